Background: an optimization exercise with open tools, aiming at small area, a short achievable clock period and few clock cycles per item. Do not read the settings as production practice.
Where RTL was checked, it was by simulation tests only, not by an equivalence proof against the original.
Runs are listed by start time; runs that overlapped did not see each other's results, and the first one shown may already differ from the original design.
Some runs may be left out. An edit can pass the tests and still lose a function that they never use.
For runs 2 and 3, only the layout was checked, not whether the RTL still works.
Power figures rest on the tool's default switching activity, not on a simulated workload.

==> flow/config.mk <==
export PLATFORM = sky130hd
export DESIGN_NAME = duty_gated_waveform_sample
export DESIGN_NICKNAME = duty_gated_waveform_sample
export VERILOG_FILES = /design/flow/design.v
export SDC_FILE = /design/flow/constraint.sdc
export NUM_CORES = 4
export LEC_CHECK = 0
export CAP_MARGIN = 20
export CORE_MARGIN = 2
export CORE_UTILIZATION = 40
export SLEW_MARGIN = 20
==> flow/constraint.sdc <==
create_clock -name core_clock -period 7.0 [get_ports {clock}]
set_input_delay 1.4000 -clock core_clock [delete_from_list [all_inputs] [get_ports {clock}]]
set_output_delay 1.4000 -clock core_clock [all_outputs]
set_load 0.01 [all_outputs]
==> flow/design.v <==
`timescale 1ns / 1ps
package dgws_pkg;
   localparam int PHASE_FRAC_BITS  = 16;
   localparam int SINE_TABLE_DEPTH = 256;
   localparam int COUNT_BITS     = 17;
   localparam int DUTY_BITS      = 7;
   localparam int KIND_BITS      = 3;
   localparam int CODE_BITS      = 12;
   localparam int CSR_INDEX_BITS = 2;
   localparam int CSR_DATA_BITS  = 17;
   localparam int REQ_DATA_BITS  = 24;
   localparam int RSP_DATA_BITS  = 16;
   localparam int WINDOW_BITS = COUNT_BITS + DUTY_BITS;
   localparam int QUAD_REM_BITS   = PHASE_FRAC_BITS - 2;
   localparam int SINE_ENTRY_BITS = 11;
   localparam int SINE_IDX_BITS   = $clog2(SINE_TABLE_DEPTH + 1);
   localparam int SINE_ADDR_BITS  = $clog2(SINE_TABLE_DEPTH);
   localparam logic [CODE_BITS-1:0]     CODE_MAX     = 12'd4095;
   localparam logic [CODE_BITS-1:0]     SINE_MID     = 12'd2047;
   localparam logic [COUNT_BITS-1:0]    PERIOD_RESET = 17'd1000;
   localparam logic [DUTY_BITS-1:0]     DUTY_RESET   = 7'd50;
   localparam logic [63:0]              HALF_PI_Q30  = 64'd1686629713;
   typedef enum logic [KIND_BITS-1:0] {
      WAVE_SQUARE,
      WAVE_SINE,
      WAVE_TRIANGLE,
      WAVE_FLAT_TOP,
      WAVE_SAWTOOTH
   } wave_kind_type;
   typedef enum logic [CSR_INDEX_BITS-1:0] {
      CSR_PERIOD,
      CSR_DUTY,
      CSR_KIND
   } csr_index_type;
   typedef enum logic [1:0] {
      FLAT_RISE,
      FLAT_HOLD,
      FLAT_FALL
   } flat_seg_type;
   typedef struct packed {
      logic valid;
      logic win;
      logic sat;
   } item_tag_type;
   function automatic logic [SINE_ENTRY_BITS-1:0] sine_entry(input logic [SINE_ADDR_BITS-1:0] a);
      case (a)
         8'd0: sine_entry = 11'd13; 8'd1: sine_entry = 11'd25; 8'd2: sine_entry = 11'd38; 8'd3: sine_entry = 11'd50; 8'd4: sine_entry = 11'd63; 8'd5: sine_entry = 11'd75; 8'd6: sine_entry = 11'd88; 8'd7: sine_entry = 11'd100;
         8'd8: sine_entry = 11'd113; 8'd9: sine_entry = 11'd126; 8'd10: sine_entry = 11'd138; 8'd11: sine_entry = 11'd151; 8'd12: sine_entry = 11'd163; 8'd13: sine_entry = 11'd176; 8'd14: sine_entry = 11'd188; 8'd15: sine_entry = 11'd201;
         8'd16: sine_entry = 11'd213; 8'd17: sine_entry = 11'd226; 8'd18: sine_entry = 11'd238; 8'd19: sine_entry = 11'd251; 8'd20: sine_entry = 11'd263; 8'd21: sine_entry = 11'd275; 8'd22: sine_entry = 11'd288; 8'd23: sine_entry = 11'd300;
         8'd24: sine_entry = 11'd313; 8'd25: sine_entry = 11'd325; 8'd26: sine_entry = 11'd338; 8'd27: sine_entry = 11'd350; 8'd28: sine_entry = 11'd362; 8'd29: sine_entry = 11'd375; 8'd30: sine_entry = 11'd387; 8'd31: sine_entry = 11'd399;
         8'd32: sine_entry = 11'd412; 8'd33: sine_entry = 11'd424; 8'd34: sine_entry = 11'd436; 8'd35: sine_entry = 11'd449; 8'd36: sine_entry = 11'd461; 8'd37: sine_entry = 11'd473; 8'd38: sine_entry = 11'd485; 8'd39: sine_entry = 11'd497;
         8'd40: sine_entry = 11'd510; 8'd41: sine_entry = 11'd522; 8'd42: sine_entry = 11'd534; 8'd43: sine_entry = 11'd546; 8'd44: sine_entry = 11'd558; 8'd45: sine_entry = 11'd570; 8'd46: sine_entry = 11'd582; 8'd47: sine_entry = 11'd594;
         8'd48: sine_entry = 11'd606; 8'd49: sine_entry = 11'd618; 8'd50: sine_entry = 11'd630; 8'd51: sine_entry = 11'd642; 8'd52: sine_entry = 11'd654; 8'd53: sine_entry = 11'd666; 8'd54: sine_entry = 11'd678; 8'd55: sine_entry = 11'd690;
         8'd56: sine_entry = 11'd701; 8'd57: sine_entry = 11'd713; 8'd58: sine_entry = 11'd725; 8'd59: sine_entry = 11'd737; 8'd60: sine_entry = 11'd748; 8'd61: sine_entry = 11'd760; 8'd62: sine_entry = 11'd772; 8'd63: sine_entry = 11'd783;
         8'd64: sine_entry = 11'd795; 8'd65: sine_entry = 11'd807; 8'd66: sine_entry = 11'd818; 8'd67: sine_entry = 11'd830; 8'd68: sine_entry = 11'd841; 8'd69: sine_entry = 11'd852; 8'd70: sine_entry = 11'd864; 8'd71: sine_entry = 11'd875;
         8'd72: sine_entry = 11'd887; 8'd73: sine_entry = 11'd898; 8'd74: sine_entry = 11'd909; 8'd75: sine_entry = 11'd920; 8'd76: sine_entry = 11'd932; 8'd77: sine_entry = 11'd943; 8'd78: sine_entry = 11'd954; 8'd79: sine_entry = 11'd965;
         8'd80: sine_entry = 11'd976; 8'd81: sine_entry = 11'd987; 8'd82: sine_entry = 11'd998; 8'd83: sine_entry = 11'd1009; 8'd84: sine_entry = 11'd1020; 8'd85: sine_entry = 11'd1031; 8'd86: sine_entry = 11'd1042; 8'd87: sine_entry = 11'd1052;
         8'd88: sine_entry = 11'd1063; 8'd89: sine_entry = 11'd1074; 8'd90: sine_entry = 11'd1085; 8'd91: sine_entry = 11'd1095; 8'd92: sine_entry = 11'd1106; 8'd93: sine_entry = 11'd1116; 8'd94: sine_entry = 11'd1127; 8'd95: sine_entry = 11'd1137;
         8'd96: sine_entry = 11'd1148; 8'd97: sine_entry = 11'd1158; 8'd98: sine_entry = 11'd1168; 8'd99: sine_entry = 11'd1179; 8'd100: sine_entry = 11'd1189; 8'd101: sine_entry = 11'd1199; 8'd102: sine_entry = 11'd1209; 8'd103: sine_entry = 11'd1219;
         8'd104: sine_entry = 11'd1229; 8'd105: sine_entry = 11'd1239; 8'd106: sine_entry = 11'd1249; 8'd107: sine_entry = 11'd1259; 8'd108: sine_entry = 11'd1269; 8'd109: sine_entry = 11'd1279; 8'd110: sine_entry = 11'd1289; 8'd111: sine_entry = 11'd1299;
         8'd112: sine_entry = 11'd1308; 8'd113: sine_entry = 11'd1318; 8'd114: sine_entry = 11'd1328; 8'd115: sine_entry = 11'd1337; 8'd116: sine_entry = 11'd1347; 8'd117: sine_entry = 11'd1356; 8'd118: sine_entry = 11'd1365; 8'd119: sine_entry = 11'd1375;
         8'd120: sine_entry = 11'd1384; 8'd121: sine_entry = 11'd1393; 8'd122: sine_entry = 11'd1402; 8'd123: sine_entry = 11'd1411; 8'd124: sine_entry = 11'd1421; 8'd125: sine_entry = 11'd1430; 8'd126: sine_entry = 11'd1439; 8'd127: sine_entry = 11'd1447;
         8'd128: sine_entry = 11'd1456; 8'd129: sine_entry = 11'd1465; 8'd130: sine_entry = 11'd1474; 8'd131: sine_entry = 11'd1483; 8'd132: sine_entry = 11'd1491; 8'd133: sine_entry = 11'd1500; 8'd134: sine_entry = 11'd1508; 8'd135: sine_entry = 11'd1517;
         8'd136: sine_entry = 11'd1525; 8'd137: sine_entry = 11'd1533; 8'd138: sine_entry = 11'd1542; 8'd139: sine_entry = 11'd1550; 8'd140: sine_entry = 11'd1558; 8'd141: sine_entry = 11'd1566; 8'd142: sine_entry = 11'd1574; 8'd143: sine_entry = 11'd1582;
         8'd144: sine_entry = 11'd1590; 8'd145: sine_entry = 11'd1598; 8'd146: sine_entry = 11'd1606; 8'd147: sine_entry = 11'd1614; 8'd148: sine_entry = 11'd1621; 8'd149: sine_entry = 11'd1629; 8'd150: sine_entry = 11'd1637; 8'd151: sine_entry = 11'd1644;
         8'd152: sine_entry = 11'd1652; 8'd153: sine_entry = 11'd1659; 8'd154: sine_entry = 11'd1666; 8'd155: sine_entry = 11'd1674; 8'd156: sine_entry = 11'd1681; 8'd157: sine_entry = 11'd1688; 8'd158: sine_entry = 11'd1695; 8'd159: sine_entry = 11'd1702;
         8'd160: sine_entry = 11'd1709; 8'd161: sine_entry = 11'd1716; 8'd162: sine_entry = 11'd1723; 8'd163: sine_entry = 11'd1729; 8'd164: sine_entry = 11'd1736; 8'd165: sine_entry = 11'd1743; 8'd166: sine_entry = 11'd1749; 8'd167: sine_entry = 11'd1756;
         8'd168: sine_entry = 11'd1762; 8'd169: sine_entry = 11'd1769; 8'd170: sine_entry = 11'd1775; 8'd171: sine_entry = 11'd1781; 8'd172: sine_entry = 11'd1787; 8'd173: sine_entry = 11'd1793; 8'd174: sine_entry = 11'd1799; 8'd175: sine_entry = 11'd1805;
         8'd176: sine_entry = 11'd1811; 8'd177: sine_entry = 11'd1817; 8'd178: sine_entry = 11'd1823; 8'd179: sine_entry = 11'd1828; 8'd180: sine_entry = 11'd1834; 8'd181: sine_entry = 11'd1840; 8'd182: sine_entry = 11'd1845; 8'd183: sine_entry = 11'd1850;
         8'd184: sine_entry = 11'd1856; 8'd185: sine_entry = 11'd1861; 8'd186: sine_entry = 11'd1866; 8'd187: sine_entry = 11'd1871; 8'd188: sine_entry = 11'd1876; 8'd189: sine_entry = 11'd1881; 8'd190: sine_entry = 11'd1886; 8'd191: sine_entry = 11'd1891;
         8'd192: sine_entry = 11'd1896; 8'd193: sine_entry = 11'd1901; 8'd194: sine_entry = 11'd1905; 8'd195: sine_entry = 11'd1910; 8'd196: sine_entry = 11'd1914; 8'd197: sine_entry = 11'd1919; 8'd198: sine_entry = 11'd1923; 8'd199: sine_entry = 11'd1927;
         8'd200: sine_entry = 11'd1932; 8'd201: sine_entry = 11'd1936; 8'd202: sine_entry = 11'd1940; 8'd203: sine_entry = 11'd1944; 8'd204: sine_entry = 11'd1948; 8'd205: sine_entry = 11'd1951; 8'd206: sine_entry = 11'd1955; 8'd207: sine_entry = 11'd1959;
         8'd208: sine_entry = 11'd1962; 8'd209: sine_entry = 11'd1966; 8'd210: sine_entry = 11'd1969; 8'd211: sine_entry = 11'd1973; 8'd212: sine_entry = 11'd1976; 8'd213: sine_entry = 11'd1979; 8'd214: sine_entry = 11'd1983; 8'd215: sine_entry = 11'd1986;
         8'd216: sine_entry = 11'd1989; 8'd217: sine_entry = 11'd1992; 8'd218: sine_entry = 11'd1994; 8'd219: sine_entry = 11'd1997; 8'd220: sine_entry = 11'd2000; 8'd221: sine_entry = 11'd2003; 8'd222: sine_entry = 11'd2005; 8'd223: sine_entry = 11'd2008;
         8'd224: sine_entry = 11'd2010; 8'd225: sine_entry = 11'd2012; 8'd226: sine_entry = 11'd2015; 8'd227: sine_entry = 11'd2017; 8'd228: sine_entry = 11'd2019; 8'd229: sine_entry = 11'd2021; 8'd230: sine_entry = 11'd2023; 8'd231: sine_entry = 11'd2025;
         8'd232: sine_entry = 11'd2027; 8'd233: sine_entry = 11'd2028; 8'd234: sine_entry = 11'd2030; 8'd235: sine_entry = 11'd2032; 8'd236: sine_entry = 11'd2033; 8'd237: sine_entry = 11'd2035; 8'd238: sine_entry = 11'd2036; 8'd239: sine_entry = 11'd2037;
         8'd240: sine_entry = 11'd2038; 8'd241: sine_entry = 11'd2039; 8'd242: sine_entry = 11'd2040; 8'd243: sine_entry = 11'd2041; 8'd244: sine_entry = 11'd2042; 8'd245: sine_entry = 11'd2043; 8'd246: sine_entry = 11'd2044; 8'd247: sine_entry = 11'd2045;
         8'd248: sine_entry = 11'd2045; 8'd249: sine_entry = 11'd2046; 8'd250: sine_entry = 11'd2046; 8'd251: sine_entry = 11'd2046; 8'd252: sine_entry = 11'd2047; 8'd253: sine_entry = 11'd2047; 8'd254: sine_entry = 11'd2047; 8'd255: sine_entry = 11'd2047;
         default: sine_entry = '0;
      endcase
   endfunction
endpackage
`timescale 1ns / 1ps
module dgws_div_pipe (
   input  logic                                  clock,
   input  logic                                  reset,
   input  logic                                  adv,
   input  dgws_pkg::item_tag_type                in_tag,
   input  logic [dgws_pkg::COUNT_BITS-1:0]       in_rem,
   input  logic [dgws_pkg::COUNT_BITS-1:0]       divisor,
   output dgws_pkg::item_tag_type                out_tag,
   output logic [dgws_pkg::PHASE_FRAC_BITS-1:0]  out_quo
);
   localparam int F  = dgws_pkg::PHASE_FRAC_BITS;
   localparam int RB = dgws_pkg::COUNT_BITS;
   logic [F-1:0][2:0]      tag_ff;
   logic [F-1:0][RB-1:0]   rem_ff;
   logic [F-1:0][F-1:0]    quo_ff;
   logic [F-1:0][RB-1:0]   rem_in;
   logic [F-1:0][F-1:0]    quo_in;
   for (genvar k = 0; k < F; k++) begin : g_stage
      dgws_pkg::item_tag_type tag_prev;
      logic [RB-1:0]          rem_prev;
      logic [F-1:0]           quo_prev;
      logic [RB:0]            shifted;
      logic [RB:0]            diff;
      logic                   take;
      if (k == 0) begin : g_first
         assign tag_prev = in_tag;
         assign rem_prev = in_rem;
         assign quo_prev = '0;
      end else begin : g_next
         assign tag_prev = tag_ff[k-1];
         assign rem_prev = rem_ff[k-1];
         assign quo_prev = quo_ff[k-1];
      end
      assign shifted   = {rem_prev, 1'b0};
      assign take      = (shifted >= {1'b0, divisor});
      assign diff      = shifted - {1'b0, divisor};
      assign rem_in[k] = take ? diff[RB-1:0] : shifted[RB-1:0];
      assign quo_in[k] = {quo_prev[F-2:0], take};
      always_ff @(posedge clock) begin
         if (reset) begin
            tag_ff[k] <= '0;
         end else if (adv) begin
            tag_ff[k] <= tag_prev;
         end
      end
      always_ff @(posedge clock) begin
         if (adv) begin
            rem_ff[k] <= rem_in[k];
            quo_ff[k] <= quo_in[k];
         end
      end
   end
   assign out_tag = tag_ff[F-1];
   assign out_quo = quo_ff[F-1];
endmodule
`timescale 1ns / 1ps
module dgws_shape (
   input  logic                                  clock,
   input  logic                                  reset,
   input  logic                                  adv,
   input  dgws_pkg::item_tag_type                in_tag,
   input  logic [dgws_pkg::PHASE_FRAC_BITS-1:0]  in_quo,
   input  logic [dgws_pkg::KIND_BITS-1:0]        wave_kind,
   output logic                                  out_valid,
   output logic [dgws_pkg::CODE_BITS-1:0]        out_code,
   output logic                                  out_win
);
   localparam int F   = dgws_pkg::PHASE_FRAC_BITS;
   localparam int CB  = dgws_pkg::CODE_BITS;
   localparam int QB  = dgws_pkg::QUAD_REM_BITS;
   localparam int IB  = dgws_pkg::SINE_IDX_BITS;
   localparam int AB  = dgws_pkg::SINE_ADDR_BITS;
   logic [F-1:0]      phase;
   logic [F+11:0]     saw_prod;
   logic [F-1:0]      tri_arg;
   logic [F+13:0]     tri_prod;
   logic [F+2:0]      p5;
   logic [F+11:0]     flat_prod;
   logic [QB+IB-1:0]  j_prod;
   logic [AB-1:0]     sine_j;
   logic [CB-1:0]          saw_in, tri_in, flat_in;
   dgws_pkg::flat_seg_type flat_seg_in;
   logic [IB-1:0]          sine_idx_in;
   dgws_pkg::item_tag_type tag_ff;
   logic [CB-1:0]          saw_ff, tri_ff, flat_ff;
   dgws_pkg::flat_seg_type flat_seg_ff;
   logic [IB-1:0]          sine_idx_ff;
   logic                   sine_neg_ff;
   always_comb begin
      phase    = in_tag.sat ? '1 : in_quo;
      saw_prod = {phase, 12'b0} - (F+12)'(phase);
      saw_in   = saw_prod[F+11:F];
      tri_arg  = phase[F-1] ? F'(~phase + F'(1)) : phase;
      tri_prod = {tri_arg, 14'b0} - {tri_arg, 2'b0};
      tri_prod = tri_prod >> 1;
      tri_in   = (tri_prod[F+13:F] > (F+14-F)'(dgws_pkg::CODE_MAX))
                 ? dgws_pkg::CODE_MAX : tri_prod[F+11:F];
      p5        = {phase, 2'b0} + (F+3)'(phase);
      flat_prod = {p5[F-1:0], 12'b0} - (F+12)'(p5[F-1:0]);
      flat_in   = flat_prod[F+11:F];
      if (p5[F+2:F] == 3'd0) begin
         flat_seg_in = dgws_pkg::FLAT_RISE;
      end else if (p5 <= {3'b100, {F{1'b0}}}) begin
         flat_seg_in = dgws_pkg::FLAT_HOLD;
      end else begin
         flat_seg_in = dgws_pkg::FLAT_FALL;
      end
      j_prod = (QB+IB)'(phase[QB-1:0]) * (QB+IB)'(dgws_pkg::SINE_TABLE_DEPTH);
      sine_j = j_prod[QB+AB-1:QB];
      sine_idx_in = phase[F-2] ? IB'(IB'(dgws_pkg::SINE_TABLE_DEPTH) - IB'(sine_j))
                               : IB'(sine_j);
   end
   always_ff @(posedge clock) begin
      if (reset) begin
         tag_ff <= '0;
      end else if (adv) begin
         tag_ff <= in_tag;
      end
   end
   always_ff @(posedge clock) begin
      if (adv) begin
         saw_ff      <= saw_in;
         tri_ff      <= tri_in;
         flat_ff     <= flat_in;
         flat_seg_ff <= flat_seg_in;
         sine_idx_ff <= sine_idx_in;
         sine_neg_ff <= phase[F-1];
      end
   end
   logic [IB-1:0]               idx_m1;
   logic [dgws_pkg::SINE_ENTRY_BITS-1:0] sine_entry;
   logic [CB-1:0]               sine_code;
   logic [CB-1:0]               flat_code;
   logic [CB-1:0]               shape_code;
   logic [CB-1:0]               code_in;
   logic          valid_ff;
   logic [CB-1:0] code_ff;
   logic          win_ff;
   always_comb begin
      idx_m1     = sine_idx_ff - IB'(1);
      sine_entry = (sine_idx_ff == '0) ? '0 : dgws_pkg::sine_entry(idx_m1[AB-1:0]);
      sine_code  = sine_neg_ff ? (dgws_pkg::SINE_MID - CB'(sine_entry))
                               : (dgws_pkg::SINE_MID + CB'(sine_entry));
      case (flat_seg_ff)
         dgws_pkg::FLAT_RISE: flat_code = flat_ff;
         dgws_pkg::FLAT_HOLD: flat_code = dgws_pkg::CODE_MAX;
         dgws_pkg::FLAT_FALL: flat_code = dgws_pkg::CODE_MAX - flat_ff;
         default:             flat_code = '0;
      endcase
      case (wave_kind)
         dgws_pkg::WAVE_SQUARE:   shape_code = dgws_pkg::CODE_MAX;
         dgws_pkg::WAVE_SINE:     shape_code = sine_code;
         dgws_pkg::WAVE_TRIANGLE: shape_code = tri_ff;
         dgws_pkg::WAVE_FLAT_TOP: shape_code = flat_code;
         dgws_pkg::WAVE_SAWTOOTH: shape_code = saw_ff;
         default:                 shape_code = '0;
      endcase
      code_in = tag_ff.win ? shape_code : '0;
   end
   always_ff @(posedge clock) begin
      if (reset) begin
         valid_ff <= 1'b0;
      end else if (adv) begin
         valid_ff <= tag_ff.valid;
      end
   end
   always_ff @(posedge clock) begin
      if (adv) begin
         code_ff <= code_in;
         win_ff  <= tag_ff.win;
      end
   end
   assign out_valid = valid_ff;
   assign out_code  = code_ff;
   assign out_win   = win_ff;
endmodule
`timescale 1ns / 1ps
module duty_gated_waveform_sample (
   input  logic                                   clock,
   input  logic                                   reset,
   input  logic                                   req_tvalid,
   output logic                                   req_tready,
   input  logic [dgws_pkg::REQ_DATA_BITS-1:0]     req_tdata,   
   output logic                                   rsp_tvalid,
   input  logic                                   rsp_tready,
   output logic [dgws_pkg::RSP_DATA_BITS-1:0]     rsp_tdata,   
   output logic                                   rsp_tuser,   
   input  logic                                   csr_we,
   input  logic [dgws_pkg::CSR_INDEX_BITS-1:0]    csr_index,
   input  logic [dgws_pkg::CSR_DATA_BITS-1:0]     csr_wdata
);
   localparam int CNT = dgws_pkg::COUNT_BITS;
   localparam int WB  = dgws_pkg::WINDOW_BITS;
   logic [CNT-1:0]                  period_ticks_ff, period_ticks_in;
   logic [dgws_pkg::DUTY_BITS-1:0]  duty_percent_ff, duty_percent_in;
   logic [dgws_pkg::KIND_BITS-1:0]  wave_kind_ff, wave_kind_in;
   always_comb begin
      period_ticks_in = period_ticks_ff;
      duty_percent_in = duty_percent_ff;
      wave_kind_in    = wave_kind_ff;
      if (csr_we) begin
         case (csr_index)
            dgws_pkg::CSR_PERIOD: period_ticks_in = csr_wdata;
            dgws_pkg::CSR_DUTY:   duty_percent_in = csr_wdata[dgws_pkg::DUTY_BITS-1:0];
            dgws_pkg::CSR_KIND:   wave_kind_in    = csr_wdata[dgws_pkg::KIND_BITS-1:0];
            default: ;
         endcase
      end
   end
   always_ff @(posedge clock) begin
      if (reset) begin
         period_ticks_ff <= dgws_pkg::PERIOD_RESET;
         duty_percent_ff <= dgws_pkg::DUTY_RESET;
         wave_kind_ff    <= dgws_pkg::WAVE_SQUARE;
      end else begin
         period_ticks_ff <= period_ticks_in;
         duty_percent_ff <= duty_percent_in;
         wave_kind_ff    <= wave_kind_in;
      end
   end
   logic adv;
   logic accept;
   logic out_valid;
   logic [dgws_pkg::CODE_BITS-1:0] out_code;
   logic out_win;
   assign adv        = !out_valid || rsp_tready;
   assign req_tready = adv && !reset;
   assign accept     = req_tvalid && req_tready;
   logic [CNT-1:0]          count;
   logic [CNT-1:0]          period_eff;
   logic [WB-1:0]           count_x100;
   logic [WB-1:0]           window_limit;
   dgws_pkg::item_tag_type  s1_tag_in, s1_tag_ff;
   logic [CNT-1:0]          s1_count_ff;
   always_comb begin
      count        = req_tdata[CNT-1:0];
      period_eff   = (period_ticks_ff == '0) ? CNT'(1) : period_ticks_ff;
      count_x100   = (WB'(count) << 6) + (WB'(count) << 5) + (WB'(count) << 2);
      window_limit = WB'(period_eff) * WB'(duty_percent_ff);
      s1_tag_in.valid = accept;
      s1_tag_in.win   = (count_x100 <= window_limit);
      s1_tag_in.sat   = (count >= period_eff);
   end
   always_ff @(posedge clock) begin
      if (reset) begin
         s1_tag_ff <= '0;
      end else if (adv) begin
         s1_tag_ff <= s1_tag_in;
      end
   end
   always_ff @(posedge clock) begin
      if (adv) begin
         s1_count_ff <= count;
      end
   end
   dgws_pkg::item_tag_type                div_tag;
   logic [dgws_pkg::PHASE_FRAC_BITS-1:0]  div_quo;
   dgws_div_pipe u_div (
      .clock   (clock),
      .reset   (reset),
      .adv     (adv),
      .in_tag  (s1_tag_ff),
      .in_rem  (s1_count_ff),
      .divisor (period_eff),
      .out_tag (div_tag),
      .out_quo (div_quo)
   );
   dgws_shape u_shape (
      .clock     (clock),
      .reset     (reset),
      .adv       (adv),
      .in_tag    (div_tag),
      .in_quo    (div_quo),
      .wave_kind (wave_kind_ff),
      .out_valid (out_valid),
      .out_code  (out_code),
      .out_win   (out_win)
   );
   assign rsp_tvalid = out_valid;
   assign rsp_tdata  = {{(dgws_pkg::RSP_DATA_BITS - dgws_pkg::CODE_BITS){1'b0}}, out_code};
   assign rsp_tuser  = out_win;
endmodule
==> flow/run.sh <==
#!/bin/bash
# synth_recipe.tcl (not shown) runs the flow's synth.tcl, then flattens the netlist and writes it again
# the make line also repeats each setting of config.mk as NAME=value (left out here)
make -C /OpenROAD-flow-scripts/flow DESIGN_CONFIG=/design/flow/config.mk WORK_HOME=/design/flow/orfs CLKGATE_MAP_FILE= SYNTH_SCRIPT=/design/flow/synth_recipe.tcl finish
==> flow_summary.yaml, run 1 <==
outcome:
  status: "finished clean"
synthesis:
  ys_seq_area_share_pct: 36.2
  synth-xor-area-share_pct: 5.88
  async_reset_ff_share_pct: 0
  yosys-top-cells-count: "nand2_1, edfxtp_1, a21oi_1"
  syn-cell-area_um2: 43400
  synthAdderAreaFrac_pct: 16.7
  synth.avg_cell_area_um2: 9.38
  synth_cell_types: 104
  synthMuxAreaShare_pct: 2.48
  yosys.area_share.simple_pct: 16.3
  yosysWarnings: 3
  syn_inst: 4632
  synth_area_leaders: "edfxtp_1, ha_1, a21oi_1"
  synth-edff-count: 469
  synth.most_common_cell: "nand2_1"
  synth_flop_cell: "edfxtp_1"
  synth_top_area_share_pct: 32.4
  synth_top_area_cell: "edfxtp_1"
  ys_ff_latch: 550
  synth_compound_area_share_pct: 18.5
  synth_comb_area_leader: "compound AO/OA/AOI/OAI gates"
floorplan:
  pin_count: 67
  dieArea_um2: 111000
  start_util_pct: 40.5
  fp.coreArea_um2: 107000
  rows: 120
  die_height_um: 334
  die_w_um: 334
grt:
  antenna_found_initial: 3
  grt_use_met1_pct: 28.7
  overflow: 0
  grt_start_max_net_pins: 121
  grt_util_met2_pct: 33.7
  top_usage_layer: "met2"
  grt_pass1_vias: 33100
  grt_pass1_wl_um: 186000
  grt_usage_pct: 20.6
  met3_usage_pct: 2.32
routing:
  drc: 0
  routed_wl_um: 117000
  firstDrtPassIters: 5
  ant_nets: 0
  via_per_inst: 5.68
  drtIter0Drc: 3107
  vias: 34700
  wl_per_cell_um: 19.1
flow_run:
  cap_violations: 0
setup_path:
  worstSetupStartpointType: "flip-flop"
  worstSetupEndpointType: "flip-flop"
  cp.arrival_ns: 7.10
  cp_max_fo: 3
  required_ns: 7.55
  cp_slowest_stage_delay_ns: 0.56
  crit_slowest_cell: "fa_1"
  critPathKind: "reg2reg"
min_path:
  min_path_type: "reg2reg"
finish:
  drive_gt1_share_pct: 8.09
  fillers: 10200
  final_util_pct: 44.7
  area_delta_synth_final_pct: 10.5
  nets: 5226
clocking:
  cts.sinks: 550
  cts-hold-fix-buffers: 0
  htreeDepth: 2
  clock_insertion_delay_worst_skew_ns: 0.64
  cts_tree: "built"
  clockBufferDepth: 3
  root_buffer: "clkbuf_16"
  numCtsBuffers: 61
  path_clk_slew_ns: 0.07
pwr:
  p_sw_share_pct: 42.9
  p_int_uw: 12300
  ir_worst_vdd_v: 0.000254
  p_per_area_nw_per_um2: 449
  p_comb_share_pct: 56.5
  leakagePower_uw: 0.0189
  p_switching_uw: 9230
  p_seq_share_pct: 27.4
  p_clk_share_pct: 16.1
sta:
  slew_viol_final: 0
  period_needed_ns: 6.55
  finalSetupViolCount: 0
  fin_crit_sh_pct: 93.6
  fmax_mhz: 153
  fin_tns_setup_ns: 0
  slew_headroom_pct: 26.5
  holdWs_ns: 0.417
  rsz0062_at_grt: "no"
  finClkSkew_ns: 0.0317
  worstMarginPinSlew_ns: 1.09
  timing_hold_violations_final: 0
placement:
  dp_hpwl_um: 84000
  io_buffers: 55
  globalplace.congestion: 0.928
-- critical path: cells and delay by family (launching register included) --
family | cells | cell delay, ns
adder cells (fa/ha/maj) | 6 | 2.71
XOR/XNOR | 1 | 0.15
flip-flops | 1 | 0.31
AO/OA/AOI/OAI | 10 | 1.88
AND/OR/NAND/NOR | 7 | 0.80
buffers and inverters | 6 | 0.65
-- logic make-up (layout without fill, tap and decap cells) --
kind of cell,after synthesis,after routing
multiplexers,97,97
other,1,5
AND/OR/NAND/NOR,1463,1463
adder cells (fa/ha/maj),519,519
buffers and inverters,430,503
AO/OA/AOI/OAI,1282,1282
flip-flops,550,550
XOR/XNOR,290,290
-- metal layers --
metal / share of wire (%) / up-vias
met3: 4.9 / 182
li1: - / 17000
met1: 46 / 16600
met5: 0.021 / -
met4: 2.7 / 4
met2: 46 / 904
-- path summary, 6_finish.rpt --
kind / start / to / slack [ns] / cells past startpoint
max: period_ticks_ff[16] / s1_tag_ff[1] / 0.45 / 30
min: u_div.quo_ff[187] / u_div.quo_ff[204] / 0.42 / 0
max reg2reg: period_ticks_ff[16] / s1_tag_ff[1] / 0.45 / 30
min reg2reg: u_div.quo_ff[187] / u_div.quo_ff[204] / 0.42 / 0
-- power groups by stage --
stage	Clock [uW]	Combinational, uW	Sequential, uW
finish	3460	12200	5900
CTS	3550	12000	5910
floorplan	0	9220	5660
global route	3670	13500	6030
detailed placement	0	11900	5960
global placement	0	11800	5950
-- layout by cell type (no fill, tap or decap), types with 53 or more instances in the layout --
cell | Yosys | routed
nand2_1 | 536 | 536
buf_4 | 11 | 92
fa_1 | 104 | 104
clkdlybuf4s50_1 | 0 | 54
edfxtp_1 | 469 | 469
ha_1 | 415 | 414
a21oi_1 | 422 | 422
nor3_1 | 108 | 106
nand2b_1 | 73 | 72
o21ai_0 | 306 | 304
nand3_1 | 74 | 74
a21o_1 | 103 | 103
mux2_2 | 74 | 74
dfxtp_1 | 81 | 81
inv_1 | 235 | 234
nor2b_1 | 54 | 53
xnor2_1 | 186 | 184
clkbuf_16 | 0 | 61
xor2_1 | 102 | 102
and2_1 | 91 | 91
nor2_1 | 286 | 285
-- per-stage QoR --
step	power, uW	cell area [um2]	cells	setup WS (ns)
2_1_floorplan	14900	43500	4635	0.141
3_3_place_gp	17800	45800	5998	0.221
3_5_place_dp	17900	45800	5998	0.330
4_1_cts	21400	47900	6110	0.259
5_1_grt	23200	48000	6111	0.00867
6_report	21500	48000	6112	0.450
-- state kept, by name (all words and copies together), names as in the netlist, 17 cells and up --
register / cells
period_ticks_ff: 17
s1_count_ff: 17
u_div.quo_ff: 136
u_div.rem_ff: 255
u_div.tag_ff: 48
-- layout make-up --
class,instances,area (um2),area share [%]
multi-input cells,3655,26100,54.5
flip-flops and latches,550,15700,32.7
well taps,1403,1760,3.66
clock buffers,66,1550,3.22
repair buffers,152,1340,2.79
inverters,239,905,1.89
clock inverters,46,589,1.23
diodes,1,2.50,0.00522
-- what timing repair did --
item | CTS | global route
endpoints found under the setup margin | 0 | 1
endpoints found under the hold margin | 0 | 0
setup buffers | 0 | 1
gates resized for setup | 0 | 7
Testbench counts, summed over its fixed seeds: cycles 20,112, items 19,200.
==> inputs of run 2 (changes only) <==
--- a/flow/design.v
+++ b/flow/design.v
@@ -82,179 +82,95 @@
 endpackage
 `timescale 1ns / 1ps
-module dgws_div_pipe (
-   input  logic                                  clock,
-   input  logic                                  reset,
-   input  logic                                  adv,
-   input  dgws_pkg::item_tag_type                in_tag,
-   input  logic [dgws_pkg::COUNT_BITS-1:0]       in_rem,
-   input  logic [dgws_pkg::COUNT_BITS-1:0]       divisor,
-   output dgws_pkg::item_tag_type                out_tag,
-   output logic [dgws_pkg::PHASE_FRAC_BITS-1:0]  out_quo
+module dgws_div_step (
+   input  logic [16:0] rem,       
+   input  logic [16:0] pe,        
+   input  logic [18:0] pe3,       
+   output logic [16:0] rem_out,
+   output logic [1:0]  digit
 );
-   localparam int F  = dgws_pkg::PHASE_FRAC_BITS;
-   localparam int RB = dgws_pkg::COUNT_BITS;
-   logic [F-1:0][2:0]      tag_ff;
-   logic [F-1:0][RB-1:0]   rem_ff;
-   logic [F-1:0][F-1:0]    quo_ff;
-   logic [F-1:0][RB-1:0]   rem_in;
-   logic [F-1:0][F-1:0]    quo_in;
-   for (genvar k = 0; k < F; k++) begin : g_stage
-      dgws_pkg::item_tag_type tag_prev;
-      logic [RB-1:0]          rem_prev;
-      logic [F-1:0]           quo_prev;
-      logic [RB:0]            shifted;
-      logic [RB:0]            diff;
-      logic                   take;
-      if (k == 0) begin : g_first
-         assign tag_prev = in_tag;
-         assign rem_prev = in_rem;
-         assign quo_prev = '0;
-      end else begin : g_next
-         assign tag_prev = tag_ff[k-1];
-         assign rem_prev = rem_ff[k-1];
-         assign quo_prev = quo_ff[k-1];
-      end
-      assign shifted   = {rem_prev, 1'b0};
-      assign take      = (shifted >= {1'b0, divisor});
-      assign diff      = shifted - {1'b0, divisor};
-      assign rem_in[k] = take ? diff[RB-1:0] : shifted[RB-1:0];
-      assign quo_in[k] = {quo_prev[F-2:0], take};
-      always_ff @(posedge clock) begin
-         if (reset) begin
-            tag_ff[k] <= '0;
-         end else if (adv) begin
-            tag_ff[k] <= tag_prev;
-         end
-      end
-      always_ff @(posedge clock) begin
-         if (adv) begin
-            rem_ff[k] <= rem_in[k];
-            quo_ff[k] <= quo_in[k];
-         end
+   logic [18:0] a;
+   logic [19:0] d1, d2, d3;
+   always_comb begin
+      a  = {rem, 2'b00};
+      d1 = {1'b0, a} - {3'b000, pe};
+      d2 = {1'b0, a} - {2'b00, pe, 1'b0};
+      d3 = {1'b0, a} - {1'b0, pe3};
+      if (!d3[19]) begin
+         digit   = 2'd3;
+         rem_out = d3[16:0];
+      end else if (!d2[19]) begin
+         digit   = 2'd2;
+         rem_out = d2[16:0];
+      end else if (!d1[19]) begin
+         digit   = 2'd1;
+         rem_out = d1[16:0];
+      end else begin
+         digit   = 2'd0;
+         rem_out = a[16:0];
       end
    end
-   assign out_tag = tag_ff[F-1];
-   assign out_quo = quo_ff[F-1];
 endmodule
 `timescale 1ns / 1ps
-module dgws_shape (
-   input  logic                                  clock,
-   input  logic                                  reset,
-   input  logic                                  adv,
-   input  dgws_pkg::item_tag_type                in_tag,
-   input  logic [dgws_pkg::PHASE_FRAC_BITS-1:0]  in_quo,
-   input  logic [dgws_pkg::KIND_BITS-1:0]        wave_kind,
-   output logic                                  out_valid,
-   output logic [dgws_pkg::CODE_BITS-1:0]        out_code,
-   output logic                                  out_win
+module dgws_shape_a (
+   input  logic [15:0] ph,
+   input  logic [2:0]  kind,
+   output logic [16:0] f,         
+   output logic        flat_fall,
+   output logic        hold_max   
 );
-   localparam int F   = dgws_pkg::PHASE_FRAC_BITS;
-   localparam int CB  = dgws_pkg::CODE_BITS;
-   localparam int QB  = dgws_pkg::QUAD_REM_BITS;
-   localparam int IB  = dgws_pkg::SINE_IDX_BITS;
-   localparam int AB  = dgws_pkg::SINE_ADDR_BITS;
-   logic [F-1:0]      phase;
-   logic [F+11:0]     saw_prod;
-   logic [F-1:0]      tri_arg;
-   logic [F+13:0]     tri_prod;
-   logic [F+2:0]      p5;
-   logic [F+11:0]     flat_prod;
-   logic [QB+IB-1:0]  j_prod;
-   logic [AB-1:0]     sine_j;
-   logic [CB-1:0]          saw_in, tri_in, flat_in;
-   dgws_pkg::flat_seg_type flat_seg_in;
-   logic [IB-1:0]          sine_idx_in;
-   dgws_pkg::item_tag_type tag_ff;
-   logic [CB-1:0]          saw_ff, tri_ff, flat_ff;
-   dgws_pkg::flat_seg_type flat_seg_ff;
-   logic [IB-1:0]          sine_idx_ff;
-   logic                   sine_neg_ff;
+   logic [18:0] p5;
+   logic [16:0] two_t;
+   logic [7:0]  idx;
+   logic        z;
+   logic [7:0]  addr;
+   logic [10:0] mag;
    always_comb begin
-      phase    = in_tag.sat ? '1 : in_quo;
-      saw_prod = {phase, 12'b0} - (F+12)'(phase);
-      saw_in   = saw_prod[F+11:F];
-      tri_arg  = phase[F-1] ? F'(~phase + F'(1)) : phase;
-      tri_prod = {tri_arg, 14'b0} - {tri_arg, 2'b0};
-      tri_prod = tri_prod >> 1;
-      tri_in   = (tri_prod[F+13:F] > (F+14-F)'(dgws_pkg::CODE_MAX))
-                 ? dgws_pkg::CODE_MAX : tri_prod[F+11:F];
-      p5        = {phase, 2'b0} + (F+3)'(phase);
-      flat_prod = {p5[F-1:0], 12'b0} - (F+12)'(p5[F-1:0]);
-      flat_in   = flat_prod[F+11:F];
-      if (p5[F+2:F] == 3'd0) begin
-         flat_seg_in = dgws_pkg::FLAT_RISE;
-      end else if (p5 <= {3'b100, {F{1'b0}}}) begin
-         flat_seg_in = dgws_pkg::FLAT_HOLD;
-      end else begin
-         flat_seg_in = dgws_pkg::FLAT_FALL;
-      end
-      j_prod = (QB+IB)'(phase[QB-1:0]) * (QB+IB)'(dgws_pkg::SINE_TABLE_DEPTH);
-      sine_j = j_prod[QB+AB-1:QB];
-      sine_idx_in = phase[F-2] ? IB'(IB'(dgws_pkg::SINE_TABLE_DEPTH) - IB'(sine_j))
-                               : IB'(sine_j);
-   end
-   always_ff @(posedge clock) begin
-      if (reset) begin
-         tag_ff <= '0;
-      end else if (adv) begin
-         tag_ff <= in_tag;
-      end
-   end
-   always_ff @(posedge clock) begin
-      if (adv) begin
-         saw_ff      <= saw_in;
-         tri_ff      <= tri_in;
-         flat_ff     <= flat_in;
-         flat_seg_ff <= flat_seg_in;
-         sine_idx_ff <= sine_idx_in;
-         sine_neg_ff <= phase[F-1];
-      end
-   end
-   logic [IB-1:0]               idx_m1;
-   logic [dgws_pkg::SINE_ENTRY_BITS-1:0] sine_entry;
-   logic [CB-1:0]               sine_code;
-   logic [CB-1:0]               flat_code;
-   logic [CB-1:0]               shape_code;
-   logic [CB-1:0]               code_in;
-   logic          valid_ff;
-   logic [CB-1:0] code_ff;
-   logic          win_ff;
-   always_comb begin
-      idx_m1     = sine_idx_ff - IB'(1);
-      sine_entry = (sine_idx_ff == '0) ? '0 : dgws_pkg::sine_entry(idx_m1[AB-1:0]);
-      sine_code  = sine_neg_ff ? (dgws_pkg::SINE_MID - CB'(sine_entry))
-                               : (dgws_pkg::SINE_MID + CB'(sine_entry));
-      case (flat_seg_ff)
-         dgws_pkg::FLAT_RISE: flat_code = flat_ff;
-         dgws_pkg::FLAT_HOLD: flat_code = dgws_pkg::CODE_MAX;
-         dgws_pkg::FLAT_FALL: flat_code = dgws_pkg::CODE_MAX - flat_ff;
-         default:             flat_code = '0;
-      endcase
-      case (wave_kind)
-         dgws_pkg::WAVE_SQUARE:   shape_code = dgws_pkg::CODE_MAX;
-         dgws_pkg::WAVE_SINE:     shape_code = sine_code;
-         dgws_pkg::WAVE_TRIANGLE: shape_code = tri_ff;
-         dgws_pkg::WAVE_FLAT_TOP: shape_code = flat_code;
-         dgws_pkg::WAVE_SAWTOOTH: shape_code = saw_ff;
-         default:                 shape_code = '0;
+      p5    = {3'b000, ph} + {1'b0, ph, 2'b00};
+      two_t = ph[15] ? 17'(18'h20000 - {1'b0, ph, 1'b0}) : {ph, 1'b0};
+      idx   = ph[13:6];
+      z     = !ph[14] && (idx == 8'd0);
+      addr  = ph[14] ? ~idx : (idx - 8'd1);
+      mag   = z ? 11'd0 : dgws_pkg::sine_entry(addr);
+      flat_fall = 1'b0;
+      hold_max  = 1'b0;
+      case (kind)
+         3'd1: f = {5'b0, ph[15], mag};
+         3'd2: f = two_t;
+         3'd3: begin
+            f         = {1'b0, p5[15:0]};
+            flat_fall = p5[18];
+            hold_max  = !p5[18] && (p5[17:16] != 2'b00);
+         end
+         3'd4: f = {1'b0, ph};
+         default: begin
+            f        = {1'b0, ph};
+            hold_max = 1'b1;
+         end
       endcase
-      code_in = tag_ff.win ? shape_code : '0;
    end
-   always_ff @(posedge clock) begin
-      if (reset) begin
-         valid_ff <= 1'b0;
-      end else if (adv) begin
-         valid_ff <= tag_ff.valid;
-      end
-   end
-   always_ff @(posedge clock) begin
-      if (adv) begin
-         code_ff <= code_in;
-         win_ff  <= tag_ff.win;
-      end
+endmodule
+module dgws_shape_b (
+   input  logic [16:0] f,
+   input  logic        flat_fall,
+   input  logic        hold_max,
+   input  logic        win,
+   input  logic [2:0]  kind,
+   output logic [11:0] code
+);
+   logic [28:0] prod;
+   logic [11:0] y;
+   logic [11:0] sine_code;
+   logic [11:0] shape;
+   always_comb begin
+      prod      = {f, 12'b0} - {12'b0, f};
+      y         = prod[27:16];
+      sine_code = f[11] ? {1'b0, ~f[10:0]} : (12'd2047 + {1'b0, f[10:0]});
+      if (kind == 3'd1)        shape = sine_code;
+      else if (kind[2:1] == 2'b11 || kind == 3'd5) shape = 12'd0;
+      else if (hold_max)       shape = 12'd4095;
+      else if (flat_fall)      shape = ~y;
+      else                     shape = y;
+      code = win ? shape : 12'd0;
    end
-   assign out_valid = valid_ff;
-   assign out_code  = code_ff;
-   assign out_win   = win_ff;
 endmodule
 `timescale 1ns / 1ps
@@ -273,93 +189,162 @@
    input  logic [dgws_pkg::CSR_DATA_BITS-1:0]     csr_wdata
 );
-   localparam int CNT = dgws_pkg::COUNT_BITS;
-   localparam int WB  = dgws_pkg::WINDOW_BITS;
-   logic [CNT-1:0]                  period_ticks_ff, period_ticks_in;
-   logic [dgws_pkg::DUTY_BITS-1:0]  duty_percent_ff, duty_percent_in;
-   logic [dgws_pkg::KIND_BITS-1:0]  wave_kind_ff, wave_kind_in;
-   always_comb begin
-      period_ticks_in = period_ticks_ff;
-      duty_percent_in = duty_percent_ff;
-      wave_kind_in    = wave_kind_ff;
-      if (csr_we) begin
-         case (csr_index)
-            dgws_pkg::CSR_PERIOD: period_ticks_in = csr_wdata;
-            dgws_pkg::CSR_DUTY:   duty_percent_in = csr_wdata[dgws_pkg::DUTY_BITS-1:0];
-            dgws_pkg::CSR_KIND:   wave_kind_in    = csr_wdata[dgws_pkg::KIND_BITS-1:0];
-            default: ;
-         endcase
+   localparam int NS = 8;    
+   logic [16:0] pe_ff;
+   logic [6:0]  duty_ff;
+   logic [2:0]  kind_ff;
+   logic [18:0] pe3_ff;
+   logic        wr_pe, wr_duty;
+   assign wr_pe   = csr_we && (csr_index == 2'd0);
+   assign wr_duty = csr_we && (csr_index == 2'd1);
+   always_ff @(posedge clock) begin
+      if (reset) begin
+         pe_ff   <= 17'd1000;
+         duty_ff <= 7'd50;
+         kind_ff <= 3'd0;
+      end else begin
+         if (wr_pe)   pe_ff   <= (csr_wdata == 17'd0) ? 17'd1 : csr_wdata;
+         if (wr_duty) duty_ff <= csr_wdata[6:0];
+         if (csr_we && csr_index == 2'd2) kind_ff <= csr_wdata[2:0];
       end
    end
    always_ff @(posedge clock) begin
+      pe3_ff <= {2'b00, pe_ff} + {1'b0, pe_ff, 1'b0};
+   end
+   logic [4:0]  thr_cnt;
+   logic [17:0] thr_ff;
+   logic [6:0]  thr_rem;
+   logic        thr_bit;
+   logic [8:0]  thr_t;
+   logic [1:0]  thr_dig;
+   logic [8:0]  thr_sub;
+   always_comb begin
+      thr_bit = pe_ff[thr_cnt - 5'd1];
+      thr_t   = {1'b0, thr_rem, 1'b0} + (thr_bit ? {2'b00, duty_ff} : 9'd0);
+      if (thr_t >= 9'd300)      begin thr_dig = 2'd3; thr_sub = 9'd300; end
+      else if (thr_t >= 9'd200) begin thr_dig = 2'd2; thr_sub = 9'd200; end
+      else if (thr_t >= 9'd100) begin thr_dig = 2'd1; thr_sub = 9'd100; end
+      else                      begin thr_dig = 2'd0; thr_sub = 9'd0;   end
+   end
+   always_ff @(posedge clock) begin
       if (reset) begin
-         period_ticks_ff <= dgws_pkg::PERIOD_RESET;
-         duty_percent_ff <= dgws_pkg::DUTY_RESET;
-         wave_kind_ff    <= dgws_pkg::WAVE_SQUARE;
-      end else begin
-         period_ticks_ff <= period_ticks_in;
-         duty_percent_ff <= duty_percent_in;
-         wave_kind_ff    <= wave_kind_in;
+         thr_cnt <= 5'd0;
+         thr_ff  <= 18'd500;
+         thr_rem <= 7'd0;
+      end else if (wr_pe || wr_duty) begin
+         thr_cnt <= 5'd17;
+         thr_ff  <= 18'd0;
+         thr_rem <= 7'd0;
+      end else if (thr_cnt != 5'd0) begin
+         thr_cnt <= thr_cnt - 5'd1;
+         thr_ff  <= {thr_ff[16:0], 1'b0} + {16'd0, thr_dig};
+         thr_rem <= 7'(thr_t - thr_sub);
       end
    end
    logic adv;
+   logic rdy_ff;
    logic accept;
-   logic out_valid;
-   logic [dgws_pkg::CODE_BITS-1:0] out_code;
-   logic out_win;
-   assign adv        = !out_valid || rsp_tready;
-   assign req_tready = adv && !reset;
-   assign accept     = req_tvalid && req_tready;
-   logic [CNT-1:0]          count;
-   logic [CNT-1:0]          period_eff;
-   logic [WB-1:0]           count_x100;
-   logic [WB-1:0]           window_limit;
-   dgws_pkg::item_tag_type  s1_tag_in, s1_tag_ff;
-   logic [CNT-1:0]          s1_count_ff;
-   always_comb begin
-      count        = req_tdata[CNT-1:0];
-      period_eff   = (period_ticks_ff == '0) ? CNT'(1) : period_ticks_ff;
-      count_x100   = (WB'(count) << 6) + (WB'(count) << 5) + (WB'(count) << 2);
-      window_limit = WB'(period_eff) * WB'(duty_percent_ff);
-      s1_tag_in.valid = accept;
-      s1_tag_in.win   = (count_x100 <= window_limit);
-      s1_tag_in.sat   = (count >= period_eff);
+   logic out_v, sk_v;
+   logic [12:0] out_d, sk_d;
+   assign adv        = !sk_v;
+   assign req_tready = rdy_ff;
+   assign accept     = req_tvalid && rdy_ff && !reset;
+   logic        v0;
+   logic [16:0] c0;
+   always_ff @(posedge clock) begin
+      if (reset)    v0 <= 1'b0;
+      else if (adv) v0 <= accept;
    end
    always_ff @(posedge clock) begin
-      if (reset) begin
-         s1_tag_ff <= '0;
-      end else if (adv) begin
-         s1_tag_ff <= s1_tag_in;
+      if (adv) c0 <= req_tdata[16:0];
+   end
+   logic [NS:1]         dv, dw;
+   logic [NS:1][16:0]   drem;
+   logic [NS:1][15:0]   dq;
+   for (genvar k = 1; k <= NS; k++) begin : g_div
+      logic [16:0] rin, rout;
+      logic [1:0]  dig;
+      logic [15:0] qin;
+      logic        vin, win_in;
+      if (k == 1) begin : g_first
+         logic sat;
+         logic [16:0] r1;
+         logic [1:0]  d1;
+         assign sat    = (c0 >= pe_ff);
+         assign rin    = c0;
+         dgws_div_step u_step (.rem(rin), .pe(pe_ff), .pe3(pe3_ff), .rem_out(r1), .digit(d1));
+         assign rout   = sat ? pe_ff : r1;
+         assign dig    = sat ? 2'b11 : d1;
+         assign qin    = 16'd0;
+         assign vin    = v0;
+         assign win_in = ({1'b0, c0} <= thr_ff);
+      end else begin : g_next
+         assign rin    = drem[k-1];
+         dgws_div_step u_step (.rem(rin), .pe(pe_ff), .pe3(pe3_ff), .rem_out(rout), .digit(dig));
+         assign qin    = dq[k-1];
+         assign vin    = dv[k-1];
+         assign win_in = dw[k-1];
       end
+      always_ff @(posedge clock) begin
+         if (reset)    dv[k] <= 1'b0;
+         else if (adv) dv[k] <= vin;
+      end
+      always_ff @(posedge clock) begin
+         if (adv) begin
+            dw[k] <= win_in;
+            dq[k] <= {qin[13:0], dig};
+            if (k < NS) drem[k] <= rout;
+         end
+      end
+   end
+   logic [16:0] sa_f;
+   logic        sa_fall, sa_max;
+   logic [16:0] sf_f;
+   logic        sf_fall, sf_max, sf_w, sf_v;
+   dgws_shape_a u_sa (.ph(dq[NS]), .kind(kind_ff), .f(sa_f), .flat_fall(sa_fall), .hold_max(sa_max));
+   always_ff @(posedge clock) begin
+      if (reset)    sf_v <= 1'b0;
+      else if (adv) sf_v <= dv[NS];
    end
    always_ff @(posedge clock) begin
       if (adv) begin
-         s1_count_ff <= count;
+         sf_f    <= sa_f;
+         sf_fall <= sa_fall;
+         sf_max  <= sa_max;
+         sf_w    <= dw[NS];
       end
    end
-   dgws_pkg::item_tag_type                div_tag;
-   logic [dgws_pkg::PHASE_FRAC_BITS-1:0]  div_quo;
-   dgws_div_pipe u_div (
-      .clock   (clock),
-      .reset   (reset),
-      .adv     (adv),
-      .in_tag  (s1_tag_ff),
-      .in_rem  (s1_count_ff),
-      .divisor (period_eff),
-      .out_tag (div_tag),
-      .out_quo (div_quo)
-   );
-   dgws_shape u_shape (
-      .clock     (clock),
-      .reset     (reset),
-      .adv       (adv),
-      .in_tag    (div_tag),
-      .in_quo    (div_quo),
-      .wave_kind (wave_kind_ff),
-      .out_valid (out_valid),
-      .out_code  (out_code),
-      .out_win   (out_win)
-   );
-   assign rsp_tvalid = out_valid;
-   assign rsp_tdata  = {{(dgws_pkg::RSP_DATA_BITS - dgws_pkg::CODE_BITS){1'b0}}, out_code};
-   assign rsp_tuser  = out_win;
+   logic [11:0] sb_code;
+   dgws_shape_b u_sb (.f(sf_f), .flat_fall(sf_fall), .hold_max(sf_max), .win(sf_w),
+                      .kind(kind_ff), .code(sb_code));
+   logic take;
+   logic out_load;
+   assign take     = out_v && rsp_tready;
+   assign out_load = !out_v || rsp_tready;
+   always_ff @(posedge clock) begin
+      if (reset) begin
+         out_v  <= 1'b0;
+         sk_v   <= 1'b0;
+         rdy_ff <= 1'b1;
+      end else begin
+         if (sk_v) begin
+            if (out_load) begin
+               out_v <= 1'b1;
+               sk_v  <= 1'b0;
+            end
+         end else if (out_load) begin
+            out_v <= sf_v;
+         end else begin
+            sk_v <= sf_v;
+         end
+         rdy_ff <= (sk_v ? out_load : (out_load || !sf_v)) &&
+                   !(wr_pe || wr_duty) && (thr_cnt <= 5'd1);
+      end
+   end
+   always_ff @(posedge clock) begin
+      if (out_load) out_d <= sk_v ? sk_d : {sf_w, sb_code};
+      if (!sk_v)    sk_d  <= {sf_w, sb_code};
+   end
+   assign rsp_tvalid = out_v;
+   assign rsp_tdata  = {4'b0000, out_d[11:0]};
+   assign rsp_tuser  = out_d[12];
 endmodule
==> run 2 against run 1 <==
  * Still clean on timing, DRC and antenna
  * Non-clock buffer count shrank 28
  * Count of clock-buffer cells in the layout shrank 15
  * Clock skew grew 0.0043 ns
  * Synthesized area shrank 14%
  * Highest routed layer is now met4
==> flow_summary.yaml, run 2 <==
setup_path:
  required_ns: 7.52
  worstSetupStartpointType: "flip-flop"
  critPathKind: "reg2reg"
  ff2ff_path_depth: 28
  crit_slowest_cell: "dfxtp_1"
  r2r-start: "thr_cnt[0]"
  cp-startpoint: "thr_cnt[0]"
  cp_slowest_stage_delay_ns: 0.59
  ff2ff_setup_slack_ns: 0.70
  cp.arrival_ns: 6.81
  cp_max_fo: 9
  cp_common_cell: "ha_1"
  r2r-end: "thr_ff[17]"
  worstSetupEndpointType: "flip-flop"
synthesis:
  synth.avg_cell_area_um2: 8.48
  synth-edff-count: 249
  synth_area_leaders: "edfxtp_1, ha_1, xnor2_1"
  synth_top_area_share_pct: 19.9
  synth_flop_cell: "edfxtp_1"
  yosysWarnings: 4
  synth.most_common_cell: "ha_1"
  async_reset_ff_share_pct: 0
  syn_inst: 4430
  syn-cell-area_um2: 37600
  yosys-top-cells-count: "ha_1, a21oi_1, nor2_1"
  synth_cell_types: 106
  synth_top_area_cell: "edfxtp_1"
  ys_ff_latch: 351
  ys_seq_area_share_pct: 25.3
clocking:
  path_clk_slew_ns: 0.07
  cts.sinks: 351
  numCtsBuffers: 44
  cts-hold-fix-buffers: 0
  htreeDepth: 2
  clockBufferDepth: 3
  root_buffer: "clkbuf_16"
  cts_tree: "built"
  clock_insertion_delay_worst_skew_ns: 0.62
routing:
  wl_per_cell_um: 20.7
  firstDrtPassIters: 8
  via_per_inst: 6.05
  ant_nets: 0
  routed_wl_um: 118000
  drtIter0Drc: 3156
  drc: 0
  vias: 34600
sta:
  timing_hold_violations_final: 0
  period_needed_ns: 6.30
  holdWs_ns: 0.385
  fmax_mhz: 159
  slew_viol_final: 0
  fin_crit_sh_pct: 89.9
  finClkSkew_ns: 0.0360
  finalSetupViolCount: 0
  fin_tns_setup_ns: 0
  rsz0062_at_grt: "no"
  slew_headroom_pct: 30.3
  worstMarginPinSlew_ns: 1.04
finish:
  largest_reg_flops: 119
  final_area_um2: 41100
  antenna_cells: 0
  nets: 4967
  final_util_pct: 44.1
  final_common_cell: "ha_1"
  final_cell_mix: "ha_1, a21oi_1, nor2_1"
  fillers: 9206
  area_delta_synth_final_pct: 9.45
  drive_gt1_share_pct: 5.98
grt:
  overflow: 0
  grt_usage_pct: 24.1
  grt_pass1_vias: 32300
  antenna_found_initial: 1
  grt_pass1_wl_um: 184000
  grt_start_max_net_pins: 124
min_path:
  min_path_cells: 0
  whs_endpoint: "dq[90]"
  worstHoldStart: "dq[72]"
  min_path_type: "reg2reg"
pwr:
  ir_worst_vdd_v: 0.000498
  leakagePower_uw: 0.0164
  p_per_area_nw_per_um2: 464
placement:
  io_buffers: 55
  dp_hpwl_um: 85700
  globalplace.congestion: 0.948
  dpl-instance-area_um2: 39500
outcome:
  status: "finished clean"
floorplan:
  fp.coreArea_um2: 93200
  die_height_um: 310
  dieArea_um2: 96300
  start_util_pct: 40.3
  pin_count: 67
  rows: 112
  die_w_um: 310
flow_run:
  cap_violations: 0
## run 2: cell types whose count changed in the layout (fill, tap and decap cells not counted), sizes merged, moves of 76 or more
cell    delta
inv       -76
fa        -93
nand2    -219
edfxtp   -220
nor2      +90
## run 2: worst max-delay path by stage
stage,endpoint,slack (ns),cells after the start
global placement,thr_ff[17],0.65,27
global route,thr_ff[17],0.005,28
detailed placement,thr_ff[17],0.64,26
floorplan,out_d[11],0.70,5
finish,thr_ff[17],0.70,28
CTS,thr_ff[17],0.61,26
## run 2: cells by family after synthesis
group / share of synthesized area, %
flops: 25.3
mux: 3.67
xor+xnor: 8.14
compound gates: 26.4
other cells: 0.00999
simple gates: 16.2
buf+inv: 3.65
fa+ha+maj: 16.6
## run 2: what timing repair did
action / CTS / global route
endpoints found under the hold margin: 0 / 0
gates resized for setup: 0 / 3
setup buffers: 0 / 0
endpoints found under the setup margin: 0 / 3
## run 2: through the flow
step,power (uW),std cells,worst slack [ns]
final,19100,5717,0.704
after global placement,16300,5635,0.646
after detailed placement,16400,5635,0.640
after floorplan,13500,4433,0.703
after CTS,18900,5717,0.608
after global routing,20700,5717,0.00493
## run 2: routing by layer
metal	vias to the layer above	global-route usage, %	wire length (um)
li1	16800	-	-
met1	16300	32.4	52400
met2	1189	38.5	52200
met3	276	3.04	7670
met4	0	10.9	5810
met5	-	0	0
## run 2: area by class of cell
type / instances / area, um2 / share of cell area (%)
well taps: 1254 / 1570 / 3.82
flip-flops and latches: 351 / 9520 / 23.2
clock buffers: 51 / 1160 / 2.82
clock inverters: 31 / 368 / 0.895
multi-input cells: 3744 / 26800 / 65.2
inverters: 162 / 616 / 1.50
repair buffers: 124 / 1080 / 2.62
## run 2: where the power goes
part / internal [uW] / switching (uW)
logic: 5330 / 7220
clock network: 1390 / 1000
registers: 3290 / 832
total: 10000 / 9060
## run 2: worst max-delay path, delay by kind of cell, from the launching register on
family	cells	cell delay, ns
muxes	3	0.74
and+or+nand+nor	9	1.74
adders and majority gates	5	1.25
xor gates and xnor gates	1	0.14
AOI/OAI and AO/OA	8	1.52
buffers and inverters	2	0.21
DFF	1	0.59
==> inputs of run 3 (changes only) <==
--- a/flow/design.v
+++ b/flow/design.v
@@ -85,28 +85,14 @@
    input  logic [16:0] rem,       
    input  logic [16:0] pe,        
-   input  logic [18:0] pe3,       
    output logic [16:0] rem_out,
-   output logic [1:0]  digit
+   output logic        q
 );
-   logic [18:0] a;
-   logic [19:0] d1, d2, d3;
+   logic [17:0] s;
+   logic [18:0] d;
    always_comb begin
-      a  = {rem, 2'b00};
-      d1 = {1'b0, a} - {3'b000, pe};
-      d2 = {1'b0, a} - {2'b00, pe, 1'b0};
-      d3 = {1'b0, a} - {1'b0, pe3};
-      if (!d3[19]) begin
-         digit   = 2'd3;
-         rem_out = d3[16:0];
-      end else if (!d2[19]) begin
-         digit   = 2'd2;
-         rem_out = d2[16:0];
-      end else if (!d1[19]) begin
-         digit   = 2'd1;
-         rem_out = d1[16:0];
-      end else begin
-         digit   = 2'd0;
-         rem_out = a[16:0];
-      end
+      s       = {rem, 1'b0};
+      d       = {1'b0, s} - {2'b00, pe};
+      q       = !d[18];
+      rem_out = q ? d[16:0] : s[16:0];
    end
 endmodule
@@ -189,9 +175,8 @@
    input  logic [dgws_pkg::CSR_DATA_BITS-1:0]     csr_wdata
 );
-   localparam int NS = 8;    
+   localparam int NS = 16;   
    logic [16:0] pe_ff;
    logic [6:0]  duty_ff;
    logic [2:0]  kind_ff;
-   logic [18:0] pe3_ff;
    logic        wr_pe, wr_duty;
    assign wr_pe   = csr_we && (csr_index == 2'd0);
@@ -208,35 +193,44 @@
       end
    end
-   always_ff @(posedge clock) begin
-      pe3_ff <= {2'b00, pe_ff} + {1'b0, pe_ff, 1'b0};
-   end
    logic [4:0]  thr_cnt;
    logic [17:0] thr_ff;
    logic [6:0]  thr_rem;
-   logic        thr_bit;
+   logic [1:0]  thr_dig_ff;
+   logic        thr_bit_ff;
+   logic [31:0] thr_pad;
    logic [8:0]  thr_t;
+   logic [9:0]  thr_m1, thr_m2, thr_m3;
    logic [1:0]  thr_dig;
-   logic [8:0]  thr_sub;
+   logic [6:0]  thr_rem_in;
    always_comb begin
-      thr_bit = pe_ff[thr_cnt - 5'd1];
-      thr_t   = {1'b0, thr_rem, 1'b0} + (thr_bit ? {2'b00, duty_ff} : 9'd0);
-      if (thr_t >= 9'd300)      begin thr_dig = 2'd3; thr_sub = 9'd300; end
-      else if (thr_t >= 9'd200) begin thr_dig = 2'd2; thr_sub = 9'd200; end
-      else if (thr_t >= 9'd100) begin thr_dig = 2'd1; thr_sub = 9'd100; end
-      else                      begin thr_dig = 2'd0; thr_sub = 9'd0;   end
+      thr_pad = {15'd0, pe_ff};
+      thr_t   = {1'b0, thr_rem, 1'b0} + (thr_bit_ff ? {2'b00, duty_ff} : 9'd0);
+      thr_m1  = {1'b0, thr_t} - 10'd100;
+      thr_m2  = {1'b0, thr_t} - 10'd200;
+      thr_m3  = {1'b0, thr_t} - 10'd300;
+      if (!thr_m3[9])      begin thr_dig = 2'd3; thr_rem_in = thr_m3[6:0]; end
+      else if (!thr_m2[9]) begin thr_dig = 2'd2; thr_rem_in = thr_m2[6:0]; end
+      else if (!thr_m1[9]) begin thr_dig = 2'd1; thr_rem_in = thr_m1[6:0]; end
+      else                 begin thr_dig = 2'd0; thr_rem_in = thr_t[6:0];  end
    end
    always_ff @(posedge clock) begin
       if (reset) begin
-         thr_cnt <= 5'd0;
-         thr_ff  <= 18'd500;
-         thr_rem <= 7'd0;
+         thr_cnt    <= 5'd0;
+         thr_ff     <= 18'd500;
+         thr_rem    <= 7'd0;
+         thr_dig_ff <= 2'd0;
+         thr_bit_ff <= 1'b0;
       end else if (wr_pe || wr_duty) begin
-         thr_cnt <= 5'd17;
-         thr_ff  <= 18'd0;
-         thr_rem <= 7'd0;
+         thr_cnt    <= 5'd19;
+         thr_ff     <= 18'd0;
+         thr_rem    <= 7'd0;
+         thr_dig_ff <= 2'd0;
+         thr_bit_ff <= 1'b0;
       end else if (thr_cnt != 5'd0) begin
-         thr_cnt <= thr_cnt - 5'd1;
-         thr_ff  <= {thr_ff[16:0], 1'b0} + {16'd0, thr_dig};
-         thr_rem <= 7'(thr_t - thr_sub);
+         thr_cnt    <= thr_cnt - 5'd1;
+         thr_ff     <= {thr_ff[16:0], 1'b0} + {16'd0, thr_dig_ff};
+         thr_rem    <= thr_rem_in;
+         thr_dig_ff <= (thr_cnt == 5'd1) ? 2'd0 : thr_dig;
+         thr_bit_ff <= (thr_cnt >= 5'd3) && thr_pad[5'(thr_cnt - 5'd3)];
       end
    end
@@ -249,6 +243,8 @@
    assign req_tready = rdy_ff;
    assign accept     = req_tvalid && rdy_ff && !reset;
-   logic        v0;
+   logic        v0, w0;
    logic [16:0] c0;
+   logic [16:0] cin;
+   assign cin = req_tdata[16:0];
    always_ff @(posedge clock) begin
       if (reset)    v0 <= 1'b0;
@@ -256,33 +252,29 @@
    end
    always_ff @(posedge clock) begin
-      if (adv) c0 <= req_tdata[16:0];
+      if (adv) begin
+         c0 <= (cin >= pe_ff) ? pe_ff : cin;
+         w0 <= ({1'b0, cin} <= thr_ff);
+      end
    end
    logic [NS:1]         dv, dw;
-   logic [NS:1][16:0]   drem;
+   logic [NS-1:1][16:0] drem;
    logic [NS:1][15:0]   dq;
    for (genvar k = 1; k <= NS; k++) begin : g_div
       logic [16:0] rin, rout;
-      logic [1:0]  dig;
+      logic        qb;
       logic [15:0] qin;
       logic        vin, win_in;
       if (k == 1) begin : g_first
-         logic sat;
-         logic [16:0] r1;
-         logic [1:0]  d1;
-         assign sat    = (c0 >= pe_ff);
          assign rin    = c0;
-         dgws_div_step u_step (.rem(rin), .pe(pe_ff), .pe3(pe3_ff), .rem_out(r1), .digit(d1));
-         assign rout   = sat ? pe_ff : r1;
-         assign dig    = sat ? 2'b11 : d1;
          assign qin    = 16'd0;
          assign vin    = v0;
-         assign win_in = ({1'b0, c0} <= thr_ff);
+         assign win_in = w0;
       end else begin : g_next
          assign rin    = drem[k-1];
-         dgws_div_step u_step (.rem(rin), .pe(pe_ff), .pe3(pe3_ff), .rem_out(rout), .digit(dig));
          assign qin    = dq[k-1];
          assign vin    = dv[k-1];
          assign win_in = dw[k-1];
       end
+      dgws_div_step u_step (.rem(rin), .pe(pe_ff), .rem_out(rout), .q(qb));
       always_ff @(posedge clock) begin
          if (reset)    dv[k] <= 1'b0;
@@ -292,5 +284,5 @@
          if (adv) begin
             dw[k] <= win_in;
-            dq[k] <= {qin[13:0], dig};
+            dq[k] <= {qin[14:0], qb};
             if (k < NS) drem[k] <= rout;
          end
--- a/flow/config.mk
+++ b/flow/config.mk
@@ -8,4 +8,5 @@
 export CAP_MARGIN = 20
 export CORE_MARGIN = 2
-export CORE_UTILIZATION = 40
+export CORE_UTILIZATION = 50
+export SETUP_SLACK_MARGIN = 3.8
 export SLEW_MARGIN = 20
==> run 3 against run 2 <==
  * First-iteration DRC count down 16%
  * Synthesized cell count down 15%
  * Setup slack better by 2.9 ns
  * Still clean
  * Non-clock buffer count is 275 higher
  * Utilization up 18 points
  * Clock power grew 39%
  * Sequential share of layout area up 9.3 points
  * Clock skew shrank 0.0068 ns
  * Cell count down 8.9%
  * Sequential cell count is 201 higher
  * Power is 29% higher
==> flow_summary.yaml, run 3 <==
routing:
  ant_nets: 0
  drtIter0Drc: 2651
  routed_wl_um: 117000
  wl_per_cell_um: 22.5
  vias: 31900
  via_per_inst: 6.12
  drc: 0
  firstDrtPassIters: 9
floorplan:
  rows: 102
  pin_count: 67
  start_util_pct: 50.2
  fp.coreArea_um2: 77100
  die_height_um: 282
  dieArea_um2: 79600
  die_w_um: 282
sta:
  period_needed_ns: 3.36
  finalSetupViolCount: 0
  fmax_mhz: 298
  fin_crit_sh_pct: 48.0
  slew_headroom_pct: 27.4
  worstMarginPinSlew_ns: 1.08
  finClkSkew_ns: 0.0293
  timing_hold_violations_final: 0
  rsz0062_at_grt: "yes"
  slew_viol_final: 0
  fin_tns_setup_ns: 0
grt:
  grt_pass1_vias: 31300
  antenna_found_initial: 0
  overflow: 0
  grt_start_max_net_pins: 164
  grt_usage_pct: 28.2
  grt_pass1_wl_um: 175000
placement:
  dp_hpwl_um: 74300
  globalplace.congestion: 0.902
  io_buffers: 55
finish:
  final_common_cell: "edfxtp_1"
  largest_reg_flops: 255
  area_delta_synth_final_pct: 24.7
  multiInputGateArea_um2: 24600
  ff_latch_area_um2: 15700
  antenna_cells: 0
  final_cell_mix: "edfxtp_1, nor2_1, ha_1"
  drive_gt1_share_pct: 24.6
  fillers: 6206
  nets: 4524
synthesis:
  syn-cell-area_um2: 38700
  synth-edff-count: 458
  synth_top_area_cell: "edfxtp_1"
  synth_area_leaders: "edfxtp_1, ha_1, mux2_2"
  async_reset_ff_share_pct: 0
  ys_seq_area_share_pct: 40.4
  synth.most_common_cell: "edfxtp_1"
  synth_top_area_share_pct: 35.5
  syn_inst: 3777
  yosys-top-cells-count: "edfxtp_1, nor2_1, ha_1"
  synth_cell_types: 95
  ys_ff_latch: 552
  synth_flop_cell: "edfxtp_1"
  synth.avg_cell_area_um2: 10.2
  yosysWarnings: 4
setup_path:
  cp.arrival_ns: 3.70
  worstSetupStartpointType: "flip-flop"
  worstSetupEndpointType: "flip-flop"
  ff2ff_path_depth: 14
  cp_max_fo: 7
  required_ns: 7.35
  critPathKind: "reg2reg"
pwr:
  p_total_uw: 24600
  leakagePower_uw: 0.0187
  p_per_area_nw_per_um2: 510
  ir_worst_vdd_v: 0.000284
clocking:
  clockBufferDepth: 3
  clock_insertion_delay_worst_skew_ns: 0.61
  cts_tree: "built"
  path_clk_slew_ns: 0.06
  htreeDepth: 3
  root_buffer: "clkbuf_16"
  cts-hold-fix-buffers: 0
  cts.sinks: 552
  numCtsBuffers: 67
min_path:
  min_path_type: "reg2reg"
  min_path_cells: 0
flow_run:
  cap_violations: 0
outcome:
  status: "finished clean"
[run 3: changes by cell type in the layout (fill, tap and decap cells not counted), moves of 57 or more]
cell / before / now
mux2_4: 0 / 151
ha_1: 481 / 292
a21o_1: 120 / 56
edfxtp_1: 249 / 458
buf_4: 68 / 230
buf_6: 0 / 57
nand2_1: 318 / 189
a21oi_1: 390 / 237
o21ai_0: 272 / 159
[run 3: where the power goes]
group | internal [uW] | leakage (uW) | switching, uW | total [uW]
clock | 1920 | 0.00100 | 1390 | 3320
combinational | 7370 | 0.0122 | 7640 | 15000
sequential | 5410 | 0.00548 | 887 | 6300
total | 14700 | 0.0187 | 9920 | 24600
[run 3: cell type report]
cell class	instances	area share, %
clock inverter	32	0.547
timing repair inverter	1	0.0104
sequential	552	32.5
inverter	126	1.06
clock buffer	86	3.71
timing repair buffer	399	8.58
tap	1040	2.70
multi-input combinational	2971	50.9
[run 3: cell families after synthesis]
family / Yosys count / synth area share, %
and+or+nand+nor: 1016 / 12.8
xor gates and xnor gates: 275 / 6.22
other: 1 / 0.00969
AOI/OAI and AO/OA: 1087 / 19.0
DFF: 552 / 40.4
muxes: 220 / 6.44
buffers and inverters: 268 / 3.19
adders and majority gates: 358 / 11.9
[run 3: per-stage QoR]
stage	hold slack [ns]	cells	cell area (um2)	setup slack (ns)	utilization [%]
floorplan	0.400	3780	39700	-0.544	-
global placement	0.401	4781	41200	2.28	53.4
detailed placement	0.405	4781	41200	2.20	53.4
CTS	0.411	5088	45900	3.66	59.6
global route	0.415	5207	48300	3.57	62.6
finish	0.407	5207	48300	3.64	62.6
[run 3: timing repair]
item                                    4_1_cts  5_1_grt
gates cloned                                 17       13
setup buffers                               172      106
resized for setup                           249      303
pin swaps                                    70      134
endpoints found under the setup margin      307      612
[run 3: per-layer routing]
metal  vias up  GRT usage, %  wire, um
met2      1043          47.9     56900
met3       368          3.36      5930
met4         0          14.9      6470
met1     15500          35.1     47900
met5         -             0         0
li1      14900             -         -
[run 3: worst paths after layout]
kind | end | from | slack, ns
max reg2reg | drem[243] | pe_ff[2] | 3.64
min reg2reg | dw[4] | dw[3] | 0.41
max | drem[243] | pe_ff[2] | 3.64
min | dw[4] | dw[3] | 0.41
[run 3: critical path: stages (launching register included)]
cell and delay (ns):
dfxtp_4 0.38, clkinvlp_4 0.10, buf_12 0.16, buf_4 0.14, buf_8 0.12, ha_4 0.21, nor2b_4 0.12, o21ai_2 0.14
a21oi_2 0.10, o41ai_4 0.34, nor4b_2 0.12, o21a_1 0.25, o31ai_4 0.29, and2_4 0.31, mux2_4 0.32
==> inputs of run 4 (changes only) <==
--- a/flow/design.v
+++ b/flow/design.v
@@ -84,15 +84,35 @@
 module dgws_div_step (
    input  logic [16:0] rem,       
-   input  logic [16:0] pe,        
+   input  logic [16:0] npe,       
    output logic [16:0] rem_out,
    output logic        q
 );
-   logic [17:0] s;
-   logic [18:0] d;
+   localparam int N = 18;
+   logic [N-1:0] a, b, g, p;
+   logic [N-1:0] gl [0:5];
+   logic [N-1:0] pl [0:5];
+   logic [N-1:0] sum;
    always_comb begin
-      s       = {rem, 1'b0};
-      d       = {1'b0, s} - {2'b00, pe};
-      q       = !d[18];
-      rem_out = q ? d[16:0] : s[16:0];
+      a = {rem, 1'b0};
+      b = {1'b1, npe};
+      g = a & b;
+      p = a ^ b;
+      gl[0]    = g;
+      gl[0][0] = g[0] | p[0];
+      pl[0]    = p;
+      for (int l = 0; l < 5; l++) begin
+         for (int i = 0; i < N; i++) begin
+            if (((i >> l) & 1) == 1) begin
+               gl[l+1][i] = gl[l][i] | (pl[l][i] & gl[l][((i >> l) << l) - 1]);
+               pl[l+1][i] = pl[l][i] & pl[l][((i >> l) << l) - 1];
+            end else begin
+               gl[l+1][i] = gl[l][i];
+               pl[l+1][i] = pl[l][i];
+            end
+         end
+      end
+      sum     = p ^ {gl[5][N-2:0], 1'b1};
+      q       = gl[5][N-1];
+      rem_out = q ? sum[16:0] : a[16:0];
    end
 endmodule
@@ -177,4 +197,5 @@
    localparam int NS = 16;   
    logic [16:0] pe_ff;
+   logic [16:0] npe_ff;     
    logic [6:0]  duty_ff;
    logic [2:0]  kind_ff;
@@ -185,8 +206,10 @@
       if (reset) begin
          pe_ff   <= 17'd1000;
+         npe_ff  <= ~17'd1000;
          duty_ff <= 7'd50;
          kind_ff <= 3'd0;
       end else begin
          if (wr_pe)   pe_ff   <= (csr_wdata == 17'd0) ? 17'd1 : csr_wdata;
+         if (wr_pe)   npe_ff  <= (csr_wdata == 17'd0) ? ~17'd1 : ~csr_wdata;
          if (wr_duty) duty_ff <= csr_wdata[6:0];
          if (csr_we && csr_index == 2'd2) kind_ff <= csr_wdata[2:0];
@@ -276,5 +299,5 @@
          assign win_in = dw[k-1];
       end
-      dgws_div_step u_step (.rem(rin), .pe(pe_ff), .rem_out(rout), .q(qb));
+      dgws_div_step u_step (.rem(rin), .npe((k <= NS/2) ? ~pe_ff : npe_ff), .rem_out(rout), .q(qb));
       always_ff @(posedge clock) begin
          if (reset)    dv[k] <= 1'b0;
--- a/flow/config.mk
+++ b/flow/config.mk
@@ -9,4 +9,4 @@
 export CORE_MARGIN = 2
 export CORE_UTILIZATION = 50
-export SETUP_SLACK_MARGIN = 3.8
+export SETUP_SLACK_MARGIN = 3.9
 export SLEW_MARGIN = 20
==> run 4 against run 3 <==
  * Setup slack got worse by 0.11 ns
  * Combinational power decreased by 7%
  * Via count decreased by 6.5%
  * Final area decreased by 2.7%
  * Synthesized cell count decreased by 7.3%
  * Critical endpoint is now drem[114]
  * Largest cell class unchanged
==> flow_summary.yaml, run 4 <==
outcome:
  status: "finished clean"
clocking:
  cts-hold-fix-buffers: 0
  clock_insertion_delay_worst_skew_ns: 0.60
  htreeDepth: 3
  clockBufferDepth: 3
  root_buffer: "clkbuf_16"
  path_clk_slew_ns: 0.06
  cts.sinks: 569
  cts_tree: "built"
  numCtsBuffers: 67
pwr:
  ir_worst_vdd_v: 0.000265
  leakagePower_uw: 0.0185
  p_per_area_nw_per_um2: 504
  p_total_uw: 23600
synthesis:
  synth_cell_types: 91
  synth_area_leaders: "edfxtp_1, ha_1, dfxtp_1"
  ys_ff_latch: 569
  async_reset_ff_share_pct: 0
  synth_top_area_cell: "edfxtp_1"
  ys_seq_area_share_pct: 43.0
  synth_top_area_share_pct: 37.0
  synth_flop_cell: "edfxtp_1"
  yosys-top-cells-count: "edfxtp_1, ha_1, nor2_1"
  synth.most_common_cell: "edfxtp_1"
  syn_inst: 3501
  syn-cell-area_um2: 37200
  synth-edff-count: 458
  synth.avg_cell_area_um2: 10.6
  yosysWarnings: 6
setup_path:
  critPathKind: "reg2reg"
  cp_common_cell: "buf_12"
  worstSetupStartpointType: "flip-flop"
  worstSetupEndpointType: "flip-flop"
  cp_max_fo: 8
  crit_slowest_cell: "or4_4"
  cp_cell_sequence: "clkinvlp_4, buf_12, buf_6, ha_4, or4_4, o2111ai_4, a21boi_2, a311o_1, a211o_1, a21oi_4, buf_12, mux2_1"
  cp.buffers_inverters: 4
  cp.arrival_ns: 3.82
  cpLargestDelayFamily: "compound AO/OA/AOI/OAI gates"
  required_ns: 7.35
  cp_slowest_stage_delay_ns: 0.55
finish:
  antenna_cells: 0
  final_area_um2: 46900
  drive_gt1_share_pct: 24.6
  largest_reg_flops: 255
  area_delta_synth_final_pct: 26.2
  final_cell_mix: "edfxtp_1, nor2_1, ha_1"
  nets: 4313
  final_common_cell: "edfxtp_1"
sta:
  rsz0062_at_grt: "yes"
  holdWs_ns: 0.413
  fin_tns_setup_ns: 0
  slew_viol_final: 0
  period_needed_ns: 3.47
  finalSetupViolCount: 0
  fmax_mhz: 288
  timing_hold_violations_final: 0
  slew_headroom_pct: 13.2
  finClkSkew_ns: 0.0247
  fin_crit_sh_pct: 49.6
  worstMarginPinSlew_ns: 1.27
placement:
  globalplace.congestion: 0.914
  dp_hpwl_um: 68600
  dpl-instance-area_um2: 39200
  io_buffers: 55
grt:
  grt_usage_pct: 27.5
  overflow: 0
  grt_start_max_net_pins: 200
  grt_pass1_vias: 29900
  antenna_found_initial: 0
  grt_pass1_wl_um: 168000
floorplan:
  pin_count: 67
  fp.coreArea_um2: 74100
  dieArea_um2: 76600
  die_w_um: 277
  die_height_um: 277
  rows: 100
  start_util_pct: 50.2
routing:
  vias: 29800
  firstDrtPassIters: 6
  drt-met1-wl_um: 45400
  drc: 0
  via_per_inst: 6.08
  ant_nets: 0
  wl_met3_um: 6200
  wl_per_cell_um: 22.3
  routed_wl_um: 109000
  drtIter0Drc: 2064
  dr.max_layer_used: "met4"
  dr_wl_met2_um: 53400
flow_run:
  cap_violations: 0
min_path:
  min_path_type: "reg2reg"
==> run 4: changes by cell type after synthesis, moves of 33 or more <==
cell and change:
fa_1 +45, mux2_2 -60, nand3_1 -49, nor2_1 -35
nor2b_1 -33, o21a_1 -73, o21ai_0 -68, xnor2_1 -59
==> run 4: logic make-up (layout without fill, tap and decap cells) <==
kind of cell / count (synthesis) / in the layout / share of synthesized area [%]
and+or+nand+nor: 920 / 920 / 11.6
AOI/OAI and AO/OA: 908 / 918 / 16.4
DFF: 569 / 569 / 43.0
adders and majority gates: 390 / 390 / 14.4
buffers and inverters: 285 / 699 / 3.17
xor gates and xnor gates: 215 / 215 / 5.06
muxes: 213 / 213 / 6.45
other: 1 / 4 / 0.0101
==> run 4: worst paths after layout <==
check / startpoint / slack, ns / end / cells past startpoint
hold reg to reg: dw[14] / 0.41 / dw[15] / 0
setup / recovery: pe_ff[7] / 3.53 / drem[114] / 12
hold / removal: dw[14] / 0.41 / dw[15] / 0
setup reg to reg: pe_ff[7] / 3.53 / drem[114] / 12
==> run 4: power breakdown <==
group	total (uW)	switching, uW	internal (uW)
combinational	13900	7080	6790
sequential	6350	848	5510
clock	3420	1430	1990
total	23600	9360	14300
==> run 4: layer usage <==
metal	vias to the layer above	track usage (%)
li1	13900	-
met1	14700	35.3
met2	954	47.5
met3	247	3.89
met4	0	9.92
met5	-	0
==> run 4: metrics by stage <==
step	worst slack [ns]	utilization, %	cells
2_1_floorplan	-0.835	-	3504
3_3_place_gp	2.20	53.0	4433
3_5_place_dp	2.22	53.0	4433
4_1_cts	3.52	61.1	4810
5_1_grt	3.46	63.4	4897
6_report	3.53	63.4	4897
==> run 4: repair_timing <==
| item | 4_1_cts | 5_1_grt |
|---|---|---|
| hold endpoints to repair | 0 | 0 |
| endpoints found under the setup margin | 324 | 613 |
| resized for setup | 390 | 233 |
| setup buffers | 235 | 81 |
| gates cloned | 20 | 6 |
| pin swaps | 90 | 105 |
==> run 4: cell type report <==
cell class | instances | area [um2]
Timing Repair Buffer | 429 | 4430
Timing Repair inverter | 1 | 5.00
Sequential cell | 569 | 16000
Clock buffer | 91 | 1830
Multi-Input combinational cell | 2660 | 22500
Tap cell | 969 | 1210
Inverter | 147 | 614
Fill cell | 5774 | 27100
Clock inverter | 31 | 290
Testbench counts for the RTL of run 4, summed over its fixed seeds: cycles 20,928, items 19,200.
==> inputs of run 5 (changes only) <==
--- a/flow/design.v
+++ b/flow/design.v
@@ -88,31 +88,11 @@
    output logic        q
 );
-   localparam int N = 18;
-   logic [N-1:0] a, b, g, p;
-   logic [N-1:0] gl [0:5];
-   logic [N-1:0] pl [0:5];
-   logic [N-1:0] sum;
+   logic [17:0] s;
+   logic [18:0] d;
    always_comb begin
-      a = {rem, 1'b0};
-      b = {1'b1, npe};
-      g = a & b;
-      p = a ^ b;
-      gl[0]    = g;
-      gl[0][0] = g[0] | p[0];
-      pl[0]    = p;
-      for (int l = 0; l < 5; l++) begin
-         for (int i = 0; i < N; i++) begin
-            if (((i >> l) & 1) == 1) begin
-               gl[l+1][i] = gl[l][i] | (pl[l][i] & gl[l][((i >> l) << l) - 1]);
-               pl[l+1][i] = pl[l][i] & pl[l][((i >> l) << l) - 1];
-            end else begin
-               gl[l+1][i] = gl[l][i];
-               pl[l+1][i] = pl[l][i];
-            end
-         end
-      end
-      sum     = p ^ {gl[5][N-2:0], 1'b1};
-      q       = gl[5][N-1];
-      rem_out = q ? sum[16:0] : a[16:0];
+      s       = {rem, 1'b0};
+      d       = {1'b0, s} - {2'b00, ~npe};
+      q       = !d[18];
+      rem_out = q ? d[16:0] : s[16:0];
    end
 endmodule
==> run 5 against run 4 <==
  * Sequential cell count unchanged
  * Setup slack better by 0.27 ns
  * Non-clock buffer count down 39
  * Via count up 6.3%
  * Count of clock-buffer cells in the layout down 5
  * Synthesized area up 4.0%
==> flow_summary.yaml, run 5 <==
finish:
  drive_gt1_share_pct: 22.9
  ff_latch_area_um2: 16000
  area_delta_synth_final_pct: 24.6
  multiInputGateArea_um2: 24100
  antenna_cells: 0
  final_common_cell: "edfxtp_1"
  final_cells: 5293
  largest_reg_flops: 255
  final_util_pct: 63.2
  fillers: 6202
  nets: 4617
  final_cell_mix: "edfxtp_1, nor2_1, a21oi_1"
grt:
  grt_pass1_vias: 29700
  met3_usage_pct: 4.22
  grt_pass1_wl_um: 161000
  overflow: 0
  top_usage_layer: "met2"
  grt_usage_pct: 25.4
  grt_use_met1_pct: 33.0
  grt_start_max_net_pins: 196
  antenna_found_initial: 1
  grt_util_met2_pct: 41.9
synthesis:
  ys_ff_latch: 569
  syn_inst: 3885
  synth_flop_cell: "edfxtp_1"
  synthAdderAreaFrac_pct: 11.9
  synth.most_common_cell: "edfxtp_1"
  syn-cell-area_um2: 38700
  synth.avg_cell_area_um2: 9.95
  yosys-top-cells-count: "edfxtp_1, nor2_1, a21oi_1"
  synth-edff-count: 458
  async_reset_ff_share_pct: 0
  ys_seq_area_share_pct: 41.3
  synth_comb_area_leader: "compound AO/OA/AOI/OAI gates"
  synthMuxAreaShare_pct: 5.41
  synth_top_area_cell: "edfxtp_1"
  yosysWarnings: 4
  synth_area_leaders: "edfxtp_1, ha_1, dfxtp_1"
  synth_compound_area_share_pct: 18.7
  synth-xor-area-share_pct: 5.80
  synth_top_area_share_pct: 35.6
  yosys.area_share.simple_pct: 13.7
  synth_cell_types: 99
setup_path:
  worstSetupStartpointType: "flip-flop"
  cp_max_fo: 7
  r2r-start: "npe_ff[1]"
  r2r-end: "drem[225]"
  critPathKind: "reg2reg"
  required_ns: 7.35
  ff2ff_path_depth: 12
  cp.arrival_ns: 3.55
  ff2ff_setup_slack_ns: 3.80
  worstSetupEndpointType: "flip-flop"
routing:
  drc: 0
  firstDrtPassIters: 9
  wl_per_cell_um: 20.2
  routed_wl_um: 107000
  via_per_inst: 5.98
  drtIter0Drc: 2440
  ant_nets: 0
  vias: 31700
sta:
  finalSetupViolCount: 0
  slew_viol_final: 0
  fin_tns_setup_ns: 0
  rsz0062_at_grt: "yes"
  fmax_mhz: 313
  fin_ws_ns: 3.80
  slew_headroom_pct: 34.5
  finClkSkew_ns: 0.0253
  timing_hold_violations_final: 0
  fin_crit_sh_pct: 45.7
  worstMarginPinSlew_ns: 0.974
  period_needed_ns: 3.20
clocking:
  cts_tree: "built"
  clock_insertion_delay_worst_skew_ns: 0.62
  clockBufferDepth: 3
  path_clk_slew_ns: 0.06
  numCtsBuffers: 68
  root_buffer: "clkbuf_16"
  htreeDepth: 3
  cts.sinks: 569
pwr:
  leakagePower_uw: 0.0189
  ir_worst_vdd_v: 0.000256
  p_per_area_nw_per_um2: 503
floorplan:
  pin_count: 67
  dieArea_um2: 79600
  start_util_pct: 50.7
  die_height_um: 282
  rows: 101
  die_w_um: 282
  fp.coreArea_um2: 76200
placement:
  io_buffers: 55
  dp_hpwl_um: 66600
  dpl.cell_count: 4851
  globalplace.congestion: 0.963
  preCtsSetupSlack_ns: 2.56
min_path:
  whs_endpoint: "dq[185]"
  min_path_cells: 0
  min_path_type: "reg2reg"
  worstHoldStart: "dq[168]"
outcome:
  status: "finished clean"
flow_run:
  cap_violations: 0
## run 5: through the flow
| stage | hold WS [ns] | power, uW | cell area [um2] |
|---|---|---|---|
| after floorplan | 0.400 | 14700 | 38900 |
| after global placement | 0.400 | 16900 | 40200 |
| after detailed placement | 0.405 | 17000 | 40200 |
| after CTS | 0.399 | 22100 | 45000 |
| after global routing | 0.413 | 25800 | 48200 |
| final | 0.399 | 24300 | 48200 |
## run 5: metal layers
layer	vias to the layer above	share of wire, %
met5	-	0.010
met4	2	4.6
met3	322	5.9
met2	997	47
met1	15000	42
li1	15300	-
## run 5: area by class of cell
type | count | area share, %
clock buffers | 86 | 3.73
repair buffers | 390 | 8.38
inverters | 129 | 1.20
clock inverters | 36 | 0.789
well taps | 1030 | 2.67
flip-flops and latches | 569 | 33.3
multi-input cells | 3053 | 49.9
## run 5: worst max path at each step
stage                          from         to  slack [ns]  cells after the start
final                     npe_ff[1]  drem[225]        3.80                     12
after CTS                  pe_ff[5]  drem[114]        3.76                     15
after global placement      dq[246]    sf_f[3]        2.50                     13
after floorplan                sk_v      c0[0]       -0.53                      2
after global routing       pe_ff[1]   drem[39]        3.69                     15
after detailed placement    dq[246]    sf_f[4]        2.56                     11
## run 5: timing repair
| action | in CTS | in global routing |
|---|---|---|
| hold buffers | 0 | 0 |
| pin swaps | 72 | 163 |
| cloned | 16 | 15 |
| setup buffers | 137 | 151 |
| gates resized for setup | 296 | 372 |
| setup endpoints to repair | 320 | 292 |
## run 5: kinds of logic after synthesis
kind of cell	Yosys count
flip-flops	569
other	1
XOR/XNOR	256
multiplexers	181
buffers and inverters	281
AO/OA/AOI/OAI	1118
AND/OR/NAND/NOR	1121
adder cells (fa/ha/maj)	358
## run 5: critical path, cell delays in order, from the launching register on
cell and delay [ns]:
dfxtp_4 0.37, clkinvlp_4 0.20, buf_6 0.18, fa_2 0.37, nor2b_1 0.12, o21a_1 0.18
o21ai_2 0.10, a21o_1 0.23, a211oi_4 0.35, nor2_4 0.10, a31oi_4 0.23, buf_12 0.18
mux2_4 0.30
## run 5: power by group
| group | switching (uW) | leakage [uW] | internal [uW] |
|---|---|---|---|
| Sequential | 821 | 0.00560 | 5550 |
| Combinational | 7430 | 0.0122 | 6950 |
| Clock | 1460 | 0.00107 | 2030 |
| Total | 9720 | 0.0189 | 14500 |
Testbench counts for the RTL of run 5, summed over its fixed seeds: cycles 20,928, items 19,200.
==> inputs of run 6 (changes only) <==
--- a/flow/design.v
+++ b/flow/design.v
@@ -177,5 +177,5 @@
    localparam int NS = 16;   
    logic [16:0] pe_ff;
-   logic [16:0] npe_ff;     
+   logic [3:0][16:0] npe_cp;
    logic [6:0]  duty_ff;
    logic [2:0]  kind_ff;
@@ -186,19 +186,20 @@
       if (reset) begin
          pe_ff   <= 17'd1000;
-         npe_ff  <= ~17'd1000;
          duty_ff <= 7'd50;
          kind_ff <= 3'd0;
       end else begin
          if (wr_pe)   pe_ff   <= (csr_wdata == 17'd0) ? 17'd1 : csr_wdata;
-         if (wr_pe)   npe_ff  <= (csr_wdata == 17'd0) ? ~17'd1 : ~csr_wdata;
          if (wr_duty) duty_ff <= csr_wdata[6:0];
          if (csr_we && csr_index == 2'd2) kind_ff <= csr_wdata[2:0];
       end
    end
+   always_ff @(posedge clock) begin
+      npe_cp <= {npe_cp[2:0], ~pe_ff};
+   end
    logic [4:0]  thr_cnt;
    logic [17:0] thr_ff;
    logic [6:0]  thr_rem;
-   logic [1:0]  thr_dig_ff;
    logic        thr_bit_ff;
+   logic [16:0] pe_new;
    logic [31:0] thr_pad;
    logic [8:0]  thr_t;
@@ -207,4 +208,5 @@
    logic [6:0]  thr_rem_in;
    always_comb begin
+      pe_new  = wr_pe ? ((csr_wdata == 17'd0) ? 17'd1 : csr_wdata) : pe_ff;
       thr_pad = {15'd0, pe_ff};
       thr_t   = {1'b0, thr_rem, 1'b0} + (thr_bit_ff ? {2'b00, duty_ff} : 9'd0);
@@ -222,18 +224,15 @@
          thr_ff     <= 18'd500;
          thr_rem    <= 7'd0;
-         thr_dig_ff <= 2'd0;
          thr_bit_ff <= 1'b0;
       end else if (wr_pe || wr_duty) begin
-         thr_cnt    <= 5'd19;
+         thr_cnt    <= 5'd17;
          thr_ff     <= 18'd0;
          thr_rem    <= 7'd0;
-         thr_dig_ff <= 2'd0;
-         thr_bit_ff <= 1'b0;
+         thr_bit_ff <= pe_new[16];
       end else if (thr_cnt != 5'd0) begin
          thr_cnt    <= thr_cnt - 5'd1;
-         thr_ff     <= {thr_ff[16:0], 1'b0} + {16'd0, thr_dig_ff};
+         thr_ff     <= {thr_ff[16:0], 1'b0} + {16'd0, thr_dig};
          thr_rem    <= thr_rem_in;
-         thr_dig_ff <= (thr_cnt == 5'd1) ? 2'd0 : thr_dig;
-         thr_bit_ff <= (thr_cnt >= 5'd3) && thr_pad[5'(thr_cnt - 5'd3)];
+         thr_bit_ff <= (thr_cnt >= 5'd2) && thr_pad[5'(thr_cnt - 5'd2)];
       end
    end
@@ -279,5 +278,5 @@
          assign win_in = dw[k-1];
       end
-      dgws_div_step u_step (.rem(rin), .npe((k <= NS/2) ? ~pe_ff : npe_ff), .rem_out(rout), .q(qb));
+      dgws_div_step u_step (.rem(rin), .npe(npe_cp[(k-1)/4]), .rem_out(rout), .q(qb));
       always_ff @(posedge clock) begin
          if (reset)    dv[k] <= 1'b0;
--- a/flow/config.mk
+++ b/flow/config.mk
@@ -8,5 +8,6 @@
 export CAP_MARGIN = 20
 export CORE_MARGIN = 2
-export CORE_UTILIZATION = 50
+export CORE_UTILIZATION = 65
+export CTS_BUF_LIST = sky130_fd_sc_hd__clkbuf_8
 export SETUP_SLACK_MARGIN = 3.9
 export SLEW_MARGIN = 20
==> run 6 against run 5 <==
  * Still clean
  * First-iteration DRC count increased by 25%
  * Power shrank 2.4%
  * Critical endpoint is now thr_ff[17]
  * Routed wire length grew 1.1%
  * Critical path depth is 3 higher
  * Synthesized cell count rose by 3.0%
==> flow_summary.yaml, run 6 <==
outcome:
  status: "finished clean"
clocking:
  cts_tree: "built"
  numCtsBuffers: 100
  root_buffer: "clkbuf_8"
  htreeDepth: 3
  cts.sinks: 618
  clock_insertion_delay_worst_skew_ns: 0.73
  clockBufferDepth: 3
  cts-hold-fix-buffers: 0
  path_clk_slew_ns: 0.07
synthesis:
  async_reset_ff_share_pct: 0
  yosys-top-cells-count: "edfxtp_1, ha_1, nand2_1"
  synth_top_area_share_pct: 33.8
  synth-edff-count: 458
  synth.avg_cell_area_um2: 10.2
  synth_flop_cell: "edfxtp_1"
  ys_seq_area_share_pct: 41.7
  yosysWarnings: 4
  synth_cell_types: 94
  syn_inst: 4003
  syn-cell-area_um2: 40700
  ys_ff_latch: 618
  synth_area_leaders: "edfxtp_1, ha_1, dfxtp_1"
  synth_top_area_cell: "edfxtp_1"
  synth.most_common_cell: "edfxtp_1"
finish:
  area_delta_synth_final_pct: 14.9
  drive_gt1_share_pct: 18.2
  largest_reg_flops: 255
  final_area_um2: 46800
  final_util_pct: 75.6
  final_common_cell: "edfxtp_1"
  nets: 4615
  fillers: 3975
  final_cell_mix: "edfxtp_1, ha_1, nand2_1"
floorplan:
  start_util_pct: 65.8
  die_height_um: 254
  die_w_um: 254
  dieArea_um2: 64600
  pin_count: 67
  rows: 91
  fp.coreArea_um2: 61800
sta:
  timing_hold_violations_final: 0
  slew_viol_final: 0
  finalSetupViolCount: 0
  fin_crit_sh_pct: 46.2
  fmax_mhz: 309
  finClkSkew_ns: 0.0535
  rsz0062_at_grt: "yes"
  fin_tns_setup_ns: 0
  holdWs_ns: 0.402
  worstMarginPinSlew_ns: 1.08
  slew_headroom_pct: 28.0
  period_needed_ns: 3.24
routing:
  drc: 0
  via_per_inst: 6.56
  ant_nets: 0
  firstDrtPassIters: 8
  wl_per_cell_um: 21.1
  routed_wl_um: 108000
  vias: 33600
  drtIter0Drc: 3048
setup_path:
  cpLargestDelayFamily: "adder cells"
  worstSetupEndpointType: "flip-flop"
  required_ns: 7.57
  worstSetupStartpointType: "flip-flop"
  cp_common_cell: "ha_4"
  cp_max_fo: 8
  cp.arrival_ns: 3.81
  crit_slowest_cell: "dfxtp_4"
  cp_cell_sequence: "and2_4, ha_4, fa_2, a211oi_4, buf_4, o211a_1, or3_4, a31oi_4, inv_2, ha_4, ha_4, and3_4, nand4_1, xnor2_1, a211oi_2"
  cp.buffers_inverters: 2
  cp_slowest_stage_delay_ns: 0.37
  critPathKind: "reg2reg"
placement:
  dp_hpwl_um: 71900
  globalplace.congestion: 0.942
  dpl-instance-area_um2: 42100
  io_buffers: 55
pwr:
  ir_worst_vdd_v: 0.000326
  p_per_area_nw_per_um2: 507
  p_total_uw: 23700
  leakagePower_uw: 0.0186
grt:
  grt_usage_pct: 31.5
  grt_pass1_vias: 33100
  grt_start_max_net_pins: 158
  overflow: 0
  grt_pass1_wl_um: 165000
  antenna_found_initial: 2
flow_run:
  cap_violations: 0
min_path:
  min_path_type: "reg2reg"
## run 6: where the power goes
group | switching [uW] | internal, uW | leakage [uW]
clock network | 1510 | 1850 | 0.00122
logic | 7510 | 6150 | 0.0113
registers | 827 | 5840 | 0.00601
## run 6: layer usage
metal | part of all wire (%) | vias to the layer above | global-route usage (%)
met3 | 6.0 | 404 | 4.57
met4 | 5.0 | 0 | 15.0
li1 | - | 15600 | -
met2 | 50 | 1469 | 56.3
met5 | 0 | - | 0
met1 | 39 | 16200 | 37.3
## run 6: cell type report
cell class / count / area [um2] / area share (%)
sequential: 618 / 17000 / 36.3
timing repair buffer: 218 / 2080 / 4.45
tap: 837 / 1050 / 2.24
timing repair inverter: 3 / 18.8 / 0.0401
multi-input combinational: 3080 / 23700 / 50.7
antenna: 2 / 5.00 / 0.0107
clock buffer: 115 / 1580 / 3.39
clock inverter: 74 / 582 / 1.24
inverter: 182 / 727 / 1.55
## run 6: cell families (layout without fill, tap and decap cells)
kind of cell,count (synthesis),after routing,share of synthesized area (%)
compound gates,1024,1025,16.9
xor+xnor,234,234,5.06
fa+ha+maj,365,365,11.5
buf+inv,317,592,3.12
flops,618,618,41.7
mux,273,273,7.50
other cells,1,6,0.00922
simple gates,1171,1179,14.2
## run 6: worst paths after layout
kind / from / to / slack [ns] / depth (start not counted)
setup / recovery: thr_bit_ff / thr_ff[17] / 3.76 / 15
hold / removal: dw[6] / dw[7] / 0.40 / 0
setup reg to reg: thr_bit_ff / thr_ff[17] / 3.76 / 15
hold reg to reg: dw[6] / dw[7] / 0.40 / 0
## run 6: through the flow
stage                     setup WS (ns)  std cells
after floorplan                  -0.654       4006
after global placement             2.66       4787
after detailed placement           2.65       4787
after CTS                          3.81       5024
after global routing               3.68       5129
final                              3.76       5129
## run 6: worst reg2reg max path: stages, from the launching register on
cell and delay, ns:
dfxtp_4 0.37, and2_4 0.14, ha_4 0.16, fa_2 0.37
a211oi_4 0.26, buf_4 0.18, o211a_1 0.20, or3_4 0.17
a31oi_4 0.09, inv_2 0.13, ha_4 0.17, ha_4 0.18
and3_4 0.24, nand4_1 0.12, xnor2_1 0.23, a211oi_2 0.09
## run 6: what timing repair did
action	CTS	global route
gates resized for setup	152	166
setup buffers	43	91
setup endpoints to repair	304	261
cloned	5	12
pin swaps	32	71
Testbench counts for the RTL of run 6, summed over its fixed seeds: cycles 20,832, items 19,200.
==> inputs of run 7 (changes only) <==
--- a/flow/config.mk
+++ b/flow/config.mk
@@ -12,2 +12,3 @@
 export SETUP_SLACK_MARGIN = 3.9
 export SLEW_MARGIN = 20
+export TNS_END_PERCENT = 20
==> run 7 against run 6 <==
  * Combinational power shrank 4%
  * Sequential share of layout area up 0.65 points
  * Synthesized area stayed put
  * Highest routed layer unchanged
  * Critical endpoint unchanged
==> flow_summary.yaml, run 7 <==
finish:
  nets: 4574
  final_area_um2: 45900
  final_common_cell: "edfxtp_1"
  final_cells: 5087
  final_cell_mix: "edfxtp_1, ha_1, nand2_1"
  final_util_pct: 74.3
  largest_reg_flops: 255
  fillers: 4106
  drive_gt1_share_pct: 16.6
  ff_latch_area_um2: 17000
  multiInputGateArea_um2: 23300
  area_delta_synth_final_pct: 12.9
synthesis:
  synth_top_area_share_pct: 33.8
  syn_inst: 4003
  synth_top_area_cell: "edfxtp_1"
  synth_cell_types: 94
  syn-cell-area_um2: 40700
  synth_flop_cell: "edfxtp_1"
  synth_area_leaders: "edfxtp_1, ha_1, dfxtp_1"
  yosysWarnings: 4
  yosys-top-cells-count: "edfxtp_1, ha_1, nand2_1"
  synth.most_common_cell: "edfxtp_1"
  ys_seq_area_share_pct: 41.7
  ys_ff_latch: 618
  synth-edff-count: 458
  async_reset_ff_share_pct: 0
  synth.avg_cell_area_um2: 10.2
sta:
  timing_hold_violations_final: 0
  fin_crit_sh_pct: 46.3
  period_needed_ns: 3.24
  finalSetupViolCount: 0
  fmax_mhz: 308
  rsz0062_at_grt: "yes"
  slew_viol_final: 0
  worstMarginPinSlew_ns: 1.03
  slew_headroom_pct: 31.3
  finClkSkew_ns: 0.0590
pwr:
  ir_worst_vdd_v: 0.000424
  p_per_area_nw_per_um2: 504
  p_total_uw: 23100
  leakagePower_uw: 0.0182
placement:
  dpl-instance-area_um2: 42000
  dp_hpwl_um: 71800
  globalplace.congestion: 0.951
  io_buffers: 55
  dpl.cell_count: 4789
floorplan:
  fp.coreArea_um2: 61800
  dieArea_um2: 64600
  pin_count: 67
  rows: 91
  die_w_um: 254
  die_height_um: 254
  start_util_pct: 65.8
routing:
  routed_wl_um: 105000
  wl_per_cell_um: 20.6
  via_per_inst: 6.58
  drtIter0Drc: 3099
  firstDrtPassIters: 8
  drc: 0
  ant_nets: 0
  vias: 33500
grt:
  antenna_found_initial: 1
  grt_start_max_net_pins: 135
  grt_usage_pct: 31.4
  grt_pass1_vias: 33300
  overflow: 0
  grt_pass1_wl_um: 166000
setup_path:
  required_ns: 7.59
  worstSetupStartpointType: "flip-flop"
  cp-startpoint: "thr_bit_ff"
  r2r-start: "thr_bit_ff"
  cp_max_fo: 9
  cp.arrival_ns: 3.84
  critPathKind: "reg2reg"
  worstSetupEndpointType: "flip-flop"
clocking:
  cts.sinks: 618
  numCtsBuffers: 100
  cts_tree: "built"
  clock_insertion_delay_worst_skew_ns: 0.74
  path_clk_slew_ns: 0.06
  cts-hold-fix-buffers: 0
  htreeDepth: 3
  clockBufferDepth: 3
  root_buffer: "clkbuf_8"
min_path:
  worstHoldStart: "dw[7]"
  min_path_type: "reg2reg"
flow_run:
  cap_violations: 0
outcome:
  status: "finished clean"
==> run 7: changes by cell type in the layout (fill, tap and decap cells not counted), sizes merged, moves of 2 or more <==
cell and change:
dlymetal6s2s -2, buf -30, clkbuf -8, nand2 -3
clkdlybuf4s50 +2
==> run 7: where the power goes <==
group | leakage (uW) | total (uW) | internal [uW] | switching, uW
sequential | 0.00601 | 6650 | 5840 | 816
combinational | 0.0110 | 13100 | 5820 | 7260
clock | 0.00125 | 3420 | 1890 | 1530
total | 0.0182 | 23100 | 13500 | 9600
==> run 7: cells by family after synthesis <==
| kind of cell | after synthesis | synth area share [%] |
|---|---|---|
| simple gates | 1171 | 14.2 |
| compound gates | 1024 | 16.9 |
| flops | 618 | 41.7 |
| fa+ha+maj | 365 | 11.5 |
| buf+inv | 317 | 3.12 |
| mux | 273 | 7.50 |
| xor+xnor | 234 | 5.06 |
| other cells | 1 | 0.00922 |
==> run 7: path summary, 6_finish.rpt <==
| path | cells past startpoint | slack (ns) | end |
|---|---|---|---|
| worst max-delay path | 13 | 3.76 | thr_ff[17] |
| worst min-delay path | 0 | 0.40 | dw[8] |
| worst max register to register | 13 | 3.76 | thr_ff[17] |
| worst min register to register | 0 | 0.40 | dw[8] |
==> run 7: cell type report <==
cell class | instances | share of cell area [%]
inverters | 182 | 1.55
clock buffers | 114 | 3.42
repair inverters | 2 | 0.0272
diodes | 1 | 0.00545
repair buffers | 181 | 3.60
flip-flops and latches | 618 | 37.0
well taps | 837 | 2.28
clock inverters | 75 | 1.39
multi-input cells | 3077 | 50.7
==> run 7: metrics by stage <==
stage | worst slack [ns] | hold slack, ns | TNS, ns
after global placement | 2.51 | 0.401 | 0
after global routing | 3.63 | 0.400 | 0
after detailed placement | 2.47 | 0.405 | 0
after floorplan | -0.654 | 0.329 | -245.05
final | 3.76 | 0.404 | 0
after CTS | 3.82 | 0.397 | 0
==> run 7: what timing repair did <==
action                                 4_1_cts  5_1_grt
resized for setup                          144       89
setup endpoints to repair                  306      270
cloned                                       2        6
setup buffers                               47       53
endpoints found under the hold margin        0        0
pin swaps                                   35       48
==> run 7: worst max-delay path: stages, from the launching register on <==
cell      delay, ns
dfxtp_4        0.37
and2_1         0.18
ha_2           0.42
or3b_2         0.47
o211ai_1       0.19
or3_4          0.23
a31oi_4        0.11
inv_2          0.13
ha_4           0.17
ha_4           0.18
and3_4         0.23
nand4_1        0.10
xnor2_1        0.22
a211oi_2       0.09
==> run 7: per-layer routing <==
| metal | vias up | routed length, um | GRT usage (%) |
|---|---|---|---|
| met5 | - | 0 | 0 |
| met4 | 0 | 4960 | 15.8 |
| met3 | 370 | 6100 | 3.89 |
| met2 | 1441 | 52700 | 56.3 |
| met1 | 16100 | 40900 | 37.2 |
| li1 | 15500 | - | - |
==> inputs of run 8 (changes only) <==
--- a/flow/design.v
+++ b/flow/design.v
@@ -101,10 +101,10 @@
    input  logic [15:0] ph,
    input  logic [2:0]  kind,
-   output logic [16:0] f,         
+   output logic [15:0] f,         
    output logic        flat_fall,
+   output logic        tri_fall,
    output logic        hold_max   
 );
    logic [18:0] p5;
-   logic [16:0] two_t;
    logic [7:0]  idx;
    logic        z;
@@ -113,5 +113,4 @@
    always_comb begin
       p5    = {3'b000, ph} + {1'b0, ph, 2'b00};
-      two_t = ph[15] ? 17'(18'h20000 - {1'b0, ph, 1'b0}) : {ph, 1'b0};
       idx   = ph[13:6];
       z     = !ph[14] && (idx == 8'd0);
@@ -119,16 +118,21 @@
       mag   = z ? 11'd0 : dgws_pkg::sine_entry(addr);
       flat_fall = 1'b0;
+      tri_fall  = 1'b0;
       hold_max  = 1'b0;
       case (kind)
-         3'd1: f = {5'b0, ph[15], mag};
-         3'd2: f = two_t;
+         3'd1: f = {4'b0, ph[15], mag};
+         3'd2: begin
+            f        = {ph[14:0], 1'b0};
+            tri_fall = ph[15];
+            hold_max = ph[15] && (ph[14:0] == 15'd0);
+         end
          3'd3: begin
-            f         = {1'b0, p5[15:0]};
+            f         = p5[15:0];
             flat_fall = p5[18];
             hold_max  = !p5[18] && (p5[17:16] != 2'b00);
          end
-         3'd4: f = {1'b0, ph};
+         3'd4: f = ph;
          default: begin
-            f        = {1'b0, ph};
+            f        = ph;
             hold_max = 1'b1;
          end
@@ -137,6 +141,7 @@
 endmodule
 module dgws_shape_b (
-   input  logic [16:0] f,
+   input  logic [15:0] f,
    input  logic        flat_fall,
+   input  logic        tri_fall,
    input  logic        hold_max,
    input  logic        win,
@@ -144,11 +149,13 @@
    output logic [11:0] code
 );
-   logic [28:0] prod;
+   logic        borrow;
+   logic [11:0] m;
    logic [11:0] y;
    logic [11:0] sine_code;
    logic [11:0] shape;
    always_comb begin
-      prod      = {f, 12'b0} - {12'b0, f};
-      y         = prod[27:16];
+      borrow    = (f[3:0] < f[15:12]) || ((f[3:0] == f[15:12]) && (f[11:0] != 12'd0));
+      m         = tri_fall ? ~f[15:4] : f[15:4];
+      y         = m - {11'd0, borrow ^ tri_fall};
       sine_code = f[11] ? {1'b0, ~f[10:0]} : (12'd2047 + {1'b0, f[10:0]});
       if (kind == 3'd1)        shape = sine_code;
@@ -200,4 +207,5 @@
    logic [17:0] thr_ff;
    logic [6:0]  thr_rem;
+   logic [1:0]  thr_dig_ff;
    logic        thr_bit_ff;
    logic [16:0] pe_new;
@@ -224,15 +232,18 @@
          thr_ff     <= 18'd500;
          thr_rem    <= 7'd0;
+         thr_dig_ff <= 2'd0;
          thr_bit_ff <= 1'b0;
       end else if (wr_pe || wr_duty) begin
-         thr_cnt    <= 5'd17;
+         thr_cnt    <= 5'd18;
          thr_ff     <= 18'd0;
          thr_rem    <= 7'd0;
+         thr_dig_ff <= 2'd0;
          thr_bit_ff <= pe_new[16];
       end else if (thr_cnt != 5'd0) begin
          thr_cnt    <= thr_cnt - 5'd1;
-         thr_ff     <= {thr_ff[16:0], 1'b0} + {16'd0, thr_dig};
+         thr_ff     <= {thr_ff[16:0], 1'b0} + {16'd0, thr_dig_ff};
          thr_rem    <= thr_rem_in;
-         thr_bit_ff <= (thr_cnt >= 5'd2) && thr_pad[5'(thr_cnt - 5'd2)];
+         thr_dig_ff <= (thr_cnt == 5'd1) ? 2'd0 : thr_dig;
+         thr_bit_ff <= (thr_cnt >= 5'd3) && thr_pad[5'(thr_cnt - 5'd3)];
       end
    end
@@ -291,9 +302,10 @@
       end
    end
-   logic [16:0] sa_f;
-   logic        sa_fall, sa_max;
-   logic [16:0] sf_f;
-   logic        sf_fall, sf_max, sf_w, sf_v;
-   dgws_shape_a u_sa (.ph(dq[NS]), .kind(kind_ff), .f(sa_f), .flat_fall(sa_fall), .hold_max(sa_max));
+   logic [15:0] sa_f;
+   logic        sa_fall, sa_tri, sa_max;
+   logic [15:0] sf_f;
+   logic        sf_fall, sf_tri, sf_max, sf_w, sf_v;
+   dgws_shape_a u_sa (.ph(dq[NS]), .kind(kind_ff), .f(sa_f), .flat_fall(sa_fall), .tri_fall(sa_tri),
+                  .hold_max(sa_max));
    always_ff @(posedge clock) begin
       if (reset)    sf_v <= 1'b0;
@@ -304,4 +316,5 @@
          sf_f    <= sa_f;
          sf_fall <= sa_fall;
+         sf_tri  <= sa_tri;
          sf_max  <= sa_max;
          sf_w    <= dw[NS];
@@ -309,5 +322,5 @@
    end
    logic [11:0] sb_code;
-   dgws_shape_b u_sb (.f(sf_f), .flat_fall(sf_fall), .hold_max(sf_max), .win(sf_w),
+   dgws_shape_b u_sb (.f(sf_f), .flat_fall(sf_fall), .tri_fall(sf_tri), .hold_max(sf_max), .win(sf_w),
                       .kind(kind_ff), .code(sb_code));
    logic take;
==> run 8 against run 7 <==
  * Via count down 7.2%
  * Sequential share of layout area up 0.81 points
  * Register-to-register slack about the same
  * Sequential power about the same
  * Critical path depth decreased by 2
  * Power decreased by 1.4%
  * Non-clock buffer count rose by 33
  * First-iteration DRC count down 10%
  * Clock power fell by 3%
  * Largest cell class unchanged
  * Highest routed layer unchanged
==> flow_summary.yaml, run 8 <==
synthesis:
  syn-cell-area_um2: 39800
  synth_top_area_share_pct: 34.6
  yosysWarnings: 4
  synth.most_common_cell: "edfxtp_1"
  synth_flop_cell: "edfxtp_1"
  synth.avg_cell_area_um2: 10.6
  synth-edff-count: 458
  yosys-top-cells-count: "edfxtp_1, ha_1, nor2_1"
  synth_top_area_cell: "edfxtp_1"
  ys_seq_area_share_pct: 42.7
  synth_cell_types: 101
  synth_area_leaders: "edfxtp_1, ha_1, dfxtp_1"
  syn_inst: 3756
  async_reset_ff_share_pct: 0
  ys_ff_latch: 620
sta:
  fin_tns_setup_ns: 0
  period_needed_ns: 3.24
  holdWs_ns: 0.383
  timing_hold_violations_final: 0
  fmax_mhz: 309
  slew_headroom_pct: 29.3
  rsz0062_at_grt: "yes"
  finClkSkew_ns: 0.0456
  slew_viol_final: 0
  finalSetupViolCount: 0
  fin_crit_sh_pct: 46.2
  worstMarginPinSlew_ns: 1.06
grt:
  overflow: 0
  antenna_found_initial: 1
  grt_pass1_wl_um: 158000
  grt_pass1_vias: 30300
  grt_start_max_net_pins: 192
  grt_usage_pct: 30.8
routing:
  drc: 0
  routed_wl_um: 102000
  drtIter0Drc: 2774
  wl_per_cell_um: 21.2
  firstDrtPassIters: 6
  ant_nets: 0
  vias: 31100
  via_per_inst: 6.47
finish:
  area_delta_synth_final_pct: 13.2
  final_common_cell: "edfxtp_1"
  drive_gt1_share_pct: 18.8
  final_cells: 4804
  final_util_pct: 74.5
  final_cell_mix: "edfxtp_1, ha_1, nor2_1"
  multiInputGateArea_um2: 22500
  ff_latch_area_um2: 17000
  nets: 4344
  fillers: 3965
  largest_reg_flops: 255
pwr:
  p_sw_share_pct: 41.2
  p_per_area_nw_per_um2: 506
  p_seq_share_pct: 29.3
  ir_worst_vdd_v: 0.000339
  p_clk_share_pct: 14.5
  leakagePower_uw: 0.0176
  p_int_uw: 13400
  p_switching_uw: 9410
  p_comb_share_pct: 56.2
placement:
  dpl.cell_count: 4472
  io_buffers: 55
  globalplace.congestion: 0.925
  dp_hpwl_um: 68500
setup_path:
  critPathKind: "reg2reg"
  cp.arrival_ns: 3.68
  cp_max_fo: 15
  crit_slowest_cell: "edfxtp_1"
  cp_cell_sequence: "ha_1, nor2b_1, o21ai_0, a21oi_2, o311ai_4, a31oi_2, a41o_1, o21ai_2, buf_6, inv_1, mux2_2"
  cp_slowest_stage_delay_ns: 0.40
  required_ns: 7.44
  worstSetupEndpointType: "flip-flop"
  worstSetupStartpointType: "flip-flop"
clocking:
  clockBufferDepth: 3
  cts-hold-fix-buffers: 0
  root_buffer: "clkbuf_8"
  numCtsBuffers: 98
  clock_insertion_delay_worst_skew_ns: 0.71
  htreeDepth: 3
  path_clk_slew_ns: 0.08
  cts_tree: "built"
  cts.sinks: 620
floorplan:
  die_w_um: 251
  rows: 90
  start_util_pct: 65.8
  dieArea_um2: 63200
  die_height_um: 251
  pin_count: 67
  fp.coreArea_um2: 60500
min_path:
  min_path_type: "reg2reg"
outcome:
  status: "finished clean"
flow_run:
  cap_violations: 0
-- run 8: cell count changes in the layout (fill, tap and decap cells not counted), sizes merged, moves of 23 or more --
| cell | change |
|---|---|
| nand2 | -137 |
| inv | -60 |
| nor2 | +53 |
| o21ai | +51 |
| nand4 | -50 |
| mux2 | -49 |
| o31ai | +49 |
| or3 | -43 |
| a21o | -34 |
| mux2i | -30 |
| buf | +29 |
| xor2 | +28 |
| a21oi | +23 |
| o211ai | -23 |
-- run 8: power groups by stage --
stage          clock network, uW  logic (uW)  registers, uW
2_1_floorplan                  0        8870           6360
3_3_place_gp                   0       10600           6670
3_5_place_dp                   0       10900           6740
4_1_cts                     3360       11700           6660
5_1_grt                     3510       13800           6810
6_report                    3310       12800           6680
-- run 8: critical path, delay by kind of cell (launching register included) --
family / cells / cell delay [ns]
flops: 1 / 0.40
buf+inv: 2 / 0.30
simple gates: 1 / 0.15
fa+ha+maj: 1 / 0.36
compound gates: 6 / 1.47
mux: 1 / 0.30
-- run 8: per-stage QoR --
step	power [uW]	area [um2]	worst slack, ns
5_1_grt	24100	45100	3.69
3_3_place_gp	17200	40700	2.53
3_5_place_dp	17700	40700	2.48
2_1_floorplan	15200	39800	-0.530
6_report	22800	45100	3.76
4_1_cts	21700	43800	3.76
-- run 8: per-layer routing --
layer,vias up,share of wire [%],track usage (%),routed length (um)
met5,-,0,0,0
met4,0,3.8,12.0,3850
met3,321,6.4,4.41,6460
met2,1235,48,51.8,48600
met1,15000,42,40.6,42800
li1,14600,-,-,-
-- run 8: final timing paths --
path / startpoint / to / slack (ns) / cells past startpoint
setup / recovery: drem[154] / drem[180] / 3.76 / 11
hold / removal: dq[135] / dq[152] / 0.38 / 0
setup reg to reg: drem[154] / drem[180] / 3.76 / 11
hold reg to reg: dq[135] / dq[152] / 0.38 / 0
-- run 8: logic make-up after synthesis --
kind of cell	synth area share [%]
AO/OA/AOI/OAI	18.9
AND/OR/NAND/NOR	11.5
flip-flops	42.7
adder cells (fa/ha/maj)	11.6
buffers and inverters	3.40
XOR/XNOR	6.17
multiplexers	5.73
other	0.00942
-- run 8: layout make-up --
cell class / instances / share of cell area, %
Inverter: 131 / 1.20
Clock inverter: 74 / 1.30
Timing Repair inverter: 1 / 0.0250
Antenna cell: 1 / 0.00555
Multi-Input combinational cell: 2870 / 49.8
Timing Repair Buffer: 214 / 4.27
Sequential cell: 620 / 37.8
Clock buffer: 111 / 3.39
Tap cell: 782 / 2.17
-- run 8: what timing repair did --
| item | CTS | global route |
|---|---|---|
| cloned | 8 | 10 |
| setup buffers | 50 | 78 |
| endpoints found under the setup margin | 315 | 252 |
| resized for setup | 141 | 144 |
| pin swaps | 34 | 66 |
Testbench counts for the RTL of run 8, summed over its fixed seeds: cycles 20,880, items 19,200.
==> inputs of run 9 (changes only) <==
--- a/flow/config.mk
+++ b/flow/config.mk
@@ -10,4 +10,5 @@
 export CORE_UTILIZATION = 65
 export CTS_BUF_LIST = sky130_fd_sc_hd__clkbuf_8
+export CTS_CLUSTER_SIZE = 40
 export SETUP_SLACK_MARGIN = 3.9
 export SLEW_MARGIN = 20
==> run 9 against run 8 <==
  * Clock skew unchanged
  * Critical endpoint unchanged
  * Count of clock-buffer cells in the layout unchanged
  * Clock power barely moved
  * Global-route usage is the same
  * First-iteration DRC count unchanged
  * Sequential power barely moved
==> flow_summary.yaml, run 9 <==
pwr:
  p_seq_share_pct: 29.3
  p_sw_share_pct: 41.2
  p_comb_share_pct: 56.2
  p_per_area_nw_per_um2: 506
  leakagePower_uw: 0.0176
  p_clk_share_pct: 14.5
  p_int_uw: 13400
  p_switching_uw: 9410
  ir_worst_vdd_v: 0.000339
synthesis:
  synth_top_area_cell: "edfxtp_1"
  synth_top_area_share_pct: 34.6
  async_reset_ff_share_pct: 0
  synth.most_common_cell: "edfxtp_1"
  synth_cell_types: 101
  synth-edff-count: 458
  synth_area_leaders: "edfxtp_1, ha_1, dfxtp_1"
  synth_flop_cell: "edfxtp_1"
  ys_seq_area_share_pct: 42.7
  yosysWarnings: 4
  synth.avg_cell_area_um2: 10.6
  syn-cell-area_um2: 39800
  yosys-top-cells-count: "edfxtp_1, ha_1, nor2_1"
  syn_inst: 3756
  ys_ff_latch: 620
sta:
  finalSetupViolCount: 0
  slew_viol_final: 0
  finClkSkew_ns: 0.0456
  slew_headroom_pct: 29.3
  rsz0062_at_grt: "yes"
  fin_tns_setup_ns: 0
  timing_hold_violations_final: 0
  period_needed_ns: 3.24
  fin_crit_sh_pct: 46.2
  fmax_mhz: 309
  worstMarginPinSlew_ns: 1.06
routing:
  drtIter0Drc: 2774
  drc: 0
  wl_per_cell_um: 21.2
  vias: 31100
  firstDrtPassIters: 6
  ant_nets: 0
  via_per_inst: 6.47
  routed_wl_um: 102000
setup_path:
  critPathKind: "reg2reg"
  cp.arrival_ns: 3.68
  worstSetupEndpointType: "flip-flop"
  cp_max_fo: 15
  required_ns: 7.44
  worstSetupStartpointType: "flip-flop"
finish:
  largest_reg_flops: 255
  drive_gt1_share_pct: 18.8
  ff_latch_area_um2: 17000
  final_cell_mix: "edfxtp_1, ha_1, nor2_1"
  multiInputGateArea_um2: 22500
  area_delta_synth_final_pct: 13.2
  fillers: 3965
  nets: 4344
  final_common_cell: "edfxtp_1"
  final_util_pct: 74.5
clocking:
  cts.sinks: 620
  clockBufferDepth: 3
  root_buffer: "clkbuf_8"
  cts-hold-fix-buffers: 0
  htreeDepth: 3
  path_clk_slew_ns: 0.08
  clock_insertion_delay_worst_skew_ns: 0.71
  numCtsBuffers: 98
  cts_tree: "built"
grt:
  grt_start_max_net_pins: 192
  grt_pass1_wl_um: 158000
  grt_pass1_vias: 30300
  antenna_found_initial: 1
  grt_usage_pct: 30.8
  overflow: 0
floorplan:
  die_w_um: 251
  die_height_um: 251
  pin_count: 67
  dieArea_um2: 63200
  rows: 90
  fp.coreArea_um2: 60500
  start_util_pct: 65.8
min_path:
  min_path_type: "reg2reg"
placement:
  dp_hpwl_um: 68500
  globalplace.congestion: 0.925
  io_buffers: 55
flow_run:
  cap_violations: 0
outcome:
  status: "finished clean"
## run 9: what timing repair did
item,CTS,global route
gates cloned,8,10
endpoints found under the setup margin,315,252
resized for setup,141,144
pin swaps,34,66
setup buffers,50,78
## run 9: layer usage
layer | global-route usage [%] | wire length [um]
met2 | 51.8 | 48600
met5 | 0 | 0
met4 | 12.0 | 3850
met3 | 4.41 | 6460
met1 | 40.6 | 42800
## run 9: path summary, 6_finish.rpt
check	start	to	slack, ns	cells past startpoint
max	drem[154]	drem[180]	3.76	11
min	dq[135]	dq[152]	0.38	0
max reg2reg	drem[154]	drem[180]	3.76	11
min reg2reg	dq[135]	dq[152]	0.38	0
## run 9: layout make-up
type / instances / area share (%)
multi-input combinational: 2870 / 49.8
clock buffer: 111 / 3.39
clock inverter: 74 / 1.30
antenna: 1 / 0.00555
timing repair inverter: 1 / 0.0250
timing repair buffer: 214 / 4.27
sequential: 620 / 37.8
tap: 782 / 2.17
inverter: 131 / 1.20
## run 9: critical path, stage by stage, from the launching register on
cell,delay (ns)
edfxtp_1,0.40
ha_1,0.36
nor2b_1,0.15
o21ai_0,0.29
a21oi_2,0.14
o311ai_4,0.31
a31oi_2,0.19
a41o_1,0.31
o21ai_2,0.23
buf_6,0.19
inv_1,0.11
mux2_2,0.30
## run 9: metrics by stage
stage | setup WS (ns) | std cells | area [um2] | hold slack [ns] | total power (uW)
after global placement | 2.53 | 4472 | 40700 | 0.402 | 17200
after CTS | 3.76 | 4715 | 43800 | 0.395 | 21700
after detailed placement | 2.48 | 4472 | 40700 | 0.405 | 17700
after global routing | 3.69 | 4804 | 45100 | 0.395 | 24100
final | 3.76 | 4804 | 45100 | 0.383 | 22800
after floorplan | -0.530 | 3759 | 39800 | 0.362 | 15200
## run 9: cells by family after synthesis
kind of cell | synth area share, %
AND/OR/NAND/NOR | 11.5
AO/OA/AOI/OAI | 18.9
other | 0.00942
buffers and inverters | 3.40
multiplexers | 5.73
flip-flops | 42.7
XOR/XNOR | 6.17
adder cells (fa/ha/maj) | 11.6
## run 9: power groups by stage
| stage | clock network (uW) | logic [uW] | registers [uW] |
|---|---|---|---|
| floorplan | 0 | 8870 | 6360 |
| global placement | 0 | 10600 | 6670 |
| detailed placement | 0 | 10900 | 6740 |
| CTS | 3360 | 11700 | 6660 |
| global route | 3510 | 13800 | 6810 |
| finish | 3310 | 12800 | 6680 |
==> inputs of run 10 (changes only) <==
--- a/flow/config.mk
+++ b/flow/config.mk
@@ -10,6 +10,5 @@
 export CORE_UTILIZATION = 65
 export CTS_BUF_LIST = sky130_fd_sc_hd__clkbuf_8
-export CTS_CLUSTER_SIZE = 40
-export SETUP_SLACK_MARGIN = 3.9
+export SETUP_SLACK_MARGIN = 4.0
 export SLEW_MARGIN = 20
-export TNS_END_PERCENT = 20
+export TNS_END_PERCENT = 10
==> run 10 against run 9 <==
  * Count of clock-buffer cells in the layout stayed put
  * Global-route usage increased by 0.27 points
  * Critical path depth is 2 higher
  * Die area unchanged
  * Non-clock buffer count shrank 2
  * Largest cell class unchanged
  * Power grew 0.46%
==> flow_summary.yaml, run 10 <==
routing:
  ant_nets: 0
  firstDrtPassIters: 6
  via_per_inst: 6.47
  vias: 31000
  wl_per_cell_um: 21.3
  drc: 0
  routed_wl_um: 102000
  drtIter0Drc: 2720
floorplan:
  dieArea_um2: 63200
  fp.coreArea_um2: 60500
  start_util_pct: 65.8
  die_height_um: 251
  rows: 90
  die_w_um: 251
  pin_count: 67
sta:
  fmax_mhz: 308
  slew_viol_final: 0
  finalSetupViolCount: 0
  rsz0062_at_grt: "yes"
  fin_crit_sh_pct: 46.3
  finClkSkew_ns: 0.0420
  slew_headroom_pct: 29.4
  period_needed_ns: 3.24
  timing_hold_violations_final: 0
  worstMarginPinSlew_ns: 1.06
synthesis:
  synth_area_leaders: "edfxtp_1, ha_1, dfxtp_1"
  synth_top_area_share_pct: 34.6
  ys_seq_area_share_pct: 42.7
  synth_flop_cell: "edfxtp_1"
  yosysWarnings: 4
  synth.avg_cell_area_um2: 10.6
  syn-cell-area_um2: 39800
  async_reset_ff_share_pct: 0
  synth_cell_types: 101
  yosys-top-cells-count: "edfxtp_1, ha_1, nor2_1"
  syn_inst: 3756
  synth.most_common_cell: "edfxtp_1"
  synth-edff-count: 458
  ys_ff_latch: 620
  synth_top_area_cell: "edfxtp_1"
grt:
  grt_util_met2_pct: 52.1
  grt_usage_pct: 31.1
  grt_pass1_vias: 30500
  overflow: 0
  met3_usage_pct: 4.73
  top_usage_layer: "met2"
  grt_pass1_wl_um: 159000
  grt_use_met1_pct: 40.9
  grt_start_max_net_pins: 192
  antenna_found_initial: 2
setup_path:
  cp.arrival_ns: 3.68
  ff2ff_path_depth: 13
  worstSetupStartpointType: "flip-flop"
  cp_max_fo: 15
  required_ns: 7.44
  r2r-start: "npe_cp[34]"
  worstSetupEndpointType: "flip-flop"
  ff2ff_setup_slack_ns: 3.76
  critPathKind: "reg2reg"
  r2r-end: "drem[197]"
min_path:
  whs_endpoint: "dq[152]"
  min_path_type: "reg2reg"
  worstHoldStart: "dq[135]"
  min_path_cells: 0
clocking:
  cts-hold-fix-buffers: 0
  cts.sinks: 620
  clock_insertion_delay_worst_skew_ns: 0.71
  root_buffer: "clkbuf_8"
  clockBufferDepth: 3
  htreeDepth: 3
  numCtsBuffers: 98
  path_clk_slew_ns: 0.07
  cts_tree: "built"
finish:
  largest_reg_flops: 255
  final_cell_mix: "edfxtp_1, nor2_1, ha_1"
  drive_gt1_share_pct: 19.5
  final_area_um2: 45300
  final_common_cell: "edfxtp_1"
  nets: 4340
  area_delta_synth_final_pct: 13.9
  final_util_pct: 75.0
pwr:
  p_sw_share_pct: 41.2
  p_int_uw: 13500
  p_comb_share_pct: 56.4
  leakagePower_uw: 0.0176
  p_switching_uw: 9440
  p_seq_share_pct: 29.2
  ir_worst_vdd_v: 0.000360
  p_clk_share_pct: 14.4
  p_per_area_nw_per_um2: 506
placement:
  dp_hpwl_um: 68500
  globalplace.congestion: 0.925
  dpl-instance-area_um2: 40700
  io_buffers: 55
outcome:
  status: "finished clean"
flow_run:
  cap_violations: 0
[run 10: layer usage]
layer  up-vias  part of all wire [%]
li1      14500                     -
met1     15000                    42
met3       283                   6.3
met2      1194                    48
met4         2                   3.4
met5         -                 0.013
[run 10: cells by family after synthesis]
| logic type | count (synthesis) | synth area share [%] |
|---|---|---|
| AOI/OAI and AO/OA | 1082 | 18.9 |
| xor gates and xnor gates | 278 | 6.17 |
| adders and majority gates | 360 | 11.6 |
| buffers and inverters | 279 | 3.40 |
| DFF | 620 | 42.7 |
| muxes | 194 | 5.73 |
| other | 1 | 0.00942 |
| and+or+nand+nor | 942 | 11.5 |
[run 10: worst max-delay path: stages (launching register included)]
cell and delay (ns):
dfxtp_4 0.37, clkinvlp_4 0.13, buf_4 0.16, fa_1 0.43, nor2b_1 0.16, o21ai_1 0.12, a21oi_2 0.23, o311ai_4 0.13
a31oi_2 0.26, a41o_1 0.25, o21ai_2 0.11, buf_6 0.16, inv_2 0.12, mux2_2 0.36
[run 10: layout make-up]
cell class | count | area [um2]
multi-input cells | 2869 | 22700
flip-flops and latches | 620 | 17000
fillers | 3917 | 15100
repair buffers | 212 | 1920
clock buffers | 111 | 1530
well taps | 782 | 978
clock inverters | 74 | 588
inverters | 131 | 539
diodes | 1 | 2.50
[run 10: power by group through the flow]
| stage | Clock (uW) | Sequential [uW] | Combinational (uW) |
|---|---|---|---|
| floorplan | 0 | 6360 | 8870 |
| global placement | 0 | 6670 | 10600 |
| detailed placement | 0 | 6740 | 10900 |
| CTS | 3360 | 6650 | 12000 |
| global route | 3510 | 6820 | 13900 |
| finish | 3310 | 6690 | 12900 |
[run 10: stage by stage]
step | setup WS [ns] | cells | hold WS (ns) | setup TNS, ns | total power, uW
after floorplan | -0.530 | 3759 | 0.362 | -236.09 | 15200
after global placement | 2.53 | 4472 | 0.402 | 0 | 17200
after detailed placement | 2.48 | 4472 | 0.405 | 0 | 17700
after CTS | 3.79 | 4737 | 0.395 | 0 | 22000
after global routing | 3.69 | 4800 | 0.404 | 0 | 24300
final | 3.76 | 4800 | 0.398 | 0 | 22900
[run 10: timing repair]
| item | CTS | global route |
|---|---|---|
| setup buffers | 71 | 55 |
| endpoints found under the setup margin | 332 | 427 |
| cloned | 9 | 7 |
| resized for setup | 203 | 143 |
| pin swaps | 53 | 81 |
[run 10: worst max path at each step]
stage | slack [ns] | to | from
floorplan | -0.53 | c0[0] | sk_v
detailed placement | 2.48 | c0[1] | req_tdata[1]
finish | 3.76 | drem[197] | npe_cp[34]
CTS | 3.79 | sf_max | dq[240]
global route | 3.69 | drem[9] | c0[1]
global placement | 2.53 | c0[3] | req_tdata[1]
==> inputs of run 11 (changes only) <==
--- a/flow/config.mk
+++ b/flow/config.mk
@@ -8,7 +8,7 @@
 export CAP_MARGIN = 20
 export CORE_MARGIN = 2
-export CORE_UTILIZATION = 65
+export CORE_UTILIZATION = 70
 export CTS_BUF_LIST = sky130_fd_sc_hd__clkbuf_8
-export SETUP_SLACK_MARGIN = 4.0
+export SETUP_SLACK_MARGIN = 3.9
 export SLEW_MARGIN = 20
-export TNS_END_PERCENT = 10
+export TNS_END_PERCENT = 20
==> run 11 against run 10 <==
  * Global-route usage increased by 2.9 points
  * Via count increased by 2.7%
  * Critical path type unchanged
  * Power increased by 1.8%
  * Critical path depth unchanged
  * Combinational power increased by 4%
==> flow_summary.yaml, run 11 <==
outcome:
  status: "finished clean"
floorplan:
  fp.coreArea_um2: 56300
  dieArea_um2: 58800
  die_w_um: 242
  pin_count: 67
  start_util_pct: 70.7
  rows: 87
  die_height_um: 242
setup_path:
  r2r-end: "sf_f[4]"
  worstSetupStartpointType: "flip-flop"
  r2r-start: "dq[246]"
  ff2ff_setup_slack_ns: 3.73
  ff2ff_path_depth: 13
  cp_max_fo: 5
  cp.arrival_ns: 3.68
  required_ns: 7.42
  worstSetupEndpointType: "flip-flop"
  critPathKind: "reg2reg"
clocking:
  path_clk_slew_ns: 0.07
  cts.sinks: 620
  cts-hold-fix-buffers: 0
  cts_tree: "built"
  numCtsBuffers: 101
  clockBufferDepth: 3
  root_buffer: "clkbuf_8"
  htreeDepth: 3
  clock_insertion_delay_worst_skew_ns: 0.72
sta:
  period_needed_ns: 3.27
  fin_ws_ns: 3.73
  fin_crit_sh_pct: 46.7
  slew_viol_final: 0
  fmax_mhz: 306
  rsz0062_at_grt: "yes"
  finalSetupViolCount: 0
  finClkSkew_ns: 0.0570
  timing_hold_violations_final: 0
  worstMarginPinSlew_ns: 1.03
  slew_headroom_pct: 31.1
finish:
  fillers: 3072
  final_cell_mix: "edfxtp_1, nor2_1, ha_1"
  area_delta_synth_final_pct: 15.1
  drive_gt1_share_pct: 20.6
  largest_reg_flops: 255
  nets: 4387
  final_common_cell: "edfxtp_1"
routing:
  ant_nets: 0
  drtIter0Drc: 2783
  firstDrtPassIters: 6
  routed_wl_um: 106000
  vias: 31900
  drc: 0
  wl_per_cell_um: 21.9
  via_per_inst: 6.61
pwr:
  p_total_uw: 23300
  p_per_area_nw_per_um2: 510
  leakagePower_uw: 0.0179
  ir_worst_vdd_v: 0.000427
synthesis:
  synth_flop_cell: "edfxtp_1"
  synth_compound_area_share_pct: 18.9
  ys_ff_latch: 620
  synth_top_area_share_pct: 34.6
  yosys.area_share.simple_pct: 11.5
  synth.most_common_cell: "edfxtp_1"
  ys_seq_area_share_pct: 42.7
  synth.avg_cell_area_um2: 10.6
  yosysWarnings: 4
  async_reset_ff_share_pct: 0
  syn-cell-area_um2: 39800
  syn_inst: 3756
  synth_cell_types: 101
  synth_top_area_cell: "edfxtp_1"
  synth_area_leaders: "edfxtp_1, ha_1, dfxtp_1"
  synth-edff-count: 458
  synthMuxAreaShare_pct: 5.73
  synth-xor-area-share_pct: 6.17
  synthAdderAreaFrac_pct: 11.6
  yosys-top-cells-count: "edfxtp_1, ha_1, nor2_1"
  synth_comb_area_leader: "compound AO/OA/AOI/OAI gates"
min_path:
  min_path_type: "reg2reg"
  whs_endpoint: "dq[129]"
  worstHoldStart: "dq[112]"
  min_path_cells: 0
placement:
  io_buffers: 55
  preCtsSetupSlack_ns: 2.41
  dp_hpwl_um: 68200
  globalplace.congestion: 0.952
grt:
  overflow: 0
  grt_pass1_vias: 31900
  grt_usage_pct: 34.0
  antenna_found_initial: 1
  grt_pass1_wl_um: 164000
  grt_start_max_net_pins: 178
flow_run:
  cap_violations: 0
run 11: cell counts after synthesis:
No cell type changed its count.
run 11: through the flow:
step	cells	utilization, %	TNS, ns	instance area, um2	hold slack, ns
3_5_place_dp	4449	72.3	0	40700	0.405
4_1_cts	4761	79.4	0	44700	0.389
2_1_floorplan	3759	-	-236.09	39800	0.362
3_3_place_gp	4449	72.3	0	40700	0.402
6_report	4822	81.4	0	45800	0.404
5_1_grt	4822	81.4	0	45800	0.411
run 11: area by class of cell:
cell class	instances	area [um2]	share of cell area, %
clock buffer	118	1620	3.55
timing repair buffer	256	2370	5.18
sequential	620	17000	37.2
tap	756	946	2.06
clock inverter	71	432	0.942
inverter	131	543	1.19
antenna	1	2.50	0.00546
multi-input combinational	2869	22900	49.9
run 11: logic make-up (layout without fill, tap and decap cells):
logic type / count (synthesis) / after routing
and+or+nand+nor: 942 / 951
buffers and inverters: 279 / 576
other: 1 / 5
AOI/OAI and AO/OA: 1082 / 1082
xor gates and xnor gates: 278 / 278
muxes: 194 / 194
DFF: 620 / 620
adders and majority gates: 360 / 360
run 11: worst max-delay path by stage:
stage          startpoint  endpoint  slack (ns)  cells past startpoint
6_report          dq[246]   sf_f[4]        3.73                     13
3_3_place_gp      dq[246]   sf_f[9]        2.34                     13
5_1_grt           dq[246]   sf_f[4]        3.67                     13
2_1_floorplan        sk_v     c0[0]       -0.53                      2
3_5_place_dp      dq[246]   sf_f[9]        2.41                     13
4_1_cts           sf_f[1]  out_d[8]        3.81                     15
run 11: repair_timing:
item	4_1_cts	5_1_grt
setup buffers	108	56
pin swaps	86	88
resized for setup	220	166
gates cloned	15	4
setup endpoints to repair	319	302
run 11: routing by layer:
layer	share of wire, %	track usage (%)	vias to the layer above
met5	0	0	-
met4	5.5	18.6	0
met3	6.8	4.97	435
met2	49	58.0	1554
met1	39	41.8	15300
li1	-	-	14600
run 11: report_power, final:
part,leakage (uW),switching [uW],internal [uW]
Clock,0.00118,1500,1690
Combinational,0.0107,7330,6120
Sequential,0.00605,874,5830
run 11: worst max-delay path, cell delays in order (launching register included):
cell and delay [ns]:
edfxtp_1 0.40, buf_12 0.14, clkinvlp_4 0.14, ha_4 0.25, mux2i_2 0.17, buf_6 0.16
clkinvlp_4 0.17, buf_6 0.18, ha_4 0.18, mux4_2 0.46, o211ai_1 0.21, a31oi_1 0.14
o21ai_1 0.22, o211ai_1 0.16
==> inputs of run 12 (changes only) <==
--- a/flow/config.mk
+++ b/flow/config.mk
@@ -8,7 +8,7 @@
 export CAP_MARGIN = 20
 export CORE_MARGIN = 2
-export CORE_UTILIZATION = 70
+export CORE_UTILIZATION = 65
 export CTS_BUF_LIST = sky130_fd_sc_hd__clkbuf_8
-export SETUP_SLACK_MARGIN = 3.9
+export SETUP_SLACK_MARGIN = 3.8
 export SLEW_MARGIN = 20
 export TNS_END_PERCENT = 20
==> run 12 against run 11 <==
  * Global-route usage down 3.4 points
  * Highest routed layer unchanged
  * Sequential cell count unchanged
  * Critical path depth down 3
  * First-iteration DRC count decreased by 1.4%
  * Critical path type unchanged
  * Synthesized area unchanged
  * Synthesized cell count stayed put
  * Worst hold slack got worse by 0.014 ns
  * Die area increased by 7.6%
==> flow_summary.yaml, run 12 <==
outcome:
  status: "finished clean"
sta:
  slew_headroom_pct: 31.0
  slew_viol_final: 0
  rsz0062_at_grt: "yes"
  finalSetupViolCount: 0
  fin_crit_sh_pct: 46.6
  holdWs_ns: 0.389
  fmax_mhz: 306
  period_needed_ns: 3.26
  timing_hold_violations_final: 0
  worstMarginPinSlew_ns: 1.04
  fin_ws_ns: 3.74
  finClkSkew_ns: 0.0426
setup_path:
  cp.arrival_ns: 3.71
  cpLargestDelayFamily: "compound AO/OA/AOI/OAI gates"
  cp.buffers_inverters: 0
  crit_slowest_cell: "dfxtp_1"
  required_ns: 7.45
  critPathKind: "reg2reg"
  worstSetupEndpointType: "flip-flop"
  cp_cell_sequence: "ha_1, nor2b_2, o21ai_2, a21oi_2, o41ai_4, nor4b_2, o21a_1, o31ai_4, and2_4, mux2_2"
  cp_max_fo: 17
  worstSetupStartpointType: "flip-flop"
  cp_slowest_stage_delay_ns: 0.50
routing:
  drc: 0
  drtIter0Drc: 2743
  vias: 30800
  wl_per_cell_um: 21.0
  routed_wl_um: 99900
  via_per_inst: 6.47
  firstDrtPassIters: 8
  ant_nets: 0
floorplan:
  fp.coreArea_um2: 60500
  pin_count: 67
  rows: 90
  die_height_um: 251
  start_util_pct: 65.8
  dieArea_um2: 63200
  die_w_um: 251
grt:
  grt_pass1_vias: 30200
  grt_start_max_net_pins: 192
  antenna_found_initial: 1
  overflow: 0
  grt_pass1_wl_um: 157000
  grt_usage_pct: 30.7
synthesis:
  syn-cell-area_um2: 39800
  ys_ff_latch: 620
  synth_cell_types: 101
  syn_inst: 3756
  ys_seq_area_share_pct: 42.7
  synth-edff-count: 458
  synth_top_area_cell: "edfxtp_1"
  synth.most_common_cell: "edfxtp_1"
  synth_area_leaders: "edfxtp_1, ha_1, dfxtp_1"
  synth.avg_cell_area_um2: 10.6
  yosysWarnings: 4
  synth_top_area_share_pct: 34.6
  synth_flop_cell: "edfxtp_1"
  yosys-top-cells-count: "edfxtp_1, ha_1, nor2_1"
  async_reset_ff_share_pct: 0
placement:
  dpl.cell_count: 4472
  dp_hpwl_um: 68500
  dpl-instance-area_um2: 40700
  io_buffers: 55
  globalplace.congestion: 0.925
  preCtsSetupSlack_ns: 2.48
finish:
  area_delta_synth_final_pct: 11.5
  fillers: 4049
  drive_gt1_share_pct: 16.8
  final_cells: 4759
  largest_reg_flops: 255
  final_common_cell: "edfxtp_1"
  nets: 4299
  final_area_um2: 44400
  final_cell_mix: "edfxtp_1, ha_1, nor2_1"
pwr:
  p_per_area_nw_per_um2: 502
  leakagePower_uw: 0.0173
  ir_worst_vdd_v: 0.000334
  p_total_uw: 22300
clocking:
  root_buffer: "clkbuf_8"
  path_clk_slew_ns: 0.07
  clock_insertion_delay_worst_skew_ns: 0.71
  htreeDepth: 3
  clockBufferDepth: 3
  cts_tree: "built"
  numCtsBuffers: 98
  cts.sinks: 620
flow_run:
  cap_violations: 0
min_path:
  min_path_type: "reg2reg"
-- run 12: changes by cell type in the layout (fill, tap and decap cells not counted), moves of 7 or more --
cell / delta
mux2_2: +9
inv_1: -8
o21ai_2: -7
mux2_4: -9
buf_4: -63
o21ai_0: +15
buf_6: -8
ha_1: +20
ha_4: -20
-- run 12: worst register-to-register path, cell delays in order, from the launching register on --
cell,delay [ns]
dfxtp_1,0.50
ha_1,0.35
nor2b_2,0.18
o21ai_2,0.17
a21oi_2,0.10
o41ai_4,0.32
nor4b_2,0.11
o21a_1,0.23
o31ai_4,0.34
and2_4,0.35
mux2_2,0.39
-- run 12: layer usage --
layer / GRT usage (%) / wire length [um] / share of wire [%]
met4: 11.9 / 3690 / 3.7
met3: 4.45 / 6420 / 6.4
met1: 40.5 / 42100 / 42
met5: 0 / 0 / 0
met2: 51.3 / 47600 / 48
-- run 12: path summary, 6_finish.rpt --
kind,startpoint,to,slack [ns],cells past startpoint
max,npe_cp[19],drem[78],3.74,10
min,dq[135],dq[152],0.39,0
max reg2reg,npe_cp[19],drem[78],3.74,10
min reg2reg,dq[135],dq[152],0.39,0
-- run 12: report_power, final --
| part | switching, uW | internal [uW] |
|---|---|---|
| sequential | 844 | 5820 |
| combinational | 6850 | 5460 |
| clock | 1500 | 1810 |
| total | 9190 | 13100 |
-- run 12: cell families after synthesis --
family,Yosys count,share of synthesized area (%)
AOI/OAI and AO/OA,1082,18.9
other,1,0.00942
muxes,194,5.73
DFF,620,42.7
xor gates and xnor gates,278,6.17
buffers and inverters,279,3.40
and+or+nand+nor,942,11.5
adders and majority gates,360,11.6
-- run 12: stage by stage --
| stage | TNS [ns] | util (%) |
|---|---|---|
| final | 0 | 73.4 |
| after global routing | 0 | 73.4 |
| after CTS | 0 | 72.1 |
| after detailed placement | 0 | 67.3 |
| after global placement | 0 | 67.3 |
| after floorplan | -236.09 | - |
-- run 12: area by class of cell --
| class | count | area (um2) | area share, % |
|---|---|---|---|
| multi-input combinational | 2866 | 22200 | 49.9 |
| sequential | 620 | 17000 | 38.4 |
| timing repair buffer | 174 | 1570 | 3.53 |
| clock buffer | 111 | 1530 | 3.44 |
| tap | 782 | 978 | 2.20 |
| clock inverter | 74 | 588 | 1.33 |
| inverter | 131 | 531 | 1.20 |
| antenna | 1 | 2.50 | 0.00564 |
-- run 12: repair_timing --
item                                    CTS  global route
cloned                                    6             3
pin swaps                                22            31
hold buffers                              0             0
resized for setup                       115            93
setup buffers                            40            52
endpoints found under the setup margin  294           207
==> inputs of run 13 (changes only) <==
--- a/flow/config.mk
+++ b/flow/config.mk
@@ -8,7 +8,7 @@
 export CAP_MARGIN = 20
 export CORE_MARGIN = 2
-export CORE_UTILIZATION = 65
+export CORE_UTILIZATION = 60
 export CTS_BUF_LIST = sky130_fd_sc_hd__clkbuf_8
-export SETUP_SLACK_MARGIN = 3.8
+export SETUP_SLACK_MARGIN = 3.9
 export SLEW_MARGIN = 20
 export TNS_END_PERCENT = 20
==> run 13 against run 12 <==
  * Clock power decreased by 5%
  * Synthesized area unchanged
  * Worst hold slack improved by 0.0063 ns
  * Synthesized cell count unchanged
  * Critical endpoint is now sf_f[4]
  * Die area increased by 8.2%
  * Routed wire length increased by 0.69%
  * Combinational power increased by 4%
  * Count of clock-buffer cells in the layout increased by 5
  * Fmax increased by 1.1%
  * Via count decreased by 0.82%
  * Sequential cell count unchanged
  * Largest cell class unchanged
==> flow_summary.yaml, run 13 <==
setup_path:
  critPathKind: "reg2reg"
  ff2ff_setup_slack_ns: 3.77
  r2r-start: "dq[246]"
  cp.arrival_ns: 3.59
  ff2ff_path_depth: 12
  worstSetupEndpointType: "flip-flop"
  worstSetupStartpointType: "flip-flop"
  cp_max_fo: 6
  r2r-end: "sf_f[4]"
  required_ns: 7.36
grt:
  grt_pass1_wl_um: 157000
  grt_pass1_vias: 30000
  grt_usage_pct: 28.5
  overflow: 0
  grt_start_max_net_pins: 179
  antenna_found_initial: 1
clocking:
  cts.sinks: 620
  clock_insertion_delay_worst_skew_ns: 0.71
  numCtsBuffers: 103
  cts-hold-fix-buffers: 0
  cts_tree: "built"
  root_buffer: "clkbuf_8"
  clockBufferDepth: 3
  path_clk_slew_ns: 0.06
  htreeDepth: 3
sta:
  slew_viol_final: 0
  fin_ws_ns: 3.77
  fmax_mhz: 310
  rsz0062_at_grt: "yes"
  worstMarginPinSlew_ns: 1.06
  timing_hold_violations_final: 0
  finalSetupViolCount: 0
  fin_tns_setup_ns: 0
  finClkSkew_ns: 0.0624
  period_needed_ns: 3.23
  slew_headroom_pct: 29.7
  fin_crit_sh_pct: 46.1
synthesis:
  yosysWarnings: 4
  synth_area_leaders: "edfxtp_1, ha_1, dfxtp_1"
  synth.avg_cell_area_um2: 10.6
  synth_top_area_cell: "edfxtp_1"
  ys_seq_area_share_pct: 42.7
  synth.most_common_cell: "edfxtp_1"
  syn_inst: 3756
  synth-xor-area-share_pct: 6.17
  synth_cell_types: 101
  yosys-top-cells-count: "edfxtp_1, ha_1, nor2_1"
  ys_ff_latch: 620
  synth-edff-count: 458
  synthMuxAreaShare_pct: 5.73
  synthAdderAreaFrac_pct: 11.6
  synth_top_area_share_pct: 34.6
  synth_comb_area_leader: "compound AO/OA/AOI/OAI gates"
  yosys.area_share.simple_pct: 11.5
  synth_compound_area_share_pct: 18.9
  synth_flop_cell: "edfxtp_1"
  syn-cell-area_um2: 39800
  async_reset_ff_share_pct: 0
placement:
  globalplace.congestion: 0.914
  preCtsSetupSlack_ns: 2.62
  io_buffers: 55
  dp_hpwl_um: 68800
floorplan:
  fp.coreArea_um2: 65700
  start_util_pct: 60.5
  rows: 94
  die_w_um: 262
  die_height_um: 262
  pin_count: 67
  dieArea_um2: 68400
pwr:
  leakagePower_uw: 0.0177
  p_per_area_nw_per_um2: 498
  ir_worst_vdd_v: 0.000319
  p_total_uw: 22600
finish:
  final_cell_mix: "edfxtp_1, nor2_1, ha_1"
  final_common_cell: "edfxtp_1"
  area_delta_synth_final_pct: 13.9
  largest_reg_flops: 255
  nets: 4347
  drive_gt1_share_pct: 18.8
  fillers: 4815
min_path:
  whs_endpoint: "dq[212]"
  min_path_cells: 0
  min_path_type: "reg2reg"
  worstHoldStart: "dq[195]"
routing:
  vias: 30600
  firstDrtPassIters: 6
  drc: 0
  drtIter0Drc: 2653
  via_per_inst: 6.25
  wl_per_cell_um: 20.6
  routed_wl_um: 101000
  ant_nets: 0
flow_run:
  cap_violations: 0
outcome:
  status: "finished clean"
[run 13: cell count changes in the layout (fill, tap and decap cells not counted), sizes merged, moves of 5 or more]
| cell | delta |
|---|---|
| buf | +40 |
| inv | +11 |
| clkbuf | +7 |
| clkinv | -7 |
| bufinv | -5 |
| dlymetal6s2s | +5 |
[run 13: cell families after synthesis]
family | count (synthesis)
buf+inv | 279
xor+xnor | 278
mux | 194
flops | 620
simple gates | 942
fa+ha+maj | 360
other cells | 1
compound gates | 1082
[run 13: through the flow]
stage	util [%]	cells	hold slack (ns)	instance area, um2
final	69.0	4891	0.396	45400
after global routing	69.0	4891	0.400	45400
after global placement	62.1	4557	0.403	40800
after detailed placement	62.1	4557	0.405	40800
after CTS	67.2	4831	0.397	44200
after floorplan	-	3759	0.362	39800
[run 13: where the power goes]
group / internal (uW) / switching, uW / total [uW]
logic: 5840 / 6940 / 12800
clock network: 1670 / 1480 / 3150
registers: 5830 / 841 / 6670
[run 13: how the worst max path moves through the flow]
stage               startpoint        to  slack [ns]  cells past startpoint
floorplan                 sk_v     c0[0]       -0.53                      2
global placement       dq[246]   sf_f[8]        2.59                     13
detailed placement     dq[246]   sf_f[8]        2.62                     13
CTS                   drem[69]  drem[95]        3.74                     10
global route             c0[1]   drem[9]        3.67                     10
finish                 dq[246]   sf_f[4]        3.77                     12
[run 13: layout make-up]
type / count / area, um2 / share of cell area [%]
clock buffers: 116 / 1600 / 3.52
inverters: 131 / 557 / 1.23
multi-input cells: 2868 / 22700 / 50.0
flip-flops and latches: 620 / 17000 / 37.6
repair buffers: 215 / 1980 / 4.36
clock inverters: 76 / 443 / 0.977
diodes: 1 / 2.50 / 0.00552
well taps: 864 / 1080 / 2.38
[run 13: repair_timing]
item,4_1_cts,5_1_grt
resized for setup,154,180
pin swaps,45,70
cloned,7,7
setup buffers,75,51
setup endpoints to repair,319,258
[run 13: worst max-delay path, cell delays in order, from the launching register on]
cell        delay [ns]
edfxtp_1          0.42
buf_12            0.16
clkinvlp_4        0.11
ha_4              0.21
mux2i_4           0.17
buf_12            0.14
clkinvlp_4        0.22
ha_4              0.24
mux4_2            0.45
o211ai_1          0.23
a31oi_1           0.15
o21ai_1           0.19
o211ai_1          0.21
[run 13: routing by layer]
| layer | global-route usage, % | vias up | share of wire (%) |
|---|---|---|---|
| met5 | 0 | - | 0 |
| met3 | 4.23 | 230 | 5.6 |
| met4 | 10.7 | 0 | 3.1 |
| li1 | - | 14600 | - |
| met1 | 37.7 | 14800 | 43 |
| met2 | 47.4 | 1013 | 48 |
==> inputs of run 14 (changes only) <==
--- a/flow/config.mk
+++ b/flow/config.mk
@@ -8,7 +8,7 @@
 export CAP_MARGIN = 20
 export CORE_MARGIN = 2
-export CORE_UTILIZATION = 60
+export CORE_UTILIZATION = 65
 export CTS_BUF_LIST = sky130_fd_sc_hd__clkbuf_8
-export SETUP_SLACK_MARGIN = 3.9
+export SETUP_SLACK_MARGIN = 3.7
 export SLEW_MARGIN = 20
 export TNS_END_PERCENT = 20
==> run 14 against run 13 <==
  * Power decreased by 3.4%
  * Synthesized area stayed put
  * Critical path depth rose by 1
  * Fmax shrank 5.6%
  * Critical path type is now in2reg
  * Cell count down 3.7%
  * Clock skew decreased by 0.018 ns
  * Count of clock-buffer cells in the layout fell by 5
  * Final area down 3.5%
  * Routed wire length down 2.6%
  * Setup slack got worse by 0.19 ns
  * Non-clock buffer count is 87 lower
==> flow_summary.yaml, run 14 <==
routing:
  drtIter0Drc: 2637
  wl_per_cell_um: 20.8
  vias: 30300
  drc: 0
  ant_nets: 0
  firstDrtPassIters: 5
  routed_wl_um: 98000
  via_per_inst: 6.44
sta:
  slew_viol_final: 0
  timing_hold_violations_final: 0
  finalSetupViolCount: 0
  period_needed_ns: 3.42
  fmax_mhz: 292
  finClkSkew_ns: 0.0440
  fin_tns_setup_ns: 0
  fin_ws_ns: 3.58
  slew_headroom_pct: 30.0
  fin_crit_sh_pct: 48.8
  worstMarginPinSlew_ns: 1.05
  rsz0062_at_grt: "yes"
setup_path:
  worstSetupEndpointType: "flip-flop"
  cp_max_fo: 6
  worstSetupStartpointType: "primary input"
  cp.buffers_inverters: 3
  cp.arrival_ns: 3.87
  crit_slowest_cell: "clkdlybuf4s50_1"
  required_ns: 7.45
  cp_slowest_stage_delay_ns: 0.48
  cp_cell_sequence: "clkdlybuf4s50_1, inv_2, ha_1, nor2b_1, o21ai_0, nand3b_1, a21oi_1, o21ai_1, a41o_1, a21oi_2, o31ai_4, buf_6, mux2_2"
  cpLargestDelayFamily: "compound AO/OA/AOI/OAI gates"
  critPathKind: "in2reg"
finish:
  final_util_pct: 72.4
  final_cell_mix: "edfxtp_1, ha_1, nor2_1"
  multiInputGateArea_um2: 21900
  fillers: 4105
  largest_reg_flops: 255
  nets: 4250
  drive_gt1_share_pct: 14.9
  final_cells: 4710
  final_common_cell: "edfxtp_1"
  area_delta_synth_final_pct: 10.0
  ff_latch_area_um2: 17000
floorplan:
  die_w_um: 251
  rows: 90
  start_util_pct: 65.8
  die_height_um: 251
  pin_count: 67
  dieArea_um2: 63200
  fp.coreArea_um2: 60500
synthesis:
  ys_seq_area_share_pct: 42.7
  synth.avg_cell_area_um2: 10.6
  async_reset_ff_share_pct: 0
  ys_ff_latch: 620
  synth_area_leaders: "edfxtp_1, ha_1, dfxtp_1"
  syn_inst: 3756
  synth_cell_types: 101
  syn-cell-area_um2: 39800
  synth_flop_cell: "edfxtp_1"
  synth-edff-count: 458
  yosys-top-cells-count: "edfxtp_1, ha_1, nor2_1"
  yosysWarnings: 4
  synth.most_common_cell: "edfxtp_1"
  synth_top_area_cell: "edfxtp_1"
  synth_top_area_share_pct: 34.6
clocking:
  root_buffer: "clkbuf_8"
  clock_insertion_delay_worst_skew_ns: 0.70
  cts_tree: "built"
  cts-hold-fix-buffers: 0
  clockBufferDepth: 3
  path_clk_slew_ns: 0.06
  cts.sinks: 620
  numCtsBuffers: 98
  htreeDepth: 3
placement:
  dpl.cell_count: 4472
  preCtsSetupSlack_ns: 2.48
  io_buffers: 55
  globalplace.congestion: 0.925
  dp_hpwl_um: 68500
pwr:
  leakagePower_uw: 0.0170
  p_per_area_nw_per_um2: 499
  p_total_uw: 21800
  ir_worst_vdd_v: 0.000343
grt:
  grt_pass1_wl_um: 156000
  overflow: 0
  grt_start_max_net_pins: 192
  grt_pass1_vias: 30000
  grt_usage_pct: 30.4
  antenna_found_initial: 2
min_path:
  min_path_type: "reg2reg"
outcome:
  status: "finished clean"
flow_run:
  cap_violations: 0
-- run 14: worst register-to-register path: cells and delay by family, from the launching register on --
family | cells | cell delay, ns
AND/OR/NAND/NOR | 2 | 0.41
multiplexers | 1 | 0.22
flip-flops | 1 | 0.39
buffers and inverters | 3 | 0.52
AO/OA/AOI/OAI | 4 | 0.80
adder cells (fa/ha/maj) | 2 | 0.71
-- run 14: power breakdown --
| part | switching [uW] | internal (uW) |
|---|---|---|
| clock network | 1500 | 1810 |
| registers | 863 | 5830 |
| logic | 6620 | 5210 |
| total | 8990 | 12800 |
-- run 14: worst paths after layout --
kind / cells past startpoint / slack, ns / end / startpoint
max reg2reg: 12 / 3.61 / sf_f[4] / dq[246]
min reg2reg: 0 / 0.40 / dq[170] / dq[153]
min: 0 / 0.40 / dq[170] / dq[153]
max: 13 / 3.58 / c0[1] / req_tdata[0]
-- run 14: per-stage QoR --
step | hold WS [ns] | instance area, um2
2_1_floorplan | 0.362 | 39800
3_3_place_gp | 0.402 | 40700
3_5_place_dp | 0.405 | 40700
4_1_cts | 0.395 | 43300
5_1_grt | 0.407 | 43800
6_report | 0.401 | 43800
-- run 14: per-layer routing --
metal	up-vias	routed length (um)	GRT usage [%]	share of wire [%]
met5	-	13	0	0.013
met1	14600	41700	40.0	43
met3	252	6080	4.61	6.2
met2	1142	47000	51.0	48
met4	2	3170	11.1	3.2
li1	14300	-	-	-
-- run 14: layout make-up --
type / instances / share of cell area [%]
Inverter: 131 / 1.20
Antenna cell: 1 / 0.00571
Clock buffer: 111 / 3.49
Timing Repair Buffer: 128 / 2.76
Sequential cell: 620 / 38.9
Clock inverter: 74 / 1.34
Multi-Input combinational cell: 2863 / 50.1
Tap cell: 782 / 2.23
-- run 14: repair_timing --
action / 4_1_cts / 5_1_grt
endpoints found under the setup margin: 262 / 221
cloned: 3 / 2
hold endpoints to repair: 0 / 0
setup buffers: 24 / 23
pin swaps: 8 / 22
gates resized for setup: 66 / 80
-- run 14: cells by family (layout without fill, tap and decap cells) --
group           Yosys count  in the layout  share of synthesized area [%]
flops                   620            620                           42.7
other cells               1              5                        0.00942
compound gates         1082           1082                           18.9
simple gates            942            945                           11.5
mux                     194            194                           5.73
buf+inv                 279            444                           3.40
fa+ha+maj               360            360                           11.6
xor+xnor                278            278                           6.17
==> inputs of run 15 (changes only) <==
--- a/flow/config.mk
+++ b/flow/config.mk
@@ -10,5 +10,5 @@
 export CORE_UTILIZATION = 65
 export CTS_BUF_LIST = sky130_fd_sc_hd__clkbuf_8
-export SETUP_SLACK_MARGIN = 3.7
+export SETUP_SLACK_MARGIN = 3.85
 export SLEW_MARGIN = 20
 export TNS_END_PERCENT = 20
==> run 15 against run 14 <==
  * Count of clock-buffer cells in the layout stayed put
  * Power increased by 2.8%
  * First-iteration DRC count increased by 8.5%
  * Final area grew 1.8%
  * Cell count up 1.2%
  * Synthesized area unchanged
  * Clock power hardly changed
  * Critical path depth is 1 lower
  * Utilization is 1.3 points higher
  * Fmax is 5.5% higher
  * Synthesized cell count unchanged
  * Critical path type is now reg2reg
==> flow_summary.yaml, run 15 <==
outcome:
  status: "finished clean"
floorplan:
  start_util_pct: 65.8
  rows: 90
  fp.coreArea_um2: 60500
  die_height_um: 251
  pin_count: 67
  die_w_um: 251
  dieArea_um2: 63200
clocking:
  clockBufferDepth: 3
  cts_tree: "built"
  root_buffer: "clkbuf_8"
  numCtsBuffers: 98
  cts-hold-fix-buffers: 0
  htreeDepth: 3
  cts.sinks: 620
  path_clk_slew_ns: 0.07
  clock_insertion_delay_worst_skew_ns: 0.71
setup_path:
  worstSetupStartpointType: "flip-flop"
  cp.arrival_ns: 3.69
  worstSetupEndpointType: "flip-flop"
  r2r-start: "npe_cp[35]"
  ff2ff_setup_slack_ns: 3.76
  r2r-end: "drem[180]"
  cpLargestDelayFamily: "compound AO/OA/AOI/OAI gates"
  cp_max_fo: 30
  cp_slowest_stage_delay_ns: 0.45
  ff2ff_path_depth: 12
  required_ns: 7.45
  cp_cell_sequence: "clkinvlp_4, fa_1, nor2b_1, o21ai_0, a21oi_2, o311ai_4, a31oi_2, a41o_1, o21ai_1, buf_6, inv_1, mux2_2"
  crit_slowest_cell: "fa_1"
  cp.buffers_inverters: 3
  critPathKind: "reg2reg"
synthesis:
  synth-edff-count: 458
  synth_area_leaders: "edfxtp_1, ha_1, dfxtp_1"
  yosys-top-cells-count: "edfxtp_1, ha_1, nor2_1"
  ys_seq_area_share_pct: 42.7
  synth_flop_cell: "edfxtp_1"
  syn_inst: 3756
  synth_top_area_share_pct: 34.6
  yosysWarnings: 4
  synth_cell_types: 101
  synth.avg_cell_area_um2: 10.6
  synth_top_area_cell: "edfxtp_1"
  syn-cell-area_um2: 39800
  async_reset_ff_share_pct: 0
  synth.most_common_cell: "edfxtp_1"
  ys_ff_latch: 620
min_path:
  min_path_cells: 0
  min_path_type: "reg2reg"
  worstHoldStart: "dq[135]"
  whs_endpoint: "dq[152]"
grt:
  grt_start_max_net_pins: 192
  grt_usage_pct: 30.8
  overflow: 0
  grt_pass1_wl_um: 158000
  antenna_found_initial: 2
  grt_pass1_vias: 30200
routing:
  drtIter0Drc: 2861
  firstDrtPassIters: 6
  vias: 30800
  drc: 0
  routed_wl_um: 100000
  wl_per_cell_um: 21.1
  ant_nets: 0
  via_per_inst: 6.47
sta:
  worstMarginPinSlew_ns: 1.05
  fin_crit_sh_pct: 46.3
  fmax_mhz: 309
  period_needed_ns: 3.24
  fin_tns_setup_ns: 0
  slew_viol_final: 0
  rsz0062_at_grt: "yes"
  finClkSkew_ns: 0.0433
  slew_headroom_pct: 29.7
  holdWs_ns: 0.399
  timing_hold_violations_final: 0
  finalSetupViolCount: 0
placement:
  dpl-instance-area_um2: 40700
  globalplace.congestion: 0.925
  io_buffers: 55
  dp_hpwl_um: 68500
finish:
  final_cell_mix: "edfxtp_1, ha_1, nor2_1"
  final_util_pct: 73.7
  largest_reg_flops: 255
  area_delta_synth_final_pct: 12.0
  final_common_cell: "edfxtp_1"
  final_area_um2: 44600
  drive_gt1_share_pct: 17.4
  nets: 4305
pwr:
  p_total_uw: 22400
  p_switching_uw: 9260
  p_clk_share_pct: 14.7
  p_seq_share_pct: 29.8
  p_int_uw: 13200
  ir_worst_vdd_v: 0.000336
  leakagePower_uw: 0.0173
  p_sw_share_pct: 41.3
  p_comb_share_pct: 55.5
  p_per_area_nw_per_um2: 503
flow_run:
  cap_violations: 0
run 15: cell counts after synthesis:
Identical to the previous run, type by type.
run 15: logic make-up (layout without fill, tap and decap cells):
kind of cell / after synthesis / count (layout) / synth area share [%]
other cells: 1 / 5 / 0.00942
compound gates: 1082 / 1082 / 18.9
xor+xnor: 278 / 278 / 6.17
buf+inv: 279 / 492 / 3.40
mux: 194 / 194 / 5.73
fa+ha+maj: 360 / 360 / 11.6
flops: 620 / 620 / 42.7
simple gates: 942 / 952 / 11.5
run 15: power groups by stage:
stage                     Clock, uW  Sequential [uW]  Combinational, uW
after floorplan                   0             6360               8870
after global placement            0             6670              10600
after detailed placement          0             6740              10900
after CTS                      3360             6650              11700
after global routing           3510             6810              13500
final                          3300             6680              12500
run 15: how the worst max path moves through the flow:
stage / start / endpoint / slack [ns] / cells past startpoint
floorplan: sk_v / c0[0] / -0.53 / 2
global placement: req_tdata[1] / c0[3] / 2.53 / 12
detailed placement: req_tdata[1] / c0[1] / 2.48 / 12
CTS: npe_cp[19] / drem[98] / 3.76 / 10
global route: drem[35] / drem[56] / 3.67 / 10
finish: npe_cp[35] / drem[180] / 3.76 / 12
run 15: per-stage QoR:
| stage | instances | setup WS (ns) |
|---|---|---|
| final | 4765 | 3.76 |
| after global placement | 4472 | 2.53 |
| after detailed placement | 4472 | 2.48 |
| after CTS | 4712 | 3.76 |
| after floorplan | 3759 | -0.530 |
| after global routing | 4765 | 3.67 |
run 15: repair_timing:
item	4_1_cts	5_1_grt
setup buffers	48	45
setup endpoints to repair	307	225
pin swaps	30	40
hold endpoints to repair	0	0
gates resized for setup	129	108
gates cloned	7	7
run 15: layer usage:
metal | GRT usage (%) | part of all wire, % | wire [um] | up-vias
met5 | 0 | 0.013 | 13 | -
met4 | 11.6 | 3.5 | 3500 | 2
met3 | 4.46 | 6.5 | 6530 | 279
met2 | 51.7 | 48 | 48300 | 1231
met1 | 40.6 | 42 | 42100 | 14800
li1 | - | - | - | 14500
run 15: layout make-up:
cell class	count	area, um2
multi-input combinational	2870	22300
sequential	620	17000
fill	4030	15900
timing repair buffer	176	1610
clock buffer	111	1530
tap	782	978
clock inverter	74	588
inverter	131	537
antenna	1	2.50
run 15: worst register-to-register path, cell delays in order (launching register included):
cell	delay (ns)
dfxtp_4	0.41
clkinvlp_4	0.20
fa_1	0.45
nor2b_1	0.14
o21ai_0	0.15
a21oi_2	0.28
o311ai_4	0.14
a31oi_2	0.20
a41o_1	0.24
o21ai_1	0.09
buf_6	0.18
inv_1	0.16
mux2_2	0.36

==> what the ideal ports hide <==
The flow's constraints put no driver on any port. The routed layouts listed below were extracted and timed again, unchanged, in two steps. Step 1: set_driving_cell puts a clkbuf_16 on clock and a buf_2 on each other input, an assumption about the parent block. Step 2, shift: input delay + t, output delay - t, t = (earliest + latest rising clock arrival at the registers) / 2. This alone moves slack from input paths to output paths. a / b / c = no drivers / after step 1 / after step 2; a / b = the first two.
run | t, ns | setup WS [ns] | worst hold slack (ns) | latest minus earliest clock arrival (ns) | slew at the worst register clock pin (ns)
run 1 | 0.688 | 0.450 / 0.450 / 0.450 | 0.417 / 0.417 / 0.417 | 0.032 / 0.032 | 0.07 / 0.07
run 2 | 0.672 | 0.704 / 0.704 / 0.704 | 0.385 / 0.385 / 0.385 | 0.036 / 0.037 | 0.07 / 0.07
run 3 | 0.668 | 3.643 / 3.643 / 3.176 | 0.407 / 0.407 / 0.407 | 0.034 / 0.034 | 0.06 / 0.06
run 4 | 0.655 | 3.529 / 3.529 / 3.329 | 0.413 / 0.413 / 0.413 | 0.029 / 0.030 | 0.07 / 0.07
run 5 | 0.674 | 3.803 / 3.803 / 3.203 | 0.399 / 0.399 / 0.399 | 0.028 / 0.029 | 0.06 / 0.06
run 6 | 0.766 | 3.764 / 3.764 / 3.144 | 0.402 / 0.402 / 0.402 | 0.057 / 0.056 | 0.07 / 0.07
run 7 | 0.781 | 3.756 / 3.756 / 3.111 | 0.404 / 0.404 / 0.404 | 0.067 / 0.067 | 0.07 / 0.07
run 8 | 0.752 | 3.764 / 3.764 / 3.069 | 0.383 / 0.383 / 0.383 | 0.057 / 0.057 | 0.08 / 0.08
run 9 | 0.752 | 3.764 / 3.764 / 3.069 | 0.383 / 0.383 / 0.383 | 0.057 / 0.057 | 0.08 / 0.08
run 10 | 0.752 | 3.757 / 3.757 / 3.074 | 0.398 / 0.398 / 0.398 | 0.056 / 0.056 | 0.08 / 0.08
run 11 | 0.752 | 3.734 / 3.734 / 3.202 | 0.404 / 0.404 / 0.404 | 0.060 / 0.059 | 0.07 / 0.07
run 12 | 0.752 | 3.737 / 3.737 / 3.069 | 0.389 / 0.389 / 0.389 | 0.052 / 0.052 | 0.09 / 0.09
run 13 | 0.740 | 3.773 / 3.773 / 3.195 | 0.396 / 0.396 / 0.396 | 0.064 / 0.063 | 0.07 / 0.07
run 14 | 0.752 | 3.581 / 3.608 / 2.872 | 0.401 / 0.401 / 0.401 | 0.055 / 0.055 | 0.08 / 0.08
run 15 | 0.754 | 3.759 / 3.759 / 3.062 | 0.399 / 0.399 / 0.399 | 0.056 / 0.056 | 0.09 / 0.09
After both steps setup and hold are still met in every run listed. For run 14, which loses most, drivers alone change the setup slack by +0.027 ns; drivers and shift together by -0.709 ns.
